Background: an optimization exercise with open tools, aiming at small area, a short achievable clock period and few clock cycles per item. Do not read the settings as production practice.
The RTL was checked by simulation tests, not by an equivalence proof against the original design.
Order is by start time. A run may have started before the one above it ended, and the first run may already hold edits.
Not every run is shown, and edits may drop behaviour that the tests do not exercise.
Power is estimated from default activity; no workload was simulated.

==> flow/run.sh <==
#!/bin/bash
# synth_recipe.tcl (not shown) runs the flow's synth.tcl, then flattens the netlist and writes it again
# the make line also repeats each setting of config.mk as NAME=value (left out here)
make -C /OpenROAD-flow-scripts/flow DESIGN_CONFIG=/design/flow/config.mk WORK_HOME=/design/flow/orfs CLKGATE_MAP_FILE= SYNTH_SCRIPT=/design/flow/synth_recipe.tcl finish
==> flow/config.mk <==
export PLATFORM = sky130hd
export DESIGN_NAME = two_axis_attitude_pid_core
export DESIGN_NICKNAME = two_axis_attitude_pid_core
export VERILOG_FILES = /design/flow/design.v
export SDC_FILE = /design/flow/constraint.sdc
export NUM_CORES = 4
export LEC_CHECK = 0
export CAP_MARGIN = 20
export CORE_MARGIN = 2
export CORE_UTILIZATION = 55
export SETUP_SLACK_MARGIN = 0.3
export SLEW_MARGIN = 20
export SYNTH_HIERARCHICAL = 1
export SYNTH_MINIMUM_KEEP_SIZE = 0
==> flow/constraint.sdc <==
create_clock -name core_clock -period 6.5 [get_ports {clock}]
set_input_delay 1.3000 -clock core_clock [delete_from_list [all_inputs] [get_ports {clock}]]
set_output_delay 1.3000 -clock core_clock [all_outputs]
set_load 0.01 [all_outputs]
==> flow/design.v <==
package tap_pkg;
   localparam int DW      = 32;
   localparam int FRAC    = 24;
   localparam int LIMIT_W = DW - 1;
   localparam int ADDR_W  = 3;
   localparam int ND      = DW / 2;    
   localparam logic signed [DW-1:0] DMAX = {1'b0, {(DW-1){1'b1}}};
   localparam logic signed [DW-1:0] DMIN = {1'b1, {(DW-1){1'b0}}};
   localparam logic [LIMIT_W-1:0]   LIMIT_RESET = LIMIT_W'(167772);
   localparam logic [ADDR_W-1:0] CSR_GAIN_PROP  = ADDR_W'(0);
   localparam logic [ADDR_W-1:0] CSR_GAIN_INTEG = ADDR_W'(1);
   localparam logic [ADDR_W-1:0] CSR_GAIN_DERIV = ADDR_W'(2);
   localparam logic [ADDR_W-1:0] CSR_PITCH_LIM  = ADDR_W'(3);
   localparam logic [ADDR_W-1:0] CSR_YAW_LIM    = ADDR_W'(4);
endpackage
module tap_fa (
   input  logic a,
   input  logic b,
   input  logic c,
   output logic s,
   output logic co
);
   assign s  = a ^ b ^ c;
   assign co = (a & b) | (a & c) | (b & c);
endmodule
module tap_ha (
   input  logic a,
   input  logic b,
   output logic s,
   output logic co
);
   assign s  = a ^ b;
   assign co = a & b;
endmodule
module tap_mul_bt (
   input  logic [31:0] a,
   input  logic [15:0] one,
   input  logic [15:0] two,
   input  logic [15:0] neg,
   output logic [63:0] s,
   output logic [63:0] c
);
   wire [32:0] pp0 = (({33{one[0]}} & {a[31], a}) | ({33{two[0]}} & {a, 1'b0})) ^ {33{neg[0]}};
   wire [32:0] pp1 = (({33{one[1]}} & {a[31], a}) | ({33{two[1]}} & {a, 1'b0})) ^ {33{neg[1]}};
   wire [32:0] pp2 = (({33{one[2]}} & {a[31], a}) | ({33{two[2]}} & {a, 1'b0})) ^ {33{neg[2]}};
   wire [32:0] pp3 = (({33{one[3]}} & {a[31], a}) | ({33{two[3]}} & {a, 1'b0})) ^ {33{neg[3]}};
   wire [32:0] pp4 = (({33{one[4]}} & {a[31], a}) | ({33{two[4]}} & {a, 1'b0})) ^ {33{neg[4]}};
   wire [32:0] pp5 = (({33{one[5]}} & {a[31], a}) | ({33{two[5]}} & {a, 1'b0})) ^ {33{neg[5]}};
   wire [32:0] pp6 = (({33{one[6]}} & {a[31], a}) | ({33{two[6]}} & {a, 1'b0})) ^ {33{neg[6]}};
   wire [32:0] pp7 = (({33{one[7]}} & {a[31], a}) | ({33{two[7]}} & {a, 1'b0})) ^ {33{neg[7]}};
   wire [32:0] pp8 = (({33{one[8]}} & {a[31], a}) | ({33{two[8]}} & {a, 1'b0})) ^ {33{neg[8]}};
   wire [32:0] pp9 = (({33{one[9]}} & {a[31], a}) | ({33{two[9]}} & {a, 1'b0})) ^ {33{neg[9]}};
   wire [32:0] pp10 = (({33{one[10]}} & {a[31], a}) | ({33{two[10]}} & {a, 1'b0})) ^ {33{neg[10]}};
   wire [32:0] pp11 = (({33{one[11]}} & {a[31], a}) | ({33{two[11]}} & {a, 1'b0})) ^ {33{neg[11]}};
   wire [32:0] pp12 = (({33{one[12]}} & {a[31], a}) | ({33{two[12]}} & {a, 1'b0})) ^ {33{neg[12]}};
   wire [32:0] pp13 = (({33{one[13]}} & {a[31], a}) | ({33{two[13]}} & {a, 1'b0})) ^ {33{neg[13]}};
   wire [32:0] pp14 = (({33{one[14]}} & {a[31], a}) | ({33{two[14]}} & {a, 1'b0})) ^ {33{neg[14]}};
   wire [32:0] pp15 = (({33{one[15]}} & {a[31], a}) | ({33{two[15]}} & {a, 1'b0})) ^ {33{neg[15]}};
   logic t1, t2;
   tap_ha u_t1 (.a(pp0[24]), .b(pp1[22]), .s(t1), .co(t2));
   logic t3, t4;
   tap_ha u_t3 (.a(pp0[25]), .b(pp1[23]), .s(t3), .co(t4));
   logic t5, t6;
   tap_fa u_t5 (.a(pp0[26]), .b(pp1[24]), .c(pp2[22]), .s(t5), .co(t6));
   logic t7, t8;
   tap_ha u_t7 (.a(pp3[20]), .b(pp4[18]), .s(t7), .co(t8));
   logic t9, t10;
   tap_fa u_t9 (.a(pp0[27]), .b(pp1[25]), .c(pp2[23]), .s(t9), .co(t10));
   logic t11, t12;
   tap_ha u_t11 (.a(pp3[21]), .b(pp4[19]), .s(t11), .co(t12));
   logic t13, t14;
   tap_fa u_t13 (.a(pp0[28]), .b(pp1[26]), .c(pp2[24]), .s(t13), .co(t14));
   logic t15, t16;
   tap_fa u_t15 (.a(pp3[22]), .b(pp4[20]), .c(pp5[18]), .s(t15), .co(t16));
   logic t17, t18;
   tap_ha u_t17 (.a(pp6[16]), .b(pp7[14]), .s(t17), .co(t18));
   logic t19, t20;
   tap_fa u_t19 (.a(pp0[29]), .b(pp1[27]), .c(pp2[25]), .s(t19), .co(t20));
   logic t21, t22;
   tap_fa u_t21 (.a(pp3[23]), .b(pp4[21]), .c(pp5[19]), .s(t21), .co(t22));
   logic t23, t24;
   tap_ha u_t23 (.a(pp6[17]), .b(pp7[15]), .s(t23), .co(t24));
   logic t25, t26;
   tap_fa u_t25 (.a(pp0[30]), .b(pp1[28]), .c(pp2[26]), .s(t25), .co(t26));
   logic t27, t28;
   tap_fa u_t27 (.a(pp3[24]), .b(pp4[22]), .c(pp5[20]), .s(t27), .co(t28));
   logic t29, t30;
   tap_fa u_t29 (.a(pp6[18]), .b(pp7[16]), .c(pp8[14]), .s(t29), .co(t30));
   logic t31, t32;
   tap_ha u_t31 (.a(pp9[12]), .b(pp10[10]), .s(t31), .co(t32));
   logic t33, t34;
   tap_fa u_t33 (.a(pp0[31]), .b(pp1[29]), .c(pp2[27]), .s(t33), .co(t34));
   logic t35, t36;
   tap_fa u_t35 (.a(pp3[25]), .b(pp4[23]), .c(pp5[21]), .s(t35), .co(t36));
   logic t37, t38;
   tap_fa u_t37 (.a(pp6[19]), .b(pp7[17]), .c(pp8[15]), .s(t37), .co(t38));
   logic t39, t40;
   tap_ha u_t39 (.a(pp9[13]), .b(pp10[11]), .s(t39), .co(t40));
   logic t41, t42;
   tap_fa u_t41 (.a(~pp0[32]), .b(pp1[30]), .c(pp2[28]), .s(t41), .co(t42));
   logic t43, t44;
   tap_fa u_t43 (.a(pp3[26]), .b(pp4[24]), .c(pp5[22]), .s(t43), .co(t44));
   logic t45, t46;
   tap_fa u_t45 (.a(pp6[20]), .b(pp7[18]), .c(pp8[16]), .s(t45), .co(t46));
   logic t47, t48;
   tap_fa u_t47 (.a(pp9[14]), .b(pp10[12]), .c(pp11[10]), .s(t47), .co(t48));
   logic t49, t50;
   tap_fa u_t49 (.a(pp1[31]), .b(pp2[29]), .c(pp3[27]), .s(t49), .co(t50));
   logic t51, t52;
   tap_fa u_t51 (.a(pp4[25]), .b(pp5[23]), .c(pp6[21]), .s(t51), .co(t52));
   logic t53, t54;
   tap_fa u_t53 (.a(pp7[19]), .b(pp8[17]), .c(pp9[15]), .s(t53), .co(t54));
   logic t55, t56;
   tap_ha u_t55 (.a(pp10[13]), .b(pp11[11]), .s(t55), .co(t56));
   logic t57, t58;
   tap_fa u_t57 (.a(~pp1[32]), .b(pp2[30]), .c(pp3[28]), .s(t57), .co(t58));
   logic t59, t60;
   tap_fa u_t59 (.a(pp4[26]), .b(pp5[24]), .c(pp6[22]), .s(t59), .co(t60));
   logic t61, t62;
   tap_fa u_t61 (.a(pp7[20]), .b(pp8[18]), .c(pp9[16]), .s(t61), .co(t62));
   logic t63, t64;
   tap_fa u_t63 (.a(pp2[31]), .b(pp3[29]), .c(pp4[27]), .s(t63), .co(t64));
   logic t65, t66;
   tap_fa u_t65 (.a(pp5[25]), .b(pp6[23]), .c(pp7[21]), .s(t65), .co(t66));
   logic t67, t68;
   tap_ha u_t67 (.a(pp8[19]), .b(pp9[17]), .s(t67), .co(t68));
   logic t69, t70;
   tap_fa u_t69 (.a(~pp2[32]), .b(pp3[30]), .c(pp4[28]), .s(t69), .co(t70));
   logic t71, t72;
   tap_fa u_t71 (.a(pp5[26]), .b(pp6[24]), .c(pp7[22]), .s(t71), .co(t72));
   logic t73, t74;
   tap_fa u_t73 (.a(pp3[31]), .b(pp4[29]), .c(pp5[27]), .s(t73), .co(t74));
   logic t75, t76;
   tap_ha u_t75 (.a(pp6[25]), .b(pp7[23]), .s(t75), .co(t76));
   logic t77, t78;
   tap_fa u_t77 (.a(~pp3[32]), .b(pp4[30]), .c(pp5[28]), .s(t77), .co(t78));
   logic t79, t80;
   tap_ha u_t79 (.a(pp4[31]), .b(pp5[29]), .s(t79), .co(t80));
   logic t81, t82;
   tap_ha u_t81 (.a(pp0[16]), .b(pp1[14]), .s(t81), .co(t82));
   logic t83, t84;
   tap_ha u_t83 (.a(pp0[17]), .b(pp1[15]), .s(t83), .co(t84));
   logic t85, t86;
   tap_fa u_t85 (.a(pp0[18]), .b(pp1[16]), .c(pp2[14]), .s(t85), .co(t86));
   logic t87, t88;
   tap_ha u_t87 (.a(pp3[12]), .b(pp4[10]), .s(t87), .co(t88));
   logic t89, t90;
   tap_fa u_t89 (.a(pp0[19]), .b(pp1[17]), .c(pp2[15]), .s(t89), .co(t90));
   logic t91, t92;
   tap_ha u_t91 (.a(pp3[13]), .b(pp4[11]), .s(t91), .co(t92));
   logic t93, t94;
   tap_fa u_t93 (.a(pp0[20]), .b(pp1[18]), .c(pp2[16]), .s(t93), .co(t94));
   logic t95, t96;
   tap_fa u_t95 (.a(pp3[14]), .b(pp4[12]), .c(pp5[10]), .s(t95), .co(t96));
   logic t97, t98;
   tap_ha u_t97 (.a(pp6[8]), .b(pp7[6]), .s(t97), .co(t98));
   logic t99, t100;
   tap_fa u_t99 (.a(pp0[21]), .b(pp1[19]), .c(pp2[17]), .s(t99), .co(t100));
   logic t101, t102;
   tap_fa u_t101 (.a(pp3[15]), .b(pp4[13]), .c(pp5[11]), .s(t101), .co(t102));
   logic t103, t104;
   tap_ha u_t103 (.a(pp6[9]), .b(pp7[7]), .s(t103), .co(t104));
   logic t105, t106;
   tap_fa u_t105 (.a(pp0[22]), .b(pp1[20]), .c(pp2[18]), .s(t105), .co(t106));
   logic t107, t108;
   tap_fa u_t107 (.a(pp3[16]), .b(pp4[14]), .c(pp5[12]), .s(t107), .co(t108));
   logic t109, t110;
   tap_fa u_t109 (.a(pp6[10]), .b(pp7[8]), .c(pp8[6]), .s(t109), .co(t110));
   logic t111, t112;
   tap_ha u_t111 (.a(pp9[4]), .b(pp10[2]), .s(t111), .co(t112));
   logic t113, t114;
   tap_fa u_t113 (.a(pp0[23]), .b(pp1[21]), .c(pp2[19]), .s(t113), .co(t114));
   logic t115, t116;
   tap_fa u_t115 (.a(pp3[17]), .b(pp4[15]), .c(pp5[13]), .s(t115), .co(t116));
   logic t117, t118;
   tap_fa u_t117 (.a(pp6[11]), .b(pp7[9]), .c(pp8[7]), .s(t117), .co(t118));
   logic t119, t120;
   tap_ha u_t119 (.a(pp9[5]), .b(pp10[3]), .s(t119), .co(t120));
   logic t121, t122;
   tap_fa u_t121 (.a(t1), .b(pp2[20]), .c(pp3[18]), .s(t121), .co(t122));
   logic t123, t124;
   tap_fa u_t123 (.a(pp4[16]), .b(pp5[14]), .c(pp6[12]), .s(t123), .co(t124));
   logic t125, t126;
   tap_fa u_t125 (.a(pp7[10]), .b(pp8[8]), .c(pp9[6]), .s(t125), .co(t126));
   logic t127, t128;
   tap_fa u_t127 (.a(pp10[4]), .b(pp11[2]), .c(pp12[0]), .s(t127), .co(t128));
   logic t129, t130;
   tap_fa u_t129 (.a(t2), .b(t3), .c(pp2[21]), .s(t129), .co(t130));
   logic t131, t132;
   tap_fa u_t131 (.a(pp3[19]), .b(pp4[17]), .c(pp5[15]), .s(t131), .co(t132));
   logic t133, t134;
   tap_fa u_t133 (.a(pp6[13]), .b(pp7[11]), .c(pp8[9]), .s(t133), .co(t134));
   logic t135, t136;
   tap_fa u_t135 (.a(pp9[7]), .b(pp10[5]), .c(pp11[3]), .s(t135), .co(t136));
   logic t137, t138;
   tap_fa u_t137 (.a(t4), .b(t5), .c(t7), .s(t137), .co(t138));
   logic t139, t140;
   tap_fa u_t139 (.a(pp5[16]), .b(pp6[14]), .c(pp7[12]), .s(t139), .co(t140));
   logic t141, t142;
   tap_fa u_t141 (.a(pp8[10]), .b(pp9[8]), .c(pp10[6]), .s(t141), .co(t142));
   logic t143, t144;
   tap_fa u_t143 (.a(pp11[4]), .b(pp12[2]), .c(pp13[0]), .s(t143), .co(t144));
   logic t145, t146;
   tap_fa u_t145 (.a(t6), .b(t8), .c(t9), .s(t145), .co(t146));
   logic t147, t148;
   tap_fa u_t147 (.a(t11), .b(pp5[17]), .c(pp6[15]), .s(t147), .co(t148));
   logic t149, t150;
   tap_fa u_t149 (.a(pp7[13]), .b(pp8[11]), .c(pp9[9]), .s(t149), .co(t150));
   logic t151, t152;
   tap_fa u_t151 (.a(pp10[7]), .b(pp11[5]), .c(pp12[3]), .s(t151), .co(t152));
   logic t153, t154;
   tap_fa u_t153 (.a(t10), .b(t12), .c(t13), .s(t153), .co(t154));
   logic t155, t156;
   tap_fa u_t155 (.a(t15), .b(t17), .c(pp8[12]), .s(t155), .co(t156));
   logic t157, t158;
   tap_fa u_t157 (.a(pp9[10]), .b(pp10[8]), .c(pp11[6]), .s(t157), .co(t158));
   logic t159, t160;
   tap_fa u_t159 (.a(pp12[4]), .b(pp13[2]), .c(pp14[0]), .s(t159), .co(t160));
   logic t161, t162;
   tap_fa u_t161 (.a(t14), .b(t16), .c(t18), .s(t161), .co(t162));
   logic t163, t164;
   tap_fa u_t163 (.a(t19), .b(t21), .c(t23), .s(t163), .co(t164));
   logic t165, t166;
   tap_fa u_t165 (.a(pp8[13]), .b(pp9[11]), .c(pp10[9]), .s(t165), .co(t166));
   logic t167, t168;
   tap_fa u_t167 (.a(pp11[7]), .b(pp12[5]), .c(pp13[3]), .s(t167), .co(t168));
   logic t169, t170;
   tap_fa u_t169 (.a(t20), .b(t22), .c(t24), .s(t169), .co(t170));
   logic t171, t172;
   tap_fa u_t171 (.a(t25), .b(t27), .c(t29), .s(t171), .co(t172));
   logic t173, t174;
   tap_fa u_t173 (.a(t31), .b(pp11[8]), .c(pp12[6]), .s(t173), .co(t174));
   logic t175, t176;
   tap_fa u_t175 (.a(pp13[4]), .b(pp14[2]), .c(pp15[0]), .s(t175), .co(t176));
   logic t177, t178;
   tap_fa u_t177 (.a(t26), .b(t28), .c(t30), .s(t177), .co(t178));
   logic t179, t180;
   tap_fa u_t179 (.a(t32), .b(t33), .c(t35), .s(t179), .co(t180));
   logic t181, t182;
   tap_fa u_t181 (.a(t37), .b(t39), .c(pp11[9]), .s(t181), .co(t182));
   logic t183, t184;
   tap_fa u_t183 (.a(pp12[7]), .b(pp13[5]), .c(pp14[3]), .s(t183), .co(t184));
   logic t185, t186;
   tap_fa u_t185 (.a(t34), .b(t36), .c(t38), .s(t185), .co(t186));
   logic t187, t188;
   tap_fa u_t187 (.a(t40), .b(t41), .c(t43), .s(t187), .co(t188));
   logic t189, t190;
   tap_fa u_t189 (.a(t45), .b(t47), .c(pp12[8]), .s(t189), .co(t190));
   logic t191, t192;
   tap_fa u_t191 (.a(pp13[6]), .b(pp14[4]), .c(pp15[2]), .s(t191), .co(t192));
   logic t193, t194;
   tap_fa u_t193 (.a(t42), .b(t44), .c(t46), .s(t193), .co(t194));
   logic t195, t196;
   tap_fa u_t195 (.a(t48), .b(t49), .c(t51), .s(t195), .co(t196));
   logic t197, t198;
   tap_fa u_t197 (.a(t53), .b(t55), .c(pp12[9]), .s(t197), .co(t198));
   logic t199, t200;
   tap_fa u_t199 (.a(pp13[7]), .b(pp14[5]), .c(pp15[3]), .s(t199), .co(t200));
   logic t201, t202;
   tap_fa u_t201 (.a(t50), .b(t52), .c(t54), .s(t201), .co(t202));
   logic t203, t204;
   tap_fa u_t203 (.a(t56), .b(t57), .c(t59), .s(t203), .co(t204));
   logic t205, t206;
   tap_fa u_t205 (.a(t61), .b(pp10[14]), .c(pp11[12]), .s(t205), .co(t206));
   logic t207, t208;
   tap_fa u_t207 (.a(pp12[10]), .b(pp13[8]), .c(pp14[6]), .s(t207), .co(t208));
   logic t209, t210;
   tap_fa u_t209 (.a(t58), .b(t60), .c(t62), .s(t209), .co(t210));
   logic t211, t212;
   tap_fa u_t211 (.a(t63), .b(t65), .c(t67), .s(t211), .co(t212));
   logic t213, t214;
   tap_fa u_t213 (.a(pp10[15]), .b(pp11[13]), .c(pp12[11]), .s(t213), .co(t214));
   logic t215, t216;
   tap_fa u_t215 (.a(pp13[9]), .b(pp14[7]), .c(pp15[5]), .s(t215), .co(t216));
   logic t217, t218;
   tap_fa u_t217 (.a(t64), .b(t66), .c(t68), .s(t217), .co(t218));
   logic t219, t220;
   tap_fa u_t219 (.a(t69), .b(t71), .c(pp8[20]), .s(t219), .co(t220));
   logic t221, t222;
   tap_fa u_t221 (.a(pp9[18]), .b(pp10[16]), .c(pp11[14]), .s(t221), .co(t222));
   logic t223, t224;
   tap_fa u_t223 (.a(pp12[12]), .b(pp13[10]), .c(pp14[8]), .s(t223), .co(t224));
   logic t225, t226;
   tap_fa u_t225 (.a(t70), .b(t72), .c(t73), .s(t225), .co(t226));
   logic t227, t228;
   tap_fa u_t227 (.a(t75), .b(pp8[21]), .c(pp9[19]), .s(t227), .co(t228));
   logic t229, t230;
   tap_fa u_t229 (.a(pp10[17]), .b(pp11[15]), .c(pp12[13]), .s(t229), .co(t230));
   logic t231, t232;
   tap_fa u_t231 (.a(pp13[11]), .b(pp14[9]), .c(pp15[7]), .s(t231), .co(t232));
   logic t233, t234;
   tap_fa u_t233 (.a(t74), .b(t76), .c(t77), .s(t233), .co(t234));
   logic t235, t236;
   tap_fa u_t235 (.a(pp6[26]), .b(pp7[24]), .c(pp8[22]), .s(t235), .co(t236));
   logic t237, t238;
   tap_fa u_t237 (.a(pp9[20]), .b(pp10[18]), .c(pp11[16]), .s(t237), .co(t238));
   logic t239, t240;
   tap_fa u_t239 (.a(pp12[14]), .b(pp13[12]), .c(pp14[10]), .s(t239), .co(t240));
   logic t241, t242;
   tap_fa u_t241 (.a(t78), .b(t79), .c(pp6[27]), .s(t241), .co(t242));
   logic t243, t244;
   tap_fa u_t243 (.a(pp7[25]), .b(pp8[23]), .c(pp9[21]), .s(t243), .co(t244));
   logic t245, t246;
   tap_fa u_t245 (.a(pp10[19]), .b(pp11[17]), .c(pp12[15]), .s(t245), .co(t246));
   logic t247, t248;
   tap_fa u_t247 (.a(pp13[13]), .b(pp14[11]), .c(pp15[9]), .s(t247), .co(t248));
   logic t249, t250;
   tap_fa u_t249 (.a(t80), .b(~pp4[32]), .c(pp5[30]), .s(t249), .co(t250));
   logic t251, t252;
   tap_fa u_t251 (.a(pp6[28]), .b(pp7[26]), .c(pp8[24]), .s(t251), .co(t252));
   logic t253, t254;
   tap_fa u_t253 (.a(pp9[22]), .b(pp10[20]), .c(pp11[18]), .s(t253), .co(t254));
   logic t255, t256;
   tap_fa u_t255 (.a(pp12[16]), .b(pp13[14]), .c(pp14[12]), .s(t255), .co(t256));
   logic t257, t258;
   tap_fa u_t257 (.a(pp5[31]), .b(pp6[29]), .c(pp7[27]), .s(t257), .co(t258));
   logic t259, t260;
   tap_fa u_t259 (.a(pp8[25]), .b(pp9[23]), .c(pp10[21]), .s(t259), .co(t260));
   logic t261, t262;
   tap_fa u_t261 (.a(pp11[19]), .b(pp12[17]), .c(pp13[15]), .s(t261), .co(t262));
   logic t263, t264;
   tap_ha u_t263 (.a(pp14[13]), .b(pp15[11]), .s(t263), .co(t264));
   logic t265, t266;
   tap_fa u_t265 (.a(~pp5[32]), .b(pp6[30]), .c(pp7[28]), .s(t265), .co(t266));
   logic t267, t268;
   tap_fa u_t267 (.a(pp8[26]), .b(pp9[24]), .c(pp10[22]), .s(t267), .co(t268));
   logic t269, t270;
   tap_fa u_t269 (.a(pp11[20]), .b(pp12[18]), .c(pp13[16]), .s(t269), .co(t270));
   logic t271, t272;
   tap_fa u_t271 (.a(pp6[31]), .b(pp7[29]), .c(pp8[27]), .s(t271), .co(t272));
   logic t273, t274;
   tap_fa u_t273 (.a(pp9[25]), .b(pp10[23]), .c(pp11[21]), .s(t273), .co(t274));
   logic t275, t276;
   tap_ha u_t275 (.a(pp12[19]), .b(pp13[17]), .s(t275), .co(t276));
   logic t277, t278;
   tap_fa u_t277 (.a(~pp6[32]), .b(pp7[30]), .c(pp8[28]), .s(t277), .co(t278));
   logic t279, t280;
   tap_fa u_t279 (.a(pp9[26]), .b(pp10[24]), .c(pp11[22]), .s(t279), .co(t280));
   logic t281, t282;
   tap_fa u_t281 (.a(pp7[31]), .b(pp8[29]), .c(pp9[27]), .s(t281), .co(t282));
   logic t283, t284;
   tap_ha u_t283 (.a(pp10[25]), .b(pp11[23]), .s(t283), .co(t284));
   logic t285, t286;
   tap_fa u_t285 (.a(~pp7[32]), .b(pp8[30]), .c(pp9[28]), .s(t285), .co(t286));
   logic t287, t288;
   tap_ha u_t287 (.a(pp8[31]), .b(pp9[29]), .s(t287), .co(t288));
   logic t289, t290;
   tap_ha u_t289 (.a(pp0[10]), .b(pp1[8]), .s(t289), .co(t290));
   logic t291, t292;
   tap_ha u_t291 (.a(pp0[11]), .b(pp1[9]), .s(t291), .co(t292));
   logic t293, t294;
   tap_fa u_t293 (.a(pp0[12]), .b(pp1[10]), .c(pp2[8]), .s(t293), .co(t294));
   logic t295, t296;
   tap_ha u_t295 (.a(pp3[6]), .b(pp4[4]), .s(t295), .co(t296));
   logic t297, t298;
   tap_fa u_t297 (.a(pp0[13]), .b(pp1[11]), .c(pp2[9]), .s(t297), .co(t298));
   logic t299, t300;
   tap_ha u_t299 (.a(pp3[7]), .b(pp4[5]), .s(t299), .co(t300));
   logic t301, t302;
   tap_fa u_t301 (.a(pp0[14]), .b(pp1[12]), .c(pp2[10]), .s(t301), .co(t302));
   logic t303, t304;
   tap_fa u_t303 (.a(pp3[8]), .b(pp4[6]), .c(pp5[4]), .s(t303), .co(t304));
   logic t305, t306;
   tap_ha u_t305 (.a(pp6[2]), .b(pp7[0]), .s(t305), .co(t306));
   logic t307, t308;
   tap_fa u_t307 (.a(pp0[15]), .b(pp1[13]), .c(pp2[11]), .s(t307), .co(t308));
   logic t309, t310;
   tap_fa u_t309 (.a(pp3[9]), .b(pp4[7]), .c(pp5[5]), .s(t309), .co(t310));
   logic t311, t312;
   tap_ha u_t311 (.a(pp6[3]), .b(pp7[1]), .s(t311), .co(t312));
   logic t313, t314;
   tap_fa u_t313 (.a(t81), .b(pp2[12]), .c(pp3[10]), .s(t313), .co(t314));
   logic t315, t316;
   tap_fa u_t315 (.a(pp4[8]), .b(pp5[6]), .c(pp6[4]), .s(t315), .co(t316));
   logic t317, t318;
   tap_fa u_t317 (.a(pp7[2]), .b(pp8[0]), .c(neg[8]), .s(t317), .co(t318));
   logic t319, t320;
   tap_fa u_t319 (.a(t82), .b(t83), .c(pp2[13]), .s(t319), .co(t320));
   logic t321, t322;
   tap_fa u_t321 (.a(pp3[11]), .b(pp4[9]), .c(pp5[7]), .s(t321), .co(t322));
   logic t323, t324;
   tap_fa u_t323 (.a(pp6[5]), .b(pp7[3]), .c(pp8[1]), .s(t323), .co(t324));
   logic t325, t326;
   tap_fa u_t325 (.a(t84), .b(t85), .c(t87), .s(t325), .co(t326));
   logic t327, t328;
   tap_fa u_t327 (.a(pp5[8]), .b(pp6[6]), .c(pp7[4]), .s(t327), .co(t328));
   logic t329, t330;
   tap_fa u_t329 (.a(pp8[2]), .b(pp9[0]), .c(neg[9]), .s(t329), .co(t330));
   logic t331, t332;
   tap_fa u_t331 (.a(t86), .b(t88), .c(t89), .s(t331), .co(t332));
   logic t333, t334;
   tap_fa u_t333 (.a(t91), .b(pp5[9]), .c(pp6[7]), .s(t333), .co(t334));
   logic t335, t336;
   tap_fa u_t335 (.a(pp7[5]), .b(pp8[3]), .c(pp9[1]), .s(t335), .co(t336));
   logic t337, t338;
   tap_fa u_t337 (.a(t90), .b(t92), .c(t93), .s(t337), .co(t338));
   logic t339, t340;
   tap_fa u_t339 (.a(t95), .b(t97), .c(pp8[4]), .s(t339), .co(t340));
   logic t341, t342;
   tap_fa u_t341 (.a(pp9[2]), .b(pp10[0]), .c(neg[10]), .s(t341), .co(t342));
   logic t343, t344;
   tap_fa u_t343 (.a(t94), .b(t96), .c(t98), .s(t343), .co(t344));
   logic t345, t346;
   tap_fa u_t345 (.a(t99), .b(t101), .c(t103), .s(t345), .co(t346));
   logic t347, t348;
   tap_fa u_t347 (.a(pp8[5]), .b(pp9[3]), .c(pp10[1]), .s(t347), .co(t348));
   logic t349, t350;
   tap_fa u_t349 (.a(t100), .b(t102), .c(t104), .s(t349), .co(t350));
   logic t351, t352;
   tap_fa u_t351 (.a(t105), .b(t107), .c(t109), .s(t351), .co(t352));
   logic t353, t354;
   tap_fa u_t353 (.a(t111), .b(pp11[0]), .c(neg[11]), .s(t353), .co(t354));
   logic t355, t356;
   tap_fa u_t355 (.a(t106), .b(t108), .c(t110), .s(t355), .co(t356));
   logic t357, t358;
   tap_fa u_t357 (.a(t112), .b(t113), .c(t115), .s(t357), .co(t358));
   logic t359, t360;
   tap_fa u_t359 (.a(t117), .b(t119), .c(pp11[1]), .s(t359), .co(t360));
   logic t361, t362;
   tap_fa u_t361 (.a(t114), .b(t116), .c(t118), .s(t361), .co(t362));
   logic t363, t364;
   tap_fa u_t363 (.a(t120), .b(t121), .c(t123), .s(t363), .co(t364));
   logic t365, t366;
   tap_fa u_t365 (.a(t125), .b(t127), .c(neg[12]), .s(t365), .co(t366));
   logic t367, t368;
   tap_fa u_t367 (.a(t122), .b(t124), .c(t126), .s(t367), .co(t368));
   logic t369, t370;
   tap_fa u_t369 (.a(t128), .b(t129), .c(t131), .s(t369), .co(t370));
   logic t371, t372;
   tap_fa u_t371 (.a(t133), .b(t135), .c(pp12[1]), .s(t371), .co(t372));
   logic t373, t374;
   tap_fa u_t373 (.a(t130), .b(t132), .c(t134), .s(t373), .co(t374));
   logic t375, t376;
   tap_fa u_t375 (.a(t136), .b(t137), .c(t139), .s(t375), .co(t376));
   logic t377, t378;
   tap_fa u_t377 (.a(t141), .b(t143), .c(neg[13]), .s(t377), .co(t378));
   logic t379, t380;
   tap_fa u_t379 (.a(t138), .b(t140), .c(t142), .s(t379), .co(t380));
   logic t381, t382;
   tap_fa u_t381 (.a(t144), .b(t145), .c(t147), .s(t381), .co(t382));
   logic t383, t384;
   tap_fa u_t383 (.a(t149), .b(t151), .c(pp13[1]), .s(t383), .co(t384));
   logic t385, t386;
   tap_fa u_t385 (.a(t146), .b(t148), .c(t150), .s(t385), .co(t386));
   logic t387, t388;
   tap_fa u_t387 (.a(t152), .b(t153), .c(t155), .s(t387), .co(t388));
   logic t389, t390;
   tap_fa u_t389 (.a(t157), .b(t159), .c(neg[14]), .s(t389), .co(t390));
   logic t391, t392;
   tap_fa u_t391 (.a(t154), .b(t156), .c(t158), .s(t391), .co(t392));
   logic t393, t394;
   tap_fa u_t393 (.a(t160), .b(t161), .c(t163), .s(t393), .co(t394));
   logic t395, t396;
   tap_fa u_t395 (.a(t165), .b(t167), .c(pp14[1]), .s(t395), .co(t396));
   logic t397, t398;
   tap_fa u_t397 (.a(t162), .b(t164), .c(t166), .s(t397), .co(t398));
   logic t399, t400;
   tap_fa u_t399 (.a(t168), .b(t169), .c(t171), .s(t399), .co(t400));
   logic t401, t402;
   tap_fa u_t401 (.a(t173), .b(t175), .c(neg[15]), .s(t401), .co(t402));
   logic t403, t404;
   tap_fa u_t403 (.a(t170), .b(t172), .c(t174), .s(t403), .co(t404));
   logic t405, t406;
   tap_fa u_t405 (.a(t176), .b(t177), .c(t179), .s(t405), .co(t406));
   logic t407, t408;
   tap_fa u_t407 (.a(t181), .b(t183), .c(pp15[1]), .s(t407), .co(t408));
   logic t409, t410;
   tap_fa u_t409 (.a(t178), .b(t180), .c(t182), .s(t409), .co(t410));
   logic t411, t412;
   tap_fa u_t411 (.a(t184), .b(t185), .c(t187), .s(t411), .co(t412));
   logic t413, t414;
   tap_fa u_t413 (.a(t189), .b(t191), .c(1'b1), .s(t413), .co(t414));
   logic t415, t416;
   tap_fa u_t415 (.a(t186), .b(t188), .c(t190), .s(t415), .co(t416));
   logic t417, t418;
   tap_fa u_t417 (.a(t192), .b(t193), .c(t195), .s(t417), .co(t418));
   logic t419, t420;
   tap_fa u_t419 (.a(t197), .b(t199), .c(1'b1), .s(t419), .co(t420));
   logic t421, t422;
   tap_fa u_t421 (.a(t194), .b(t196), .c(t198), .s(t421), .co(t422));
   logic t423, t424;
   tap_fa u_t423 (.a(t200), .b(t201), .c(t203), .s(t423), .co(t424));
   logic t425, t426;
   tap_fa u_t425 (.a(t205), .b(t207), .c(pp15[4]), .s(t425), .co(t426));
   logic t427, t428;
   tap_fa u_t427 (.a(t202), .b(t204), .c(t206), .s(t427), .co(t428));
   logic t429, t430;
   tap_fa u_t429 (.a(t208), .b(t209), .c(t211), .s(t429), .co(t430));
   logic t431, t432;
   tap_fa u_t431 (.a(t213), .b(t215), .c(1'b1), .s(t431), .co(t432));
   logic t433, t434;
   tap_fa u_t433 (.a(t210), .b(t212), .c(t214), .s(t433), .co(t434));
   logic t435, t436;
   tap_fa u_t435 (.a(t216), .b(t217), .c(t219), .s(t435), .co(t436));
   logic t437, t438;
   tap_fa u_t437 (.a(t221), .b(t223), .c(pp15[6]), .s(t437), .co(t438));
   logic t439, t440;
   tap_fa u_t439 (.a(t218), .b(t220), .c(t222), .s(t439), .co(t440));
   logic t441, t442;
   tap_fa u_t441 (.a(t224), .b(t225), .c(t227), .s(t441), .co(t442));
   logic t443, t444;
   tap_fa u_t443 (.a(t229), .b(t231), .c(1'b1), .s(t443), .co(t444));
   logic t445, t446;
   tap_fa u_t445 (.a(t226), .b(t228), .c(t230), .s(t445), .co(t446));
   logic t447, t448;
   tap_fa u_t447 (.a(t232), .b(t233), .c(t235), .s(t447), .co(t448));
   logic t449, t450;
   tap_fa u_t449 (.a(t237), .b(t239), .c(pp15[8]), .s(t449), .co(t450));
   logic t451, t452;
   tap_fa u_t451 (.a(t234), .b(t236), .c(t238), .s(t451), .co(t452));
   logic t453, t454;
   tap_fa u_t453 (.a(t240), .b(t241), .c(t243), .s(t453), .co(t454));
   logic t455, t456;
   tap_fa u_t455 (.a(t245), .b(t247), .c(1'b1), .s(t455), .co(t456));
   logic t457, t458;
   tap_fa u_t457 (.a(t242), .b(t244), .c(t246), .s(t457), .co(t458));
   logic t459, t460;
   tap_fa u_t459 (.a(t248), .b(t249), .c(t251), .s(t459), .co(t460));
   logic t461, t462;
   tap_fa u_t461 (.a(t253), .b(t255), .c(pp15[10]), .s(t461), .co(t462));
   logic t463, t464;
   tap_fa u_t463 (.a(t250), .b(t252), .c(t254), .s(t463), .co(t464));
   logic t465, t466;
   tap_fa u_t465 (.a(t256), .b(t257), .c(t259), .s(t465), .co(t466));
   logic t467, t468;
   tap_fa u_t467 (.a(t261), .b(t263), .c(1'b1), .s(t467), .co(t468));
   logic t469, t470;
   tap_fa u_t469 (.a(t258), .b(t260), .c(t262), .s(t469), .co(t470));
   logic t471, t472;
   tap_fa u_t471 (.a(t264), .b(t265), .c(t267), .s(t471), .co(t472));
   logic t473, t474;
   tap_fa u_t473 (.a(t269), .b(pp14[14]), .c(pp15[12]), .s(t473), .co(t474));
   logic t475, t476;
   tap_fa u_t475 (.a(t266), .b(t268), .c(t270), .s(t475), .co(t476));
   logic t477, t478;
   tap_fa u_t477 (.a(t271), .b(t273), .c(t275), .s(t477), .co(t478));
   logic t479, t480;
   tap_fa u_t479 (.a(pp14[15]), .b(pp15[13]), .c(1'b1), .s(t479), .co(t480));
   logic t481, t482;
   tap_fa u_t481 (.a(t272), .b(t274), .c(t276), .s(t481), .co(t482));
   logic t483, t484;
   tap_fa u_t483 (.a(t277), .b(t279), .c(pp12[20]), .s(t483), .co(t484));
   logic t485, t486;
   tap_fa u_t485 (.a(pp13[18]), .b(pp14[16]), .c(pp15[14]), .s(t485), .co(t486));
   logic t487, t488;
   tap_fa u_t487 (.a(t278), .b(t280), .c(t281), .s(t487), .co(t488));
   logic t489, t490;
   tap_fa u_t489 (.a(t283), .b(pp12[21]), .c(pp13[19]), .s(t489), .co(t490));
   logic t491, t492;
   tap_fa u_t491 (.a(pp14[17]), .b(pp15[15]), .c(1'b1), .s(t491), .co(t492));
   logic t493, t494;
   tap_fa u_t493 (.a(t282), .b(t284), .c(t285), .s(t493), .co(t494));
   logic t495, t496;
   tap_fa u_t495 (.a(pp10[26]), .b(pp11[24]), .c(pp12[22]), .s(t495), .co(t496));
   logic t497, t498;
   tap_fa u_t497 (.a(pp13[20]), .b(pp14[18]), .c(pp15[16]), .s(t497), .co(t498));
   logic t499, t500;
   tap_fa u_t499 (.a(t286), .b(t287), .c(pp10[27]), .s(t499), .co(t500));
   logic t501, t502;
   tap_fa u_t501 (.a(pp11[25]), .b(pp12[23]), .c(pp13[21]), .s(t501), .co(t502));
   logic t503, t504;
   tap_fa u_t503 (.a(pp14[19]), .b(pp15[17]), .c(1'b1), .s(t503), .co(t504));
   logic t505, t506;
   tap_fa u_t505 (.a(t288), .b(~pp8[32]), .c(pp9[30]), .s(t505), .co(t506));
   logic t507, t508;
   tap_fa u_t507 (.a(pp10[28]), .b(pp11[26]), .c(pp12[24]), .s(t507), .co(t508));
   logic t509, t510;
   tap_fa u_t509 (.a(pp13[22]), .b(pp14[20]), .c(pp15[18]), .s(t509), .co(t510));
   logic t511, t512;
   tap_fa u_t511 (.a(pp9[31]), .b(pp10[29]), .c(pp11[27]), .s(t511), .co(t512));
   logic t513, t514;
   tap_fa u_t513 (.a(pp12[25]), .b(pp13[23]), .c(pp14[21]), .s(t513), .co(t514));
   logic t515, t516;
   tap_ha u_t515 (.a(pp15[19]), .b(1'b1), .s(t515), .co(t516));
   logic t517, t518;
   tap_fa u_t517 (.a(~pp9[32]), .b(pp10[30]), .c(pp11[28]), .s(t517), .co(t518));
   logic t519, t520;
   tap_fa u_t519 (.a(pp12[26]), .b(pp13[24]), .c(pp14[22]), .s(t519), .co(t520));
   logic t521, t522;
   tap_fa u_t521 (.a(pp10[31]), .b(pp11[29]), .c(pp12[27]), .s(t521), .co(t522));
   logic t523, t524;
   tap_ha u_t523 (.a(pp13[25]), .b(pp14[23]), .s(t523), .co(t524));
   logic t525, t526;
   tap_fa u_t525 (.a(~pp10[32]), .b(pp11[30]), .c(pp12[28]), .s(t525), .co(t526));
   logic t527, t528;
   tap_ha u_t527 (.a(pp11[31]), .b(pp12[29]), .s(t527), .co(t528));
   logic t529, t530;
   tap_ha u_t529 (.a(pp0[6]), .b(pp1[4]), .s(t529), .co(t530));
   logic t531, t532;
   tap_ha u_t531 (.a(pp0[7]), .b(pp1[5]), .s(t531), .co(t532));
   logic t533, t534;
   tap_fa u_t533 (.a(pp0[8]), .b(pp1[6]), .c(pp2[4]), .s(t533), .co(t534));
   logic t535, t536;
   tap_ha u_t535 (.a(pp3[2]), .b(pp4[0]), .s(t535), .co(t536));
   logic t537, t538;
   tap_fa u_t537 (.a(pp0[9]), .b(pp1[7]), .c(pp2[5]), .s(t537), .co(t538));
   logic t539, t540;
   tap_ha u_t539 (.a(pp3[3]), .b(pp4[1]), .s(t539), .co(t540));
   logic t541, t542;
   tap_fa u_t541 (.a(t289), .b(pp2[6]), .c(pp3[4]), .s(t541), .co(t542));
   logic t543, t544;
   tap_fa u_t543 (.a(pp4[2]), .b(pp5[0]), .c(neg[5]), .s(t543), .co(t544));
   logic t545, t546;
   tap_fa u_t545 (.a(t290), .b(t291), .c(pp2[7]), .s(t545), .co(t546));
   logic t547, t548;
   tap_fa u_t547 (.a(pp3[5]), .b(pp4[3]), .c(pp5[1]), .s(t547), .co(t548));
   logic t549, t550;
   tap_fa u_t549 (.a(t292), .b(t293), .c(t295), .s(t549), .co(t550));
   logic t551, t552;
   tap_fa u_t551 (.a(pp5[2]), .b(pp6[0]), .c(neg[6]), .s(t551), .co(t552));
   logic t553, t554;
   tap_fa u_t553 (.a(t294), .b(t296), .c(t297), .s(t553), .co(t554));
   logic t555, t556;
   tap_fa u_t555 (.a(t299), .b(pp5[3]), .c(pp6[1]), .s(t555), .co(t556));
   logic t557, t558;
   tap_fa u_t557 (.a(t298), .b(t300), .c(t301), .s(t557), .co(t558));
   logic t559, t560;
   tap_fa u_t559 (.a(t303), .b(t305), .c(neg[7]), .s(t559), .co(t560));
   logic t561, t562;
   tap_fa u_t561 (.a(t302), .b(t304), .c(t306), .s(t561), .co(t562));
   logic t563, t564;
   tap_fa u_t563 (.a(t307), .b(t309), .c(t311), .s(t563), .co(t564));
   logic t565, t566;
   tap_fa u_t565 (.a(t308), .b(t310), .c(t312), .s(t565), .co(t566));
   logic t567, t568;
   tap_fa u_t567 (.a(t313), .b(t315), .c(t317), .s(t567), .co(t568));
   logic t569, t570;
   tap_fa u_t569 (.a(t314), .b(t316), .c(t318), .s(t569), .co(t570));
   logic t571, t572;
   tap_fa u_t571 (.a(t319), .b(t321), .c(t323), .s(t571), .co(t572));
   logic t573, t574;
   tap_fa u_t573 (.a(t320), .b(t322), .c(t324), .s(t573), .co(t574));
   logic t575, t576;
   tap_fa u_t575 (.a(t325), .b(t327), .c(t329), .s(t575), .co(t576));
   logic t577, t578;
   tap_fa u_t577 (.a(t326), .b(t328), .c(t330), .s(t577), .co(t578));
   logic t579, t580;
   tap_fa u_t579 (.a(t331), .b(t333), .c(t335), .s(t579), .co(t580));
   logic t581, t582;
   tap_fa u_t581 (.a(t332), .b(t334), .c(t336), .s(t581), .co(t582));
   logic t583, t584;
   tap_fa u_t583 (.a(t337), .b(t339), .c(t341), .s(t583), .co(t584));
   logic t585, t586;
   tap_fa u_t585 (.a(t338), .b(t340), .c(t342), .s(t585), .co(t586));
   logic t587, t588;
   tap_fa u_t587 (.a(t343), .b(t345), .c(t347), .s(t587), .co(t588));
   logic t589, t590;
   tap_fa u_t589 (.a(t344), .b(t346), .c(t348), .s(t589), .co(t590));
   logic t591, t592;
   tap_fa u_t591 (.a(t349), .b(t351), .c(t353), .s(t591), .co(t592));
   logic t593, t594;
   tap_fa u_t593 (.a(t350), .b(t352), .c(t354), .s(t593), .co(t594));
   logic t595, t596;
   tap_fa u_t595 (.a(t355), .b(t357), .c(t359), .s(t595), .co(t596));
   logic t597, t598;
   tap_fa u_t597 (.a(t356), .b(t358), .c(t360), .s(t597), .co(t598));
   logic t599, t600;
   tap_fa u_t599 (.a(t361), .b(t363), .c(t365), .s(t599), .co(t600));
   logic t601, t602;
   tap_fa u_t601 (.a(t362), .b(t364), .c(t366), .s(t601), .co(t602));
   logic t603, t604;
   tap_fa u_t603 (.a(t367), .b(t369), .c(t371), .s(t603), .co(t604));
   logic t605, t606;
   tap_fa u_t605 (.a(t368), .b(t370), .c(t372), .s(t605), .co(t606));
   logic t607, t608;
   tap_fa u_t607 (.a(t373), .b(t375), .c(t377), .s(t607), .co(t608));
   logic t609, t610;
   tap_fa u_t609 (.a(t374), .b(t376), .c(t378), .s(t609), .co(t610));
   logic t611, t612;
   tap_fa u_t611 (.a(t379), .b(t381), .c(t383), .s(t611), .co(t612));
   logic t613, t614;
   tap_fa u_t613 (.a(t380), .b(t382), .c(t384), .s(t613), .co(t614));
   logic t615, t616;
   tap_fa u_t615 (.a(t385), .b(t387), .c(t389), .s(t615), .co(t616));
   logic t617, t618;
   tap_fa u_t617 (.a(t386), .b(t388), .c(t390), .s(t617), .co(t618));
   logic t619, t620;
   tap_fa u_t619 (.a(t391), .b(t393), .c(t395), .s(t619), .co(t620));
   logic t621, t622;
   tap_fa u_t621 (.a(t392), .b(t394), .c(t396), .s(t621), .co(t622));
   logic t623, t624;
   tap_fa u_t623 (.a(t397), .b(t399), .c(t401), .s(t623), .co(t624));
   logic t625, t626;
   tap_fa u_t625 (.a(t398), .b(t400), .c(t402), .s(t625), .co(t626));
   logic t627, t628;
   tap_fa u_t627 (.a(t403), .b(t405), .c(t407), .s(t627), .co(t628));
   logic t629, t630;
   tap_fa u_t629 (.a(t404), .b(t406), .c(t408), .s(t629), .co(t630));
   logic t631, t632;
   tap_fa u_t631 (.a(t409), .b(t411), .c(t413), .s(t631), .co(t632));
   logic t633, t634;
   tap_fa u_t633 (.a(t410), .b(t412), .c(t414), .s(t633), .co(t634));
   logic t635, t636;
   tap_fa u_t635 (.a(t415), .b(t417), .c(t419), .s(t635), .co(t636));
   logic t637, t638;
   tap_fa u_t637 (.a(t416), .b(t418), .c(t420), .s(t637), .co(t638));
   logic t639, t640;
   tap_fa u_t639 (.a(t421), .b(t423), .c(t425), .s(t639), .co(t640));
   logic t641, t642;
   tap_fa u_t641 (.a(t422), .b(t424), .c(t426), .s(t641), .co(t642));
   logic t643, t644;
   tap_fa u_t643 (.a(t427), .b(t429), .c(t431), .s(t643), .co(t644));
   logic t645, t646;
   tap_fa u_t645 (.a(t428), .b(t430), .c(t432), .s(t645), .co(t646));
   logic t647, t648;
   tap_fa u_t647 (.a(t433), .b(t435), .c(t437), .s(t647), .co(t648));
   logic t649, t650;
   tap_fa u_t649 (.a(t434), .b(t436), .c(t438), .s(t649), .co(t650));
   logic t651, t652;
   tap_fa u_t651 (.a(t439), .b(t441), .c(t443), .s(t651), .co(t652));
   logic t653, t654;
   tap_fa u_t653 (.a(t440), .b(t442), .c(t444), .s(t653), .co(t654));
   logic t655, t656;
   tap_fa u_t655 (.a(t445), .b(t447), .c(t449), .s(t655), .co(t656));
   logic t657, t658;
   tap_fa u_t657 (.a(t446), .b(t448), .c(t450), .s(t657), .co(t658));
   logic t659, t660;
   tap_fa u_t659 (.a(t451), .b(t453), .c(t455), .s(t659), .co(t660));
   logic t661, t662;
   tap_fa u_t661 (.a(t452), .b(t454), .c(t456), .s(t661), .co(t662));
   logic t663, t664;
   tap_fa u_t663 (.a(t457), .b(t459), .c(t461), .s(t663), .co(t664));
   logic t665, t666;
   tap_fa u_t665 (.a(t458), .b(t460), .c(t462), .s(t665), .co(t666));
   logic t667, t668;
   tap_fa u_t667 (.a(t463), .b(t465), .c(t467), .s(t667), .co(t668));
   logic t669, t670;
   tap_fa u_t669 (.a(t464), .b(t466), .c(t468), .s(t669), .co(t670));
   logic t671, t672;
   tap_fa u_t671 (.a(t469), .b(t471), .c(t473), .s(t671), .co(t672));
   logic t673, t674;
   tap_fa u_t673 (.a(t470), .b(t472), .c(t474), .s(t673), .co(t674));
   logic t675, t676;
   tap_fa u_t675 (.a(t475), .b(t477), .c(t479), .s(t675), .co(t676));
   logic t677, t678;
   tap_fa u_t677 (.a(t476), .b(t478), .c(t480), .s(t677), .co(t678));
   logic t679, t680;
   tap_fa u_t679 (.a(t481), .b(t483), .c(t485), .s(t679), .co(t680));
   logic t681, t682;
   tap_fa u_t681 (.a(t482), .b(t484), .c(t486), .s(t681), .co(t682));
   logic t683, t684;
   tap_fa u_t683 (.a(t487), .b(t489), .c(t491), .s(t683), .co(t684));
   logic t685, t686;
   tap_fa u_t685 (.a(t488), .b(t490), .c(t492), .s(t685), .co(t686));
   logic t687, t688;
   tap_fa u_t687 (.a(t493), .b(t495), .c(t497), .s(t687), .co(t688));
   logic t689, t690;
   tap_fa u_t689 (.a(t494), .b(t496), .c(t498), .s(t689), .co(t690));
   logic t691, t692;
   tap_fa u_t691 (.a(t499), .b(t501), .c(t503), .s(t691), .co(t692));
   logic t693, t694;
   tap_fa u_t693 (.a(t500), .b(t502), .c(t504), .s(t693), .co(t694));
   logic t695, t696;
   tap_fa u_t695 (.a(t505), .b(t507), .c(t509), .s(t695), .co(t696));
   logic t697, t698;
   tap_fa u_t697 (.a(t506), .b(t508), .c(t510), .s(t697), .co(t698));
   logic t699, t700;
   tap_fa u_t699 (.a(t511), .b(t513), .c(t515), .s(t699), .co(t700));
   logic t701, t702;
   tap_fa u_t701 (.a(t512), .b(t514), .c(t516), .s(t701), .co(t702));
   logic t703, t704;
   tap_fa u_t703 (.a(t517), .b(t519), .c(pp15[20]), .s(t703), .co(t704));
   logic t705, t706;
   tap_fa u_t705 (.a(t518), .b(t520), .c(t521), .s(t705), .co(t706));
   logic t707, t708;
   tap_fa u_t707 (.a(t523), .b(pp15[21]), .c(1'b1), .s(t707), .co(t708));
   logic t709, t710;
   tap_fa u_t709 (.a(t522), .b(t524), .c(t525), .s(t709), .co(t710));
   logic t711, t712;
   tap_fa u_t711 (.a(pp13[26]), .b(pp14[24]), .c(pp15[22]), .s(t711), .co(t712));
   logic t713, t714;
   tap_fa u_t713 (.a(t526), .b(t527), .c(pp13[27]), .s(t713), .co(t714));
   logic t715, t716;
   tap_fa u_t715 (.a(pp14[25]), .b(pp15[23]), .c(1'b1), .s(t715), .co(t716));
   logic t717, t718;
   tap_fa u_t717 (.a(t528), .b(~pp11[32]), .c(pp12[30]), .s(t717), .co(t718));
   logic t719, t720;
   tap_fa u_t719 (.a(pp13[28]), .b(pp14[26]), .c(pp15[24]), .s(t719), .co(t720));
   logic t721, t722;
   tap_fa u_t721 (.a(pp12[31]), .b(pp13[29]), .c(pp14[27]), .s(t721), .co(t722));
   logic t723, t724;
   tap_ha u_t723 (.a(pp15[25]), .b(1'b1), .s(t723), .co(t724));
   logic t725, t726;
   tap_fa u_t725 (.a(~pp12[32]), .b(pp13[30]), .c(pp14[28]), .s(t725), .co(t726));
   logic t727, t728;
   tap_ha u_t727 (.a(pp13[31]), .b(pp14[29]), .s(t727), .co(t728));
   logic t729, t730;
   tap_ha u_t729 (.a(pp0[4]), .b(pp1[2]), .s(t729), .co(t730));
   logic t731, t732;
   tap_ha u_t731 (.a(pp0[5]), .b(pp1[3]), .s(t731), .co(t732));
   logic t733, t734;
   tap_fa u_t733 (.a(t529), .b(pp2[2]), .c(pp3[0]), .s(t733), .co(t734));
   logic t735, t736;
   tap_fa u_t735 (.a(t530), .b(t531), .c(pp2[3]), .s(t735), .co(t736));
   logic t737, t738;
   tap_fa u_t737 (.a(t532), .b(t533), .c(t535), .s(t737), .co(t738));
   logic t739, t740;
   tap_fa u_t739 (.a(t534), .b(t536), .c(t537), .s(t739), .co(t740));
   logic t741, t742;
   tap_fa u_t741 (.a(t538), .b(t540), .c(t541), .s(t741), .co(t742));
   logic t743, t744;
   tap_fa u_t743 (.a(t542), .b(t544), .c(t545), .s(t743), .co(t744));
   logic t745, t746;
   tap_fa u_t745 (.a(t546), .b(t548), .c(t549), .s(t745), .co(t746));
   logic t747, t748;
   tap_fa u_t747 (.a(t550), .b(t552), .c(t553), .s(t747), .co(t748));
   logic t749, t750;
   tap_fa u_t749 (.a(t554), .b(t556), .c(t557), .s(t749), .co(t750));
   logic t751, t752;
   tap_fa u_t751 (.a(t558), .b(t560), .c(t561), .s(t751), .co(t752));
   logic t753, t754;
   tap_fa u_t753 (.a(t562), .b(t564), .c(t565), .s(t753), .co(t754));
   logic t755, t756;
   tap_fa u_t755 (.a(t566), .b(t568), .c(t569), .s(t755), .co(t756));
   logic t757, t758;
   tap_fa u_t757 (.a(t570), .b(t572), .c(t573), .s(t757), .co(t758));
   logic t759, t760;
   tap_fa u_t759 (.a(t574), .b(t576), .c(t577), .s(t759), .co(t760));
   logic t761, t762;
   tap_fa u_t761 (.a(t578), .b(t580), .c(t581), .s(t761), .co(t762));
   logic t763, t764;
   tap_fa u_t763 (.a(t582), .b(t584), .c(t585), .s(t763), .co(t764));
   logic t765, t766;
   tap_fa u_t765 (.a(t586), .b(t588), .c(t589), .s(t765), .co(t766));
   logic t767, t768;
   tap_fa u_t767 (.a(t590), .b(t592), .c(t593), .s(t767), .co(t768));
   logic t769, t770;
   tap_fa u_t769 (.a(t594), .b(t596), .c(t597), .s(t769), .co(t770));
   logic t771, t772;
   tap_fa u_t771 (.a(t598), .b(t600), .c(t601), .s(t771), .co(t772));
   logic t773, t774;
   tap_fa u_t773 (.a(t602), .b(t604), .c(t605), .s(t773), .co(t774));
   logic t775, t776;
   tap_fa u_t775 (.a(t606), .b(t608), .c(t609), .s(t775), .co(t776));
   logic t777, t778;
   tap_fa u_t777 (.a(t610), .b(t612), .c(t613), .s(t777), .co(t778));
   logic t779, t780;
   tap_fa u_t779 (.a(t614), .b(t616), .c(t617), .s(t779), .co(t780));
   logic t781, t782;
   tap_fa u_t781 (.a(t618), .b(t620), .c(t621), .s(t781), .co(t782));
   logic t783, t784;
   tap_fa u_t783 (.a(t622), .b(t624), .c(t625), .s(t783), .co(t784));
   logic t785, t786;
   tap_fa u_t785 (.a(t626), .b(t628), .c(t629), .s(t785), .co(t786));
   logic t787, t788;
   tap_fa u_t787 (.a(t630), .b(t632), .c(t633), .s(t787), .co(t788));
   logic t789, t790;
   tap_fa u_t789 (.a(t634), .b(t636), .c(t637), .s(t789), .co(t790));
   logic t791, t792;
   tap_fa u_t791 (.a(t638), .b(t640), .c(t641), .s(t791), .co(t792));
   logic t793, t794;
   tap_fa u_t793 (.a(t642), .b(t644), .c(t645), .s(t793), .co(t794));
   logic t795, t796;
   tap_fa u_t795 (.a(t646), .b(t648), .c(t649), .s(t795), .co(t796));
   logic t797, t798;
   tap_fa u_t797 (.a(t650), .b(t652), .c(t653), .s(t797), .co(t798));
   logic t799, t800;
   tap_fa u_t799 (.a(t654), .b(t656), .c(t657), .s(t799), .co(t800));
   logic t801, t802;
   tap_fa u_t801 (.a(t658), .b(t660), .c(t661), .s(t801), .co(t802));
   logic t803, t804;
   tap_fa u_t803 (.a(t662), .b(t664), .c(t665), .s(t803), .co(t804));
   logic t805, t806;
   tap_fa u_t805 (.a(t666), .b(t668), .c(t669), .s(t805), .co(t806));
   logic t807, t808;
   tap_fa u_t807 (.a(t670), .b(t672), .c(t673), .s(t807), .co(t808));
   logic t809, t810;
   tap_fa u_t809 (.a(t674), .b(t676), .c(t677), .s(t809), .co(t810));
   logic t811, t812;
   tap_fa u_t811 (.a(t678), .b(t680), .c(t681), .s(t811), .co(t812));
   logic t813, t814;
   tap_fa u_t813 (.a(t682), .b(t684), .c(t685), .s(t813), .co(t814));
   logic t815, t816;
   tap_fa u_t815 (.a(t686), .b(t688), .c(t689), .s(t815), .co(t816));
   logic t817, t818;
   tap_fa u_t817 (.a(t690), .b(t692), .c(t693), .s(t817), .co(t818));
   logic t819, t820;
   tap_fa u_t819 (.a(t694), .b(t696), .c(t697), .s(t819), .co(t820));
   logic t821, t822;
   tap_fa u_t821 (.a(t698), .b(t700), .c(t701), .s(t821), .co(t822));
   logic t823, t824;
   tap_fa u_t823 (.a(t702), .b(t704), .c(t705), .s(t823), .co(t824));
   logic t825, t826;
   tap_fa u_t825 (.a(t706), .b(t708), .c(t709), .s(t825), .co(t826));
   logic t827, t828;
   tap_fa u_t827 (.a(t710), .b(t712), .c(t713), .s(t827), .co(t828));
   logic t829, t830;
   tap_fa u_t829 (.a(t714), .b(t716), .c(t717), .s(t829), .co(t830));
   logic t831, t832;
   tap_fa u_t831 (.a(t718), .b(t720), .c(t721), .s(t831), .co(t832));
   logic t833, t834;
   tap_fa u_t833 (.a(t722), .b(t724), .c(t725), .s(t833), .co(t834));
   logic t835, t836;
   tap_fa u_t835 (.a(t726), .b(t727), .c(pp15[27]), .s(t835), .co(t836));
   logic t837, t838;
   tap_fa u_t837 (.a(t728), .b(~pp13[32]), .c(pp14[30]), .s(t837), .co(t838));
   logic t839, t840;
   tap_ha u_t839 (.a(pp14[31]), .b(pp15[29]), .s(t839), .co(t840));
   logic t841, t842;
   tap_ha u_t841 (.a(pp0[2]), .b(pp1[0]), .s(t841), .co(t842));
   logic t843, t844;
   tap_ha u_t843 (.a(pp0[3]), .b(pp1[1]), .s(t843), .co(t844));
   logic t845, t846;
   tap_fa u_t845 (.a(t729), .b(pp2[0]), .c(neg[2]), .s(t845), .co(t846));
   logic t847, t848;
   tap_fa u_t847 (.a(t730), .b(t731), .c(pp2[1]), .s(t847), .co(t848));
   logic t849, t850;
   tap_fa u_t849 (.a(t732), .b(t733), .c(neg[3]), .s(t849), .co(t850));
   logic t851, t852;
   tap_fa u_t851 (.a(t734), .b(t735), .c(pp3[1]), .s(t851), .co(t852));
   logic t853, t854;
   tap_fa u_t853 (.a(t736), .b(t737), .c(neg[4]), .s(t853), .co(t854));
   logic t855, t856;
   tap_fa u_t855 (.a(t738), .b(t739), .c(t539), .s(t855), .co(t856));
   logic t857, t858;
   tap_fa u_t857 (.a(t740), .b(t741), .c(t543), .s(t857), .co(t858));
   logic t859, t860;
   tap_fa u_t859 (.a(t742), .b(t743), .c(t547), .s(t859), .co(t860));
   logic t861, t862;
   tap_fa u_t861 (.a(t744), .b(t745), .c(t551), .s(t861), .co(t862));
   logic t863, t864;
   tap_fa u_t863 (.a(t746), .b(t747), .c(t555), .s(t863), .co(t864));
   logic t865, t866;
   tap_fa u_t865 (.a(t748), .b(t749), .c(t559), .s(t865), .co(t866));
   logic t867, t868;
   tap_fa u_t867 (.a(t750), .b(t751), .c(t563), .s(t867), .co(t868));
   logic t869, t870;
   tap_fa u_t869 (.a(t752), .b(t753), .c(t567), .s(t869), .co(t870));
   logic t871, t872;
   tap_fa u_t871 (.a(t754), .b(t755), .c(t571), .s(t871), .co(t872));
   logic t873, t874;
   tap_fa u_t873 (.a(t756), .b(t757), .c(t575), .s(t873), .co(t874));
   logic t875, t876;
   tap_fa u_t875 (.a(t758), .b(t759), .c(t579), .s(t875), .co(t876));
   logic t877, t878;
   tap_fa u_t877 (.a(t760), .b(t761), .c(t583), .s(t877), .co(t878));
   logic t879, t880;
   tap_fa u_t879 (.a(t762), .b(t763), .c(t587), .s(t879), .co(t880));
   logic t881, t882;
   tap_fa u_t881 (.a(t764), .b(t765), .c(t591), .s(t881), .co(t882));
   logic t883, t884;
   tap_fa u_t883 (.a(t766), .b(t767), .c(t595), .s(t883), .co(t884));
   logic t885, t886;
   tap_fa u_t885 (.a(t768), .b(t769), .c(t599), .s(t885), .co(t886));
   logic t887, t888;
   tap_fa u_t887 (.a(t770), .b(t771), .c(t603), .s(t887), .co(t888));
   logic t889, t890;
   tap_fa u_t889 (.a(t772), .b(t773), .c(t607), .s(t889), .co(t890));
   logic t891, t892;
   tap_fa u_t891 (.a(t774), .b(t775), .c(t611), .s(t891), .co(t892));
   logic t893, t894;
   tap_fa u_t893 (.a(t776), .b(t777), .c(t615), .s(t893), .co(t894));
   logic t895, t896;
   tap_fa u_t895 (.a(t778), .b(t779), .c(t619), .s(t895), .co(t896));
   logic t897, t898;
   tap_fa u_t897 (.a(t780), .b(t781), .c(t623), .s(t897), .co(t898));
   logic t899, t900;
   tap_fa u_t899 (.a(t782), .b(t783), .c(t627), .s(t899), .co(t900));
   logic t901, t902;
   tap_fa u_t901 (.a(t784), .b(t785), .c(t631), .s(t901), .co(t902));
   logic t903, t904;
   tap_fa u_t903 (.a(t786), .b(t787), .c(t635), .s(t903), .co(t904));
   logic t905, t906;
   tap_fa u_t905 (.a(t788), .b(t789), .c(t639), .s(t905), .co(t906));
   logic t907, t908;
   tap_fa u_t907 (.a(t790), .b(t791), .c(t643), .s(t907), .co(t908));
   logic t909, t910;
   tap_fa u_t909 (.a(t792), .b(t793), .c(t647), .s(t909), .co(t910));
   logic t911, t912;
   tap_fa u_t911 (.a(t794), .b(t795), .c(t651), .s(t911), .co(t912));
   logic t913, t914;
   tap_fa u_t913 (.a(t796), .b(t797), .c(t655), .s(t913), .co(t914));
   logic t915, t916;
   tap_fa u_t915 (.a(t798), .b(t799), .c(t659), .s(t915), .co(t916));
   logic t917, t918;
   tap_fa u_t917 (.a(t800), .b(t801), .c(t663), .s(t917), .co(t918));
   logic t919, t920;
   tap_fa u_t919 (.a(t802), .b(t803), .c(t667), .s(t919), .co(t920));
   logic t921, t922;
   tap_fa u_t921 (.a(t804), .b(t805), .c(t671), .s(t921), .co(t922));
   logic t923, t924;
   tap_fa u_t923 (.a(t806), .b(t807), .c(t675), .s(t923), .co(t924));
   logic t925, t926;
   tap_fa u_t925 (.a(t808), .b(t809), .c(t679), .s(t925), .co(t926));
   logic t927, t928;
   tap_fa u_t927 (.a(t810), .b(t811), .c(t683), .s(t927), .co(t928));
   logic t929, t930;
   tap_fa u_t929 (.a(t812), .b(t813), .c(t687), .s(t929), .co(t930));
   logic t931, t932;
   tap_fa u_t931 (.a(t814), .b(t815), .c(t691), .s(t931), .co(t932));
   logic t933, t934;
   tap_fa u_t933 (.a(t816), .b(t817), .c(t695), .s(t933), .co(t934));
   logic t935, t936;
   tap_fa u_t935 (.a(t818), .b(t819), .c(t699), .s(t935), .co(t936));
   logic t937, t938;
   tap_fa u_t937 (.a(t820), .b(t821), .c(t703), .s(t937), .co(t938));
   logic t939, t940;
   tap_fa u_t939 (.a(t822), .b(t823), .c(t707), .s(t939), .co(t940));
   logic t941, t942;
   tap_fa u_t941 (.a(t824), .b(t825), .c(t711), .s(t941), .co(t942));
   logic t943, t944;
   tap_fa u_t943 (.a(t826), .b(t827), .c(t715), .s(t943), .co(t944));
   logic t945, t946;
   tap_fa u_t945 (.a(t828), .b(t829), .c(t719), .s(t945), .co(t946));
   logic t947, t948;
   tap_fa u_t947 (.a(t830), .b(t831), .c(t723), .s(t947), .co(t948));
   logic t949, t950;
   tap_fa u_t949 (.a(t832), .b(t833), .c(pp15[26]), .s(t949), .co(t950));
   logic t951, t952;
   tap_fa u_t951 (.a(t834), .b(t835), .c(1'b1), .s(t951), .co(t952));
   logic t953, t954;
   tap_fa u_t953 (.a(t836), .b(t837), .c(pp15[28]), .s(t953), .co(t954));
   logic t955, t956;
   tap_fa u_t955 (.a(t838), .b(t839), .c(1'b1), .s(t955), .co(t956));
   logic t957, t958;
   tap_fa u_t957 (.a(t840), .b(~pp14[32]), .c(pp15[30]), .s(t957), .co(t958));
   logic t959, t960;
   tap_ha u_t959 (.a(pp15[31]), .b(1'b1), .s(t959), .co(t960));
   assign s[0] = pp0[0];
   assign c[0] = neg[0];
   assign s[1] = pp0[1];
   assign c[1] = 1'b0;
   assign s[2] = t841;
   assign c[2] = neg[1];
   assign s[3] = t842;
   assign c[3] = t843;
   assign s[4] = t844;
   assign c[4] = t845;
   assign s[5] = t846;
   assign c[5] = t847;
   assign s[6] = t848;
   assign c[6] = t849;
   assign s[7] = t850;
   assign c[7] = t851;
   assign s[8] = t852;
   assign c[8] = t853;
   assign s[9] = t854;
   assign c[9] = t855;
   assign s[10] = t856;
   assign c[10] = t857;
   assign s[11] = t858;
   assign c[11] = t859;
   assign s[12] = t860;
   assign c[12] = t861;
   assign s[13] = t862;
   assign c[13] = t863;
   assign s[14] = t864;
   assign c[14] = t865;
   assign s[15] = t866;
   assign c[15] = t867;
   assign s[16] = t868;
   assign c[16] = t869;
   assign s[17] = t870;
   assign c[17] = t871;
   assign s[18] = t872;
   assign c[18] = t873;
   assign s[19] = t874;
   assign c[19] = t875;
   assign s[20] = t876;
   assign c[20] = t877;
   assign s[21] = t878;
   assign c[21] = t879;
   assign s[22] = t880;
   assign c[22] = t881;
   assign s[23] = t882;
   assign c[23] = t883;
   assign s[24] = t884;
   assign c[24] = t885;
   assign s[25] = t886;
   assign c[25] = t887;
   assign s[26] = t888;
   assign c[26] = t889;
   assign s[27] = t890;
   assign c[27] = t891;
   assign s[28] = t892;
   assign c[28] = t893;
   assign s[29] = t894;
   assign c[29] = t895;
   assign s[30] = t896;
   assign c[30] = t897;
   assign s[31] = t898;
   assign c[31] = t899;
   assign s[32] = t900;
   assign c[32] = t901;
   assign s[33] = t902;
   assign c[33] = t903;
   assign s[34] = t904;
   assign c[34] = t905;
   assign s[35] = t906;
   assign c[35] = t907;
   assign s[36] = t908;
   assign c[36] = t909;
   assign s[37] = t910;
   assign c[37] = t911;
   assign s[38] = t912;
   assign c[38] = t913;
   assign s[39] = t914;
   assign c[39] = t915;
   assign s[40] = t916;
   assign c[40] = t917;
   assign s[41] = t918;
   assign c[41] = t919;
   assign s[42] = t920;
   assign c[42] = t921;
   assign s[43] = t922;
   assign c[43] = t923;
   assign s[44] = t924;
   assign c[44] = t925;
   assign s[45] = t926;
   assign c[45] = t927;
   assign s[46] = t928;
   assign c[46] = t929;
   assign s[47] = t930;
   assign c[47] = t931;
   assign s[48] = t932;
   assign c[48] = t933;
   assign s[49] = t934;
   assign c[49] = t935;
   assign s[50] = t936;
   assign c[50] = t937;
   assign s[51] = t938;
   assign c[51] = t939;
   assign s[52] = t940;
   assign c[52] = t941;
   assign s[53] = t942;
   assign c[53] = t943;
   assign s[54] = t944;
   assign c[54] = t945;
   assign s[55] = t946;
   assign c[55] = t947;
   assign s[56] = t948;
   assign c[56] = t949;
   assign s[57] = t950;
   assign c[57] = t951;
   assign s[58] = t952;
   assign c[58] = t953;
   assign s[59] = t954;
   assign c[59] = t955;
   assign s[60] = t956;
   assign c[60] = t957;
   assign s[61] = t958;
   assign c[61] = t959;
   assign s[62] = t960;
   assign c[62] = ~pp15[32];
   assign s[63] = 1'b1;
   assign c[63] = 1'b0;
endmodule
module tap_cmul_cn (
   input  logic [33:0] e3,
   input  logic [31:0] e,
   output logic [55:0] s,
   output logic [55:0] c
);
   logic t1, t2;
   tap_ha u_t1 (.a(e3[23]), .b(e3[19]), .s(t1), .co(t2));
   logic t3, t4;
   tap_fa u_t3 (.a(e3[24]), .b(e3[20]), .c(e3[16]), .s(t3), .co(t4));
   logic t5, t6;
   tap_fa u_t5 (.a(e3[25]), .b(e3[21]), .c(e3[17]), .s(t5), .co(t6));
   logic t7, t8;
   tap_fa u_t7 (.a(e3[26]), .b(e3[22]), .c(e3[18]), .s(t7), .co(t8));
   logic t9, t10;
   tap_fa u_t9 (.a(e3[27]), .b(e3[23]), .c(e3[19]), .s(t9), .co(t10));
   logic t11, t12;
   tap_fa u_t11 (.a(e3[28]), .b(e3[24]), .c(e3[20]), .s(t11), .co(t12));
   logic t13, t14;
   tap_fa u_t13 (.a(e3[29]), .b(e3[25]), .c(e3[21]), .s(t13), .co(t14));
   logic t15, t16;
   tap_fa u_t15 (.a(e3[30]), .b(e3[26]), .c(e3[22]), .s(t15), .co(t16));
   logic t17, t18;
   tap_fa u_t17 (.a(e3[31]), .b(e3[27]), .c(e3[23]), .s(t17), .co(t18));
   logic t19, t20;
   tap_fa u_t19 (.a(e3[32]), .b(e3[28]), .c(e3[24]), .s(t19), .co(t20));
   logic t21, t22;
   tap_fa u_t21 (.a(~e3[33]), .b(e3[29]), .c(e3[25]), .s(t21), .co(t22));
   logic t23, t24;
   tap_ha u_t23 (.a(e3[21]), .b(e3[17]), .s(t23), .co(t24));
   logic t25, t26;
   tap_fa u_t25 (.a(e3[30]), .b(e3[26]), .c(e3[22]), .s(t25), .co(t26));
   logic t27, t28;
   tap_ha u_t27 (.a(e3[18]), .b(e3[14]), .s(t27), .co(t28));
   logic t29, t30;
   tap_fa u_t29 (.a(e3[31]), .b(e3[27]), .c(e3[23]), .s(t29), .co(t30));
   logic t31, t32;
   tap_ha u_t31 (.a(e3[19]), .b(e3[15]), .s(t31), .co(t32));
   logic t33, t34;
   tap_fa u_t33 (.a(e3[32]), .b(e3[28]), .c(e3[24]), .s(t33), .co(t34));
   logic t35, t36;
   tap_ha u_t35 (.a(e3[20]), .b(e3[16]), .s(t35), .co(t36));
   logic t37, t38;
   tap_fa u_t37 (.a(~e3[33]), .b(e3[29]), .c(e3[25]), .s(t37), .co(t38));
   logic t39, t40;
   tap_ha u_t39 (.a(e3[30]), .b(e3[26]), .s(t39), .co(t40));
   logic t41, t42;
   tap_ha u_t41 (.a(e3[31]), .b(e3[27]), .s(t41), .co(t42));
   logic t43, t44;
   tap_ha u_t43 (.a(e3[32]), .b(e3[28]), .s(t43), .co(t44));
   logic t45, t46;
   tap_ha u_t45 (.a(e3[16]), .b(e3[12]), .s(t45), .co(t46));
   logic t47, t48;
   tap_fa u_t47 (.a(e3[17]), .b(e3[13]), .c(e3[9]), .s(t47), .co(t48));
   logic t49, t50;
   tap_fa u_t49 (.a(e3[18]), .b(e3[14]), .c(e3[10]), .s(t49), .co(t50));
   logic t51, t52;
   tap_fa u_t51 (.a(e3[19]), .b(e3[15]), .c(e3[11]), .s(t51), .co(t52));
   logic t53, t54;
   tap_fa u_t53 (.a(e3[20]), .b(e3[16]), .c(e3[12]), .s(t53), .co(t54));
   logic t55, t56;
   tap_ha u_t55 (.a(e3[8]), .b(e3[4]), .s(t55), .co(t56));
   logic t57, t58;
   tap_fa u_t57 (.a(e3[21]), .b(e3[17]), .c(e3[13]), .s(t57), .co(t58));
   logic t59, t60;
   tap_fa u_t59 (.a(e3[9]), .b(e3[5]), .c(e3[1]), .s(t59), .co(t60));
   logic t61, t62;
   tap_fa u_t61 (.a(e3[22]), .b(e3[18]), .c(e3[14]), .s(t61), .co(t62));
   logic t63, t64;
   tap_fa u_t63 (.a(e3[10]), .b(e3[6]), .c(e3[2]), .s(t63), .co(t64));
   logic t65, t66;
   tap_fa u_t65 (.a(t1), .b(e3[15]), .c(e3[11]), .s(t65), .co(t66));
   logic t67, t68;
   tap_fa u_t67 (.a(e3[7]), .b(e3[3]), .c(e[0]), .s(t67), .co(t68));
   logic t69, t70;
   tap_fa u_t69 (.a(t2), .b(t3), .c(e3[12]), .s(t69), .co(t70));
   logic t71, t72;
   tap_fa u_t71 (.a(e3[8]), .b(e3[4]), .c(e[1]), .s(t71), .co(t72));
   logic t73, t74;
   tap_fa u_t73 (.a(t4), .b(t5), .c(e3[13]), .s(t73), .co(t74));
   logic t75, t76;
   tap_fa u_t75 (.a(e3[9]), .b(e3[5]), .c(e[2]), .s(t75), .co(t76));
   logic t77, t78;
   tap_fa u_t77 (.a(t6), .b(t7), .c(e3[14]), .s(t77), .co(t78));
   logic t79, t80;
   tap_fa u_t79 (.a(e3[10]), .b(e3[6]), .c(e[3]), .s(t79), .co(t80));
   logic t81, t82;
   tap_fa u_t81 (.a(t8), .b(t9), .c(e3[15]), .s(t81), .co(t82));
   logic t83, t84;
   tap_fa u_t83 (.a(e3[11]), .b(e3[7]), .c(e[4]), .s(t83), .co(t84));
   logic t85, t86;
   tap_fa u_t85 (.a(t10), .b(t11), .c(e3[16]), .s(t85), .co(t86));
   logic t87, t88;
   tap_fa u_t87 (.a(e3[12]), .b(e3[8]), .c(e[5]), .s(t87), .co(t88));
   logic t89, t90;
   tap_fa u_t89 (.a(t12), .b(t13), .c(e3[17]), .s(t89), .co(t90));
   logic t91, t92;
   tap_fa u_t91 (.a(e3[13]), .b(e3[9]), .c(e[6]), .s(t91), .co(t92));
   logic t93, t94;
   tap_fa u_t93 (.a(t14), .b(t15), .c(e3[18]), .s(t93), .co(t94));
   logic t95, t96;
   tap_fa u_t95 (.a(e3[14]), .b(e3[10]), .c(e[7]), .s(t95), .co(t96));
   logic t97, t98;
   tap_fa u_t97 (.a(t16), .b(t17), .c(e3[19]), .s(t97), .co(t98));
   logic t99, t100;
   tap_fa u_t99 (.a(e3[15]), .b(e3[11]), .c(e[8]), .s(t99), .co(t100));
   logic t101, t102;
   tap_fa u_t101 (.a(t18), .b(t19), .c(e3[20]), .s(t101), .co(t102));
   logic t103, t104;
   tap_fa u_t103 (.a(e3[16]), .b(e3[12]), .c(e[9]), .s(t103), .co(t104));
   logic t105, t106;
   tap_fa u_t105 (.a(t20), .b(t21), .c(t23), .s(t105), .co(t106));
   logic t107, t108;
   tap_fa u_t107 (.a(e3[13]), .b(e[10]), .c(1'b1), .s(t107), .co(t108));
   logic t109, t110;
   tap_fa u_t109 (.a(t22), .b(t24), .c(t25), .s(t109), .co(t110));
   logic t111, t112;
   tap_fa u_t111 (.a(t27), .b(e[11]), .c(1'b1), .s(t111), .co(t112));
   logic t113, t114;
   tap_fa u_t113 (.a(t26), .b(t28), .c(t29), .s(t113), .co(t114));
   logic t115, t116;
   tap_fa u_t115 (.a(t31), .b(e[12]), .c(1'b1), .s(t115), .co(t116));
   logic t117, t118;
   tap_fa u_t117 (.a(t30), .b(t32), .c(t33), .s(t117), .co(t118));
   logic t119, t120;
   tap_fa u_t119 (.a(t35), .b(e[13]), .c(1'b1), .s(t119), .co(t120));
   logic t121, t122;
   tap_fa u_t121 (.a(t34), .b(t36), .c(t37), .s(t121), .co(t122));
   logic t123, t124;
   tap_fa u_t123 (.a(e3[21]), .b(e3[17]), .c(e[14]), .s(t123), .co(t124));
   logic t125, t126;
   tap_fa u_t125 (.a(t38), .b(t39), .c(e3[22]), .s(t125), .co(t126));
   logic t127, t128;
   tap_fa u_t127 (.a(e3[18]), .b(e[15]), .c(1'b1), .s(t127), .co(t128));
   logic t129, t130;
   tap_fa u_t129 (.a(t40), .b(t41), .c(e3[23]), .s(t129), .co(t130));
   logic t131, t132;
   tap_fa u_t131 (.a(e3[19]), .b(e[16]), .c(1'b1), .s(t131), .co(t132));
   logic t133, t134;
   tap_fa u_t133 (.a(t42), .b(t43), .c(e3[24]), .s(t133), .co(t134));
   logic t135, t136;
   tap_fa u_t135 (.a(e3[20]), .b(e[17]), .c(1'b1), .s(t135), .co(t136));
   logic t137, t138;
   tap_fa u_t137 (.a(t44), .b(~e3[33]), .c(e3[29]), .s(t137), .co(t138));
   logic t139, t140;
   tap_fa u_t139 (.a(e3[25]), .b(e3[21]), .c(e[18]), .s(t139), .co(t140));
   logic t141, t142;
   tap_fa u_t141 (.a(e3[30]), .b(e3[26]), .c(e3[22]), .s(t141), .co(t142));
   logic t143, t144;
   tap_ha u_t143 (.a(e[19]), .b(1'b1), .s(t143), .co(t144));
   logic t145, t146;
   tap_fa u_t145 (.a(e3[31]), .b(e3[27]), .c(e3[23]), .s(t145), .co(t146));
   logic t147, t148;
   tap_ha u_t147 (.a(e[20]), .b(1'b1), .s(t147), .co(t148));
   logic t149, t150;
   tap_fa u_t149 (.a(e3[32]), .b(e3[28]), .c(e3[24]), .s(t149), .co(t150));
   logic t151, t152;
   tap_ha u_t151 (.a(e[21]), .b(1'b1), .s(t151), .co(t152));
   logic t153, t154;
   tap_fa u_t153 (.a(~e3[33]), .b(e3[29]), .c(e3[25]), .s(t153), .co(t154));
   logic t155, t156;
   tap_ha u_t155 (.a(e3[30]), .b(e3[26]), .s(t155), .co(t156));
   logic t157, t158;
   tap_ha u_t157 (.a(e3[31]), .b(e3[27]), .s(t157), .co(t158));
   logic t159, t160;
   tap_ha u_t159 (.a(e3[32]), .b(e3[28]), .s(t159), .co(t160));
   logic t161, t162;
   tap_ha u_t161 (.a(e3[12]), .b(e3[8]), .s(t161), .co(t162));
   logic t163, t164;
   tap_fa u_t163 (.a(e3[13]), .b(e3[9]), .c(e3[5]), .s(t163), .co(t164));
   logic t165, t166;
   tap_fa u_t165 (.a(e3[14]), .b(e3[10]), .c(e3[6]), .s(t165), .co(t166));
   logic t167, t168;
   tap_fa u_t167 (.a(e3[15]), .b(e3[11]), .c(e3[7]), .s(t167), .co(t168));
   logic t169, t170;
   tap_fa u_t169 (.a(t45), .b(e3[8]), .c(e3[4]), .s(t169), .co(t170));
   logic t171, t172;
   tap_fa u_t171 (.a(t46), .b(t47), .c(e3[5]), .s(t171), .co(t172));
   logic t173, t174;
   tap_fa u_t173 (.a(t48), .b(t49), .c(e3[6]), .s(t173), .co(t174));
   logic t175, t176;
   tap_fa u_t175 (.a(t50), .b(t51), .c(e3[7]), .s(t175), .co(t176));
   logic t177, t178;
   tap_fa u_t177 (.a(t52), .b(t53), .c(t55), .s(t177), .co(t178));
   logic t179, t180;
   tap_fa u_t179 (.a(t54), .b(t56), .c(t57), .s(t179), .co(t180));
   logic t181, t182;
   tap_fa u_t181 (.a(t58), .b(t60), .c(t61), .s(t181), .co(t182));
   logic t183, t184;
   tap_fa u_t183 (.a(t62), .b(t64), .c(t65), .s(t183), .co(t184));
   logic t185, t186;
   tap_fa u_t185 (.a(t66), .b(t68), .c(t69), .s(t185), .co(t186));
   logic t187, t188;
   tap_fa u_t187 (.a(t70), .b(t72), .c(t73), .s(t187), .co(t188));
   logic t189, t190;
   tap_fa u_t189 (.a(t74), .b(t76), .c(t77), .s(t189), .co(t190));
   logic t191, t192;
   tap_fa u_t191 (.a(t78), .b(t80), .c(t81), .s(t191), .co(t192));
   logic t193, t194;
   tap_fa u_t193 (.a(t82), .b(t84), .c(t85), .s(t193), .co(t194));
   logic t195, t196;
   tap_fa u_t195 (.a(t86), .b(t88), .c(t89), .s(t195), .co(t196));
   logic t197, t198;
   tap_fa u_t197 (.a(t90), .b(t92), .c(t93), .s(t197), .co(t198));
   logic t199, t200;
   tap_fa u_t199 (.a(t94), .b(t96), .c(t97), .s(t199), .co(t200));
   logic t201, t202;
   tap_fa u_t201 (.a(t98), .b(t100), .c(t101), .s(t201), .co(t202));
   logic t203, t204;
   tap_fa u_t203 (.a(t102), .b(t104), .c(t105), .s(t203), .co(t204));
   logic t205, t206;
   tap_fa u_t205 (.a(t106), .b(t108), .c(t109), .s(t205), .co(t206));
   logic t207, t208;
   tap_fa u_t207 (.a(t110), .b(t112), .c(t113), .s(t207), .co(t208));
   logic t209, t210;
   tap_fa u_t209 (.a(t114), .b(t116), .c(t117), .s(t209), .co(t210));
   logic t211, t212;
   tap_fa u_t211 (.a(t118), .b(t120), .c(t121), .s(t211), .co(t212));
   logic t213, t214;
   tap_fa u_t213 (.a(t122), .b(t124), .c(t125), .s(t213), .co(t214));
   logic t215, t216;
   tap_fa u_t215 (.a(t126), .b(t128), .c(t129), .s(t215), .co(t216));
   logic t217, t218;
   tap_fa u_t217 (.a(t130), .b(t132), .c(t133), .s(t217), .co(t218));
   logic t219, t220;
   tap_fa u_t219 (.a(t134), .b(t136), .c(t137), .s(t219), .co(t220));
   logic t221, t222;
   tap_fa u_t221 (.a(t138), .b(t140), .c(t141), .s(t221), .co(t222));
   logic t223, t224;
   tap_fa u_t223 (.a(t142), .b(t144), .c(t145), .s(t223), .co(t224));
   logic t225, t226;
   tap_fa u_t225 (.a(t146), .b(t148), .c(t149), .s(t225), .co(t226));
   logic t227, t228;
   tap_fa u_t227 (.a(t150), .b(t152), .c(t153), .s(t227), .co(t228));
   logic t229, t230;
   tap_fa u_t229 (.a(t154), .b(t155), .c(e[23]), .s(t229), .co(t230));
   logic t231, t232;
   tap_fa u_t231 (.a(t156), .b(t157), .c(e[24]), .s(t231), .co(t232));
   logic t233, t234;
   tap_fa u_t233 (.a(t158), .b(t159), .c(e[25]), .s(t233), .co(t234));
   logic t235, t236;
   tap_fa u_t235 (.a(t160), .b(~e3[33]), .c(e3[29]), .s(t235), .co(t236));
   logic t237, t238;
   tap_ha u_t237 (.a(e3[30]), .b(e[27]), .s(t237), .co(t238));
   logic t239, t240;
   tap_ha u_t239 (.a(e3[31]), .b(e[28]), .s(t239), .co(t240));
   logic t241, t242;
   tap_ha u_t241 (.a(e3[32]), .b(e[29]), .s(t241), .co(t242));
   logic t243, t244;
   tap_ha u_t243 (.a(e3[8]), .b(e3[4]), .s(t243), .co(t244));
   logic t245, t246;
   tap_fa u_t245 (.a(e3[9]), .b(e3[5]), .c(e3[1]), .s(t245), .co(t246));
   logic t247, t248;
   tap_fa u_t247 (.a(e3[10]), .b(e3[6]), .c(e3[2]), .s(t247), .co(t248));
   logic t249, t250;
   tap_fa u_t249 (.a(e3[11]), .b(e3[7]), .c(e3[3]), .s(t249), .co(t250));
   logic t251, t252;
   tap_fa u_t251 (.a(t161), .b(e3[4]), .c(e3[0]), .s(t251), .co(t252));
   logic t253, t254;
   tap_fa u_t253 (.a(t162), .b(t163), .c(e3[1]), .s(t253), .co(t254));
   logic t255, t256;
   tap_fa u_t255 (.a(t164), .b(t165), .c(e3[2]), .s(t255), .co(t256));
   logic t257, t258;
   tap_fa u_t257 (.a(t166), .b(t167), .c(e3[3]), .s(t257), .co(t258));
   logic t259, t260;
   tap_fa u_t259 (.a(t168), .b(t169), .c(e3[0]), .s(t259), .co(t260));
   logic t261, t262;
   tap_fa u_t261 (.a(t170), .b(t171), .c(e3[1]), .s(t261), .co(t262));
   logic t263, t264;
   tap_fa u_t263 (.a(t172), .b(t173), .c(e3[2]), .s(t263), .co(t264));
   logic t265, t266;
   tap_fa u_t265 (.a(t174), .b(t175), .c(e3[3]), .s(t265), .co(t266));
   logic t267, t268;
   tap_fa u_t267 (.a(t176), .b(t177), .c(e3[0]), .s(t267), .co(t268));
   logic t269, t270;
   tap_fa u_t269 (.a(t178), .b(t179), .c(t59), .s(t269), .co(t270));
   logic t271, t272;
   tap_fa u_t271 (.a(t180), .b(t181), .c(t63), .s(t271), .co(t272));
   logic t273, t274;
   tap_fa u_t273 (.a(t182), .b(t183), .c(t67), .s(t273), .co(t274));
   logic t275, t276;
   tap_fa u_t275 (.a(t184), .b(t185), .c(t71), .s(t275), .co(t276));
   logic t277, t278;
   tap_fa u_t277 (.a(t186), .b(t187), .c(t75), .s(t277), .co(t278));
   logic t279, t280;
   tap_fa u_t279 (.a(t188), .b(t189), .c(t79), .s(t279), .co(t280));
   logic t281, t282;
   tap_fa u_t281 (.a(t190), .b(t191), .c(t83), .s(t281), .co(t282));
   logic t283, t284;
   tap_fa u_t283 (.a(t192), .b(t193), .c(t87), .s(t283), .co(t284));
   logic t285, t286;
   tap_fa u_t285 (.a(t194), .b(t195), .c(t91), .s(t285), .co(t286));
   logic t287, t288;
   tap_fa u_t287 (.a(t196), .b(t197), .c(t95), .s(t287), .co(t288));
   logic t289, t290;
   tap_fa u_t289 (.a(t198), .b(t199), .c(t99), .s(t289), .co(t290));
   logic t291, t292;
   tap_fa u_t291 (.a(t200), .b(t201), .c(t103), .s(t291), .co(t292));
   logic t293, t294;
   tap_fa u_t293 (.a(t202), .b(t203), .c(t107), .s(t293), .co(t294));
   logic t295, t296;
   tap_fa u_t295 (.a(t204), .b(t205), .c(t111), .s(t295), .co(t296));
   logic t297, t298;
   tap_fa u_t297 (.a(t206), .b(t207), .c(t115), .s(t297), .co(t298));
   logic t299, t300;
   tap_fa u_t299 (.a(t208), .b(t209), .c(t119), .s(t299), .co(t300));
   logic t301, t302;
   tap_fa u_t301 (.a(t210), .b(t211), .c(t123), .s(t301), .co(t302));
   logic t303, t304;
   tap_fa u_t303 (.a(t212), .b(t213), .c(t127), .s(t303), .co(t304));
   logic t305, t306;
   tap_fa u_t305 (.a(t214), .b(t215), .c(t131), .s(t305), .co(t306));
   logic t307, t308;
   tap_fa u_t307 (.a(t216), .b(t217), .c(t135), .s(t307), .co(t308));
   logic t309, t310;
   tap_fa u_t309 (.a(t218), .b(t219), .c(t139), .s(t309), .co(t310));
   logic t311, t312;
   tap_fa u_t311 (.a(t220), .b(t221), .c(t143), .s(t311), .co(t312));
   logic t313, t314;
   tap_fa u_t313 (.a(t222), .b(t223), .c(t147), .s(t313), .co(t314));
   logic t315, t316;
   tap_fa u_t315 (.a(t224), .b(t225), .c(t151), .s(t315), .co(t316));
   logic t317, t318;
   tap_fa u_t317 (.a(t226), .b(t227), .c(e[22]), .s(t317), .co(t318));
   logic t319, t320;
   tap_fa u_t319 (.a(t228), .b(t229), .c(1'b1), .s(t319), .co(t320));
   logic t321, t322;
   tap_fa u_t321 (.a(t230), .b(t231), .c(1'b1), .s(t321), .co(t322));
   logic t323, t324;
   tap_fa u_t323 (.a(t232), .b(t233), .c(1'b1), .s(t323), .co(t324));
   logic t325, t326;
   tap_fa u_t325 (.a(t234), .b(t235), .c(e[26]), .s(t325), .co(t326));
   logic t327, t328;
   tap_fa u_t327 (.a(t236), .b(t237), .c(1'b1), .s(t327), .co(t328));
   logic t329, t330;
   tap_fa u_t329 (.a(t238), .b(t239), .c(1'b1), .s(t329), .co(t330));
   logic t331, t332;
   tap_fa u_t331 (.a(t240), .b(t241), .c(1'b1), .s(t331), .co(t332));
   logic t333, t334;
   tap_fa u_t333 (.a(t242), .b(~e3[33]), .c(e[30]), .s(t333), .co(t334));
   assign s[0] = e3[0];
   assign c[0] = 1'b0;
   assign s[1] = e3[1];
   assign c[1] = 1'b0;
   assign s[2] = e3[2];
   assign c[2] = 1'b0;
   assign s[3] = e3[3];
   assign c[3] = 1'b0;
   assign s[4] = e3[4];
   assign c[4] = e3[0];
   assign s[5] = e3[5];
   assign c[5] = e3[1];
   assign s[6] = e3[6];
   assign c[6] = e3[2];
   assign s[7] = e3[7];
   assign c[7] = e3[3];
   assign s[8] = t243;
   assign c[8] = e3[0];
   assign s[9] = t244;
   assign c[9] = t245;
   assign s[10] = t246;
   assign c[10] = t247;
   assign s[11] = t248;
   assign c[11] = t249;
   assign s[12] = t250;
   assign c[12] = t251;
   assign s[13] = t252;
   assign c[13] = t253;
   assign s[14] = t254;
   assign c[14] = t255;
   assign s[15] = t256;
   assign c[15] = t257;
   assign s[16] = t258;
   assign c[16] = t259;
   assign s[17] = t260;
   assign c[17] = t261;
   assign s[18] = t262;
   assign c[18] = t263;
   assign s[19] = t264;
   assign c[19] = t265;
   assign s[20] = t266;
   assign c[20] = t267;
   assign s[21] = t268;
   assign c[21] = t269;
   assign s[22] = t270;
   assign c[22] = t271;
   assign s[23] = t272;
   assign c[23] = t273;
   assign s[24] = t274;
   assign c[24] = t275;
   assign s[25] = t276;
   assign c[25] = t277;
   assign s[26] = t278;
   assign c[26] = t279;
   assign s[27] = t280;
   assign c[27] = t281;
   assign s[28] = t282;
   assign c[28] = t283;
   assign s[29] = t284;
   assign c[29] = t285;
   assign s[30] = t286;
   assign c[30] = t287;
   assign s[31] = t288;
   assign c[31] = t289;
   assign s[32] = t290;
   assign c[32] = t291;
   assign s[33] = t292;
   assign c[33] = t293;
   assign s[34] = t294;
   assign c[34] = t295;
   assign s[35] = t296;
   assign c[35] = t297;
   assign s[36] = t298;
   assign c[36] = t299;
   assign s[37] = t300;
   assign c[37] = t301;
   assign s[38] = t302;
   assign c[38] = t303;
   assign s[39] = t304;
   assign c[39] = t305;
   assign s[40] = t306;
   assign c[40] = t307;
   assign s[41] = t308;
   assign c[41] = t309;
   assign s[42] = t310;
   assign c[42] = t311;
   assign s[43] = t312;
   assign c[43] = t313;
   assign s[44] = t314;
   assign c[44] = t315;
   assign s[45] = t316;
   assign c[45] = t317;
   assign s[46] = t318;
   assign c[46] = t319;
   assign s[47] = t320;
   assign c[47] = t321;
   assign s[48] = t322;
   assign c[48] = t323;
   assign s[49] = t324;
   assign c[49] = t325;
   assign s[50] = t326;
   assign c[50] = t327;
   assign s[51] = t328;
   assign c[51] = t329;
   assign s[52] = t330;
   assign c[52] = t331;
   assign s[53] = t332;
   assign c[53] = t333;
   assign s[54] = t334;
   assign c[54] = ~e[31];
   assign s[55] = 1'b1;
   assign c[55] = 1'b0;
endmodule
module tap_cmul_co (
   input  logic [31:0] i,
   input  logic [31:0] a,
   output logic [55:0] s,
   output logic [55:0] c
);
   logic t1, t2;
   tap_ha u_t1 (.a(~i[31]), .b(i[29]), .s(t1), .co(t2));
   logic t3, t4;
   tap_ha u_t3 (.a(i[30]), .b(i[29]), .s(t3), .co(t4));
   logic t5, t6;
   tap_ha u_t5 (.a(i[18]), .b(i[16]), .s(t5), .co(t6));
   logic t7, t8;
   tap_fa u_t7 (.a(i[19]), .b(i[17]), .c(i[16]), .s(t7), .co(t8));
   logic t9, t10;
   tap_ha u_t9 (.a(i[13]), .b(i[12]), .s(t9), .co(t10));
   logic t11, t12;
   tap_fa u_t11 (.a(i[20]), .b(i[18]), .c(i[17]), .s(t11), .co(t12));
   logic t13, t14;
   tap_fa u_t13 (.a(i[14]), .b(i[13]), .c(i[10]), .s(t13), .co(t14));
   logic t15, t16;
   tap_fa u_t15 (.a(i[21]), .b(i[19]), .c(i[18]), .s(t15), .co(t16));
   logic t17, t18;
   tap_fa u_t17 (.a(i[15]), .b(i[14]), .c(i[11]), .s(t17), .co(t18));
   logic t19, t20;
   tap_fa u_t19 (.a(i[22]), .b(i[20]), .c(i[19]), .s(t19), .co(t20));
   logic t21, t22;
   tap_fa u_t21 (.a(i[16]), .b(i[15]), .c(i[12]), .s(t21), .co(t22));
   logic t23, t24;
   tap_ha u_t23 (.a(i[11]), .b(i[8]), .s(t23), .co(t24));
   logic t25, t26;
   tap_fa u_t25 (.a(i[23]), .b(i[21]), .c(i[20]), .s(t25), .co(t26));
   logic t27, t28;
   tap_fa u_t27 (.a(i[17]), .b(i[16]), .c(i[13]), .s(t27), .co(t28));
   logic t29, t30;
   tap_fa u_t29 (.a(i[12]), .b(i[9]), .c(i[8]), .s(t29), .co(t30));
   logic t31, t32;
   tap_fa u_t31 (.a(i[24]), .b(i[22]), .c(i[21]), .s(t31), .co(t32));
   logic t33, t34;
   tap_fa u_t33 (.a(i[18]), .b(i[17]), .c(i[14]), .s(t33), .co(t34));
   logic t35, t36;
   tap_fa u_t35 (.a(i[13]), .b(i[10]), .c(i[9]), .s(t35), .co(t36));
   logic t37, t38;
   tap_ha u_t37 (.a(i[6]), .b(i[5]), .s(t37), .co(t38));
   logic t39, t40;
   tap_fa u_t39 (.a(i[25]), .b(i[23]), .c(i[22]), .s(t39), .co(t40));
   logic t41, t42;
   tap_fa u_t41 (.a(i[19]), .b(i[18]), .c(i[15]), .s(t41), .co(t42));
   logic t43, t44;
   tap_fa u_t43 (.a(i[14]), .b(i[11]), .c(i[10]), .s(t43), .co(t44));
   logic t45, t46;
   tap_fa u_t45 (.a(i[7]), .b(i[6]), .c(i[3]), .s(t45), .co(t46));
   logic t47, t48;
   tap_fa u_t47 (.a(i[26]), .b(i[24]), .c(i[23]), .s(t47), .co(t48));
   logic t49, t50;
   tap_fa u_t49 (.a(i[20]), .b(i[19]), .c(i[16]), .s(t49), .co(t50));
   logic t51, t52;
   tap_fa u_t51 (.a(i[15]), .b(i[12]), .c(i[11]), .s(t51), .co(t52));
   logic t53, t54;
   tap_fa u_t53 (.a(i[8]), .b(i[7]), .c(i[4]), .s(t53), .co(t54));
   logic t55, t56;
   tap_fa u_t55 (.a(i[27]), .b(i[25]), .c(i[24]), .s(t55), .co(t56));
   logic t57, t58;
   tap_fa u_t57 (.a(i[21]), .b(i[20]), .c(i[17]), .s(t57), .co(t58));
   logic t59, t60;
   tap_fa u_t59 (.a(i[16]), .b(i[13]), .c(i[12]), .s(t59), .co(t60));
   logic t61, t62;
   tap_fa u_t61 (.a(i[9]), .b(i[8]), .c(i[5]), .s(t61), .co(t62));
   logic t63, t64;
   tap_fa u_t63 (.a(i[28]), .b(i[26]), .c(i[25]), .s(t63), .co(t64));
   logic t65, t66;
   tap_fa u_t65 (.a(i[22]), .b(i[21]), .c(i[18]), .s(t65), .co(t66));
   logic t67, t68;
   tap_fa u_t67 (.a(i[17]), .b(i[14]), .c(i[13]), .s(t67), .co(t68));
   logic t69, t70;
   tap_fa u_t69 (.a(i[10]), .b(i[9]), .c(i[6]), .s(t69), .co(t70));
   logic t71, t72;
   tap_fa u_t71 (.a(i[29]), .b(i[27]), .c(i[26]), .s(t71), .co(t72));
   logic t73, t74;
   tap_fa u_t73 (.a(i[23]), .b(i[22]), .c(i[19]), .s(t73), .co(t74));
   logic t75, t76;
   tap_fa u_t75 (.a(i[18]), .b(i[15]), .c(i[14]), .s(t75), .co(t76));
   logic t77, t78;
   tap_fa u_t77 (.a(i[11]), .b(i[10]), .c(i[7]), .s(t77), .co(t78));
   logic t79, t80;
   tap_fa u_t79 (.a(i[30]), .b(i[28]), .c(i[27]), .s(t79), .co(t80));
   logic t81, t82;
   tap_fa u_t81 (.a(i[24]), .b(i[23]), .c(i[20]), .s(t81), .co(t82));
   logic t83, t84;
   tap_fa u_t83 (.a(i[19]), .b(i[16]), .c(i[15]), .s(t83), .co(t84));
   logic t85, t86;
   tap_fa u_t85 (.a(i[12]), .b(i[11]), .c(i[8]), .s(t85), .co(t86));
   logic t87, t88;
   tap_fa u_t87 (.a(t1), .b(i[28]), .c(i[25]), .s(t87), .co(t88));
   logic t89, t90;
   tap_fa u_t89 (.a(i[24]), .b(i[21]), .c(i[20]), .s(t89), .co(t90));
   logic t91, t92;
   tap_fa u_t91 (.a(i[17]), .b(i[16]), .c(i[13]), .s(t91), .co(t92));
   logic t93, t94;
   tap_fa u_t93 (.a(i[12]), .b(i[9]), .c(a[7]), .s(t93), .co(t94));
   logic t95, t96;
   tap_fa u_t95 (.a(t2), .b(t3), .c(i[26]), .s(t95), .co(t96));
   logic t97, t98;
   tap_fa u_t97 (.a(i[25]), .b(i[22]), .c(i[21]), .s(t97), .co(t98));
   logic t99, t100;
   tap_fa u_t99 (.a(i[18]), .b(i[17]), .c(i[14]), .s(t99), .co(t100));
   logic t101, t102;
   tap_fa u_t101 (.a(i[13]), .b(i[10]), .c(a[8]), .s(t101), .co(t102));
   logic t103, t104;
   tap_fa u_t103 (.a(t4), .b(~i[31]), .c(i[30]), .s(t103), .co(t104));
   logic t105, t106;
   tap_fa u_t105 (.a(i[27]), .b(i[26]), .c(i[23]), .s(t105), .co(t106));
   logic t107, t108;
   tap_fa u_t107 (.a(i[22]), .b(i[19]), .c(i[18]), .s(t107), .co(t108));
   logic t109, t110;
   tap_fa u_t109 (.a(i[15]), .b(i[14]), .c(i[11]), .s(t109), .co(t110));
   logic t111, t112;
   tap_fa u_t111 (.a(~i[31]), .b(i[28]), .c(i[27]), .s(t111), .co(t112));
   logic t113, t114;
   tap_fa u_t113 (.a(i[24]), .b(i[23]), .c(i[20]), .s(t113), .co(t114));
   logic t115, t116;
   tap_fa u_t115 (.a(i[19]), .b(i[16]), .c(i[15]), .s(t115), .co(t116));
   logic t117, t118;
   tap_fa u_t117 (.a(i[29]), .b(i[28]), .c(i[25]), .s(t117), .co(t118));
   logic t119, t120;
   tap_fa u_t119 (.a(i[24]), .b(i[21]), .c(i[20]), .s(t119), .co(t120));
   logic t121, t122;
   tap_ha u_t121 (.a(i[17]), .b(i[16]), .s(t121), .co(t122));
   logic t123, t124;
   tap_fa u_t123 (.a(i[30]), .b(i[29]), .c(i[26]), .s(t123), .co(t124));
   logic t125, t126;
   tap_fa u_t125 (.a(i[25]), .b(i[22]), .c(i[21]), .s(t125), .co(t126));
   logic t127, t128;
   tap_ha u_t127 (.a(i[18]), .b(i[17]), .s(t127), .co(t128));
   logic t129, t130;
   tap_fa u_t129 (.a(~i[31]), .b(i[30]), .c(i[27]), .s(t129), .co(t130));
   logic t131, t132;
   tap_fa u_t131 (.a(i[26]), .b(i[23]), .c(i[22]), .s(t131), .co(t132));
   logic t133, t134;
   tap_fa u_t133 (.a(~i[31]), .b(i[28]), .c(i[27]), .s(t133), .co(t134));
   logic t135, t136;
   tap_ha u_t135 (.a(i[29]), .b(i[28]), .s(t135), .co(t136));
   logic t137, t138;
   tap_ha u_t137 (.a(i[30]), .b(i[29]), .s(t137), .co(t138));
   logic t139, t140;
   tap_ha u_t139 (.a(i[11]), .b(i[9]), .s(t139), .co(t140));
   logic t141, t142;
   tap_fa u_t141 (.a(i[12]), .b(i[10]), .c(i[9]), .s(t141), .co(t142));
   logic t143, t144;
   tap_fa u_t143 (.a(i[13]), .b(i[11]), .c(i[10]), .s(t143), .co(t144));
   logic t145, t146;
   tap_fa u_t145 (.a(i[14]), .b(i[12]), .c(i[11]), .s(t145), .co(t146));
   logic t147, t148;
   tap_ha u_t147 (.a(i[8]), .b(i[7]), .s(t147), .co(t148));
   logic t149, t150;
   tap_fa u_t149 (.a(i[15]), .b(i[13]), .c(i[12]), .s(t149), .co(t150));
   logic t151, t152;
   tap_fa u_t151 (.a(i[9]), .b(i[8]), .c(i[5]), .s(t151), .co(t152));
   logic t153, t154;
   tap_ha u_t153 (.a(i[4]), .b(i[1]), .s(t153), .co(t154));
   logic t155, t156;
   tap_fa u_t155 (.a(i[16]), .b(i[14]), .c(i[13]), .s(t155), .co(t156));
   logic t157, t158;
   tap_fa u_t157 (.a(i[10]), .b(i[9]), .c(i[6]), .s(t157), .co(t158));
   logic t159, t160;
   tap_fa u_t159 (.a(i[5]), .b(i[2]), .c(i[1]), .s(t159), .co(t160));
   logic t161, t162;
   tap_fa u_t161 (.a(i[17]), .b(i[15]), .c(i[14]), .s(t161), .co(t162));
   logic t163, t164;
   tap_fa u_t163 (.a(i[11]), .b(i[10]), .c(i[7]), .s(t163), .co(t164));
   logic t165, t166;
   tap_fa u_t165 (.a(i[6]), .b(i[3]), .c(i[2]), .s(t165), .co(t166));
   logic t167, t168;
   tap_fa u_t167 (.a(t5), .b(i[15]), .c(i[12]), .s(t167), .co(t168));
   logic t169, t170;
   tap_fa u_t169 (.a(i[11]), .b(i[8]), .c(i[7]), .s(t169), .co(t170));
   logic t171, t172;
   tap_fa u_t171 (.a(i[4]), .b(i[3]), .c(i[0]), .s(t171), .co(t172));
   logic t173, t174;
   tap_fa u_t173 (.a(t6), .b(t7), .c(t9), .s(t173), .co(t174));
   logic t175, t176;
   tap_fa u_t175 (.a(i[9]), .b(i[8]), .c(i[5]), .s(t175), .co(t176));
   logic t177, t178;
   tap_fa u_t177 (.a(i[4]), .b(i[1]), .c(i[0]), .s(t177), .co(t178));
   logic t179, t180;
   tap_fa u_t179 (.a(t8), .b(t10), .c(t11), .s(t179), .co(t180));
   logic t181, t182;
   tap_fa u_t181 (.a(t13), .b(i[9]), .c(i[6]), .s(t181), .co(t182));
   logic t183, t184;
   tap_fa u_t183 (.a(i[5]), .b(i[2]), .c(i[1]), .s(t183), .co(t184));
   logic t185, t186;
   tap_fa u_t185 (.a(t12), .b(t14), .c(t15), .s(t185), .co(t186));
   logic t187, t188;
   tap_fa u_t187 (.a(t17), .b(i[10]), .c(i[7]), .s(t187), .co(t188));
   logic t189, t190;
   tap_fa u_t189 (.a(i[6]), .b(i[3]), .c(i[2]), .s(t189), .co(t190));
   logic t191, t192;
   tap_fa u_t191 (.a(t16), .b(t18), .c(t19), .s(t191), .co(t192));
   logic t193, t194;
   tap_fa u_t193 (.a(t21), .b(t23), .c(i[7]), .s(t193), .co(t194));
   logic t195, t196;
   tap_fa u_t195 (.a(i[4]), .b(i[3]), .c(i[0]), .s(t195), .co(t196));
   logic t197, t198;
   tap_fa u_t197 (.a(t20), .b(t22), .c(t24), .s(t197), .co(t198));
   logic t199, t200;
   tap_fa u_t199 (.a(t25), .b(t27), .c(t29), .s(t199), .co(t200));
   logic t201, t202;
   tap_fa u_t201 (.a(i[5]), .b(i[4]), .c(i[1]), .s(t201), .co(t202));
   logic t203, t204;
   tap_fa u_t203 (.a(t26), .b(t28), .c(t30), .s(t203), .co(t204));
   logic t205, t206;
   tap_fa u_t205 (.a(t31), .b(t33), .c(t35), .s(t205), .co(t206));
   logic t207, t208;
   tap_fa u_t207 (.a(t37), .b(i[2]), .c(a[0]), .s(t207), .co(t208));
   logic t209, t210;
   tap_fa u_t209 (.a(t32), .b(t34), .c(t36), .s(t209), .co(t210));
   logic t211, t212;
   tap_fa u_t211 (.a(t38), .b(t39), .c(t41), .s(t211), .co(t212));
   logic t213, t214;
   tap_fa u_t213 (.a(t43), .b(t45), .c(a[1]), .s(t213), .co(t214));
   logic t215, t216;
   tap_fa u_t215 (.a(t40), .b(t42), .c(t44), .s(t215), .co(t216));
   logic t217, t218;
   tap_fa u_t217 (.a(t46), .b(t47), .c(t49), .s(t217), .co(t218));
   logic t219, t220;
   tap_fa u_t219 (.a(t51), .b(t53), .c(a[2]), .s(t219), .co(t220));
   logic t221, t222;
   tap_fa u_t221 (.a(t48), .b(t50), .c(t52), .s(t221), .co(t222));
   logic t223, t224;
   tap_fa u_t223 (.a(t54), .b(t55), .c(t57), .s(t223), .co(t224));
   logic t225, t226;
   tap_fa u_t225 (.a(t59), .b(t61), .c(a[3]), .s(t225), .co(t226));
   logic t227, t228;
   tap_fa u_t227 (.a(t56), .b(t58), .c(t60), .s(t227), .co(t228));
   logic t229, t230;
   tap_fa u_t229 (.a(t62), .b(t63), .c(t65), .s(t229), .co(t230));
   logic t231, t232;
   tap_fa u_t231 (.a(t67), .b(t69), .c(a[4]), .s(t231), .co(t232));
   logic t233, t234;
   tap_fa u_t233 (.a(t64), .b(t66), .c(t68), .s(t233), .co(t234));
   logic t235, t236;
   tap_fa u_t235 (.a(t70), .b(t71), .c(t73), .s(t235), .co(t236));
   logic t237, t238;
   tap_fa u_t237 (.a(t75), .b(t77), .c(a[5]), .s(t237), .co(t238));
   logic t239, t240;
   tap_fa u_t239 (.a(t72), .b(t74), .c(t76), .s(t239), .co(t240));
   logic t241, t242;
   tap_fa u_t241 (.a(t78), .b(t79), .c(t81), .s(t241), .co(t242));
   logic t243, t244;
   tap_fa u_t243 (.a(t83), .b(t85), .c(a[6]), .s(t243), .co(t244));
   logic t245, t246;
   tap_fa u_t245 (.a(t80), .b(t82), .c(t84), .s(t245), .co(t246));
   logic t247, t248;
   tap_fa u_t247 (.a(t86), .b(t87), .c(t89), .s(t247), .co(t248));
   logic t249, t250;
   tap_fa u_t249 (.a(t91), .b(t93), .c(1'b1), .s(t249), .co(t250));
   logic t251, t252;
   tap_fa u_t251 (.a(t88), .b(t90), .c(t92), .s(t251), .co(t252));
   logic t253, t254;
   tap_fa u_t253 (.a(t94), .b(t95), .c(t97), .s(t253), .co(t254));
   logic t255, t256;
   tap_fa u_t255 (.a(t99), .b(t101), .c(1'b1), .s(t255), .co(t256));
   logic t257, t258;
   tap_fa u_t257 (.a(t96), .b(t98), .c(t100), .s(t257), .co(t258));
   logic t259, t260;
   tap_fa u_t259 (.a(t102), .b(t103), .c(t105), .s(t259), .co(t260));
   logic t261, t262;
   tap_fa u_t261 (.a(t107), .b(t109), .c(a[9]), .s(t261), .co(t262));
   logic t263, t264;
   tap_fa u_t263 (.a(t104), .b(t106), .c(t108), .s(t263), .co(t264));
   logic t265, t266;
   tap_fa u_t265 (.a(t110), .b(t111), .c(t113), .s(t265), .co(t266));
   logic t267, t268;
   tap_fa u_t267 (.a(t115), .b(i[12]), .c(a[10]), .s(t267), .co(t268));
   logic t269, t270;
   tap_fa u_t269 (.a(t112), .b(t114), .c(t116), .s(t269), .co(t270));
   logic t271, t272;
   tap_fa u_t271 (.a(t117), .b(t119), .c(t121), .s(t271), .co(t272));
   logic t273, t274;
   tap_fa u_t273 (.a(i[13]), .b(a[11]), .c(1'b1), .s(t273), .co(t274));
   logic t275, t276;
   tap_fa u_t275 (.a(t118), .b(t120), .c(t122), .s(t275), .co(t276));
   logic t277, t278;
   tap_fa u_t277 (.a(t123), .b(t125), .c(t127), .s(t277), .co(t278));
   logic t279, t280;
   tap_fa u_t279 (.a(i[14]), .b(a[12]), .c(1'b1), .s(t279), .co(t280));
   logic t281, t282;
   tap_fa u_t281 (.a(t124), .b(t126), .c(t128), .s(t281), .co(t282));
   logic t283, t284;
   tap_fa u_t283 (.a(t129), .b(t131), .c(i[19]), .s(t283), .co(t284));
   logic t285, t286;
   tap_fa u_t285 (.a(i[18]), .b(i[15]), .c(a[13]), .s(t285), .co(t286));
   logic t287, t288;
   tap_fa u_t287 (.a(t130), .b(t132), .c(t133), .s(t287), .co(t288));
   logic t289, t290;
   tap_fa u_t289 (.a(i[24]), .b(i[23]), .c(i[20]), .s(t289), .co(t290));
   logic t291, t292;
   tap_fa u_t291 (.a(i[19]), .b(i[16]), .c(a[14]), .s(t291), .co(t292));
   logic t293, t294;
   tap_fa u_t293 (.a(t134), .b(t135), .c(i[25]), .s(t293), .co(t294));
   logic t295, t296;
   tap_fa u_t295 (.a(i[24]), .b(i[21]), .c(i[20]), .s(t295), .co(t296));
   logic t297, t298;
   tap_fa u_t297 (.a(i[17]), .b(a[15]), .c(1'b1), .s(t297), .co(t298));
   logic t299, t300;
   tap_fa u_t299 (.a(t136), .b(t137), .c(i[26]), .s(t299), .co(t300));
   logic t301, t302;
   tap_fa u_t301 (.a(i[25]), .b(i[22]), .c(i[21]), .s(t301), .co(t302));
   logic t303, t304;
   tap_fa u_t303 (.a(i[18]), .b(a[16]), .c(1'b1), .s(t303), .co(t304));
   logic t305, t306;
   tap_fa u_t305 (.a(t138), .b(~i[31]), .c(i[30]), .s(t305), .co(t306));
   logic t307, t308;
   tap_fa u_t307 (.a(i[27]), .b(i[26]), .c(i[23]), .s(t307), .co(t308));
   logic t309, t310;
   tap_fa u_t309 (.a(i[22]), .b(i[19]), .c(a[17]), .s(t309), .co(t310));
   logic t311, t312;
   tap_fa u_t311 (.a(~i[31]), .b(i[28]), .c(i[27]), .s(t311), .co(t312));
   logic t313, t314;
   tap_fa u_t313 (.a(i[24]), .b(i[23]), .c(i[20]), .s(t313), .co(t314));
   logic t315, t316;
   tap_fa u_t315 (.a(i[29]), .b(i[28]), .c(i[25]), .s(t315), .co(t316));
   logic t317, t318;
   tap_ha u_t317 (.a(i[24]), .b(i[21]), .s(t317), .co(t318));
   logic t319, t320;
   tap_fa u_t319 (.a(i[30]), .b(i[29]), .c(i[26]), .s(t319), .co(t320));
   logic t321, t322;
   tap_ha u_t321 (.a(i[25]), .b(i[22]), .s(t321), .co(t322));
   logic t323, t324;
   tap_fa u_t323 (.a(~i[31]), .b(i[30]), .c(i[27]), .s(t323), .co(t324));
   logic t325, t326;
   tap_ha u_t325 (.a(i[7]), .b(i[5]), .s(t325), .co(t326));
   logic t327, t328;
   tap_fa u_t327 (.a(i[8]), .b(i[6]), .c(i[5]), .s(t327), .co(t328));
   logic t329, t330;
   tap_fa u_t329 (.a(i[9]), .b(i[7]), .c(i[6]), .s(t329), .co(t330));
   logic t331, t332;
   tap_fa u_t331 (.a(i[10]), .b(i[8]), .c(i[7]), .s(t331), .co(t332));
   logic t333, t334;
   tap_ha u_t333 (.a(i[4]), .b(i[3]), .s(t333), .co(t334));
   logic t335, t336;
   tap_fa u_t335 (.a(t139), .b(i[8]), .c(i[5]), .s(t335), .co(t336));
   logic t337, t338;
   tap_fa u_t337 (.a(i[4]), .b(i[1]), .c(i[0]), .s(t337), .co(t338));
   logic t339, t340;
   tap_fa u_t339 (.a(t140), .b(t141), .c(i[6]), .s(t339), .co(t340));
   logic t341, t342;
   tap_fa u_t341 (.a(i[5]), .b(i[2]), .c(i[1]), .s(t341), .co(t342));
   logic t343, t344;
   tap_fa u_t343 (.a(t142), .b(t143), .c(i[7]), .s(t343), .co(t344));
   logic t345, t346;
   tap_fa u_t345 (.a(i[6]), .b(i[3]), .c(i[2]), .s(t345), .co(t346));
   logic t347, t348;
   tap_fa u_t347 (.a(t144), .b(t145), .c(t147), .s(t347), .co(t348));
   logic t349, t350;
   tap_fa u_t349 (.a(i[4]), .b(i[3]), .c(i[0]), .s(t349), .co(t350));
   logic t351, t352;
   tap_fa u_t351 (.a(t146), .b(t148), .c(t149), .s(t351), .co(t352));
   logic t353, t354;
   tap_fa u_t353 (.a(t151), .b(t153), .c(i[0]), .s(t353), .co(t354));
   logic t355, t356;
   tap_fa u_t355 (.a(t150), .b(t152), .c(t154), .s(t355), .co(t356));
   logic t357, t358;
   tap_fa u_t357 (.a(t155), .b(t157), .c(t159), .s(t357), .co(t358));
   logic t359, t360;
   tap_fa u_t359 (.a(t156), .b(t158), .c(t160), .s(t359), .co(t360));
   logic t361, t362;
   tap_fa u_t361 (.a(t161), .b(t163), .c(t165), .s(t361), .co(t362));
   logic t363, t364;
   tap_fa u_t363 (.a(t162), .b(t164), .c(t166), .s(t363), .co(t364));
   logic t365, t366;
   tap_fa u_t365 (.a(t167), .b(t169), .c(t171), .s(t365), .co(t366));
   logic t367, t368;
   tap_fa u_t367 (.a(t168), .b(t170), .c(t172), .s(t367), .co(t368));
   logic t369, t370;
   tap_fa u_t369 (.a(t173), .b(t175), .c(t177), .s(t369), .co(t370));
   logic t371, t372;
   tap_fa u_t371 (.a(t174), .b(t176), .c(t178), .s(t371), .co(t372));
   logic t373, t374;
   tap_fa u_t373 (.a(t179), .b(t181), .c(t183), .s(t373), .co(t374));
   logic t375, t376;
   tap_fa u_t375 (.a(t180), .b(t182), .c(t184), .s(t375), .co(t376));
   logic t377, t378;
   tap_fa u_t377 (.a(t185), .b(t187), .c(t189), .s(t377), .co(t378));
   logic t379, t380;
   tap_fa u_t379 (.a(t186), .b(t188), .c(t190), .s(t379), .co(t380));
   logic t381, t382;
   tap_fa u_t381 (.a(t191), .b(t193), .c(t195), .s(t381), .co(t382));
   logic t383, t384;
   tap_fa u_t383 (.a(t192), .b(t194), .c(t196), .s(t383), .co(t384));
   logic t385, t386;
   tap_fa u_t385 (.a(t197), .b(t199), .c(t201), .s(t385), .co(t386));
   logic t387, t388;
   tap_fa u_t387 (.a(t198), .b(t200), .c(t202), .s(t387), .co(t388));
   logic t389, t390;
   tap_fa u_t389 (.a(t203), .b(t205), .c(t207), .s(t389), .co(t390));
   logic t391, t392;
   tap_fa u_t391 (.a(t204), .b(t206), .c(t208), .s(t391), .co(t392));
   logic t393, t394;
   tap_fa u_t393 (.a(t209), .b(t211), .c(t213), .s(t393), .co(t394));
   logic t395, t396;
   tap_fa u_t395 (.a(t210), .b(t212), .c(t214), .s(t395), .co(t396));
   logic t397, t398;
   tap_fa u_t397 (.a(t215), .b(t217), .c(t219), .s(t397), .co(t398));
   logic t399, t400;
   tap_fa u_t399 (.a(t216), .b(t218), .c(t220), .s(t399), .co(t400));
   logic t401, t402;
   tap_fa u_t401 (.a(t221), .b(t223), .c(t225), .s(t401), .co(t402));
   logic t403, t404;
   tap_fa u_t403 (.a(t222), .b(t224), .c(t226), .s(t403), .co(t404));
   logic t405, t406;
   tap_fa u_t405 (.a(t227), .b(t229), .c(t231), .s(t405), .co(t406));
   logic t407, t408;
   tap_fa u_t407 (.a(t228), .b(t230), .c(t232), .s(t407), .co(t408));
   logic t409, t410;
   tap_fa u_t409 (.a(t233), .b(t235), .c(t237), .s(t409), .co(t410));
   logic t411, t412;
   tap_fa u_t411 (.a(t234), .b(t236), .c(t238), .s(t411), .co(t412));
   logic t413, t414;
   tap_fa u_t413 (.a(t239), .b(t241), .c(t243), .s(t413), .co(t414));
   logic t415, t416;
   tap_fa u_t415 (.a(t240), .b(t242), .c(t244), .s(t415), .co(t416));
   logic t417, t418;
   tap_fa u_t417 (.a(t245), .b(t247), .c(t249), .s(t417), .co(t418));
   logic t419, t420;
   tap_fa u_t419 (.a(t246), .b(t248), .c(t250), .s(t419), .co(t420));
   logic t421, t422;
   tap_fa u_t421 (.a(t251), .b(t253), .c(t255), .s(t421), .co(t422));
   logic t423, t424;
   tap_fa u_t423 (.a(t252), .b(t254), .c(t256), .s(t423), .co(t424));
   logic t425, t426;
   tap_fa u_t425 (.a(t257), .b(t259), .c(t261), .s(t425), .co(t426));
   logic t427, t428;
   tap_fa u_t427 (.a(t258), .b(t260), .c(t262), .s(t427), .co(t428));
   logic t429, t430;
   tap_fa u_t429 (.a(t263), .b(t265), .c(t267), .s(t429), .co(t430));
   logic t431, t432;
   tap_fa u_t431 (.a(t264), .b(t266), .c(t268), .s(t431), .co(t432));
   logic t433, t434;
   tap_fa u_t433 (.a(t269), .b(t271), .c(t273), .s(t433), .co(t434));
   logic t435, t436;
   tap_fa u_t435 (.a(t270), .b(t272), .c(t274), .s(t435), .co(t436));
   logic t437, t438;
   tap_fa u_t437 (.a(t275), .b(t277), .c(t279), .s(t437), .co(t438));
   logic t439, t440;
   tap_fa u_t439 (.a(t276), .b(t278), .c(t280), .s(t439), .co(t440));
   logic t441, t442;
   tap_fa u_t441 (.a(t281), .b(t283), .c(t285), .s(t441), .co(t442));
   logic t443, t444;
   tap_fa u_t443 (.a(t282), .b(t284), .c(t286), .s(t443), .co(t444));
   logic t445, t446;
   tap_fa u_t445 (.a(t287), .b(t289), .c(t291), .s(t445), .co(t446));
   logic t447, t448;
   tap_fa u_t447 (.a(t288), .b(t290), .c(t292), .s(t447), .co(t448));
   logic t449, t450;
   tap_fa u_t449 (.a(t293), .b(t295), .c(t297), .s(t449), .co(t450));
   logic t451, t452;
   tap_fa u_t451 (.a(t294), .b(t296), .c(t298), .s(t451), .co(t452));
   logic t453, t454;
   tap_fa u_t453 (.a(t299), .b(t301), .c(t303), .s(t453), .co(t454));
   logic t455, t456;
   tap_fa u_t455 (.a(t300), .b(t302), .c(t304), .s(t455), .co(t456));
   logic t457, t458;
   tap_fa u_t457 (.a(t305), .b(t307), .c(t309), .s(t457), .co(t458));
   logic t459, t460;
   tap_fa u_t459 (.a(t306), .b(t308), .c(t310), .s(t459), .co(t460));
   logic t461, t462;
   tap_fa u_t461 (.a(t311), .b(t313), .c(a[18]), .s(t461), .co(t462));
   logic t463, t464;
   tap_fa u_t463 (.a(t312), .b(t314), .c(t315), .s(t463), .co(t464));
   logic t465, t466;
   tap_fa u_t465 (.a(t317), .b(a[19]), .c(1'b1), .s(t465), .co(t466));
   logic t467, t468;
   tap_fa u_t467 (.a(t316), .b(t318), .c(t319), .s(t467), .co(t468));
   logic t469, t470;
   tap_fa u_t469 (.a(t321), .b(a[20]), .c(1'b1), .s(t469), .co(t470));
   logic t471, t472;
   tap_fa u_t471 (.a(t320), .b(t322), .c(t323), .s(t471), .co(t472));
   logic t473, t474;
   tap_fa u_t473 (.a(i[26]), .b(i[23]), .c(a[21]), .s(t473), .co(t474));
   logic t475, t476;
   tap_fa u_t475 (.a(t324), .b(~i[31]), .c(i[28]), .s(t475), .co(t476));
   logic t477, t478;
   tap_fa u_t477 (.a(i[27]), .b(i[24]), .c(a[22]), .s(t477), .co(t478));
   logic t479, t480;
   tap_fa u_t479 (.a(i[29]), .b(i[28]), .c(i[25]), .s(t479), .co(t480));
   logic t481, t482;
   tap_ha u_t481 (.a(a[23]), .b(1'b1), .s(t481), .co(t482));
   logic t483, t484;
   tap_fa u_t483 (.a(i[30]), .b(i[29]), .c(i[26]), .s(t483), .co(t484));
   logic t485, t486;
   tap_ha u_t485 (.a(a[24]), .b(1'b1), .s(t485), .co(t486));
   logic t487, t488;
   tap_fa u_t487 (.a(~i[31]), .b(i[30]), .c(i[27]), .s(t487), .co(t488));
   logic t489, t490;
   tap_ha u_t489 (.a(i[6]), .b(i[4]), .s(t489), .co(t490));
   logic t491, t492;
   tap_fa u_t491 (.a(t325), .b(i[4]), .c(i[1]), .s(t491), .co(t492));
   logic t493, t494;
   tap_fa u_t493 (.a(t326), .b(t327), .c(i[2]), .s(t493), .co(t494));
   logic t495, t496;
   tap_fa u_t495 (.a(t328), .b(t329), .c(i[3]), .s(t495), .co(t496));
   logic t497, t498;
   tap_fa u_t497 (.a(t330), .b(t331), .c(t333), .s(t497), .co(t498));
   logic t499, t500;
   tap_fa u_t499 (.a(t332), .b(t334), .c(t335), .s(t499), .co(t500));
   logic t501, t502;
   tap_fa u_t501 (.a(t336), .b(t338), .c(t339), .s(t501), .co(t502));
   logic t503, t504;
   tap_fa u_t503 (.a(t340), .b(t342), .c(t343), .s(t503), .co(t504));
   logic t505, t506;
   tap_fa u_t505 (.a(t344), .b(t346), .c(t347), .s(t505), .co(t506));
   logic t507, t508;
   tap_fa u_t507 (.a(t348), .b(t350), .c(t351), .s(t507), .co(t508));
   logic t509, t510;
   tap_fa u_t509 (.a(t352), .b(t354), .c(t355), .s(t509), .co(t510));
   logic t511, t512;
   tap_fa u_t511 (.a(t356), .b(t358), .c(t359), .s(t511), .co(t512));
   logic t513, t514;
   tap_fa u_t513 (.a(t360), .b(t362), .c(t363), .s(t513), .co(t514));
   logic t515, t516;
   tap_fa u_t515 (.a(t364), .b(t366), .c(t367), .s(t515), .co(t516));
   logic t517, t518;
   tap_fa u_t517 (.a(t368), .b(t370), .c(t371), .s(t517), .co(t518));
   logic t519, t520;
   tap_fa u_t519 (.a(t372), .b(t374), .c(t375), .s(t519), .co(t520));
   logic t521, t522;
   tap_fa u_t521 (.a(t376), .b(t378), .c(t379), .s(t521), .co(t522));
   logic t523, t524;
   tap_fa u_t523 (.a(t380), .b(t382), .c(t383), .s(t523), .co(t524));
   logic t525, t526;
   tap_fa u_t525 (.a(t384), .b(t386), .c(t387), .s(t525), .co(t526));
   logic t527, t528;
   tap_fa u_t527 (.a(t388), .b(t390), .c(t391), .s(t527), .co(t528));
   logic t529, t530;
   tap_fa u_t529 (.a(t392), .b(t394), .c(t395), .s(t529), .co(t530));
   logic t531, t532;
   tap_fa u_t531 (.a(t396), .b(t398), .c(t399), .s(t531), .co(t532));
   logic t533, t534;
   tap_fa u_t533 (.a(t400), .b(t402), .c(t403), .s(t533), .co(t534));
   logic t535, t536;
   tap_fa u_t535 (.a(t404), .b(t406), .c(t407), .s(t535), .co(t536));
   logic t537, t538;
   tap_fa u_t537 (.a(t408), .b(t410), .c(t411), .s(t537), .co(t538));
   logic t539, t540;
   tap_fa u_t539 (.a(t412), .b(t414), .c(t415), .s(t539), .co(t540));
   logic t541, t542;
   tap_fa u_t541 (.a(t416), .b(t418), .c(t419), .s(t541), .co(t542));
   logic t543, t544;
   tap_fa u_t543 (.a(t420), .b(t422), .c(t423), .s(t543), .co(t544));
   logic t545, t546;
   tap_fa u_t545 (.a(t424), .b(t426), .c(t427), .s(t545), .co(t546));
   logic t547, t548;
   tap_fa u_t547 (.a(t428), .b(t430), .c(t431), .s(t547), .co(t548));
   logic t549, t550;
   tap_fa u_t549 (.a(t432), .b(t434), .c(t435), .s(t549), .co(t550));
   logic t551, t552;
   tap_fa u_t551 (.a(t436), .b(t438), .c(t439), .s(t551), .co(t552));
   logic t553, t554;
   tap_fa u_t553 (.a(t440), .b(t442), .c(t443), .s(t553), .co(t554));
   logic t555, t556;
   tap_fa u_t555 (.a(t444), .b(t446), .c(t447), .s(t555), .co(t556));
   logic t557, t558;
   tap_fa u_t557 (.a(t448), .b(t450), .c(t451), .s(t557), .co(t558));
   logic t559, t560;
   tap_fa u_t559 (.a(t452), .b(t454), .c(t455), .s(t559), .co(t560));
   logic t561, t562;
   tap_fa u_t561 (.a(t456), .b(t458), .c(t459), .s(t561), .co(t562));
   logic t563, t564;
   tap_fa u_t563 (.a(t460), .b(t462), .c(t463), .s(t563), .co(t564));
   logic t565, t566;
   tap_fa u_t565 (.a(t464), .b(t466), .c(t467), .s(t565), .co(t566));
   logic t567, t568;
   tap_fa u_t567 (.a(t468), .b(t470), .c(t471), .s(t567), .co(t568));
   logic t569, t570;
   tap_fa u_t569 (.a(t472), .b(t474), .c(t475), .s(t569), .co(t570));
   logic t571, t572;
   tap_fa u_t571 (.a(t476), .b(t478), .c(t479), .s(t571), .co(t572));
   logic t573, t574;
   tap_fa u_t573 (.a(t480), .b(t482), .c(t483), .s(t573), .co(t574));
   logic t575, t576;
   tap_fa u_t575 (.a(t484), .b(t486), .c(t487), .s(t575), .co(t576));
   logic t577, t578;
   tap_fa u_t577 (.a(t488), .b(~i[31]), .c(i[28]), .s(t577), .co(t578));
   logic t579, t580;
   tap_ha u_t579 (.a(i[29]), .b(a[27]), .s(t579), .co(t580));
   logic t581, t582;
   tap_ha u_t581 (.a(i[30]), .b(a[28]), .s(t581), .co(t582));
   logic t583, t584;
   tap_ha u_t583 (.a(i[3]), .b(i[1]), .s(t583), .co(t584));
   logic t585, t586;
   tap_fa u_t585 (.a(i[4]), .b(i[2]), .c(i[1]), .s(t585), .co(t586));
   logic t587, t588;
   tap_fa u_t587 (.a(i[5]), .b(i[3]), .c(i[2]), .s(t587), .co(t588));
   logic t589, t590;
   tap_fa u_t589 (.a(t489), .b(i[3]), .c(i[0]), .s(t589), .co(t590));
   logic t591, t592;
   tap_fa u_t591 (.a(t490), .b(t491), .c(i[0]), .s(t591), .co(t592));
   logic t593, t594;
   tap_fa u_t593 (.a(t492), .b(t493), .c(i[1]), .s(t593), .co(t594));
   logic t595, t596;
   tap_fa u_t595 (.a(t494), .b(t495), .c(i[2]), .s(t595), .co(t596));
   logic t597, t598;
   tap_fa u_t597 (.a(t496), .b(t497), .c(i[0]), .s(t597), .co(t598));
   logic t599, t600;
   tap_fa u_t599 (.a(t498), .b(t499), .c(t337), .s(t599), .co(t600));
   logic t601, t602;
   tap_fa u_t601 (.a(t500), .b(t501), .c(t341), .s(t601), .co(t602));
   logic t603, t604;
   tap_fa u_t603 (.a(t502), .b(t503), .c(t345), .s(t603), .co(t604));
   logic t605, t606;
   tap_fa u_t605 (.a(t504), .b(t505), .c(t349), .s(t605), .co(t606));
   logic t607, t608;
   tap_fa u_t607 (.a(t506), .b(t507), .c(t353), .s(t607), .co(t608));
   logic t609, t610;
   tap_fa u_t609 (.a(t508), .b(t509), .c(t357), .s(t609), .co(t610));
   logic t611, t612;
   tap_fa u_t611 (.a(t510), .b(t511), .c(t361), .s(t611), .co(t612));
   logic t613, t614;
   tap_fa u_t613 (.a(t512), .b(t513), .c(t365), .s(t613), .co(t614));
   logic t615, t616;
   tap_fa u_t615 (.a(t514), .b(t515), .c(t369), .s(t615), .co(t616));
   logic t617, t618;
   tap_fa u_t617 (.a(t516), .b(t517), .c(t373), .s(t617), .co(t618));
   logic t619, t620;
   tap_fa u_t619 (.a(t518), .b(t519), .c(t377), .s(t619), .co(t620));
   logic t621, t622;
   tap_fa u_t621 (.a(t520), .b(t521), .c(t381), .s(t621), .co(t622));
   logic t623, t624;
   tap_fa u_t623 (.a(t522), .b(t523), .c(t385), .s(t623), .co(t624));
   logic t625, t626;
   tap_fa u_t625 (.a(t524), .b(t525), .c(t389), .s(t625), .co(t626));
   logic t627, t628;
   tap_fa u_t627 (.a(t526), .b(t527), .c(t393), .s(t627), .co(t628));
   logic t629, t630;
   tap_fa u_t629 (.a(t528), .b(t529), .c(t397), .s(t629), .co(t630));
   logic t631, t632;
   tap_fa u_t631 (.a(t530), .b(t531), .c(t401), .s(t631), .co(t632));
   logic t633, t634;
   tap_fa u_t633 (.a(t532), .b(t533), .c(t405), .s(t633), .co(t634));
   logic t635, t636;
   tap_fa u_t635 (.a(t534), .b(t535), .c(t409), .s(t635), .co(t636));
   logic t637, t638;
   tap_fa u_t637 (.a(t536), .b(t537), .c(t413), .s(t637), .co(t638));
   logic t639, t640;
   tap_fa u_t639 (.a(t538), .b(t539), .c(t417), .s(t639), .co(t640));
   logic t641, t642;
   tap_fa u_t641 (.a(t540), .b(t541), .c(t421), .s(t641), .co(t642));
   logic t643, t644;
   tap_fa u_t643 (.a(t542), .b(t543), .c(t425), .s(t643), .co(t644));
   logic t645, t646;
   tap_fa u_t645 (.a(t544), .b(t545), .c(t429), .s(t645), .co(t646));
   logic t647, t648;
   tap_fa u_t647 (.a(t546), .b(t547), .c(t433), .s(t647), .co(t648));
   logic t649, t650;
   tap_fa u_t649 (.a(t548), .b(t549), .c(t437), .s(t649), .co(t650));
   logic t651, t652;
   tap_fa u_t651 (.a(t550), .b(t551), .c(t441), .s(t651), .co(t652));
   logic t653, t654;
   tap_fa u_t653 (.a(t552), .b(t553), .c(t445), .s(t653), .co(t654));
   logic t655, t656;
   tap_fa u_t655 (.a(t554), .b(t555), .c(t449), .s(t655), .co(t656));
   logic t657, t658;
   tap_fa u_t657 (.a(t556), .b(t557), .c(t453), .s(t657), .co(t658));
   logic t659, t660;
   tap_fa u_t659 (.a(t558), .b(t559), .c(t457), .s(t659), .co(t660));
   logic t661, t662;
   tap_fa u_t661 (.a(t560), .b(t561), .c(t461), .s(t661), .co(t662));
   logic t663, t664;
   tap_fa u_t663 (.a(t562), .b(t563), .c(t465), .s(t663), .co(t664));
   logic t665, t666;
   tap_fa u_t665 (.a(t564), .b(t565), .c(t469), .s(t665), .co(t666));
   logic t667, t668;
   tap_fa u_t667 (.a(t566), .b(t567), .c(t473), .s(t667), .co(t668));
   logic t669, t670;
   tap_fa u_t669 (.a(t568), .b(t569), .c(t477), .s(t669), .co(t670));
   logic t671, t672;
   tap_fa u_t671 (.a(t570), .b(t571), .c(t481), .s(t671), .co(t672));
   logic t673, t674;
   tap_fa u_t673 (.a(t572), .b(t573), .c(t485), .s(t673), .co(t674));
   logic t675, t676;
   tap_fa u_t675 (.a(t574), .b(t575), .c(a[25]), .s(t675), .co(t676));
   logic t677, t678;
   tap_fa u_t677 (.a(t576), .b(t577), .c(a[26]), .s(t677), .co(t678));
   logic t679, t680;
   tap_fa u_t679 (.a(t578), .b(t579), .c(1'b1), .s(t679), .co(t680));
   logic t681, t682;
   tap_fa u_t681 (.a(t580), .b(t581), .c(1'b1), .s(t681), .co(t682));
   logic t683, t684;
   tap_fa u_t683 (.a(t582), .b(~i[31]), .c(a[29]), .s(t683), .co(t684));
   logic t685, t686;
   tap_ha u_t685 (.a(a[30]), .b(1'b1), .s(t685), .co(t686));
   assign s[0] = i[0];
   assign c[0] = 1'b0;
   assign s[1] = i[1];
   assign c[1] = 1'b0;
   assign s[2] = i[2];
   assign c[2] = i[0];
   assign s[3] = t583;
   assign c[3] = i[0];
   assign s[4] = t584;
   assign c[4] = t585;
   assign s[5] = t586;
   assign c[5] = t587;
   assign s[6] = t588;
   assign c[6] = t589;
   assign s[7] = t590;
   assign c[7] = t591;
   assign s[8] = t592;
   assign c[8] = t593;
   assign s[9] = t594;
   assign c[9] = t595;
   assign s[10] = t596;
   assign c[10] = t597;
   assign s[11] = t598;
   assign c[11] = t599;
   assign s[12] = t600;
   assign c[12] = t601;
   assign s[13] = t602;
   assign c[13] = t603;
   assign s[14] = t604;
   assign c[14] = t605;
   assign s[15] = t606;
   assign c[15] = t607;
   assign s[16] = t608;
   assign c[16] = t609;
   assign s[17] = t610;
   assign c[17] = t611;
   assign s[18] = t612;
   assign c[18] = t613;
   assign s[19] = t614;
   assign c[19] = t615;
   assign s[20] = t616;
   assign c[20] = t617;
   assign s[21] = t618;
   assign c[21] = t619;
   assign s[22] = t620;
   assign c[22] = t621;
   assign s[23] = t622;
   assign c[23] = t623;
   assign s[24] = t624;
   assign c[24] = t625;
   assign s[25] = t626;
   assign c[25] = t627;
   assign s[26] = t628;
   assign c[26] = t629;
   assign s[27] = t630;
   assign c[27] = t631;
   assign s[28] = t632;
   assign c[28] = t633;
   assign s[29] = t634;
   assign c[29] = t635;
   assign s[30] = t636;
   assign c[30] = t637;
   assign s[31] = t638;
   assign c[31] = t639;
   assign s[32] = t640;
   assign c[32] = t641;
   assign s[33] = t642;
   assign c[33] = t643;
   assign s[34] = t644;
   assign c[34] = t645;
   assign s[35] = t646;
   assign c[35] = t647;
   assign s[36] = t648;
   assign c[36] = t649;
   assign s[37] = t650;
   assign c[37] = t651;
   assign s[38] = t652;
   assign c[38] = t653;
   assign s[39] = t654;
   assign c[39] = t655;
   assign s[40] = t656;
   assign c[40] = t657;
   assign s[41] = t658;
   assign c[41] = t659;
   assign s[42] = t660;
   assign c[42] = t661;
   assign s[43] = t662;
   assign c[43] = t663;
   assign s[44] = t664;
   assign c[44] = t665;
   assign s[45] = t666;
   assign c[45] = t667;
   assign s[46] = t668;
   assign c[46] = t669;
   assign s[47] = t670;
   assign c[47] = t671;
   assign s[48] = t672;
   assign c[48] = t673;
   assign s[49] = t674;
   assign c[49] = t675;
   assign s[50] = t676;
   assign c[50] = t677;
   assign s[51] = t678;
   assign c[51] = t679;
   assign s[52] = t680;
   assign c[52] = t681;
   assign s[53] = t682;
   assign c[53] = t683;
   assign s[54] = t684;
   assign c[54] = t685;
   assign s[55] = t686;
   assign c[55] = ~a[31];
endmodule
import tap_pkg::*;
module tap_booth_enc (
   input  logic [DW-1:0] b,
   output logic [ND-1:0] one,
   output logic [ND-1:0] two,
   output logic [ND-1:0] neg
);
   logic [DW:0] bx;
   assign bx = {b, 1'b0};
   always_comb begin
      for (int i = 0; i < ND; i++) begin
         one[i] = bx[2*i] ^ bx[2*i+1];
         two[i] = (bx[2*i+2] & ~bx[2*i+1] & ~bx[2*i]) | (~bx[2*i+2] & bx[2*i+1] & bx[2*i]);
         neg[i] = bx[2*i+2];
      end
   end
endmodule
module tap_qmul (
   input  logic signed [DW-1:0] a,
   input  logic [ND-1:0]        one,
   input  logic [ND-1:0]        two,
   input  logic [ND-1:0]        neg,
   output logic signed [DW-1:0] p,
   output logic                 oh,
   output logic                 ol
);
   logic [2*DW-1:0] s, c, m;
   tap_mul_bt u_mul (.a(a), .one(one), .two(two), .neg(neg), .s(s), .c(c));
   assign m  = s + c;
   assign oh = !m[2*DW-1] && (m[2*DW-2:FRAC+DW-1] != '0);
   assign ol = m[2*DW-1] && (m[2*DW-2:FRAC+DW-1] != '1);
   assign p  = m[FRAC+DW-1:FRAC];
endmodule
import tap_pkg::*;
module two_axis_attitude_pid_core (
   input  logic                 clock,
   input  logic                 reset,
   input  logic                 req_valid,
   output logic                 req_ready,
   input  logic signed [DW-1:0] req_current_pitch,
   input  logic signed [DW-1:0] req_current_yaw,
   input  logic signed [DW-1:0] req_target_pitch,
   input  logic signed [DW-1:0] req_target_yaw,
   input  logic signed [DW-1:0] req_pitch_rate,
   input  logic signed [DW-1:0] req_yaw_rate,
   output logic                 rsp_valid,
   input  logic                 rsp_ready,
   output logic signed [DW-1:0] rsp_pitch_torque,
   output logic signed [DW-1:0] rsp_yaw_torque,
   input  logic                 csr_valid,
   output logic                 csr_ready,
   input  logic [ADDR_W-1:0]    csr_addr,
   input  logic [DW-1:0]        csr_data
);
   function automatic logic signed [DW-1:0] sat34(input logic signed [DW+1:0] x);
      if (!x[DW+1] && (x[DW:DW-1] != 2'b00))
         sat34 = DMAX;
      else if (x[DW+1] && (x[DW:DW-1] != 2'b11))
         sat34 = DMIN;
      else
         sat34 = x[DW-1:0];
   endfunction
   logic [ND-1:0]        kp_one, kp_two, kp_neg;
   logic [ND-1:0]        ki_one, ki_two, ki_neg;
   logic [ND-1:0]        kd_one, kd_two, kd_neg;
   logic [ND-1:0]        csr_one, csr_two, csr_neg;
   logic [LIMIT_W-1:0]   lim_p_ff, lim_y_ff;
   tap_booth_enc u_enc (.b(csr_data), .one(csr_one), .two(csr_two), .neg(csr_neg));
   assign csr_ready = 1'b1;
   always_ff @(posedge clock) begin
      if (reset) begin
         kp_one   <= '0;
         kp_two   <= '0;
         kp_neg   <= '0;
         ki_one   <= '0;
         ki_two   <= '0;
         ki_neg   <= '0;
         kd_one   <= '0;
         kd_two   <= '0;
         kd_neg   <= '0;
         lim_p_ff <= LIMIT_RESET;
         lim_y_ff <= LIMIT_RESET;
      end else if (csr_valid) begin
         case (csr_addr)
            CSR_GAIN_PROP: begin
               kp_one <= csr_one;
               kp_two <= csr_two;
               kp_neg <= csr_neg;
            end
            CSR_GAIN_INTEG: begin
               ki_one <= csr_one;
               ki_two <= csr_two;
               ki_neg <= csr_neg;
            end
            CSR_GAIN_DERIV: begin
               kd_one <= csr_one;
               kd_two <= csr_two;
               kd_neg <= csr_neg;
            end
            CSR_PITCH_LIM:  lim_p_ff <= csr_data[LIMIT_W-1:0];
            CSR_YAW_LIM:    lim_y_ff <= csr_data[LIMIT_W-1:0];
            default: begin
            end
         endcase
      end
   end
   logic       en;                   
   logic       go;                   
   logic [6:1] st_ff;                
   logic       rsp_valid_ff;
   assign en        = !rsp_valid_ff || rsp_ready;
   assign go        = req_valid && !st_ff[1] && !st_ff[2];
   assign req_ready = st_ff[2] && en;
   always_ff @(posedge clock) begin
      if (reset) begin
         st_ff <= '0;
      end else if (en) begin
         st_ff <= {st_ff[5:1], go};
      end
   end
   logic signed [DW-1:0] prev_p_ff, prev_y_ff;
   logic signed [DW-1:0] cur0, tgt0, err0, dA0, dB0, diff0;
   logic signed [DW-1:0] e_ff, d_ff, rp_ff, ry_ff;
   assign cur0  = st_ff[1] ? req_current_yaw : req_current_pitch;
   assign tgt0  = st_ff[1] ? req_target_yaw  : req_target_pitch;
   assign err0  = sat34(34'(tgt0) - 34'(cur0));
   assign dA0   = e_ff;
   assign dB0   = st_ff[2] ? prev_y_ff : prev_p_ff;
   assign diff0 = sat34(34'(dA0) - 34'(dB0));
   always_ff @(posedge clock) begin
      if (reset) begin
         prev_p_ff <= '0;
         prev_y_ff <= '0;
      end else if (en) begin
         if (st_ff[1]) prev_p_ff <= e_ff;
         if (st_ff[2]) prev_y_ff <= e_ff;
      end
   end
   always_ff @(posedge clock) begin
      if (en) begin
         e_ff <= err0;
         if (st_ff[2]) rp_ff <= req_pitch_rate;
         if (st_ff[2]) ry_ff <= req_yaw_rate;
         d_ff <= diff0;
      end
   end
   logic signed [DW-1:0] m2a, m1a;
   logic [ND-1:0]        m2one, m2two, m2neg, m1one, m1two, m1neg;
   logic [2*DW-1:0]      m2s, m2c, m1s, m1c;
   logic [FRAC:0]        m2lo, m1lo;
   logic [2*DW-FRAC-1:0] m2s_ff, m2c_ff, m1s_ff, m1c_ff;
   logic                 m2cy_ff, m1cy_ff;
   logic signed [DW-1:0] ip_ff;
   assign m2a   = st_ff[2] ? d_ff : st_ff[3] ? prev_y_ff : e_ff;
   assign m2one = st_ff[2] ? kd_one : kp_one;
   assign m2two = st_ff[2] ? kd_two : kp_two;
   assign m2neg = st_ff[2] ? kd_neg : kp_neg;
   assign m1a   = st_ff[3] ? d_ff : ip_ff;
   assign m1one = st_ff[3] ? kd_one : ki_one;
   assign m1two = st_ff[3] ? kd_two : ki_two;
   assign m1neg = st_ff[3] ? kd_neg : ki_neg;
   tap_mul_bt u_m2 (.a(m2a), .one(m2one), .two(m2two), .neg(m2neg), .s(m2s), .c(m2c));
   tap_mul_bt u_m1 (.a(m1a), .one(m1one), .two(m1two), .neg(m1neg), .s(m1s), .c(m1c));
   assign m2lo = {1'b0, m2s[FRAC-1:0]} + {1'b0, m2c[FRAC-1:0]};
   assign m1lo = {1'b0, m1s[FRAC-1:0]} + {1'b0, m1c[FRAC-1:0]};
   always_ff @(posedge clock) begin
      if (en) begin
         m2s_ff  <= m2s[2*DW-1:FRAC];
         m2c_ff  <= m2c[2*DW-1:FRAC];
         m2cy_ff <= m2lo[FRAC];
         m1s_ff  <= m1s[2*DW-1:FRAC];
         m1c_ff  <= m1c[2*DW-1:FRAC];
         m1cy_ff <= m1lo[FRAC];
      end
   end
   logic [2*DW-FRAC-1:0] m2q, m1q;
   logic                 m2oh, m2ol, m1oh, m1ol;
   logic signed [DW-1:0] m2q_ff, m2qd_ff, m1q_ff;
   logic                 m2oh_ff, m2ol_ff, m2ohd_ff, m2old_ff, m1oh_ff, m1ol_ff;
   assign m2q  = m2s_ff + m2c_ff + {{(2*DW-FRAC-1){1'b0}}, m2cy_ff};
   assign m2oh = !m2q[2*DW-FRAC-1] && (m2q[2*DW-FRAC-2:DW-1] != '0);
   assign m2ol = m2q[2*DW-FRAC-1] && (m2q[2*DW-FRAC-2:DW-1] != '1);
   assign m1q  = m1s_ff + m1c_ff + {{(2*DW-FRAC-1){1'b0}}, m1cy_ff};
   assign m1oh = !m1q[2*DW-FRAC-1] && (m1q[2*DW-FRAC-2:DW-1] != '0);
   assign m1ol = m1q[2*DW-FRAC-1] && (m1q[2*DW-FRAC-2:DW-1] != '1);
   always_ff @(posedge clock) begin
      if (en) begin
         m2q_ff   <= m2q[DW-1:0];
         m2oh_ff  <= m2oh;
         m2ol_ff  <= m2ol;
         m2qd_ff  <= m2q_ff;
         m2ohd_ff <= m2oh_ff;
         m2old_ff <= m2ol_ff;
         m1q_ff   <= m1q[DW-1:0];
         m1oh_ff  <= m1oh;
         m1ol_ff  <= m1ol;
      end
   end
   logic signed [DW-1:0] kpq, kdq, rate4, raw4, raw_ff;
   assign kpq   = st_ff[5] ? (m2oh_ff ? DMAX : m2ol_ff ? DMIN : m2q_ff)
                           : (m2ohd_ff ? DMAX : m2old_ff ? DMIN : m2qd_ff);
   assign kdq   = st_ff[5] ? (m1oh_ff ? DMAX : m1ol_ff ? DMIN : m1q_ff)
                           : (m2oh_ff ? DMAX : m2ol_ff ? DMIN : m2q_ff);
   assign rate4 = st_ff[5] ? ry_ff : rp_ff;
   assign raw4  = sat34(34'(kpq) - 34'(rate4) + 34'(kdq));
   always_ff @(posedge clock) begin
      if (en) raw_ff <= raw4;
   end
   logic signed [DW-1:0] cn_a, an, an_ff, e3_a;
   logic signed [DW+1:0] e3_ff;
   logic [55:0]          cn_s, cn_c, cn_m;
   logic signed [DW-1:0] integ_p_ff, integ_y_ff;
   logic signed [DW-1:0] ig_ff, ip;
   logic [55:0]          co_s, co_c, co_m;
   assign e3_a = e_ff;
   assign cn_a = st_ff[3] ? prev_y_ff : prev_p_ff;
   tap_cmul_cn u_cn (.e3(e3_ff), .e(cn_a), .s(cn_s), .c(cn_c));
   assign cn_m = cn_s + cn_c;
   assign an   = cn_m[FRAC+DW-1:FRAC];
   tap_cmul_co u_co (.i(ig_ff), .a(an_ff), .s(co_s), .c(co_c));
   assign co_m = co_s + co_c;
   assign ip   = co_m[FRAC+DW-1:FRAC];
   always_ff @(posedge clock) begin
      if (en) begin
         e3_ff <= 34'(e3_a) + (34'(e3_a) <<< 1);
         an_ff <= an;
         ip_ff <= ip;
      end
   end
   logic                 y6;
   logic [LIMIT_W-1:0]   lim6;
   logic [DW+1:0]        lz6, raw6x, rg6, rl6;
   logic [DW+1:0]        su6, cu6;
   logic [DW+1:0]        ts6, tc6, gs6, gc6, ls6, lc6, t6, g6, l6;
   logic [DW+1:0]        th6, tl6;
   logic                 gth6, lth6, gtl6, ltl6;
   logic signed [DW+1:0] rg6s, rl6s;
   localparam logic signed [DW+1:0] DMIN34 = {2'b11, DMIN};
   localparam logic signed [DW+1:0] P2_31  = 34'h0_8000_0000;
   logic                 gt6, lt6;
   logic [DW+1:0]        tv6;
   logic signed [DW-1:0] sq6, ilh6, ill6, out6, integ6;
   assign y6    = st_ff[6];
   assign sq6   = m1oh ? DMAX : m1ol ? DMIN : m1q[DW-1:0];
   assign lim6  = y6 ? lim_y_ff : lim_p_ff;
   assign lz6   = {3'b000, lim6};
   assign raw6x = {{2{raw_ff[DW-1]}}, raw_ff};
   assign rg6   = raw6x + ~lz6;           
   assign rl6   = raw6x + lz6;            
   assign su6   = m1s_ff[DW+1:0];
   assign cu6   = m1c_ff[DW+1:0];
   assign ts6 = su6 ^ cu6 ^ raw6x;
   assign tc6 = {((su6[DW:0] & cu6[DW:0]) | (su6[DW:0] & raw6x[DW:0]) | (cu6[DW:0] & raw6x[DW:0])), m1cy_ff};
   assign gs6 = ts6 ^ tc6 ^ ~lz6;
   assign gc6 = {((ts6[DW:0] & tc6[DW:0]) | (ts6[DW:0] & ~lz6[DW:0]) | (tc6[DW:0] & ~lz6[DW:0])), 1'b0};
   assign ls6 = ts6 ^ tc6 ^ lz6;
   assign lc6 = {((ts6[DW:0] & tc6[DW:0]) | (ts6[DW:0] & lz6[DW:0]) | (tc6[DW:0] & lz6[DW:0])), 1'b0};
   assign t6  = ts6 + tc6;                
   assign g6  = gs6 + gc6;                
   assign l6  = ls6 + lc6;                
   assign th6  = raw6x + 34'(DMAX);
   assign tl6  = {2'b00, ~raw_ff[DW-1], raw_ff[DW-2:0]};
   assign rg6s = rg6;
   assign rl6s = rl6;
   assign gth6 = rg6s > DMIN34;
   assign lth6 = rl6s <= DMIN34;
   assign gtl6 = rg6s >= P2_31;
   assign ltl6 = rl6s < P2_31;
   always_comb begin
      if (m1oh) begin
         gt6 = gth6;
         lt6 = lth6;
         tv6 = th6;
      end else if (m1ol) begin
         gt6 = gtl6;
         lt6 = ltl6;
         tv6 = tl6;
      end else begin
         gt6 = !g6[DW+1];
         lt6 = l6[DW+1];
         tv6 = t6;
      end
   end
   assign ilh6 = sat34(~rg6);             
   assign ill6 = sat34(~rl6 + 34'd1);     
   always_comb begin
      if (gt6) begin
         out6   = DW'(lim6);
         integ6 = ilh6;
      end else if (lt6) begin
         out6   = -(DW'(lim6));
         integ6 = ill6;
      end else begin
         out6   = tv6[DW-1:0];
         integ6 = sq6;
      end
   end
   always_ff @(posedge clock) begin
      if (reset) begin
         integ_p_ff <= '0;
         integ_y_ff <= '0;
      end else if (en) begin
         if (st_ff[5]) integ_p_ff <= integ6;
         if (st_ff[6]) integ_y_ff <= integ6;
      end
   end
   always_ff @(posedge clock) begin
      if (en) begin
         if (st_ff[2])
            ig_ff <= st_ff[5] ? integ6 : integ_p_ff;
         else
            ig_ff <= st_ff[6] ? integ6 : integ_y_ff;
      end
   end
   logic signed [DW-1:0] pt_ff, yt_ff;
   always_ff @(posedge clock) begin
      if (reset) begin
         rsp_valid_ff <= 1'b0;
      end else if (en && st_ff[6]) begin
         rsp_valid_ff <= 1'b1;
      end else if (rsp_ready) begin
         rsp_valid_ff <= 1'b0;
      end
   end
   always_ff @(posedge clock) begin
      if (en) begin
         if (st_ff[5]) pt_ff <= out6;
         if (st_ff[6]) yt_ff <= out6;
      end
   end
   assign rsp_valid        = rsp_valid_ff;
   assign rsp_pitch_torque = pt_ff;
   assign rsp_yaw_torque   = yt_ff;
endmodule
==> impl_metrics.json, run 1 <==
{
  "clock-skew-final_ns": 0.0695,
  "row_count": 171,
  "cts_inserted_buffers": 113,
  "final.setup.worst_slack_ns": 0.370,
  "sequential_fraction_of_the_synthesis_area": 0.210,
  "antenna_found_initial": 18,
  "place.gp.congestion": 1.02,
  "cts_max_level": 3,
  "grt_first_pass_wirelength_um": 636000,
  "drive_gt1_frac": 0.125,
  "postSynthCellCount": 11812,
  "worst_ir_drop_vdd_v": 0.00120,
  "p_seq_frac": 0.157,
  "via_count": 94777,
  "top_post_synthesis_cells_by_count": "1470 x sky130_fd_sc_hd__fa_1, 1253 x sky130_fd_sc_hd__xnor2_1, 927 x sky130_fd_sc_hd__nand2_1",
  "initial_core_util": 0.555,
  "fp.dieArea_sq_mm": 0.223,
  "setup-tns-final_ns": 0,
  "grt_start_max_net_pins": 196,
  "netSwitchingPower_mw": 41.1,
  "clock_tree_from_tritoncts": "built",
  "grt_usage": 0.384,
  "holdBufCountCts": 0,
  "cap_viol_max_count": 0,
  "power.share.clock": 0.082,
  "design.final.nets": 13991,
  "power_density_mw_per_mm2": 619,
  "synthesis.area_sq_mm": 0.121,
  "cellInternalPower_mw": 38.7,
  "mean_area_per_synthesized_cell_sq_um": 10.2,
  "post-route-period-util": 0.943,
  "arrival_ns": 6.63,
  "synth_seq_cells": 959,
  "status": "complete, no violations",
  "critPathRequiredTime_ns": 7.00,
  "grt_pass1_vias": 95068,
  "synth.area.top_cells": "sky130_fd_sc_hd__fa_1 24%, sky130_fd_sc_hd__edfxtp_1 15%, sky130_fd_sc_hd__xnor2_1 9.1%, sky130_fd_sc_hd__ha_1 6.8%, sky130_fd_sc_hd__dfxtp_1 5.7%",
  "max_slew.worst_pin.slew_ns": 1.15,
  "buffer_ports.inserted": 297,
  "synth_area_leader_cell": "sky130_fd_sc_hd__fa_1",
  "switching_share": 0.515,
  "synth_enable_flop_cells": 618,
  "period_needed_ns": 6.13,
  "postSynth.topFlopCell": "sky130_fd_sc_hd__edfxtp_1",
  "placed_cell_area_sq_mm": 0.125,
  "detail_route.drc_violations": 0,
  "dpl_worst_slack_ns": -0.0966,
  "max_clock_freq_mhz": 163,
  "finish.instance_area_sq_mm": 0.129,
  "critPathKind": "reg -> reg",
  "report.final.setup_viol": 0,
  "antenna_violating_nets_post_route": 0,
  "die_h_um": 472,
  "post_synth_num_cell_types": 108,
  "critPathLaunchType": "register",
  "hold_path_class": "reg -> reg",
  "clock_path_buffers": 3,
  "floorplan.io_pins": 299,
  "flow.area_growth_from_synthesis_pct": 6.89,
  "power_leakage_nw": 52.4,
  "insertion_delay_ns": 0.81,
  "drt_pre_antenna_iters": 10,
  "cts-root-buf": "sky130_fd_sc_hd__clkbuf_16",
  "postRouteWirelength_um": 435000,
  "detail_route.wl_per_cell_um": 29.8,
  "floorplan.core_area_sq_mm": 0.218,
  "die_width_um": 472,
  "avgViaCountPerCell": 6.49,
  "num-fill-cells": 18422,
  "synth-async-reset-ratio": 0,
  "drt_iter0_markers": 11052,
  "synthesis_warnings": 8,
  "clkSinkCount": 959,
  "detailed_place_hpwl_um": 344000,
  "grt.overflow.total": 0,
  "finalHoldViolations": 0,
  "worst_slew_margin_rel": 0.231,
  "slew_viol_final": 0,
  "combinationalPowerShare": 0.761,
  "post-synth-top-count-cell": "sky130_fd_sc_hd__fa_1",
  "cts.reportedPaths.clkPinSlew_ns": 0.06,
  "worst-path-max-fanout": 23,
  "crit_end_element": "register",
  "rsz0062_at_grt": "false",
  "synth_top_area_share": 0.244
}
==> flip-flops by register name, indices dropped and copies added, names as in the netlist, 34 cells and up <==
signal and flops:
e3_ff 34, m1s_ff 40, m2s_ff 40, m2c_ff 40
m1c_ff 40
==> kinds of logic (layout without fill, tap and decap cells) <==
group	Yosys count	count (layout)	share of synthesized area
compound gates	3084	3084	0.179
xor+xnor	1393	1393	0.101
fa+ha+maj	2135	2135	0.313
buf+inv	1853	1704	0.0862
flops	959	959	0.210
mux	364	364	0.0326
other cells	9	92	0.000280
simple gates	2015	2015	0.0775
==> timing repair <==
action / 4_1_cts / 5_1_grt
hold endpoints to repair: 0 / 0
setup endpoints to repair: 16 / 105
resized for setup: 19 / 51
setup buffers: 13 / 13
cloned: 0 / 1
pin swaps: 6 / 17
==> cell type report <==
class	count	area, sq um	area share
multi-input cells	9067	85700	0.664
flip-flops and latches	959	25400	0.197
repair buffers	996	8610	0.0668
well taps	2854	3570	0.0277
clock buffers	149	3140	0.0243
inverters	493	1890	0.0146
clock inverters	65	663	0.00514
diodes	16	40.0	0.000310
repair inverters	1	5.00	0.0000388
==> worst paths after layout <==
path         depth (start not counted)        from  slack, ns         to
max                                 23  raw_ff[26]       0.37   ig_ff[9]
min                                  2   ki_neg[5]       0.45  ki_neg[5]
max reg2reg                         23  raw_ff[26]       0.37   ig_ff[9]
min reg2reg                          2   ki_neg[5]       0.45  ki_neg[5]
==> modules after synthesis (local to each module, per instance) <==
module                      copies in the design  cell area [sq um]  flops+latches  cells
tap_fa                                      1335               20.0              0      1
tap_booth_enc                                  1                544              0     78
tap_cmul_cn                                    1                848              0    115
tap_ha                                       135               12.5              0      1
tap_cmul_co                                    1                848              0    115
two_axis_attitude_pid_core                     1              66700            959   7120
tap_mul_bt                                     2              11700              0   1457
==> power groups by stage <==
stage               Sequential, mW  Clock, mW  Combinational (mW)
finish                        12.5       6.56                60.7
global route                  12.6       6.86                66.3
CTS                           12.5       6.65                59.3
detailed placement            12.6          0                58.7
global placement              12.6          0                57.6
floorplan                     11.5          0                45.1
==> metal layers <==
metal / share of wire / vias up / GRT usage
met4: 0.074 / 6 / 0.234
met2: 0.45 / 5372 / 0.594
met3: 0.094 / 1209 / 0.0830
met5: 0.00011 / - / 0
met1: 0.38 / 47532 / 0.493
li1: - / 40658 / -
==> worst max-delay path: stages, from the launching register on <==
cell,delay [ns]
sky130_fd_sc_hd__edfxtp_1,0.36
sky130_fd_sc_hd__buf_4,0.19
sky130_fd_sc_hd__inv_1,0.16
sky130_fd_sc_hd__fa_1,0.51
sky130_fd_sc_hd__fa_1,0.56
sky130_fd_sc_hd__inv_1,0.05
sky130_fd_sc_hd__ha_1,0.30
sky130_fd_sc_hd__a21o_1,0.18
sky130_fd_sc_hd__a21o_1,0.17
sky130_fd_sc_hd__a221o_1,0.30
sky130_fd_sc_hd__a221o_1,0.42
sky130_fd_sc_hd__a21oi_2,0.22
sky130_fd_sc_hd__o21ai_0,0.11
sky130_fd_sc_hd__o21bai_1,0.32
sky130_fd_sc_hd__xnor2_2,0.26
sky130_fd_sc_hd__nand4_1,0.16
sky130_fd_sc_hd__o211a_1,0.27
sky130_fd_sc_hd__o31a_2,0.25
sky130_fd_sc_hd__buf_12,0.17
sky130_fd_sc_hd__buf_4,0.13
sky130_fd_sc_hd__a32oi_1,0.08
sky130_fd_sc_hd__o22ai_1,0.38
sky130_fd_sc_hd__buf_4,0.21
sky130_fd_sc_hd__a21oi_1,0.06
==> metrics by stage <==
stage                     std cells  power (mW)  hold WS (ns)  utilization
after floorplan               11879        56.7         0.427            -
after global placement        14341        70.2         0.439        0.572
after detailed placement      14342        71.3         0.444        0.572
after CTS                     14569        78.4         0.452        0.591
after global routing          14587        85.7         0.468        0.593
final                         14600        79.8         0.451        0.593
==> placed cells by master, fill, tap and decap left out, types with 140 or more instances in the layout <==
| cell | instances |
|---|---|
| sky130_fd_sc_hd__a22oi_1 | 829 |
| sky130_fd_sc_hd__xor2_1 | 140 |
| sky130_fd_sc_hd__fa_1 | 1466 |
| sky130_fd_sc_hd__ha_1 | 654 |
| sky130_fd_sc_hd__clkdlybuf4s50_1 | 296 |
| sky130_fd_sc_hd__o21ai_0 | 319 |
| sky130_fd_sc_hd__nand2_1 | 927 |
| sky130_fd_sc_hd__dfxtp_1 | 336 |
| sky130_fd_sc_hd__a21oi_1 | 726 |
| sky130_fd_sc_hd__a211oi_1 | 157 |
| sky130_fd_sc_hd__nor2_1 | 359 |
| sky130_fd_sc_hd__inv_1 | 482 |
| sky130_fd_sc_hd__xnor2_1 | 1252 |
| sky130_fd_sc_hd__a22oi_2 | 183 |
| sky130_fd_sc_hd__edfxtp_1 | 618 |
| sky130_fd_sc_hd__mux2_2 | 224 |
| sky130_fd_sc_hd__a21o_1 | 221 |
| sky130_fd_sc_hd__buf_4 | 664 |
Testbench counts, summed over its fixed seeds: cycles 5,920, items 1,920.
==> run 2: changes to the inputs <==
--- a/flow/design.v
+++ b/flow/design.v
@@ -2580,32 +2580,26 @@
    end
    logic [2*DW-FRAC-1:0] m2q, m1q;
    logic                 m2oh, m2ol, m1oh, m1ol;
-   logic signed [DW-1:0] m2q_ff, m2qd_ff, m1q_ff;
-   logic                 m2oh_ff, m2ol_ff, m2ohd_ff, m2old_ff, m1oh_ff, m1ol_ff;
+   logic signed [DW-1:0] m2sq, m1sq;
+   logic signed [DW-1:0] m2sq_ff, m2sqd_ff, m1sq_ff;
    assign m2q  = m2s_ff + m2c_ff + {{(2*DW-FRAC-1){1'b0}}, m2cy_ff};
    assign m2oh = !m2q[2*DW-FRAC-1] && (m2q[2*DW-FRAC-2:DW-1] != '0);
    assign m2ol = m2q[2*DW-FRAC-1] && (m2q[2*DW-FRAC-2:DW-1] != '1);
    assign m1q  = m1s_ff + m1c_ff + {{(2*DW-FRAC-1){1'b0}}, m1cy_ff};
    assign m1oh = !m1q[2*DW-FRAC-1] && (m1q[2*DW-FRAC-2:DW-1] != '0);
    assign m1ol = m1q[2*DW-FRAC-1] && (m1q[2*DW-FRAC-2:DW-1] != '1);
+   assign m2sq = m2oh ? DMAX : m2ol ? DMIN : m2q[DW-1:0];
+   assign m1sq = m1oh ? DMAX : m1ol ? DMIN : m1q[DW-1:0];
    always_ff @(posedge clock) begin
       if (en) begin
-         m2q_ff   <= m2q[DW-1:0];
-         m2oh_ff  <= m2oh;
-         m2ol_ff  <= m2ol;
-         m2qd_ff  <= m2q_ff;
-         m2ohd_ff <= m2oh_ff;
-         m2old_ff <= m2ol_ff;
-         m1q_ff   <= m1q[DW-1:0];
-         m1oh_ff  <= m1oh;
-         m1ol_ff  <= m1ol;
+         m2sq_ff  <= m2sq;
+         m2sqd_ff <= m2sq_ff;
+         m1sq_ff  <= m1sq;
       end
    end
    logic signed [DW-1:0] kpq, kdq, rate4, raw4, raw_ff;
-   assign kpq   = st_ff[5] ? (m2oh_ff ? DMAX : m2ol_ff ? DMIN : m2q_ff)
-                           : (m2ohd_ff ? DMAX : m2old_ff ? DMIN : m2qd_ff);
-   assign kdq   = st_ff[5] ? (m1oh_ff ? DMAX : m1ol_ff ? DMIN : m1q_ff)
-                           : (m2oh_ff ? DMAX : m2ol_ff ? DMIN : m2q_ff);
+   assign kpq   = st_ff[5] ? m2sq_ff : m2sqd_ff;
+   assign kdq   = st_ff[5] ? m1sq_ff : m2sq_ff;
    assign rate4 = st_ff[5] ? ry_ff : rp_ff;
    assign raw4  = sat34(34'(kpq) - 34'(rate4) + 34'(kdq));
    always_ff @(posedge clock) begin
@@ -2646,7 +2640,7 @@
    logic [DW+1:0]        tv6;
    logic signed [DW-1:0] sq6, ilh6, ill6, out6, integ6;
    assign y6    = st_ff[6];
-   assign sq6   = m1oh ? DMAX : m1ol ? DMIN : m1q[DW-1:0];
+   assign sq6   = m1sq;
    assign lim6  = y6 ? lim_y_ff : lim_p_ff;
    assign lz6   = {3'b000, lim6};
    assign raw6x = {{2{raw_ff[DW-1]}}, raw_ff};
@@ -2709,14 +2703,19 @@
          if (st_ff[6]) integ_y_ff <= integ6;
       end
    end
+   logic                 igb_ff;
+   logic signed [DW-1:0] igh;
    always_ff @(posedge clock) begin
-      if (en) begin
-         if (st_ff[2])
-            ig_ff <= st_ff[5] ? integ6 : integ_p_ff;
-         else
-            ig_ff <= st_ff[6] ? integ6 : integ_y_ff;
+      if (reset) begin
+         igb_ff <= 1'b0;
+      end else if (en) begin
+         igb_ff <= st_ff[1] ? st_ff[4] : st_ff[5];
       end
    end
+   assign igh = st_ff[2] ? integ_p_ff : integ_y_ff;
+   always_ff @(posedge clock) begin
+      if (en) ig_ff <= igb_ff ? integ6 : igh;
+   end
    logic signed [DW-1:0] pt_ff, yt_ff;
    always_ff @(posedge clock) begin
       if (reset) begin
==> impl_metrics.json, run 2 <==
{
  "status": "complete, no violations",
  "worst_ir_drop_vdd_v": 0.00103,
  "antenna_found_initial": 39,
  "clkSinkCount": 954,
  "period_needed_ns": 6.08,
  "grt_pass1_vias": 94767,
  "reg2reg_setup_slack_ns": 0.42,
  "mostFrequentLayoutCell": "sky130_fd_sc_hd__fa_1",
  "grt_first_pass_wirelength_um": 639000,
  "finish.instance_area_sq_mm": 0.129,
  "worst_slew_margin_rel": 0.251,
  "synth_enable_flop_cells": 612,
  "clock-skew-final_ns": 0.0933,
  "combinationalPowerShare": 0.750,
  "die_width_um": 471,
  "place.gp.congestion": 1.02,
  "hold_path_class": "reg -> reg",
  "critical_path.reg2reg.endpoint": "ig_ff[31]",
  "cellInternalPower_mw": 35.8,
  "register_area_sq_mm": 0.0252,
  "synth_area_leader_cell": "sky130_fd_sc_hd__fa_1",
  "grt.overflow.total": 0,
  "post-synth-top-count-cell": "sky130_fd_sc_hd__fa_1",
  "slew_viol_final": 0,
  "via_count": 93347,
  "detail_route.drc_violations": 0,
  "worstRegToRegCells": 22,
  "avgViaCountPerCell": 6.47,
  "drt_iter0_markers": 9873,
  "p_seq_frac": 0.159,
  "grt_usage": 0.390,
  "max_slew.worst_pin.slew_ns": 1.12,
  "flow.area_growth_from_synthesis_pct": 7.42,
  "post-route-period-util": 0.936,
  "synthesis.area_sq_mm": 0.120,
  "detailed_place_hpwl_um": 342000,
  "finalHoldViolations": 0,
  "layout.cells.most_common_list": "1459 x sky130_fd_sc_hd__fa_1, 1250 x sky130_fd_sc_hd__xnor2_1, 874 x sky130_fd_sc_hd__nand2_1, 820 x sky130_fd_sc_hd__a22oi_1, 684 x sky130_fd_sc_hd__buf_4",
  "postSynthCellCount": 11602,
  "synth_seq_cells": 954,
  "report.final.setup_viol": 0,
  "insertion_delay_ns": 0.82,
  "critPathRequiredTime_ns": 7.03,
  "clock_path_buffers": 3,
  "postSynth.topFlopCell": "sky130_fd_sc_hd__edfxtp_1",
  "rsz0062_at_grt": "true",
  "max_clock_freq_mhz": 164,
  "cap_viol_max_count": 0,
  "detail_route.wl_per_cell_um": 30.4,
  "fin_total_pwr_mw": 73.1,
  "cts_inserted_buffers": 112,
  "top_post_synthesis_cells_by_count": "1470 x sky130_fd_sc_hd__fa_1, 1250 x sky130_fd_sc_hd__xnor2_1, 875 x sky130_fd_sc_hd__nand2_1",
  "arrival_ns": 6.61,
  "cts_max_level": 3,
  "fp.dieArea_sq_mm": 0.222,
  "cpPeakStageDelay_ns": 0.46,
  "critPathKind": "reg -> reg",
  "antenna_violating_nets_post_route": 0,
  "critPathLaunchType": "register",
  "timing.critical_path.cells": "clkbuf_4 -> buf_4 -> mux2i_4 -> ha_1 -> a211oi_1 -> o31ai_1 -> buf_4 -> o21a_1 -> or4_1 -> nand3_1 -> nor3b_1 -> nand4bb_1 -> nor4bb_1 -> nand4b_1 -> or4_1 -> a31o_2 -> buf_4 -> nand2_2 -> buf_4 -> buf_4 -> o22ai_1 -> a31oi_1",
  "postRouteWirelength_um": 439000,
  "synth.area.top_cells": "sky130_fd_sc_hd__fa_1 25%, sky130_fd_sc_hd__edfxtp_1 15%, sky130_fd_sc_hd__xnor2_1 9.1%, sky130_fd_sc_hd__ha_1 6.9%, sky130_fd_sc_hd__dfxtp_1 5.7%",
  "hold_path_depth": 2,
  "hp-start": "kp_two[7]",
  "multiInputGateArea_sq_mm": 0.0855,
  "num-fill-cells": 18460,
  "die_h_um": 471,
  "buffer_ports.inserted": 297,
  "mean_area_per_synthesized_cell_sq_um": 10.3,
  "timing.rr.start": "st_ff[6]",
  "cts.reportedPaths.clkPinSlew_ns": 0.06,
  "holdBufCountCts": 0,
  "synth_top_area_share": 0.245,
  "highest_delay_cell_along_the_critical_path": "sky130_fd_sc_hd__a211oi_1",
  "grt_start_max_net_pins": 187,
  "sequential_fraction_of_the_synthesis_area": 0.210,
  "worst-path-max-fanout": 14,
  "placed_cell_area_sq_mm": 0.124,
  "floorplan.io_pins": 299,
  "clock_tree_from_tritoncts": "built",
  "netSwitchingPower_mw": 37.3,
  "cts-root-buf": "sky130_fd_sc_hd__clkbuf_16",
  "floorplan.core_area_sq_mm": 0.217,
  "design.final.nets": 13829,
  "power_leakage_nw": 52.4,
  "drive_gt1_frac": 0.135,
  "synth-async-reset-ratio": 0,
  "crit_end_element": "register",
  "synthesis_warnings": 8,
  "initial_core_util": 0.553,
  "hold_path_end": "kp_two[7]",
  "drt_pre_antenna_iters": 8,
  "power.share.clock": 0.090,
  "power_density_mw_per_mm2": 567,
  "critPathMostFrequentCell": "sky130_fd_sc_hd__buf_4",
  "row_count": 171,
  "post_synth_num_cell_types": 112,
  "switching_share": 0.510
}
## run 2: area by class of cell
cell class,count,share of cell area
diodes,7,0.000136
clock buffers,143,0.0239
clock inverters,68,0.00569
inverters,476,0.0141
multi-input cells,8899,0.663
flip-flops and latches,954,0.196
well taps,2854,0.0277
repair buffers,1026,0.0694
## run 2: critical path: cells and delay by family (launching register included)
family	cells	cell delay (ns)
compound gates	6	1.60
fa+ha+maj	1	0.31
buf+inv	6	1.12
flops	1	0.41
mux	1	0.33
simple gates	8	2.04
## run 2: metal layers
layer,vias up,global-route usage,wire length [um]
met2,5246,0.629,204000
met3,1310,0.0669,35700
met5,-,0.000433,124
li1,39898,-,-
met1,46875,0.487,165000
met4,18,0.246,34300
## run 2: kinds of logic after synthesis
group	after synthesis	synth area share
AOI/OAI and AO/OA	2868	0.169
xor gates and xnor gates	1402	0.102
adders and majority gates	2140	0.315
buffers and inverters	1816	0.0856
DFF	954	0.210
muxes	478	0.0426
other	9	0.000282
and+or+nand+nor	1935	0.0751
## run 2: worst max-delay path by stage
| stage | endpoint | cells after the start | slack (ns) | start |
|---|---|---|---|---|
| 6_report | ig_ff[31] | 22 | 0.42 | st_ff[6] |
| 3_3_place_gp | yt_ff[5] | 19 | -0.14 | st_ff[6] |
| 2_1_floorplan | ip_ff[31] | 21 | 0.27 | ig_ff[19] |
| 5_1_grt | ip_ff[26] | 21 | 0.21 | ig_ff[15] |
| 4_1_cts | ip_ff[26] | 22 | 0.29 | ig_ff[16] |
| 3_5_place_dp | yt_ff[5] | 19 | -0.21 | st_ff[6] |
## run 2: metrics by stage
stage	setup TNS [ns]	hold WS (ns)	utilization	instances	worst slack, ns
2_1_floorplan	0	0.433	-	11669	0.268
3_3_place_gp	-1.94	0.439	0.572	14157	-0.144
3_5_place_dp	-2.35	0.444	0.572	14157	-0.212
4_1_cts	0	0.453	0.590	14377	0.293
5_1_grt	0	0.466	0.594	14425	0.211
6_report	0	0.452	0.594	14427	0.419
## run 2: power by group through the flow
stage	clock [mW]	combinational (mW)	sequential, mW
2_1_floorplan	0	40.1	10.9
6_report	6.60	54.9	11.7
3_5_place_dp	0	52.7	11.7
3_3_place_gp	0	51.7	11.7
5_1_grt	6.90	59.8	11.7
4_1_cts	6.68	53.2	11.6
## run 2: modules after synthesis (local to each module, per instance)
module                      flip-flops and latches  times used  area, sq um
tap_ha                                           0         135         12.5
tap_booth_enc                                    0           1          544
tap_mul_bt                                       0           2        11700
tap_cmul_co                                      0           1          848
two_axis_attitude_pid_core                     954           1        66000
tap_cmul_cn                                      0           1          848
tap_fa                                           0        1335         20.0
## run 2: timing repair
item,in CTS,in global routing
setup buffers,9,41
pin swaps,4,24
setup endpoints to repair,168,214
gates cloned,0,2
gates resized for setup,22,70
Testbench counts for the RTL of run 2, summed over its fixed seeds: cycles 5,920, items 1,920.

-- re-timing with driven ports --
The results above use ideal ports. As a check the final layouts listed here were re-extracted and re-timed, cells and wires unchanged.
Step 1 assumes that a clkbuf_16 drives the clock port and a buf_2 every other input.
Step 2 times the ports against the registers' clock, not the clock port: input delays grow and output delays shrink by t, the midpoint of the rising clock arrivals with the driver on.
a / b / c = no drivers / after step 1 / after step 2; a / b = the first two.
run | shift t [ns] | setup WS [ns] | clock arrival spread, ns | pins driven straight from the clock port
run 1 | 0.877 | 0.370 / 0.370 / 0.288 | 0.071 / 0.071 | 1
run 2 | 0.867 | 0.419 / 0.419 / 0.099 | 0.094 / 0.094 | 1
After both steps every run listed still meets setup and hold. The setup slack of run 2, which loses most, moves by 0.000 ns with the drivers and by -0.320 ns with both steps.
